Context: an optimization exercise on an open-source flow, tuned for small area, a short achievable clock period and few clock cycles per item. The choices shown serve that exercise and are no tape-out recipe. Function was checked by simulation only, so behaviour that the tests miss may differ from the original. Order is by start time. A run may have started before the one above it ended, and the first run may already hold edits. Some runs may be left out. An edit can pass the tests and still lose a function that they never use.

==> design/flow/design.v <==
package svf_pkg;
  localparam int CHANNELS    = 4;
  localparam int OVERSAMPLE  = 3;
  localparam int STORE_DEPTH = 2 * CHANNELS;
  localparam int IDX_W       = $clog2(STORE_DEPTH);
  localparam int ITER_W      = $clog2(OVERSAMPLE);
  localparam logic [16:0] ONE_Q16          = 17'd65536;
  localparam logic [16:0] MIN_CUTOFF_RESET = 17'd27;
  localparam logic [31:0] KX_Q32           = 32'd2231032131;
  localparam logic [31:0] DIV_D3    = 32'd6;
  localparam logic [31:0] DIV_D5    = 32'd120;
  localparam logic [31:0] DIV_D7    = 32'd5040;
  localparam logic [31:0] DIV_DOUT  = 32'd3;
  localparam logic [31:0] DIV_M3    = 32'd715827882;    
  localparam logic [31:0] DIV_M5    = 32'd35791394;     
  localparam logic [31:0] DIV_M7    = 32'd852176;       
  localparam logic [31:0] DIV_MOUT  = 32'd1431655765;   
  localparam int IN_W  = 86;
  localparam int OUT_W = 48;
  localparam logic [1:0] MODE_OFF = 2'd0;
  localparam logic [1:0] MODE_LP  = 2'd1;
  localparam logic [1:0] MODE_HP  = 2'd2;
  localparam logic [1:0] MODE_BP  = 2'd3;
  localparam logic [3:0] MA_C = 4'd0, MA_X = 4'd1, MA_X2 = 4'd2, MA_X3 = 4'd3, MA_X5 = 4'd4,
                         MA_F = 4'd5, MA_D = 4'd6, MA_DIVV = 4'd7, MA_Q = 4'd8;
  localparam logic [2:0] MB_KX = 3'd0, MB_X = 3'd1, MB_X2 = 3'd2, MB_BP = 3'd3, MB_HP = 3'd4,
                         MB_DIVM = 3'd5, MB_DIVD = 3'd6;
  localparam logic [3:0] WB_NONE = 4'd0, WB_X = 4'd1, WB_X2 = 4'd2, WB_X3 = 4'd3, WB_X5 = 4'd4,
                         WB_X7 = 4'd5, WB_Q = 4'd6, WB_DIV = 4'd7, WB_F = 4'd8, WB_LOAD = 4'd9,
                         WB_LP = 4'd10, WB_HP = 4'd11, WB_BP = 4'd12, WB_STORE = 4'd13,
                         WB_PASS = 4'd14;
  localparam logic [1:0] DT_X3 = 2'd0, DT_X5 = 2'd1, DT_X7 = 2'd2, DT_OUT = 2'd3;
  localparam logic [1:0] JC_NONE = 2'd0, JC_PASS = 2'd1, JC_ITER = 2'd2, JC_SIDE = 2'd3;
  localparam logic SQ_IDLE = 1'b0;
  localparam logic SQ_RUN  = 1'b1;
  localparam int STEP_W = 6;
  localparam logic [STEP_W-1:0] STEP_SIDE = 6'd23;
  localparam logic [STEP_W-1:0] STEP_ITER = 6'd24;
  localparam logic [STEP_W-1:0] STEP_PASS = 6'd35;
  localparam int UC_W = 22;
endpackage
module svf_seq (
  input  logic       clk,
  input  logic       rst,
  input  logic       start,
  input  logic       pass,
  input  logic       out_free,
  output logic [3:0] uc_ma,
  output logic [2:0] uc_mb,
  output logic [3:0] uc_wb,
  output logic [1:0] uc_dt,
  output logic       side_o,
  output logic       idle,
  output logic       fire_o
);
  localparam int STEP_W = svf_pkg::STEP_W;
  localparam int ITER_W = svf_pkg::ITER_W;
  localparam int UC_W   = svf_pkg::UC_W;
  function automatic logic [UC_W-1:0] uw(input logic [3:0] ma, input logic [2:0] mb,
                                         input logic [3:0] wb, input logic [1:0] dt,
                                         input logic [1:0] jc, input logic [STEP_W-1:0] target,
                                         input logic done);
    uw = {ma, mb, wb, dt, jc, target, done};
  endfunction
  function automatic logic [UC_W-1:0] ucode(input logic [STEP_W-1:0] a);
    case (a)
      6'd0:  ucode = uw(svf_pkg::MA_C,    svf_pkg::MB_KX,   svf_pkg::WB_PASS,  svf_pkg::DT_X3,  svf_pkg::JC_PASS, svf_pkg::STEP_PASS, 1'b0);
      6'd1:  ucode = uw(svf_pkg::MA_C,    svf_pkg::MB_KX,   svf_pkg::WB_X,     svf_pkg::DT_X3,  svf_pkg::JC_NONE, '0, 1'b0);
      6'd2:  ucode = uw(svf_pkg::MA_X,    svf_pkg::MB_X,    svf_pkg::WB_NONE,  svf_pkg::DT_X3,  svf_pkg::JC_NONE, '0, 1'b0);
      6'd3:  ucode = uw(svf_pkg::MA_X,    svf_pkg::MB_X,    svf_pkg::WB_X2,    svf_pkg::DT_X3,  svf_pkg::JC_NONE, '0, 1'b0);
      6'd4:  ucode = uw(svf_pkg::MA_X2,   svf_pkg::MB_X,    svf_pkg::WB_NONE,  svf_pkg::DT_X3,  svf_pkg::JC_NONE, '0, 1'b0);
      6'd5:  ucode = uw(svf_pkg::MA_X2,   svf_pkg::MB_X,    svf_pkg::WB_X3,    svf_pkg::DT_X3,  svf_pkg::JC_NONE, '0, 1'b0);
      6'd6:  ucode = uw(svf_pkg::MA_X3,   svf_pkg::MB_X2,   svf_pkg::WB_NONE,  svf_pkg::DT_X3,  svf_pkg::JC_NONE, '0, 1'b0);
      6'd7:  ucode = uw(svf_pkg::MA_X3,   svf_pkg::MB_X2,   svf_pkg::WB_X5,    svf_pkg::DT_X3,  svf_pkg::JC_NONE, '0, 1'b0);
      6'd8:  ucode = uw(svf_pkg::MA_X5,   svf_pkg::MB_X2,   svf_pkg::WB_NONE,  svf_pkg::DT_X3,  svf_pkg::JC_NONE, '0, 1'b0);
      6'd9:  ucode = uw(svf_pkg::MA_X5,   svf_pkg::MB_X2,   svf_pkg::WB_X7,    svf_pkg::DT_X3,  svf_pkg::JC_NONE, '0, 1'b0);
      6'd10: ucode = uw(svf_pkg::MA_DIVV, svf_pkg::MB_DIVM, svf_pkg::WB_NONE,  svf_pkg::DT_X3,  svf_pkg::JC_NONE, '0, 1'b0);
      6'd11: ucode = uw(svf_pkg::MA_DIVV, svf_pkg::MB_DIVM, svf_pkg::WB_Q,     svf_pkg::DT_X3,  svf_pkg::JC_NONE, '0, 1'b0);
      6'd12: ucode = uw(svf_pkg::MA_Q,    svf_pkg::MB_DIVD, svf_pkg::WB_NONE,  svf_pkg::DT_X3,  svf_pkg::JC_NONE, '0, 1'b0);
      6'd13: ucode = uw(svf_pkg::MA_Q,    svf_pkg::MB_DIVD, svf_pkg::WB_DIV,   svf_pkg::DT_X3,  svf_pkg::JC_NONE, '0, 1'b0);
      6'd14: ucode = uw(svf_pkg::MA_DIVV, svf_pkg::MB_DIVM, svf_pkg::WB_NONE,  svf_pkg::DT_X5,  svf_pkg::JC_NONE, '0, 1'b0);
      6'd15: ucode = uw(svf_pkg::MA_DIVV, svf_pkg::MB_DIVM, svf_pkg::WB_Q,     svf_pkg::DT_X5,  svf_pkg::JC_NONE, '0, 1'b0);
      6'd16: ucode = uw(svf_pkg::MA_Q,    svf_pkg::MB_DIVD, svf_pkg::WB_NONE,  svf_pkg::DT_X5,  svf_pkg::JC_NONE, '0, 1'b0);
      6'd17: ucode = uw(svf_pkg::MA_Q,    svf_pkg::MB_DIVD, svf_pkg::WB_DIV,   svf_pkg::DT_X5,  svf_pkg::JC_NONE, '0, 1'b0);
      6'd18: ucode = uw(svf_pkg::MA_DIVV, svf_pkg::MB_DIVM, svf_pkg::WB_NONE,  svf_pkg::DT_X7,  svf_pkg::JC_NONE, '0, 1'b0);
      6'd19: ucode = uw(svf_pkg::MA_DIVV, svf_pkg::MB_DIVM, svf_pkg::WB_Q,     svf_pkg::DT_X7,  svf_pkg::JC_NONE, '0, 1'b0);
      6'd20: ucode = uw(svf_pkg::MA_Q,    svf_pkg::MB_DIVD, svf_pkg::WB_NONE,  svf_pkg::DT_X7,  svf_pkg::JC_NONE, '0, 1'b0);
      6'd21: ucode = uw(svf_pkg::MA_Q,    svf_pkg::MB_DIVD, svf_pkg::WB_DIV,   svf_pkg::DT_X7,  svf_pkg::JC_NONE, '0, 1'b0);
      6'd22: ucode = uw(svf_pkg::MA_C,    svf_pkg::MB_KX,   svf_pkg::WB_F,     svf_pkg::DT_X3,  svf_pkg::JC_NONE, '0, 1'b0);
      6'd23: ucode = uw(svf_pkg::MA_C,    svf_pkg::MB_KX,   svf_pkg::WB_LOAD,  svf_pkg::DT_X3,  svf_pkg::JC_NONE, '0, 1'b0);
      6'd24: ucode = uw(svf_pkg::MA_F,    svf_pkg::MB_BP,   svf_pkg::WB_NONE,  svf_pkg::DT_X3,  svf_pkg::JC_NONE, '0, 1'b0);
      6'd25: ucode = uw(svf_pkg::MA_D,    svf_pkg::MB_BP,   svf_pkg::WB_LP,    svf_pkg::DT_X3,  svf_pkg::JC_NONE, '0, 1'b0);
      6'd26: ucode = uw(svf_pkg::MA_D,    svf_pkg::MB_BP,   svf_pkg::WB_HP,    svf_pkg::DT_X3,  svf_pkg::JC_NONE, '0, 1'b0);
      6'd27: ucode = uw(svf_pkg::MA_F,    svf_pkg::MB_HP,   svf_pkg::WB_NONE,  svf_pkg::DT_X3,  svf_pkg::JC_NONE, '0, 1'b0);
      6'd28: ucode = uw(svf_pkg::MA_F,    svf_pkg::MB_HP,   svf_pkg::WB_BP,    svf_pkg::DT_X3,  svf_pkg::JC_ITER, svf_pkg::STEP_ITER, 1'b0);
      6'd29: ucode = uw(svf_pkg::MA_C,    svf_pkg::MB_KX,   svf_pkg::WB_STORE, svf_pkg::DT_OUT, svf_pkg::JC_NONE, '0, 1'b0);
      6'd30: ucode = uw(svf_pkg::MA_DIVV, svf_pkg::MB_DIVM, svf_pkg::WB_NONE,  svf_pkg::DT_OUT, svf_pkg::JC_NONE, '0, 1'b0);
      6'd31: ucode = uw(svf_pkg::MA_DIVV, svf_pkg::MB_DIVM, svf_pkg::WB_Q,     svf_pkg::DT_OUT, svf_pkg::JC_NONE, '0, 1'b0);
      6'd32: ucode = uw(svf_pkg::MA_Q,    svf_pkg::MB_DIVD, svf_pkg::WB_NONE,  svf_pkg::DT_OUT, svf_pkg::JC_NONE, '0, 1'b0);
      6'd33: ucode = uw(svf_pkg::MA_Q,    svf_pkg::MB_DIVD, svf_pkg::WB_DIV,   svf_pkg::DT_OUT, svf_pkg::JC_SIDE, svf_pkg::STEP_SIDE, 1'b0);
      6'd34: ucode = uw(svf_pkg::MA_C,    svf_pkg::MB_KX,   svf_pkg::WB_NONE,  svf_pkg::DT_X3,  svf_pkg::JC_NONE, '0, 1'b1);
      6'd35: ucode = uw(svf_pkg::MA_C,    svf_pkg::MB_KX,   svf_pkg::WB_NONE,  svf_pkg::DT_X3,  svf_pkg::JC_NONE, '0, 1'b1);
      default: ucode = uw(svf_pkg::MA_C,  svf_pkg::MB_KX,   svf_pkg::WB_NONE,  svf_pkg::DT_X3,  svf_pkg::JC_NONE, '0, 1'b0);
    endcase
  endfunction
  logic              state, state_next;
  logic [STEP_W-1:0] step, step_next;
  logic [ITER_W-1:0] iter, iter_next;
  logic              side, side_next;
  logic [UC_W-1:0]   uc;
  logic [1:0]        uc_jc;
  logic [STEP_W-1:0] uc_target;
  logic              uc_done;
  logic              fire;
  assign {uc_ma, uc_mb, uc_wb, uc_dt, uc_jc, uc_target, uc_done} = uc;
  always_ff @(posedge clk) begin
    if (rst) begin
      state <= svf_pkg::SQ_IDLE;
      step  <= '0;
      iter  <= '0;
      side  <= 1'b0;
    end else begin
      state <= state_next;
      step  <= step_next;
      iter  <= iter_next;
      side  <= side_next;
    end
  end
  always_comb begin
    state_next = state;
    step_next  = step;
    iter_next  = iter;
    side_next  = side;
    uc         = uw(svf_pkg::MA_C, svf_pkg::MB_KX, svf_pkg::WB_NONE, svf_pkg::DT_X3,
                    svf_pkg::JC_NONE, '0, 1'b0);
    fire       = 1'b0;
    if (state == svf_pkg::SQ_IDLE) begin
      if (start) begin
        state_next = svf_pkg::SQ_RUN;
        step_next  = '0;
        iter_next  = '0;
        side_next  = 1'b0;
      end
    end else begin
      uc = ucode(step);
      if (uc_done) begin
        if (out_free) begin
          fire       = 1'b1;
          state_next = svf_pkg::SQ_IDLE;
        end
      end else begin
        step_next = STEP_W'(step + 1'b1);
        case (uc_jc)
          svf_pkg::JC_PASS: begin
            if (pass) step_next = uc_target;
          end
          svf_pkg::JC_ITER: begin
            if (iter == ITER_W'(svf_pkg::OVERSAMPLE - 1)) begin
              iter_next = '0;
            end else begin
              iter_next = ITER_W'(iter + 1'b1);
              step_next = uc_target;
            end
          end
          svf_pkg::JC_SIDE: begin
            if (!side) begin
              side_next = 1'b1;
              step_next = uc_target;
            end else begin
              side_next = 1'b0;
            end
          end
          default: ;
        endcase
      end
    end
  end
  assign side_o = side;
  assign idle   = (state == svf_pkg::SQ_IDLE);
  assign fire_o = fire;
endmodule
module svf_datapath (
  input  logic        clk,
  input  logic        rst,
  input  logic        load,
  input  logic [85:0] item,
  input  logic        cfg_we,
  input  logic [16:0] cfg_data,
  input  logic [3:0]  uc_ma,
  input  logic [2:0]  uc_mb,
  input  logic [3:0]  uc_wb,
  input  logic [1:0]  uc_dt,
  input  logic        side,
  output logic        pass,
  output logic [47:0] result
);
  localparam int STORE_DEPTH = svf_pkg::STORE_DEPTH;
  localparam int IDX_W       = svf_pkg::IDX_W;
  function automatic logic signed [31:0] sat32(input logic signed [39:0] v);
    if (v > 40'sd2147483647)       sat32 = 32'sh7FFFFFFF;
    else if (v < -40'sd2147483648) sat32 = 32'sh80000000;
    else                           sat32 = $signed(v[31:0]);
  endfunction
  logic [1:0]         item_channel;
  logic signed [23:0] item_left, item_right;
  logic [16:0]        item_cutoff, item_damping;
  logic [1:0]         item_mode;
  assign {item_channel, item_left, item_right, item_cutoff, item_mode, item_damping} = item;
  logic [16:0]        min_cutoff;
  logic [1:0]         ch;
  logic [1:0]         mode;
  logic signed [23:0] left_s, right_s;
  logic [16:0]        c_q, d_q;
  logic               pass_q;
  logic [16:0]        c_lo, c_cl, d_cl;
  logic [29:0]        x, x2, x3, x5, x7, q;
  logic signed [31:0] s, f;
  logic signed [31:0] lp, bp, hp;
  logic signed [25:0] in_s;
  logic signed [33:0] sum;
  logic [30:0]        u;
  logic               neg;
  logic signed [23:0] res_l, res_r;
  logic signed [31:0] lp_mem [STORE_DEPTH];
  logic signed [31:0] bp_mem [STORE_DEPTH];
  logic [IDX_W-1:0]   idx;
  logic signed [32:0] mul_a, mul_b;
  logic signed [65:0] prod;
  logic signed [63:0] p;
  logic signed [63:0] p_r30, p_r18, p_r16;
  logic [30:0]        dvv;
  logic [31:0]        div_m, div_d;
  logic signed [33:0] div_r;
  logic [30:0]        qq;
  logic [31:0]        qn;
  logic signed [23:0] res_val;
  logic signed [31:0] lp_new, hp_new, bp_new;
  logic [33:0]        sum_abs;
  always_comb begin
    c_lo = (item_cutoff < min_cutoff) ? min_cutoff : item_cutoff;
    c_cl = (c_lo > svf_pkg::ONE_Q16) ? svf_pkg::ONE_Q16 : c_lo;
    d_cl = (item_damping > svf_pkg::ONE_Q16) ? svf_pkg::ONE_Q16 : item_damping;
  end
  assign idx = IDX_W'({ch, side});
  always_comb begin
    case (uc_dt)
      svf_pkg::DT_X3: begin
        dvv = {1'b0, x3};
        div_m = svf_pkg::DIV_M3;
        div_d = svf_pkg::DIV_D3;
      end
      svf_pkg::DT_X5: begin
        dvv = {1'b0, x5};
        div_m = svf_pkg::DIV_M5;
        div_d = svf_pkg::DIV_D5;
      end
      svf_pkg::DT_X7: begin
        dvv = {1'b0, x7};
        div_m = svf_pkg::DIV_M7;
        div_d = svf_pkg::DIV_D7;
      end
      default: begin
        dvv = u;
        div_m = svf_pkg::DIV_MOUT;
        div_d = svf_pkg::DIV_DOUT;
      end
    endcase
  end
  always_comb begin
    case (uc_ma)
      svf_pkg::MA_C:    mul_a = $signed({16'd0, c_q});
      svf_pkg::MA_X:    mul_a = $signed({3'd0, x});
      svf_pkg::MA_X2:   mul_a = $signed({3'd0, x2});
      svf_pkg::MA_X3:   mul_a = $signed({3'd0, x3});
      svf_pkg::MA_X5:   mul_a = $signed({3'd0, x5});
      svf_pkg::MA_F:    mul_a = 33'(f);
      svf_pkg::MA_D:    mul_a = $signed({16'd0, d_q});
      svf_pkg::MA_DIVV: mul_a = $signed({2'd0, dvv});
      svf_pkg::MA_Q:    mul_a = $signed({3'd0, q});
      default:          mul_a = '0;
    endcase
    case (uc_mb)
      svf_pkg::MB_KX:   mul_b = $signed({1'b0, svf_pkg::KX_Q32});
      svf_pkg::MB_X:    mul_b = $signed({3'd0, x});
      svf_pkg::MB_X2:   mul_b = $signed({3'd0, x2});
      svf_pkg::MB_BP:   mul_b = 33'(bp);
      svf_pkg::MB_HP:   mul_b = 33'(hp);
      svf_pkg::MB_DIVM: mul_b = $signed({1'b0, div_m});
      svf_pkg::MB_DIVD: mul_b = $signed({1'b0, div_d});
      default:          mul_b = '0;
    endcase
  end
  assign prod = mul_a * mul_b;
  always_ff @(posedge clk) begin
    p <= prod[63:0];
  end
  always_comb begin
    p_r30 = (p + 64'sd536870912) >>> 30;
    p_r18 = (p + 64'sd131072) >>> 18;
    p_r16 = (p + 64'sd32768) >>> 16;
  end
  always_comb begin
    lp_new  = sat32(40'(lp) + 40'(p_r30));
    hp_new  = sat32(40'(in_s) - 40'(lp) - 40'(p_r16));
    bp_new  = sat32(40'(bp) + 40'(p_r30));
    sum_abs = sum[33] ? 34'(-sum) : sum;
    div_r   = $signed({3'd0, dvv}) - $signed(p[33:0]);
    qq      = (div_r >= $signed({2'd0, div_d})) ? ({1'b0, q} + 31'd1) : {1'b0, q};
    qn      = 32'd0 - {1'b0, qq};
    if (!neg) begin
      res_val = (qq > 31'd8388607) ? 24'sh7FFFFF : $signed(qq[23:0]);
    end else begin
      res_val = (qq > 31'd8388608) ? 24'sh800000 : $signed(qn[23:0]);
    end
  end
  always_ff @(posedge clk) begin
    if (rst) begin
      min_cutoff <= svf_pkg::MIN_CUTOFF_RESET;
      for (int i = 0; i < STORE_DEPTH; i++) begin
        lp_mem[i] <= '0;
        bp_mem[i] <= '0;
      end
    end else begin
      if (cfg_we) min_cutoff <= cfg_data;
      if (uc_wb == svf_pkg::WB_STORE) begin
        lp_mem[idx] <= lp;
        bp_mem[idx] <= bp;
      end
    end
  end
  always_ff @(posedge clk) begin
    if (load) begin
      ch      <= item_channel;
      mode    <= item_mode;
      left_s  <= item_left;
      right_s <= item_right;
      c_q     <= c_cl;
      d_q     <= d_cl;
      pass_q  <= (item_mode == svf_pkg::MODE_OFF) || (int'(item_channel) >= svf_pkg::CHANNELS);
    end
  end
  always_ff @(posedge clk) begin
    case (uc_wb)
      svf_pkg::WB_X: begin
        x <= p_r18[29:0];
        s <= $signed({2'd0, p_r18[29:0]});
      end
      svf_pkg::WB_X2: x2 <= p_r30[29:0];
      svf_pkg::WB_X3: x3 <= p_r30[29:0];
      svf_pkg::WB_X5: x5 <= p_r30[29:0];
      svf_pkg::WB_X7: x7 <= p_r30[29:0];
      svf_pkg::WB_Q:  q  <= p[61:32];
      svf_pkg::WB_DIV: begin
        case (uc_dt)
          svf_pkg::DT_X3: s <= s - $signed({1'b0, qq});
          svf_pkg::DT_X5: s <= s + $signed({1'b0, qq});
          svf_pkg::DT_X7: s <= s - $signed({1'b0, qq});
          default: begin
            if (side) res_r <= res_val;
            else      res_l <= res_val;
          end
        endcase
      end
      svf_pkg::WB_F: f <= s <<< 1;
      svf_pkg::WB_LOAD: begin
        lp   <= lp_mem[idx];
        bp   <= bp_mem[idx];
        in_s <= side ? $signed({right_s, 2'b00}) : $signed({left_s, 2'b00});
        sum  <= '0;
      end
      svf_pkg::WB_LP: begin
        lp <= lp_new;
        if (mode == svf_pkg::MODE_LP) sum <= sum + 34'(lp_new);
      end
      svf_pkg::WB_HP: begin
        hp <= hp_new;
        if (mode == svf_pkg::MODE_HP) sum <= sum + 34'(hp_new);
      end
      svf_pkg::WB_BP: begin
        bp <= bp_new;
        if (mode == svf_pkg::MODE_BP) sum <= sum + 34'(bp_new);
      end
      svf_pkg::WB_STORE: begin
        u   <= sum_abs[32:2];
        neg <= sum[33];
      end
      svf_pkg::WB_PASS: begin
        res_l <= left_s;
        res_r <= right_s;
      end
      default: ;
    endcase
  end
  assign pass   = pass_q;
  assign result = {res_l, res_r};
endmodule
module stereo_state_variable_filter_top (
  input  logic        clk,
  input  logic        rst,
  input  logic        in_valid,
  output logic        in_ready,
  input  logic [85:0] in_data,
  output logic        out_valid,
  input  logic        out_ready,
  output logic [47:0] out_data,
  input  logic        cfg_we,
  input  logic [16:0] cfg_data
);
  logic [3:0]  uc_ma;
  logic [2:0]  uc_mb;
  logic [3:0]  uc_wb;
  logic [1:0]  uc_dt;
  logic        side;
  logic        idle;
  logic        fire;
  logic [47:0] result;
  logic        accept;
  logic        pass;
  logic        out_free;
  assign accept   = in_valid && in_ready;
  assign in_ready = idle;
  assign out_free = !out_valid || out_ready;
  svf_seq u_seq (
    .clk      (clk),
    .rst      (rst),
    .start    (accept),
    .pass     (pass),
    .out_free (out_free),
    .uc_ma    (uc_ma),
    .uc_mb    (uc_mb),
    .uc_wb    (uc_wb),
    .uc_dt    (uc_dt),
    .side_o   (side),
    .idle     (idle),
    .fire_o   (fire)
  );
  svf_datapath u_dp (
    .clk      (clk),
    .rst      (rst),
    .load     (accept),
    .item     (in_data),
    .cfg_we   (cfg_we),
    .cfg_data (cfg_data),
    .uc_ma    (uc_ma),
    .uc_mb    (uc_mb),
    .uc_wb    (uc_wb),
    .uc_dt    (uc_dt),
    .side     (side),
    .pass     (pass),
    .result   (result)
  );
  always_ff @(posedge clk) begin
    if (rst) begin
      out_valid <= 1'b0;
    end else if (fire) begin
      out_valid <= 1'b1;
    end else if (out_ready) begin
      out_valid <= 1'b0;
    end
  end
  always_ff @(posedge clk) begin
    if (fire) out_data <= result;
  end
endmodule
==> design/flow/run.sh <==
#!/bin/bash
# synth_recipe.tcl (not shown) runs the flow's synth.tcl, then flattens the netlist and writes it again
# the make line also repeats each setting of config.mk as NAME=value (left out here)
make -C /OpenROAD-flow-scripts/flow DESIGN_CONFIG=/design/flow/config.mk WORK_HOME=/design/flow/orfs CLKGATE_MAP_FILE= SYNTH_SCRIPT=/design/flow/synth_recipe.tcl finish
==> design/flow/config.mk <==
export PLATFORM = sky130hd
export DESIGN_NAME = stereo_state_variable_filter_top
export DESIGN_NICKNAME = stereo_state_variable_filter_top
export VERILOG_FILES = /design/flow/design.v
export SDC_FILE = /design/flow/constraint.sdc
export NUM_CORES = 4
export LEC_CHECK = 0
export CAP_MARGIN = 20
export CORE_MARGIN = 2
export CORE_UTILIZATION = 40
export SLEW_MARGIN = 20
==> design/flow/constraint.sdc <==
create_clock -name core_clock -period 11.0 [get_ports {clk}]
set_input_delay 2.2000 -clock core_clock [delete_from_list [all_inputs] [get_ports {clk}]]
set_output_delay 2.2000 -clock core_clock [all_outputs]
set_load 0.01 [all_outputs]
==> run notes, run 1 <==
- The run finished with no timing, DRC or antenna violations.
- The hold-fix buffer count after cts is 0.
- The pre-antenna-repair detailed-routing pass consisted of 10 iterations.
- Adding up every negative setup slack in the final design gives 0 ps.
- For this run, the post-layout net count is 12460.
- The largest single stage delay on the critical path is 780 ps.
- Counting every instance in the synthesized netlist gives 10100.
- The reported max-cap violation count is 0.
- After clock tree synthesis, the clock-pin slew on the worst setup and hold paths is 60 ps.
- The arrival time of the worst setup path is 11330 ps.
- The worst hold path begins at u_dp.res_l[18].
- Sequential cells were found to cover 34.98% of the synthesized design area.
- The clock net in this run drives a total of 1234 sinks.
- The share of the synthesized netlist area taken by xor and xnor gates is 3.832%.
- After global routing the overflow that remains totals 0.
- The number of buffers added by the clock tree synthesis step is 135.
- In the global route stage, overall resource usage came out at 31.30%.
- The cell that appears most often on the critical path is fa_1.
- edfxtp_1 takes more of the synthesized area than any other cell.
- The worst hold path endpoint is out_data[42].
- The area growth from synthesis to layout is 15.85%.
- The maximum net fanout on the critical path is 11.
- For this run, the top clock speed supported by timing is 94.12 MHz.
- Measured along the x axis, the die boundary spans 510.9 um.
- The buffer cell driving the clock tree root is clkbuf_16.
- The routed layout has 83140 vias.
- The min-delay analysis places its worst path in the category reg -> reg.
- The worst hold path stage count is 0.
- The final count of negative-setup-slack endpoints is 0.
- The final-report hold violation count is 0.
- The transition time at the pin with the least slew margin is 1229 ps.
- The initial antenna violation count is 34.
- The share of the synthesized area in the top cell type is 32.82%.
- The number of cells on the worst reg-to-reg path is 36.
- The startpoint identified for the worst register-to-register timing path is u_seq.state.
- The initialized floorplan defines 186 standard-cell rows.
- The fraction of final layout cells with drive strength greater than 1 is 11.71%.
- In the synthesized netlist the async set-or-reset flop fraction comes to 0%.
- On the critical path, the stage with the largest delay is an instance of nand3_1.
- Once detail routing completed, the nets flagged for antenna violations numbered 0.
- The number of design-rule violations left by the first detailed-router iteration is 10550.
- The combined flip-flop and latch cell area is 35950 um2.
- The setup check on the worst reg-to-reg path leaves a slack of 380 ps.
- The count of cell instances traversed by the critical path is 36.
- The via count of the first global-routing pass came to 82860.
- The category of cells accounting for the largest share of critical-path delay is adder cells.
- The max-slew headroom at the worst pin is 17.57%.
- The post-detailed-routing wire length is 413700 um.
- The per-cell via count in the routed design is 5.837.
- The post-detailed-route wirelength per cell is 29.04 um.
- The count of buffers added on input and output ports is 157.
- The number of buffers and inverters on the critical path is 10.
- The worst-case clock skew is 65.14 ps.
- The required time of the critical path is 11710 ps.
- A synthesized cell averages 10.17 um2.
- Once layout is complete, the utilization of the core stands at 46.46%.
- After the flow finishes, the layout carries non-filler instances totaling 14240.
- For this run, the number of Yosys warnings is 3.
- After synthesis the cells add up to 102800 um2.
- The critical path in this run is classified as reg -> reg.
- The leading register cell type out of synthesis is edfxtp_1.
- The core footprint is 256200 um2.
- Routability-driven placement finished with a final weighted congestion of 1.020.
- The maximum clock insertion buffer count is 3.
- The die footprint is 261000 um2.
- Timing analysis after detailed placement gives a worst setup slack of 131.8 ps.
- The floorplan die height is 510.9 um.
- The mux contribution to synthesized area is 0.7452%.
- The post-layout worst setup margin is 375.6 ps.
- The number of distinct standard cells referenced by the synthesized netlist is 95.
- The nature of the critical path startpoint is a flip-flop.
- Of the total synthesized cell area, the portion taken by AND, OR, NAND and NOR gates is 14.69%.
- The worst path in the final design needs a cycle of 10620 ps, including I/O delays and setup.
- The footprint of the multi-input gates is 60700 um2.
- The worst flop-to-flop path endpoint is u_dp.p[60].
- The first global-routing pass estimated 591900 um of wire.
- The clock insertion delay at the later pin of the skew report is 830 ps.
- The max-slew violation count is 0.
- The number of placed cells counting well taps is 13980.
- The H-tree was split into 4 levels.
- In this run the count of I/O pins placed on the die edge is 158.
- Summing the areas of all compound-gate instances in the mapped netlist gives 11.23% of the synthesized area.
- When the netlist entered floorplanning its net count stood at 11820.
- The arithmetic-cell share of the synthesized area counting full adders, half adders and majority gates is 27.72%.
- The flip-flop and latch count after synthesis is 1234.
- STA classifies the critical path endpoint as a flip-flop.
- The wire-length estimate of the detail-placed layout is 327100 um.
- The initial core utilization is 40.11%.
- After synthesis, the cell types taking the most area are edfxtp_1 (33%), fa_1 (22%), ha_1 (6.1%), inv_1 (4.8%), nand2_1 (4.1%).
- The maximum number of pins on one net before global-route repair is 201.
- By area, the combinational part of the netlist is dominated by adder cells.
- After filler insertion, the fill cell instance count of the layout stands at 23880.
- The part of the cycle the worst path needs is 96.59%.
- The synthesized design contains 1123 enable-type register cells.
- TritonCTS built the clock tree.
- For this run, design rule violations remaining after detail routing come to 0.
-- sequential cells by signal, summed over array words and instances, names as in the netlist, 31 cells and up, named ones only --
name,count
u_dp.bp,32
u_dp.hp,32
u_dp.bp_mem,256
u_dp.u,31
u_dp.f,31
u_dp.sum,34
u_dp.p,64
out_data,48
u_dp.s,31
u_dp.lp_mem,256
u_dp.lp,32
-- stage by stage --
stage | instance area [um2] | hold slack [ps]
detailed placement | 114100 | 405.2
finish | 119100 | 382.5
global route | 119000 | 397.5
CTS | 118700 | 377.7
floorplan | 102900 | 400.3
global placement | 114000 | 402.5
-- final cells by class --
class	instances	share of cell area, %
sequential	1234	30.19
timing repair buffer	1003	7.091
multi-input combinational	7011	50.99
clock buffer	165	2.983
clock inverter	83	0.8891
tap	3384	3.556
inverter	1357	4.285
antenna	7	0.01471
-- repair_timing --
item,in CTS,in global routing
endpoints found under the setup margin,0,37
setup buffers,0,8
gates resized for setup,0,75
-- metal layers --
layer,wire [um],GRT usage [%],vias up
li1,-,-,35590
met1,165600,41.86,42300
met2,184500,48.24,4382
met3,41980,7.377,842
met4,21430,14.18,22
met5,149,0,-
-- worst max path at each step --
stage,start,end
floorplan,u_seq.state,u_dp.p[60]
global placement,u_seq.state,u_dp.p[60]
detailed placement,u_seq.state,u_dp.p[60]
CTS,u_seq.state,u_dp.p[60]
global route,u_seq.state,u_dp.s[30]
finish,u_seq.state,u_dp.p[60]
-- cells in the final DEF (no fill, tap or decap), drive strengths merged, types with 26 or more instances in the layout --
master / Yosys / layout
inv: 1317 / 1322
nand2: 1131 / 1131
edfxtp: 1123 / 1123
fa: 1111 / 1111
buf: 40 / 847
nor2: 760 / 760
ha: 498 / 498
and2: 379 / 379
nor3: 338 / 338
a21oi: 313 / 313
o21ai: 303 / 303
xnor2: 299 / 299
a22oi: 175 / 175
clkbuf: 461 / 165
clkdlybuf4s50: 0 / 156
nand3: 151 / 151
xor2: 148 / 148
a221oi: 143 / 143
dfxtp: 111 / 111
a21o: 110 / 110
and3: 102 / 102
clkinv: 40 / 94
nand2b: 73 / 73
a22o: 72 / 72
nor2b: 70 / 70
o21a: 67 / 67
nand4: 54 / 54
a211oi: 48 / 48
a222oi: 46 / 46
mux2i: 45 / 45
a31oi: 42 / 42
a2111oi: 38 / 38
or2: 37 / 37
nor4: 35 / 35
o2111ai: 33 / 33
or3: 33 / 33
mux2: 28 / 28
o211ai: 27 / 27
o21bai: 27 / 27
o31ai: 26 / 26
-- cell families after synthesis --
kind of cell             count (synthesis)
AO/OA/AOI/OAI                         1646
XOR/XNOR                               448
adder cells (fa/ha/maj)               1610
buffers and inverters                 1858
flip-flops                            1234
multiplexers                            73
AND/OR/NAND/NOR                       3234
-- synth_stat cells, types with 14 or more instances --
cell type	count
a22o_1	72
clkinv_1	40
nand3_1	151
clkbuf_1	460
a41oi_1	16
o21bai_1	27
nand2_1	1131
a21o_1	110
and2_1	378
xnor2_1	299
nor3_1	338
and3_1	102
buf_1	32
fa_1	1111
o31a_1	17
and4_1	25
o2111ai_1	32
a2111oi_0	35
a211oi_1	48
a22oi_1	175
inv_1	1317
xor2_1	148
nor4_1	33
o211ai_1	27
a31oi_1	42
a222oi_1	46
nand2b_1	73
a21oi_1	313
nor2_1	759
or3_1	28
mux2i_1	45
nor2b_1	70
o21a_1	67
mux2_2	28
dfxtp_1	111
or2_2	35
a221oi_1	143
nand4_1	54
edfxtp_1	1123
a2111o_1	19
a211o_1	14
o31ai_1	26
ha_1	498
o21ai_0	295
Testbench counts, summed over its fixed seeds: cycles 197,832, items 3,200.
Power of run 1 is not shown: the default activity estimate is doubtful for this run.
==> inputs of run 2 (changes only) <==
==> design/flow/design.v (replaced) <==
package svf_pkg;
  localparam logic [16:0] ONE_Q16          = 17'd65536;
  localparam logic [16:0] MIN_CUTOFF_RESET = 17'd27;
  localparam logic [31:0] KX_Q32           = 32'd2231032131;
  localparam logic [31:0] MAG6    = 32'd715827883;    
  localparam logic [31:0] MAG120  = 32'd1145324613;   
  localparam logic [31:0] MAG5040 = 32'd1745256553;   
  localparam logic [1:0] MODE_OFF = 2'd0;
  localparam logic [1:0] MODE_LP  = 2'd1;
  localparam logic [1:0] MODE_HP  = 2'd2;
  localparam logic [1:0] MODE_BP  = 2'd3;
endpackage
module svf_div12 (
  input  logic        clk,
  input  logic        en,
  input  logic [33:0] acc,
  output logic [23:0] res
);
  logic        neg, big_p, big_n;
  logic [24:0] u;
  logic [33:0] mag;
  logic [30:0] uf;
  assign mag = acc[33] ? (34'd0 - acc) : acc;
  assign uf  = mag[32:2];
  always_ff @(posedge clk) begin
    if (en) begin
      neg   <= acc[33];
      u     <= uf[24:0];
      big_p <= (uf[30:25] != 6'd0) || (uf[24:0] >= 25'd25165824);
      big_n <= (uf[30:25] != 6'd0) || (uf[24:0] >= 25'd25165827);
    end
  end
  function automatic logic [1:0] add3(input logic [1:0] x, input logic [1:0] y);
    logic [2:0] s;
    s = {1'b0, x} + {1'b0, y};
    add3 = (s >= 3'd3) ? 2'(s - 3'd3) : s[1:0];
  endfunction
  logic [1:0]  m  [13];
  logic [1:0]  s1 [13];
  logic [1:0]  s2 [13];
  logic [1:0]  s4 [13];
  logic [1:0]  s8 [13];
  logic [25:0] v;
  logic [25:0] q;
  logic [23:0] qn;
  assign v = {1'b0, u};
  always_comb begin
    for (int i = 0; i < 13; i++) m[i] = (v[2*i +: 2] == 2'd3) ? 2'd0 : v[2*i +: 2];
    for (int i = 0; i < 13; i++) s1[i] = (i + 1 < 13) ? add3(m[i], m[i+1]) : m[i];
    for (int i = 0; i < 13; i++) s2[i] = (i + 2 < 13) ? add3(s1[i], s1[i+2]) : s1[i];
    for (int i = 0; i < 13; i++) s4[i] = (i + 4 < 13) ? add3(s2[i], s2[i+4]) : s2[i];
    for (int i = 0; i < 13; i++) s8[i] = (i + 8 < 13) ? add3(s4[i], s4[i+8]) : s4[i];
    for (int i = 0; i < 13; i++) begin
      logic [1:0] r;
      logic [3:0] t;
      r = (i + 1 < 13) ? s8[i+1] : 2'd0;
      t = {r, 2'b00} + {2'b00, v[2*i +: 2]};
      q[2*i +: 2] = (t >= 4'd9) ? 2'd3 : (t >= 4'd6) ? 2'd2 : (t >= 4'd3) ? 2'd1 : 2'd0;
    end
  end
  assign qn  = 24'd0 - q[23:0];
  assign res = !neg ? (big_p ? 24'h7FFFFF : q[23:0]) : (big_n ? 24'h800000 : qn);
endmodule
module svf_booth_macc #(
  parameter int NA  = 30,
  parameter int NB  = 32,
  parameter int W   = 64,
  parameter bit NEG = 1'b0
) (
  input  logic [NA-1:0]        a,
  input  logic signed [NB-1:0] b,
  input  logic [W-1:0]         c,
  output logic [W-1:0]         y
);
  localparam int ND = (NA + 2) / 2;    
  localparam int S  = NB + 2;          
  function automatic logic [W-1:0] cconst(input int nd);
    logic [W-1:0] k;
    k = '0;
    for (int i = 0; i < nd; i++) k = k - ({{(W-1){1'b0}}, 1'b1} << (S - 1 + 2*i));
    cconst = k;
  endfunction
  logic [2*ND:0] ax;
  assign ax = NEG ? ~{{(2*ND-NA){1'b0}}, a, 1'b0} : {{(2*ND-NA){1'b0}}, a, 1'b0};
  logic [W-1:0] rows [ND];
  logic [W-1:0] corr;
  always_comb begin
    corr = '0;
    for (int i = 0; i < ND; i++) begin
      logic [2:0]   t;
      logic         one, two, neg;
      logic [S-1:0] mag, pp;
      t   = ax[2*i +: 3];
      one = t[0] ^ t[1];
      two = (t == 3'b011) || (t == 3'b100);
      neg = t[2] && !(t == 3'b111);
      mag = two ? {b[NB-1], b, 1'b0} : (one ? {b[NB-1], b[NB-1], b} : '0);
      pp  = mag ^ {S{neg}};
      rows[i] = {{(W-S){1'b0}}, ~pp[S-1], pp[S-2:0]} << (2*i);
      corr[2*i] = neg;
    end
  end
  always_comb begin
    y = c + corr + cconst(ND);
    for (int i = 0; i < ND; i++) y = y + rows[i];
  end
endmodule
module stereo_state_variable_filter_top (
  input  logic        clk,
  input  logic        rst,
  input  logic        in_valid,
  output logic        in_ready,
  input  logic [85:0] in_data,
  output logic        out_valid,
  input  logic        out_ready,
  output logic [47:0] out_data,
  input  logic        cfg_we,
  input  logic [16:0] cfg_data
);
  function automatic logic signed [31:0] sat32(input logic [35:0] v);
    if (v[35:31] == 5'b00000 || v[35:31] == 5'b11111) sat32 = v[31:0];
    else if (v[35])                                     sat32 = 32'sh80000000;
    else                                                sat32 = 32'sh7FFFFFFF;
  endfunction
  logic [1:0]  i_ch, i_mode;
  logic [23:0] i_l, i_r;
  logic [16:0] i_cut, i_damp, i_c, i_d, i_lo;
  assign {i_ch, i_l, i_r, i_cut, i_mode, i_damp} = in_data;
  logic [16:0] min_cutoff;
  always_comb begin
    i_lo = (i_cut < min_cutoff) ? min_cutoff : i_cut;
    i_c  = (i_lo > svf_pkg::ONE_Q16) ? svf_pkg::ONE_Q16 : i_lo;
    i_d  = (i_damp > svf_pkg::ONE_Q16) ? svf_pkg::ONE_Q16 : i_damp;
  end
  logic [3:0]  cv;
  logic [16:0] ckey [4];
  logic [29:0] cf   [4];
  logic        i_hit;
  assign i_hit = cv[i_ch] && (ckey[i_ch] == i_c);
  logic        w_v, a_run, w_hit;
  logic [1:0]  w_ch, w_mode;
  logic [23:0] w_xl, w_xr;
  logic [16:0] w_d, w_c;
  logic [29:0] w_f;
  logic [2:0]  a_slot;
  logic signed [31:0] lp_m [8];
  logic signed [31:0] bp_m [8];
  logic [7:0]         vld;
  logic signed [31:0] bpW, lpW;
  logic               b_act, b_side, b_first, b_last;
  logic [1:0]         b_ch, b_mode;
  logic [29:0]        fB;
  logic signed [31:0] hpR, bpR, lpR;
  logic               v_act, v_side, v_first, v_last;
  logic signed [31:0] accV;
  logic signed [33:0] acc [2];
  logic               d1_L, d1_R, d2_L, d2_R;
  logic [47:0]        pbuf;
  logic [4:0]         ptok;
  logic               c_run;
  logic [8:0]         c_oh;      
  logic [29:0]        x2r;
  logic signed [31:0] s_r;
  logic a_last, stall, adv, out_free, release_w, accept, c_start;
  logic p_free, p_direct, p_move;
  assign out_free  = !out_valid || out_ready;
  assign stall     = (d2_L || ptok[4]) && !out_free;
  assign adv       = !stall;
  assign a_last    = a_run && (a_slot == 3'd5);
  assign p_free    = (ptok == 5'd0);
  assign p_move    = w_v && !a_run && (w_mode == svf_pkg::MODE_OFF) && p_free;
  assign release_w = a_last || p_move;
  assign in_ready  = adv && (!w_v || release_w);
  assign accept    = in_valid && in_ready;
  assign p_direct  = accept && (i_mode == svf_pkg::MODE_OFF) && p_free && !p_move;
  assign c_run     = |c_oh;
  assign c_start   = w_v && !a_run && (w_mode != svf_pkg::MODE_OFF) && !w_hit && !c_run && !b_act;
  logic [2:0]         idxA;
  logic               sA;
  logic signed [25:0] xinA;
  logic [63:0]        x1;
  logic [49:0]        x2;
  logic signed [35:0] lA, tA, hp_u, hp_s;
  logic signed [31:0] lp_new, hp;
  logic               ovfL;
  assign sA   = a_slot[0];
  assign idxA = {w_ch, sA};
  assign xinA = sA ? $signed({w_xr, 2'b00}) : $signed({w_xl, 2'b00});
  svf_booth_macc #(.NA(30), .NB(32), .W(64), .NEG(1'b0)) u_fa (
    .a(w_f), .b(bpW), .c({{2{lpW[31]}}, lpW, 30'h20000000}), .y(x1));
  svf_booth_macc #(.NA(17), .NB(32), .W(50), .NEG(1'b1)) u_da (
    .a(w_d), .b(bpW), .c({{8{xinA[25]}}, xinA, 16'h7FFF}), .y(x2));
  assign lA     = {{2{x1[63]}}, x1[63:30]};
  assign tA     = {{2{x2[49]}}, x2[49:16]};
  assign ovfL   = !(lA[35:31] == 5'b00000 || lA[35:31] == 5'b11111);
  assign lp_new = sat32(lA);
  assign hp_u   = tA - lA;
  assign hp_s   = lA[35] ? (tA + 36'sd2147483648) : (tA - 36'sd2147483647);
  assign hp     = sat32(ovfL ? hp_s : hp_u);
  logic signed [32:0] bmul;
  logic [63:0]        badd, x3;
  logic signed [31:0] bp_new;
  logic [29:0]        t30, q6, q120, q5040;
  always_comb begin
    bmul = 33'(hpR);
    badd = {{2{bpR[31]}}, bpR, 30'h20000000};
    if (c_oh[1]) begin bmul = $signed({1'b0, svf_pkg::KX_Q32});  badd = 64'h20000; end
    if (c_oh[4]) begin bmul = $signed({1'b0, svf_pkg::MAG6});    badd = 64'd0; end
    if (c_oh[6]) begin bmul = $signed({1'b0, svf_pkg::MAG120});  badd = 64'd0; end
    if (c_oh[8]) begin bmul = $signed({1'b0, svf_pkg::MAG5040}); badd = 64'd0; end
    if (c_oh[2] || c_oh[3] || c_oh[5] || c_oh[7]) begin
      bmul = $signed({3'b0, x2r});
      badd = 64'h20000000;
    end
  end
  svf_booth_macc #(.NA(30), .NB(33), .W(64), .NEG(1'b0)) u_fb (
    .a(fB), .b(bmul), .c(badd), .y(x3));
  assign bp_new = sat32({{2{x3[63]}}, x3[63:30]});
  assign t30    = x3[59:30];
  assign q6     = x3[61:32];
  assign q120   = {4'd0, x3[62:37]};
  assign q5040  = {10'd0, x3[62:43]};
  logic       n_side;
  logic [1:0] n_ch;
  logic [2:0] idxN;
  always_comb begin
    if (a_run && !a_last) begin
      n_ch   = w_ch;
      n_side = !a_slot[0];
    end else if (accept) begin
      n_ch   = i_ch;
      n_side = 1'b0;
    end else begin
      n_ch   = w_ch;
      n_side = 1'b0;
    end
  end
  assign idxN = {n_ch, n_side};
  logic [23:0] dres;
  svf_div12 u_div (.clk(clk), .en(adv), .acc(d1_R ? acc[1] : acc[0]), .res(dres));
  always_ff @(posedge clk) begin
    if (rst) begin
      min_cutoff <= svf_pkg::MIN_CUTOFF_RESET;
      cv         <= '0;
      vld        <= '0;
      w_v        <= 1'b0;
      a_run      <= 1'b0;
      b_act      <= 1'b0;
      v_act      <= 1'b0;
      d1_L       <= 1'b0;
      d1_R       <= 1'b0;
      d2_L       <= 1'b0;
      d2_R       <= 1'b0;
      ptok       <= '0;
      c_oh       <= '0;
      out_valid  <= 1'b0;
    end else begin
      if (cfg_we) min_cutoff <= cfg_data;
      if (out_valid && out_ready) out_valid <= 1'b0;
      if (adv) begin
        if (ptok[4]) begin
          out_data  <= pbuf;
          out_valid <= 1'b1;
        end
        if (d2_L) out_data[47:24] <= dres;
        if (d2_R) begin
          out_data[23:0] <= dres;
          out_valid      <= 1'b1;
        end
      end
      if (accept && !p_direct) begin
        w_v    <= 1'b1;
        w_ch   <= i_ch;
        w_mode <= i_mode;
        w_xl   <= i_l;
        w_xr   <= i_r;
        w_d    <= i_d;
        w_c    <= i_c;
        w_f    <= cf[i_ch];
        w_hit  <= i_hit;
        a_run  <= (i_mode != svf_pkg::MODE_OFF) && i_hit;
        a_slot <= 3'd0;
      end else if (release_w) begin
        w_v   <= 1'b0;
        a_run <= 1'b0;
      end else if (a_run && adv) begin
        a_slot <= a_slot + 3'd1;
      end
      if (adv) begin
        ptok <= {ptok[3:0], p_direct || p_move};
        if (p_direct) pbuf <= {i_l, i_r};
        if (p_move)   pbuf <= {w_xl, w_xr};
        if (a_run) begin
          lp_m[idxA] <= lp_new;
          vld[idxA]  <= 1'b1;
        end
        b_act   <= a_run;
        b_side  <= sA;
        b_first <= (a_slot[2:1] == 2'd0);
        b_last  <= (a_slot[2:1] == 2'd2);
        b_ch    <= w_ch;
        b_mode  <= w_mode;
        hpR     <= hp;
        lpR     <= lp_new;
        bpR     <= bpW;
        if (b_act && ({b_ch, b_side} == idxN)) bpW <= bp_new;
        else                                   bpW <= vld[idxN] ? bp_m[idxN] : 32'sd0;
        lpW <= vld[idxN] ? lp_m[idxN] : 32'sd0;
        if (b_act) bp_m[{b_ch, b_side}] <= bp_new;
        v_act   <= b_act;
        v_side  <= b_side;
        v_first <= b_first;
        v_last  <= b_last;
        accV    <= (b_mode == svf_pkg::MODE_LP) ? lpR :
                   (b_mode == svf_pkg::MODE_HP) ? hpR : bp_new;
        if (v_act) acc[v_side] <= (v_first ? 34'sd0 : acc[v_side]) + 34'(accV);
        d1_L <= v_act && v_last && !v_side;
        d1_R <= v_act && v_last && v_side;
        d2_L <= d1_L;
        d2_R <= d1_R;
        c_oh <= {c_oh[7:0], c_start};
        if (c_oh[0]) fB <= {13'd0, w_c};
        if (c_oh[1]) begin fB <= x3[47:18]; x2r <= x3[47:18]; s_r <= {2'b0, x3[47:18]}; end
        if (c_oh[2]) x2r <= t30;
        if (c_oh[3] || c_oh[5] || c_oh[7]) fB <= t30;
        if (c_oh[4]) s_r <= s_r - {2'b0, q6};
        if (c_oh[6]) s_r <= s_r + {2'b0, q120};
        if (c_oh[8]) begin
          w_f        <= 30'({s_r - {2'b0, q5040}, 1'b0});
          ckey[w_ch] <= w_c;
          cf[w_ch]   <= 30'({s_r - {2'b0, q5040}, 1'b0});
          cv[w_ch]   <= 1'b1;
          w_hit      <= 1'b1;
          a_run      <= 1'b1;
          a_slot     <= 3'd0;
        end
        if (!c_run) fB <= w_f;
      end
    end
  end
endmodule
==> run 2 against run 1 <==
  * The layout now fails its checks (negative setup slack)
  * Non-clock buffer count increased by 1049
  * Clock skew increased by 47 ps
  * Sequential cell count increased by 118
  * Global-route usage decreased by 3.3 points
  * First-iteration DRC count increased by 3.5%
  * Largest cell class unchanged
  * Hold slack improved by 68 ps
  * Final cell count increased by 35%
  * Core utilization increased by 2.6 points
  * Critical endpoint is now s_r[25]
  * Sequential share of layout area decreased by 5.9 points
==> run notes, run 2 <==
- Leaving out fill and tap cells, the most frequent cell in the layout is buf_4.
- The number of non-filler instances in the completed layout is 19170.
- In the synthesized netlist, the cells that appear most often are inv_1 (1426), edfxtp_1 (1299), fa_1 (1239), a21oi_1 (1211), xnor2_1 (1076).
- The nature of the critical path startpoint is a flip-flop.
- The post-layout worst setup margin is -808.7 ps.
- The part of the cycle the worst path needs is 107.4%.
- The global-route usage over all layers is 27.99%.
- Of all nets on the critical path, the largest fanout is 7.
- The tightest min-delay check is of the reg -> reg type.
- The number of placed cells counting well taps is 18750.
- In the routed design, unresolved DRC markers number 0.
- STA puts the critical path data required time at 11520 ps.
- The checks that failed were negative setup slack.
- The final layout contains 16700 nets.
- The synthesized netlist net count is 15460.
- The length of the first detailed-routing pass in iterations is 6.
- The via count of the first global-routing pass is 106700.
- The floorplan die height is 585.2 um.
- The delay contributed by the slowest stage of the critical path is 640 ps.
- At the end of routability-driven placement, the weighted congestion stood at 1.025.
- After synthesis the cells add up to 135100 um2.
- Data on the critical path arrives at its endpoint at 12330 ps.
- The initial antenna violation count came to 30.
- The area growth from synthesis to final layout is 22.00%.
- The share of the Yosys chip area taken by registers is 29.65%.
- Cells with a size suffix above 1 make up 21.24% of the layout.
- The flow ran to the end, but the layout failed its checks.
- After clock tree synthesis, the clock-pin slew on the worst setup and hold paths is 70 ps.
- The final-report hold violation count came to 0.
- The placed instances occupy a cell area of 155200 um2.
- The worst setup path is captured at a flip-flop.
- The per-cell via count in the routed design is 5.699.
- Once the floorplan was initialized, standard cells occupied 40.18% of the core.
- The maximum number of pins on one net before global-route repair is 129.
- The worst setup path is of the reg -> reg kind.
- Clock tree synthesis inserted a total of 156 buffers.
- The reported max-cap violation count is 0.
- The share of the synthesized area in the top cell type is 28.87%.
- Clock skew on the completed layout was measured at 112.6 ps.
- The worst hold margin is 450.1 ps.
- The internal reg-to-reg setup slack is -810 ps.
- The floorplan has 213 rows.
- The number of clock sinks is 1352.
- The most numerous cell on the critical path is fa_1.
- The post-detailed-route wirelength per cell is 25.35 um.
- In this run the horizontal extent of the chip is 585.2 um.
- The max-slew violation count is 0.
- The total half-perimeter wirelength after legalization and detailed placement is 375900 um.
- The floorplan step defined a die boundary enclosing 342500 um2.
- After routing, the total negative slack on setup checks comes to -14260 ps.
- Headroom to the max-slew limit came out at 20.39%.
- For this design the top-level I/O count stands at 158.
- In the final layout, the registers with the most flip-flops are bp_m (256), lp_m (256), cf (116).
- The post-detailed-routing wire length is 486100 um.
- Setup violations remaining at the end of the flow were counted as 40.
- The footprint of the multi-input gates is 90060 um2.
- The synthesized design contains 1352 register bits.
- The most frequent cell after synthesis is inv_1.
- In this run the deepest clock path goes through 4 buffers.
- At the pin with the least slew margin, the transition time is 1186 ps.
- The count of flip-flops with a built-in enable after synthesis is 1299.
- Setup repair after global routing could not meet its margin everywhere.
- The detailed router finished its first iteration with 10910 violations.
- The clock tree from TritonCTS is done.
- In this run the number of H-tree levels came out at 4.
- The quantity of I/O buffers inserted on ports is 157.
- After routing the design area is 164900 um2.
- The Yosys step of the flow raised 13 warnings.
- The cell taking the most area after synthesis is edfxtp_1.
- The core footprint is 336300 um2.
- The minimum period implied by the final worst setup slack is 11810 ps.
- Static timing analysis puts the maximum clock frequency at 84.68 MHz.
- The synthesized area per cell is 10.17 um2.
- The buffer cell driving the clock tree root is clkbuf_16.
- Leaving out fill and tap cells, the most frequent cells in the layout are buf_4 (1628), inv_1 (1398), edfxtp_1 (1299).
- The post-detailed-route count of antenna-violating nets is 0.
- For the worst-skew pair, the clock arrives at the later sink with an insertion delay of 890 ps.
- Summed over all layers, the global routing overflow is 0.
- For this run, asynchronously set or reset flops after synthesis account for 0%.
- The total via count after detailed routing is 109300.
- Sorting the synthesized cells by area gives the leading types as edfxtp_1 (29%), fa_1 (18%), ha_1 (7.6%), xnor2_1 (7.0%), a21oi_1 (4.5%).
- The number of different library cells used by synthesis comes to 115.
- In the synthesized netlist the dominant register cell turns out to be edfxtp_1.
- The combined flip-flop and latch cell area is 40080 um2.
- The largest individual stage delay along the critical path comes from the cell or4_4.
- The cell count after synthesis came out at 13290.
- The count of fill cells added during filler insertion is 30710.
- The first global-routing pass estimated 716300 um of wire.
[run 2: changes by cell type in the layout (fill, tap and decap cells not counted), moves of 403 or more]
cell	change
o22ai_1	+455
and3_1	+570
buf_4	+831
nand2_1	-403
xnor2_1	+747
a21oi_1	+791
[run 2: per-layer routing]
| metal | GRT usage, % | vias up | wire (um) |
|---|---|---|---|
| met1 | 37.72 | 54530 | 195700 |
| met3 | 5.790 | 1019 | 46590 |
| met4 | 13.50 | 20 | 27370 |
| met5 | 0 | - | 213 |
| li1 | - | 48430 | - |
| met2 | 42.95 | 5262 | 216200 |
[run 2: final cells by class]
| type | instances | area share [%] |
|---|---|---|
| flip-flops and latches | 1352 | 24.31 |
| inverters | 1444 | 3.296 |
| repair buffers | 2052 | 11.31 |
| multi-input cells | 9524 | 54.63 |
| clock buffers | 185 | 2.498 |
| clock inverters | 85 | 0.4987 |
| well taps | 4515 | 3.427 |
| diodes | 15 | 0.02277 |
[run 2: logic make-up after synthesis]
family	Yosys count	synth area share [%]
simple gates	2640	9.849
xor+xnor	1557	10.11
flops	1352	29.65
compound gates	2734	12.04
fa+ha+maj	2077	26.09
mux	514	5.534
buf+inv	2415	6.725
[run 2: path summary, 6_finish.rpt]
kind / to / depth (start not counted) / startpoint
setup / recovery: s_r[25] / 46 / c_oh[3]
hold / removal: v_last / 0 / b_last
setup reg to reg: s_r[25] / 46 / c_oh[3]
hold reg to reg: v_last / 0 / b_last
[run 2: stage by stage]
| step | utilization [%] | worst slack (ps) |
|---|---|---|
| 5_1_grt | 49.01 | -1169 |
| 2_1_floorplan | - | -326.7 |
| 4_1_cts | 48.11 | -686.4 |
| 3_3_place_gp | 46.13 | -977.8 |
| 3_5_place_dp | 46.14 | -1041 |
| 6_report | 49.01 | -808.7 |
[run 2: repair_timing]
action	CTS	global route
hold buffers	0	0
gates cloned	4	5
pin swaps	137	244
setup buffers	62	77
setup endpoints to repair	106	121
resized for setup	238	457
[run 2: worst max-delay path: cells and delay by family (launching register included)]
| family | cells | cell delay [ps] |
|---|---|---|
| XOR/XNOR | 2 | 330 |
| AO/OA/AOI/OAI | 16 | 2930 |
| flip-flops | 1 | 330 |
| buffers and inverters | 8 | 770 |
| multiplexers | 1 | 330 |
| AND/OR/NAND/NOR | 7 | 1880 |
| adder cells (fa/ha/maj) | 12 | 4890 |
Testbench counts for the RTL of run 2, summed over its fixed seeds: cycles 19,698, items 3,200.
Power of run 2 is not shown: default switching activity piles up to over one toggle a cycle in this logic, so the estimate is an artifact.
==> inputs of run 3 (changes only) <==
--- a/design/flow/design.v
+++ b/design/flow/design.v
@@ -62,17 +62,17 @@
   assign res = !neg ? (big_p ? 24'h7FFFFF : q[23:0]) : (big_n ? 24'h800000 : qn);
 endmodule
-module svf_booth_macc #(
-  parameter int NA  = 30,
-  parameter int NB  = 32,
-  parameter int W   = 64,
-  parameter bit NEG = 1'b0
+module svf_booth_rows #(
+  parameter int ND = 16,
+  parameter int NB = 32,
+  parameter int W  = 64
 ) (
-  input  logic [NA-1:0]        a,
+  input  logic [ND-1:0]        one,
+  input  logic [ND-1:0]        two,
+  input  logic [ND-1:0]        neg,
   input  logic signed [NB-1:0] b,
-  input  logic [W-1:0]         c,
-  output logic [W-1:0]         y
+  output logic [ND*W-1:0]      rows,
+  output logic [W-1:0]         extra
 );
-  localparam int ND = (NA + 2) / 2;    
-  localparam int S  = NB + 2;          
+  localparam int S = NB + 2;
   function automatic logic [W-1:0] cconst(input int nd);
     logic [W-1:0] k;
@@ -81,28 +81,74 @@
     cconst = k;
   endfunction
-  logic [2*ND:0] ax;
-  assign ax = NEG ? ~{{(2*ND-NA){1'b0}}, a, 1'b0} : {{(2*ND-NA){1'b0}}, a, 1'b0};
-  logic [W-1:0] rows [ND];
   logic [W-1:0] corr;
   always_comb begin
     corr = '0;
     for (int i = 0; i < ND; i++) begin
-      logic [2:0]   t;
-      logic         one, two, neg;
       logic [S-1:0] mag, pp;
-      t   = ax[2*i +: 3];
-      one = t[0] ^ t[1];
-      two = (t == 3'b011) || (t == 3'b100);
-      neg = t[2] && !(t == 3'b111);
-      mag = two ? {b[NB-1], b, 1'b0} : (one ? {b[NB-1], b[NB-1], b} : '0);
-      pp  = mag ^ {S{neg}};
-      rows[i] = {{(W-S){1'b0}}, ~pp[S-1], pp[S-2:0]} << (2*i);
-      corr[2*i] = neg;
+      mag = ({S{two[i]}} & {b[NB-1], b, 1'b0}) | ({S{one[i]}} & {b[NB-1], b[NB-1], b});
+      pp  = mag ^ {S{neg[i]}};
+      rows[i*W +: W] = {{(W-S){1'b0}}, ~pp[S-1], pp[S-2:0]} << (2*i);
+      corr[2*i] = neg[i];
     end
   end
-  always_comb begin
-    y = c + corr + cconst(ND);
-    for (int i = 0; i < ND; i++) y = y + rows[i];
+  assign extra = corr + cconst(ND);
+endmodule
+module svf_csa_tree #(
+  parameter int N = 4,
+  parameter int W = 64
+) (
+  input  logic [N*W-1:0] rows,
+  output logic [W-1:0]   s,
+  output logic [W-1:0]   c
+);
+  function automatic int lvl_n(input int k);
+    int n;
+    n = N;
+    for (int i = 0; i < k; i++) n = 2 * (n / 3) + (n % 3);
+    lvl_n = n;
+  endfunction
+  function automatic int num_lvls(input int dummy);
+    int n, k;
+    n = N;
+    k = 0;
+    for (int i = 0; i < 32; i++) begin
+      if (n > 2) begin
+        n = 2 * (n / 3) + (n % 3);
+        k = k + 1;
+      end
+    end
+    num_lvls = k;
+  endfunction
+  function automatic int lvl_off(input int k);
+    int o;
+    o = 0;
+    for (int i = 0; i < k; i++) o = o + lvl_n(i);
+    lvl_off = o;
+  endfunction
+  localparam int NL  = num_lvls(0);
+  localparam int TOT = lvl_off(NL + 1);
+  logic [W-1:0] r [TOT];
+  for (genvar i = 0; i < N; i++) begin : g_in
+    assign r[i] = rows[i*W +: W];
   end
+  for (genvar k = 0; k < NL; k++) begin : g_lvl
+    localparam int NI = lvl_n(k);
+    localparam int OI = lvl_off(k);
+    localparam int OO = lvl_off(k + 1);
+    for (genvar g = 0; g < NI / 3; g++) begin : g_csa
+      logic [W-1:0] a0, a1, a2, mj;
+      assign a0 = r[OI + 3*g];
+      assign a1 = r[OI + 3*g + 1];
+      assign a2 = r[OI + 3*g + 2];
+      assign mj = (a0 & a1) | (a0 & a2) | (a1 & a2);
+      assign r[OO + 2*g]     = a0 ^ a1 ^ a2;
+      assign r[OO + 2*g + 1] = {mj[W-2:0], 1'b0};
+    end
+    for (genvar g = 0; g < NI % 3; g++) begin : g_pass
+      assign r[OO + 2*(NI/3) + g] = r[OI + 3*(NI/3) + g];
+    end
+  end
+  assign s = r[lvl_off(NL)];
+  assign c = r[lvl_off(NL) + 1];
 endmodule
 module stereo_state_variable_filter_top (
@@ -123,4 +169,26 @@
     else                                                sat32 = 32'sh7FFFFFFF;
   endfunction
+  function automatic logic [47:0] enc30(input logic [29:0] a);
+    logic [32:0] ax;
+    logic [15:0] one, two, neg;
+    ax = {2'b00, a, 1'b0};
+    for (int i = 0; i < 16; i++) begin
+      one[i] = ax[2*i] ^ ax[2*i+1];
+      two[i] = (ax[2*i +: 3] == 3'b011) || (ax[2*i +: 3] == 3'b100);
+      neg[i] = ax[2*i+2] && !(ax[2*i +: 3] == 3'b111);
+    end
+    enc30 = {one, two, neg};
+  endfunction
+  function automatic logic [26:0] enc17n(input logic [16:0] a);
+    logic [18:0] ax;
+    logic [8:0]  one, two, neg;
+    ax = ~{1'b0, a, 1'b0};
+    for (int i = 0; i < 9; i++) begin
+      one[i] = ax[2*i] ^ ax[2*i+1];
+      two[i] = (ax[2*i +: 3] == 3'b011) || (ax[2*i +: 3] == 3'b100);
+      neg[i] = ax[2*i+2] && !(ax[2*i +: 3] == 3'b111);
+    end
+    enc17n = {one, two, neg};
+  endfunction
   logic [1:0]  i_ch, i_mode;
   logic [23:0] i_l, i_r;
@@ -141,6 +209,8 @@
   logic [1:0]  w_ch, w_mode;
   logic [23:0] w_xl, w_xr;
-  logic [16:0] w_d, w_c;
+  logic [16:0] w_c;
   logic [29:0] w_f;
+  logic [47:0] w_fe;    
+  logic [26:0] w_de;    
   logic [2:0]  a_slot;
   logic signed [31:0] lp_m [8];
@@ -150,5 +220,5 @@
   logic               b_act, b_side, b_first, b_last;
   logic [1:0]         b_ch, b_mode;
-  logic [29:0]        fB;
+  logic [47:0]        fBe;    
   logic signed [31:0] hpR, bpR, lpR;
   logic               v_act, v_side, v_first, v_last;
@@ -159,7 +229,9 @@
   logic [4:0]         ptok;
   logic               c_run;
-  logic [8:0]         c_oh;      
+  logic [9:0]         c_oh;      
   logic [29:0]        x2r;
   logic signed [31:0] s_r;
+  logic [29:0]        qr;
+  logic [29:0]        f_new;
   logic a_last, stall, adv, out_free, release_w, accept, c_start;
   logic p_free, p_direct, p_move;
@@ -175,11 +247,10 @@
   assign p_direct  = accept && (i_mode == svf_pkg::MODE_OFF) && p_free && !p_move;
   assign c_run     = |c_oh;
+  assign f_new     = 30'({s_r - {2'b0, qr}, 1'b0});
   assign c_start   = w_v && !a_run && (w_mode != svf_pkg::MODE_OFF) && !w_hit && !c_run && !b_act;
   logic [2:0]         idxA;
   logic               sA;
   logic signed [25:0] xinA;
-  logic [63:0]        x1;
-  logic [49:0]        x2;
-  logic signed [35:0] lA, tA, hp_u, hp_s;
+  logic signed [35:0] lA, hp_u;
   logic signed [31:0] lp_new, hp;
   logic               ovfL;
@@ -187,15 +258,35 @@
   assign idxA = {w_ch, sA};
   assign xinA = sA ? $signed({w_xr, 2'b00}) : $signed({w_xl, 2'b00});
-  svf_booth_macc #(.NA(30), .NB(32), .W(64), .NEG(1'b0)) u_fa (
-    .a(w_f), .b(bpW), .c({{2{lpW[31]}}, lpW, 30'h20000000}), .y(x1));
-  svf_booth_macc #(.NA(17), .NB(32), .W(50), .NEG(1'b1)) u_da (
-    .a(w_d), .b(bpW), .c({{8{xinA[25]}}, xinA, 16'h7FFF}), .y(x2));
-  assign lA     = {{2{x1[63]}}, x1[63:30]};
-  assign tA     = {{2{x2[49]}}, x2[49:16]};
+  logic [16*64-1:0] rx;
+  logic [63:0]      ex, xs, xc;
+  svf_booth_rows #(.ND(16), .NB(32), .W(64)) u_rx (
+    .one(w_fe[47:32]), .two(w_fe[31:16]), .neg(w_fe[15:0]), .b(bpW), .rows(rx), .extra(ex));
+  svf_csa_tree #(.N(18), .W(64)) u_tx (
+    .rows({{{2{lpW[31]}}, lpW, 30'h20000000}, ex, rx}), .s(xs), .c(xc));
+  logic [9*50-1:0]  ry;
+  logic [49:0]      ey, ys, yc;
+  logic             c16;
+  svf_booth_rows #(.ND(9), .NB(32), .W(50)) u_ry (
+    .one(w_de[26:18]), .two(w_de[17:9]), .neg(w_de[8:0]), .b(bpW), .rows(ry), .extra(ey));
+  svf_csa_tree #(.N(11), .W(50)) u_ty (
+    .rows({{{8{xinA[25]}}, xinA, 16'h7FFF}, ey, ry}), .s(ys), .c(yc));
+  assign c16 = ({1'b0, ys[15:0]} + {1'b0, yc[15:0]}) >= 17'h10000;
+  logic [63:0] hs, hc, hsum, xsum;
+  svf_csa_tree #(.N(5), .W(64)) u_th (
+    .rows({{32'd0, c16, !c16, 29'd0, 1'b1}, ~xc, ~xs, {yc[49:16], 30'd0}, {ys[49:16], 30'd0}}),
+    .s(hs), .c(hc));
+  assign hsum = hs + hc;
+  assign xsum = xs + xc;
+  logic [33:0]        t0, t1;
+  logic signed [31:0] hp_pos, hp_neg;
+  assign t0     = ys[49:16] + yc[49:16] + {33'd0, c16};
+  assign t1     = ys[49:16] + yc[49:16] + {32'd0, c16, !c16};
+  assign hp_neg = !t0[33] ? 32'sh7FFFFFFF : {~t0[31], t0[30:0]};    
+  assign hp_pos = t1[33]  ? 32'sh80000000 : {~t1[31], t1[30:0]};    
+  assign lA     = {{2{xsum[63]}}, xsum[63:30]};
   assign ovfL   = !(lA[35:31] == 5'b00000 || lA[35:31] == 5'b11111);
   assign lp_new = sat32(lA);
-  assign hp_u   = tA - lA;
-  assign hp_s   = lA[35] ? (tA + 36'sd2147483648) : (tA - 36'sd2147483647);
-  assign hp     = sat32(ovfL ? hp_s : hp_u);
+  assign hp_u   = {{2{hsum[63]}}, hsum[63:30]};
+  assign hp     = !ovfL ? sat32(hp_u) : (lA[35] ? hp_neg : hp_pos);
   logic signed [32:0] bmul;
   logic [63:0]        badd, x3;
@@ -214,6 +305,12 @@
     end
   end
-  svf_booth_macc #(.NA(30), .NB(33), .W(64), .NEG(1'b0)) u_fb (
-    .a(fB), .b(bmul), .c(badd), .y(x3));
+  logic [16*64-1:0] rb;
+  logic [63:0]      eb;
+  svf_booth_rows #(.ND(16), .NB(33), .W(64)) u_rb (
+    .one(fBe[47:32]), .two(fBe[31:16]), .neg(fBe[15:0]), .b(bmul), .rows(rb), .extra(eb));
+  always_comb begin
+    x3 = badd + eb;
+    for (int i = 0; i < 16; i++) x3 = x3 + rb[i*64 +: 64];
+  end
   assign bp_new = sat32({{2{x3[63]}}, x3[63:30]});
   assign t30    = x3[59:30];
@@ -275,7 +372,8 @@
         w_xl   <= i_l;
         w_xr   <= i_r;
-        w_d    <= i_d;
+        w_de   <= enc17n(i_d);
         w_c    <= i_c;
         w_f    <= cf[i_ch];
+        w_fe   <= enc30(cf[i_ch]);
         w_hit  <= i_hit;
         a_run  <= (i_mode != svf_pkg::MODE_OFF) && i_hit;
@@ -319,15 +417,18 @@
         d2_L <= d1_L;
         d2_R <= d1_R;
-        c_oh <= {c_oh[7:0], c_start};
-        if (c_oh[0]) fB <= {13'd0, w_c};
-        if (c_oh[1]) begin fB <= x3[47:18]; x2r <= x3[47:18]; s_r <= {2'b0, x3[47:18]}; end
+        c_oh <= {c_oh[8:0], c_start};
+        if (c_oh[0]) fBe <= enc30({13'd0, w_c});
+        if (c_oh[1]) begin fBe <= enc30(x3[47:18]); x2r <= x3[47:18]; s_r <= {2'b0, x3[47:18]}; end
         if (c_oh[2]) x2r <= t30;
-        if (c_oh[3] || c_oh[5] || c_oh[7]) fB <= t30;
-        if (c_oh[4]) s_r <= s_r - {2'b0, q6};
-        if (c_oh[6]) s_r <= s_r + {2'b0, q120};
-        if (c_oh[8]) begin
-          w_f        <= 30'({s_r - {2'b0, q5040}, 1'b0});
+        if (c_oh[3] || c_oh[5] || c_oh[7]) fBe <= enc30(t30);
+        if (c_oh[4]) qr <= q6;
+        if (c_oh[5]) s_r <= s_r - {2'b0, qr};
+        if (c_oh[6]) qr <= q120;
+        if (c_oh[7]) s_r <= s_r + {2'b0, qr};
+        if (c_oh[8]) qr <= q5040;
+        if (c_oh[9]) begin
+          w_fe       <= enc30(f_new);
           ckey[w_ch] <= w_c;
-          cf[w_ch]   <= 30'({s_r - {2'b0, q5040}, 1'b0});
+          cf[w_ch]   <= f_new;
           cv[w_ch]   <= 1'b1;
           w_hit      <= 1'b1;
@@ -335,5 +436,5 @@
           a_slot     <= 3'd0;
         end
-        if (!c_run) fB <= w_f;
+        if (!c_run) fBe <= w_fe;
       end
     end
==> run 3 against run 2 <==
  * The run now finishes clean
  * Sequential share of layout area increased by 2.3 points
  * Final area decreased by 3.3%
  * Fmax increased by 9.9%
  * Global-route usage decreased by 0.29 points
  * Wire length increased by 6.1%
  * Non-clock buffer count decreased by 1276
  * Setup slack improved by 1100 ps
  * First-iteration DRC count increased by 33%
  * Die area increased by 7.2%
  * Register-to-register slack improved by 1100 ps
  * Final cell count increased by 0.33%
  * Critical endpoint is now hpR[9]
==> run notes, run 3 <==
- Counting flops with an async set or reset pin after synthesis yields a share of 0%.
- Headroom to the max-slew limit came out at 13.93%.
- The highest attainable clock frequency is 93.03 MHz.
- The hold-fix buffer count after cts is 0.
- The maximum number of pins on one net before global-route repair is 153.
- The top cell types in the final layout, fill and taps aside, are inv_1 (1767), edfxtp_1 (1374), a22oi_1 (1307).
- Synthesis handed over a netlist of 14510 instances.
- The deepest level of the CTS H-tree is 4.
- In the routed design, unresolved DRC markers number 0.
- During I/O placement, the number of pins put on the boundary was 158.
- Counting I/O delays and the setup requirement, the final critical path takes 10750 ps.
- Yosys mapped a number of flops with a built-in enable equal to 1374.
- Yosys printed 16 warnings.
- The initial antenna violation count is 42.
- After legalization and detailed placement, the total HPWL measured 384800 um.
- Row generation in the floorplan step produced 221 rows.
- The most numerous cell on the critical path is fa_1.
- The horizontal die dimension is 605.9 um.
- The sequential share of the synthesized area is 29.22%.
- In this run the most critical hold path is launched from b_last.
- The final count of negative-setup-slack endpoints is 0.
- The clock net in this run drives a total of 1428 sinks.
- The max-slew violation count is 0.
- The most frequent cell after synthesis is inv_1.
- The worst hold path class is reg -> reg.
- The number of buffers added by the clock tree synthesis step is 164.
- The clock tree from TritonCTS is done.
- Sorting the synthesized cells by area gives the leading types as edfxtp_1 (28%), fa_1 (18%), ha_1 (8.8%), a22oi_1 (6.8%), xnor2_1 (6.4%).
- The number of placed cells counting well taps is 18890.
- The longest clock path from root to sink contains 4 buffers.
- The fraction of final layout cells with drive strength greater than 1 is 8.740%.
- The most frequent standard cell in the layout excluding fill and tap cells is inv_1.
- The run finished with no timing, DRC or antenna violations.
- In this run, distinct cell masters in the synthesized netlist total 117.
- In this run the worst setup path begins at bpW[11].
- The net count of the finished layout is 16730.
- Clock-pin slew was measured on the worst setup and hold paths at 60 ps.
- The pre-CTS setup slack is -114.0 ps.
- The post-detailed-routing wire length is 515800 um.
- In this design, the stage delay of the slowest critical-path cell is 900 ps.
- The post-detailed-route wirelength per cell is 26.82 um.
- For this configuration, the core starts out at a cell density of 40.10%.
- The flip-flop and latch count after synthesis is 1428.
- In this run the worst path has a maximum fanout of 30.
- The quantity of I/O buffers inserted on ports is 157.
- The final-report hold violation count was 0.
- The die footprint is 367100 um2.
- Among all flip-flop cells after synthesis, the most frequent one is edfxtp_1.
- Clock tree synthesis selected as its root buffer the cell clkbuf_16.
- Dividing the detail-routed via count by the number of cells gives 5.913.
- edfxtp_1 takes more of the synthesized area than any other cell.
- Before antenna repair, the detailed router went through 7 iterations.
- The largest registers in the layout are bp_m (256), lp_m (256), cf (116).
- The leftover overflow at the end of global routing is 0.
- Sorting the synthesized cells by how often they occur yields inv_1 (1769), edfxtp_1 (1374), a22oi_1 (1307), fa_1 (1299), nand2_1 (1092).
- The floorplan step defined a core boundary enclosing 361400 um2.
- The arrival time of the worst setup path is 11430 ps.
- The total via count after detailed routing is 113700.
- The worst setup path is of the reg -> reg kind.
- Setup repair after global routing left no endpoint under its margin.
- The clock arrives with 67.69 ps of skew.
- Data on the critical path is required at its endpoint by 11680 ps.
- Dividing the final minimum period by the clock period gives 97.72%.
- The nature of the critical path startpoint is a flip-flop.
- The floorplan die height is 605.9 um.
- The synthesized netlist net count is 16940.
- The post-layout worst setup margin is 250.3 ps.
- The via count of the first global-routing pass was 109900.
- The kind of capture point of the worst setup path is a flip-flop.
- The placer congestion estimate is 0.9932.
- The first-pass GRT wire length is 756200 um.
- For this block, the initial DRC count from the detailed router was 14550.
- The area growth from synthesis to final layout is 9.978%.
- The post-detailed-route count of antenna-violating nets is 0.
- The tool flagged a number of max-cap violations equal to 0.
- The later pin in the worst-skew pair is clocked with a latency of 910 ps.
- The largest individual stage delay along the critical path comes from the cell edfxtp_1.
- Across every metal layer, demand over resource in global routing totals 27.70%.
- The post-synthesis instance area is 144900 um2.
- The number of non-filler instances in the completed layout is 19240.
- The transition time at the pin with the least slew margin is 1291 ps.
- The tightest hold path in the finished design has a slack of 443.7 ps.
- After synthesis, the mean cell area works out to 9.988 um2.
- Summed over its instances, the top area cell type makes up 28.47% of the synthesized netlist area.
- The startpoint identified for the worst register-to-register timing path is bpW[11].
[run 3: cell count changes after synthesis, sizes merged, moves of 353 or more]
| cell | delta |
|---|---|
| a22oi | +1298 |
| a21oi | -651 |
| and3 | -570 |
| o22ai | -463 |
| inv | +357 |
| nand2 | +353 |
[run 3: final cells by class]
type	instances	area (um2)
Multi-Input combinational cell	10130	91880
Inverter	1803	6780
Tap cell	4794	5998
Sequential cell	1428	42350
Fill cell	34220	202000
Clock buffer	184	4260
Clock inverter	107	1333
Timing Repair Buffer	776	6739
Antenna cell	13	32.53
[run 3: metal layers]
| layer | track usage (%) | up-vias | share of wire (%) |
|---|---|---|---|
| met3 | 7.187 | 1041 | 12 |
| li1 | - | 49410 | - |
| met5 | 0 | - | 0.037 |
| met4 | 11.83 | 28 | 4.9 |
| met2 | 40.18 | 6170 | 42 |
| met1 | 38.89 | 57080 | 41 |
[run 3: stage by stage]
step                setup TNS [ps]  area (um2)  util [%]
finish                           0      159400     44.10
global route                     0      159400     44.09
floorplan                        0      144900         -
detailed placement           -1214      153300     42.42
CTS                              0      159000     44.00
global placement             -2726      153200     42.40
[run 3: path summary, 6_finish.rpt]
path / to / slack (ps) / cells after the start
worst max-delay path: hpR[9] / 250 / 32
worst min-delay path: v_last / 440 / 0
worst max register to register: hpR[9] / 250 / 32
worst min register to register: v_last / 440 / 0
[run 3: critical path, delay by kind of cell (launching register included)]
| family | cells | cell delay, ps |
|---|---|---|
| compound gates | 9 | 2420 |
| buf+inv | 7 | 970 |
| simple gates | 4 | 980 |
| fa+ha+maj | 10 | 4810 |
| xor+xnor | 2 | 400 |
| flops | 1 | 900 |
[run 3: repair_timing]
action                                 in CTS  in global routing
gates resized for setup                     2                  4
pin swaps                                   0                  1
setup endpoints to repair                  31                 31
setup buffers                              10                 31
endpoints found under the hold margin       0                  0
[run 3: logic make-up (layout without fill, tap and decap cells)]
family	after synthesis	after routing	synth area share [%]
mux	350	350	2.925
simple gates	2533	2533	7.874
xor+xnor	1697	1697	10.31
compound gates	3232	3232	15.23
other cells	0	13	0
flops	1428	1428	29.22
fa+ha+maj	2318	2318	26.74
buf+inv	2951	2870	7.703
Testbench counts for the RTL of run 3, summed over its fixed seeds: cycles 19,830, items 3,200.
Power of run 3 is left out for the same reason.
## Run 4: large edit since run 3, in outline
design/flow/design.v: 442 -> 4637 lines; modules unchanged: 2
  svf_mul_fa: new, 1608 lines, not shown
  svf_mul_da: new, 910 lines, not shown
  svf_mul_fb: new, 1719 lines, shown in part
  stereo_state_variable_filter_top: edited, 289 -> 279 lines
  removed: svf_booth_rows
==> module svf_mul_fb as of run 4, first 30 of 1719 lines <==
module svf_mul_fb (
  input  logic [15:0] one,
  input  logic [15:0] two,
  input  logic [15:0] neg,
  input  logic [32:0] b,
  input  logic [63:0] a,
  output logic [63:0] s,
  output logic [63:0] c
);
  wire svf_mul_fb_p0_0 = ((one[0] & b[0]) ^ neg[0]);
  wire svf_mul_fb_p0_1 = (((two[0] & b[0]) | (one[0] & b[1])) ^ neg[0]);
  wire svf_mul_fb_p0_2 = (((two[0] & b[1]) | (one[0] & b[2])) ^ neg[0]);
  wire svf_mul_fb_p0_3 = (((two[0] & b[2]) | (one[0] & b[3])) ^ neg[0]);
  wire svf_mul_fb_p0_4 = (((two[0] & b[3]) | (one[0] & b[4])) ^ neg[0]);
  wire svf_mul_fb_p0_5 = (((two[0] & b[4]) | (one[0] & b[5])) ^ neg[0]);
  wire svf_mul_fb_p0_6 = (((two[0] & b[5]) | (one[0] & b[6])) ^ neg[0]);
  wire svf_mul_fb_p0_7 = (((two[0] & b[6]) | (one[0] & b[7])) ^ neg[0]);
  wire svf_mul_fb_p0_8 = (((two[0] & b[7]) | (one[0] & b[8])) ^ neg[0]);
  wire svf_mul_fb_p0_9 = (((two[0] & b[8]) | (one[0] & b[9])) ^ neg[0]);
  wire svf_mul_fb_p0_10 = (((two[0] & b[9]) | (one[0] & b[10])) ^ neg[0]);
  wire svf_mul_fb_p0_11 = (((two[0] & b[10]) | (one[0] & b[11])) ^ neg[0]);
  wire svf_mul_fb_p0_12 = (((two[0] & b[11]) | (one[0] & b[12])) ^ neg[0]);
  wire svf_mul_fb_p0_13 = (((two[0] & b[12]) | (one[0] & b[13])) ^ neg[0]);
  wire svf_mul_fb_p0_14 = (((two[0] & b[13]) | (one[0] & b[14])) ^ neg[0]);
  wire svf_mul_fb_p0_15 = (((two[0] & b[14]) | (one[0] & b[15])) ^ neg[0]);
  wire svf_mul_fb_p0_16 = (((two[0] & b[15]) | (one[0] & b[16])) ^ neg[0]);
  wire svf_mul_fb_p0_17 = (((two[0] & b[16]) | (one[0] & b[17])) ^ neg[0]);
  wire svf_mul_fb_p0_18 = (((two[0] & b[17]) | (one[0] & b[18])) ^ neg[0]);
  wire svf_mul_fb_p0_19 = (((two[0] & b[18]) | (one[0] & b[19])) ^ neg[0]);
  wire svf_mul_fb_p0_20 = (((two[0] & b[19]) | (one[0] & b[20])) ^ neg[0]);
==> module stereo_state_variable_filter_top, changes in run 4 <==
@@ -105,17 +105,11 @@
   assign idxA = {w_ch, sA};
   assign xinA = sA ? $signed({w_xr, 2'b00}) : $signed({w_xl, 2'b00});
-  logic [16*64-1:0] rx;
-  logic [63:0]      ex, xs, xc;
-  svf_booth_rows #(.ND(16), .NB(32), .W(64)) u_rx (
-    .one(w_fe[47:32]), .two(w_fe[31:16]), .neg(w_fe[15:0]), .b(bpW), .rows(rx), .extra(ex));
-  svf_csa_tree #(.N(18), .W(64)) u_tx (
-    .rows({{{2{lpW[31]}}, lpW, 30'h20000000}, ex, rx}), .s(xs), .c(xc));
-  logic [9*50-1:0]  ry;
-  logic [49:0]      ey, ys, yc;
+  logic [63:0]      xs, xc;
+  svf_mul_fa u_fa (
+    .one(w_fe[47:32]), .two(w_fe[31:16]), .neg(w_fe[15:0]), .b(bpW), .a(lpW), .s(xs), .c(xc));
+  logic [49:0]      ys, yc;
   logic             c16;
-  svf_booth_rows #(.ND(9), .NB(32), .W(50)) u_ry (
-    .one(w_de[26:18]), .two(w_de[17:9]), .neg(w_de[8:0]), .b(bpW), .rows(ry), .extra(ey));
-  svf_csa_tree #(.N(11), .W(50)) u_ty (
-    .rows({{{8{xinA[25]}}, xinA, 16'h7FFF}, ey, ry}), .s(ys), .c(yc));
+  svf_mul_da u_da (
+    .one(w_de[26:18]), .two(w_de[17:9]), .neg(w_de[8:0]), .b(bpW), .a(xinA), .s(ys), .c(yc));
   assign c16 = ({1'b0, ys[15:0]} + {1'b0, yc[15:0]}) >= 17'h10000;
   logic [63:0] hs, hc, hsum, xsum;
@@ -152,12 +146,8 @@
     end
   end
-  logic [16*64-1:0] rb;
-  logic [63:0]      eb;
-  svf_booth_rows #(.ND(16), .NB(33), .W(64)) u_rb (
-    .one(fBe[47:32]), .two(fBe[31:16]), .neg(fBe[15:0]), .b(bmul), .rows(rb), .extra(eb));
-  always_comb begin
-    x3 = badd + eb;
-    for (int i = 0; i < 16; i++) x3 = x3 + rb[i*64 +: 64];
-  end
+  logic [63:0]      bs, bc;
+  svf_mul_fb u_fb (
+    .one(fBe[47:32]), .two(fBe[31:16]), .neg(fBe[15:0]), .b(bmul), .a(badd), .s(bs), .c(bc));
+  assign x3 = bs + bc;
   assign bp_new = sat32({{2{x3[63]}}, x3[63:30]});
   assign t30    = x3[59:30];
==> run 4 against run 3 <==
  * Clock-buffer cell count grew 21
  * Critical path type unchanged
  * Critical endpoint is now hpR[29]
  * First-iteration DRC count shrank 2.9%
  * Final cell count shrank 3.0%
  * Sequential share of layout area grew 0.30 points
  * Hold slack lost 14 ps
  * Wire length grew 1.2%
  * Still clean on timing, DRC and antenna
  * Largest cell class unchanged
  * Global-route usage grew 0.60 points
  * Synthesized area shrank 1.8%
  * Die area shrank 1.8%
  * Synthesized cell count shrank 4.6%
  * Final area shrank 1.1%
==> run notes, run 4 <==
- The proportion of register bits with asynchronous set or reset after synthesis is 0%.
- Counting the buffers created by CTS gives 162.
- The die footprint is 360600 um2.
- The first routing iteration left 14140 violations.
- Entering global routing, the biggest net connects 94 pins.
- In the post-synthesis netlist, the biggest area contributors are edfxtp_1 (29%), fa_1 (18%), ha_1 (7.1%), a22oi_1 (6.9%), xor2_1 (5.4%).
- The arrival time of the worst setup path is 11240 ps.
- The number of distinct standard cells referenced by the synthesized netlist is 112.
- The horizontal die dimension is 600.5 um.
- The critical setup path kind is reg -> reg.
- At the later pin of the worst-skew pair, clock insertion delay measures 880 ps.
- Global routing consumed, over all layers together, 28.30% of the routing resources.
- The largest registers in the layout are bp_m (256), lp_m (256), cf (116).
- The fraction of final layout cells with drive strength greater than 1 is 10.12%.
- The required time of the critical path is 11570 ps.
- The minimum period implied by the final worst setup slack is 10660 ps.
- The tightest hold path in the finished design has a slack of 430.0 ps.
- The clock slew at the register clock pins of the worst setup and hold paths is 60 ps.
- The final-report hold violation count is 0.
- For this design, the slowest cell found on the critical path is edfxtp_1.
- In the synthesized netlist, the cells that appear most often are inv_1 (1731), edfxtp_1 (1374), a22oi_1 (1308), fa_1 (1283), clkbuf_1 (933).
- The number of DRC violations after detailed routing is 0.
- Hold repair after CTS inserted 0 buffers.
- The via count of the first global-routing pass was 109100.
- Along the worst path, the maximum fanout reaches 31.
- The top cell types in the final layout, fill and taps aside, are inv_1 (1729), edfxtp_1 (1374), a22oi_1 (1308).
- In the synthesized netlist the dominant register cell turns out to be edfxtp_1.
- The per-cell via count in the routed design is 6.004.
- The floorplan step defined a core boundary enclosing 355100 um2.
- The sequential share of the synthesized area is 29.75%.
- The kind of capture point of the worst setup path is a flip-flop.
- The routed design has 522100 um of wire.
- Row generation in the floorplan step produced 219 rows.
- The warning count from the yosys run is 9.
- The cell taking the most area after synthesis is edfxtp_1.
- Setup repair after global routing left no endpoint under its margin.
- The number of placed cells counting well taps is 18240.
- The initial core utilization is 40.08%.
- The HPWL after detailed placement is 387200 um.
- The synthesized netlist net count is 16040.
- Relative to the synthesized area, the layout overhead comes to 10.72%.
- The part of the cycle the worst path needs is 96.94%.
- For this block, the via count after detailed routing is 112000.
- 158 I/O pins were placed.
- The post-detailed-route count of antenna-violating nets is 0.
- The number of clock sinks is 1428.
- The quantity of I/O buffers inserted on ports is 157.
- The clock tree from TritonCTS is done.
- The final count of negative-setup-slack endpoints is 0.
- The nature of the critical path startpoint is a flip-flop.
- The length of the first detailed-routing pass in iterations is 8.
- Synthesis produced a netlist whose cell count is 13840.
- The max-slew headroom at the worst pin is 17.82%.
- For the final database, setup skew stands at 79.59 ps.
- The number of non-filler instances in the completed layout is 18650.
- The transition time at the pin with the least slew margin is 1198 ps.
- The net count of the finished layout is 15950.
- The delay contributed by the slowest stage of the critical path is 1120 ps.
- The path class of the tightest hold or removal check is reg -> reg.
- In this run the number of H-tree levels came out at 4.
- In this run the mean area of a mapped cell was 10.29 um2.
- The post-synthesis instance area is 142300 um2.
- The post-detailed-route wirelength per cell is 27.99 um.
- In this run the deepest clock path goes through 4 buffers.
- The die is 600.5 um tall.
- Max-cap violations in this run came to 0.
- inv_1 is the most common cell in the netlist.
- The flow ran to the end and the layout has no timing, DRC or antenna violations.
- The library cell used most frequently in the layout, excluding fill and tap cells, is inv_1.
- Counting flops with a built-in enable in the synthesized netlist gives 1374.
- Routability-driven placement finished with a final weighted congestion of 1.003.
- The share of the synthesized area in the top cell type is 28.99%.
- The first global-routing pass estimated 759300 um of wire.
- The flip-flop and latch count after synthesis is 1428.
- The most numerous cell type found on the critical path is fa_1.
- The leftover overflow at the end of global routing is 0.
- Derived from the worst setup path, the maximum achievable clock frequency is 93.78 MHz.
- The tree is rooted in a clkbuf_16.
- The initial antenna violation count was 49.
- The max-slew violation count is 0.
==> run 4: changes by cell type after synthesis, sizes merged, moves of 45 or more <==
cell,change
inv,-54
a311oi,-59
nand2,-434
xnor2,-279
a21o,-61
ha,-210
mux4,+130
xor2,+247
and3,-45
clkbuf,-45
nor2,+47
nand3,-87
==> run 4: critical path, delay by kind of cell (launching register included) <==
kind	cells	cell delay [ps]
xor gates and xnor gates	2	490
and+or+nand+nor	4	880
DFF	1	1120
AOI/OAI and AO/OA	8	2200
adders and majority gates	10	4890
buffers and inverters	7	740
==> run 4: routing by layer <==
| metal | up-vias | wire length, um | track usage, % |
|---|---|---|---|
| met5 | - | 135 | 0 |
| met4 | 18 | 29290 | 13.72 |
| met3 | 1188 | 59320 | 7.227 |
| li1 | 47890 | - | - |
| met1 | 56520 | 208900 | 38.51 |
| met2 | 6366 | 224400 | 41.90 |
==> run 4: area by class of cell <==
class | instances | area, um2
fillers | 33690 | 197500
multi-input cells | 9549 | 89810
flip-flops and latches | 1428 | 42350
repair buffers | 862 | 7729
inverters | 1747 | 6569
well taps | 4751 | 5944
clock buffers | 205 | 4349
clock inverters | 86 | 794.5
diodes | 23 | 57.56
==> run 4: worst paths after layout <==
path	cells after the start	slack [ps]	from	end
setup reg to reg	31	340	w_fe[44]	hpR[29]
hold reg to reg	0	430	b_last	v_last
setup / recovery	31	340	w_fe[44]	hpR[29]
hold / removal	0	430	b_last	v_last
==> run 4: metrics by stage <==
step / area [um2] / setup TNS, ps / setup WS [ps] / util, %
finish: 157600 / 0 / 336.5 / 44.38
global route: 157600 / 0 / 11.13 / 44.37
CTS: 156600 / 0 / 42.04 / 44.10
detailed placement: 151200 / -2127 / -775.6 / 42.57
global placement: 151100 / -4022 / -1739 / 42.54
floorplan: 142300 / 0 / 1488 / -
==> run 4: kinds of logic after synthesis <==
kind of cell	count (synthesis)	synth area share, %
buffers and inverters	2860	7.569
adders and majority gates	2092	25.16
xor gates and xnor gates	1665	10.26
AOI/OAI and AO/OA	3198	15.26
and+or+nand+nor	2090	6.816
muxes	504	5.191
DFF	1428	29.75
==> run 4: repair_timing <==
item | CTS | global route
pin swaps | 0 | 1
setup endpoints to repair | 12 | 50
setup buffers | 21 | 74
hold endpoints to repair | 0 | 0
resized for setup | 4 | 9
Testbench counts for the RTL of run 4, summed over its fixed seeds: cycles 19,830, items 3,200.
Power of run 4 is left out for the same reason.
==> inputs of run 5 (changes only) <==
--- a/design/flow/design.v
+++ b/design/flow/design.v
@@ -4434,5 +4434,5 @@
   logic [4:0]         ptok;
   logic               c_run;
-  logic [9:0]         c_oh;      
+  logic [8:0]         c_oh;      
   logic [29:0]        x2r;
   logic signed [31:0] s_r;
@@ -4453,5 +4453,5 @@
   assign c_run     = |c_oh;
   assign f_new     = 30'({s_r - {2'b0, qr}, 1'b0});
-  assign c_start   = w_v && !a_run && (w_mode != svf_pkg::MODE_OFF) && !w_hit && !c_run && !b_act;
+  assign c_start   = w_v && !a_run && (w_mode != svf_pkg::MODE_OFF) && !w_hit && !c_run;
   logic [2:0]         idxA;
   logic               sA;
@@ -4495,9 +4495,9 @@
     bmul = 33'(hpR);
     badd = {{2{bpR[31]}}, bpR, 30'h20000000};
-    if (c_oh[1]) begin bmul = $signed({1'b0, svf_pkg::KX_Q32});  badd = 64'h20000; end
-    if (c_oh[4]) begin bmul = $signed({1'b0, svf_pkg::MAG6});    badd = 64'd0; end
-    if (c_oh[6]) begin bmul = $signed({1'b0, svf_pkg::MAG120});  badd = 64'd0; end
-    if (c_oh[8]) begin bmul = $signed({1'b0, svf_pkg::MAG5040}); badd = 64'd0; end
-    if (c_oh[2] || c_oh[3] || c_oh[5] || c_oh[7]) begin
+    if (c_oh[0]) begin bmul = $signed({1'b0, svf_pkg::KX_Q32});  badd = 64'h20000; end
+    if (c_oh[3]) begin bmul = $signed({1'b0, svf_pkg::MAG6});    badd = 64'd0; end
+    if (c_oh[5]) begin bmul = $signed({1'b0, svf_pkg::MAG120});  badd = 64'd0; end
+    if (c_oh[7]) begin bmul = $signed({1'b0, svf_pkg::MAG5040}); badd = 64'd0; end
+    if (c_oh[1] || c_oh[2] || c_oh[4] || c_oh[6]) begin
       bmul = $signed({3'b0, x2r});
       badd = 64'h20000000;
@@ -4612,15 +4612,14 @@
         d2_L <= d1_L;
         d2_R <= d1_R;
-        c_oh <= {c_oh[8:0], c_start};
-        if (c_oh[0]) fBe <= enc30({13'd0, w_c});
-        if (c_oh[1]) begin fBe <= enc30(x3[47:18]); x2r <= x3[47:18]; s_r <= {2'b0, x3[47:18]}; end
-        if (c_oh[2]) x2r <= t30;
-        if (c_oh[3] || c_oh[5] || c_oh[7]) fBe <= enc30(t30);
-        if (c_oh[4]) qr <= q6;
-        if (c_oh[5]) s_r <= s_r - {2'b0, qr};
-        if (c_oh[6]) qr <= q120;
-        if (c_oh[7]) s_r <= s_r + {2'b0, qr};
-        if (c_oh[8]) qr <= q5040;
-        if (c_oh[9]) begin
+        c_oh <= {c_oh[7:0], c_start};
+        if (c_oh[0]) begin fBe <= enc30(x3[47:18]); x2r <= x3[47:18]; s_r <= {2'b0, x3[47:18]}; end
+        if (c_oh[1]) x2r <= t30;
+        if (c_oh[2] || c_oh[4] || c_oh[6]) fBe <= enc30(t30);
+        if (c_oh[3]) qr <= q6;
+        if (c_oh[4]) s_r <= s_r - {2'b0, qr};
+        if (c_oh[5]) qr <= q120;
+        if (c_oh[6]) s_r <= s_r + {2'b0, qr};
+        if (c_oh[7]) qr <= q5040;
+        if (c_oh[8]) begin
           w_fe       <= enc30(f_new);
           ckey[w_ch] <= w_c;
@@ -4632,4 +4631,5 @@
         end
         if (!c_run) fBe <= w_fe;
+        if (c_start) fBe <= enc30({13'd0, w_c});
       end
     end
--- a/design/flow/config.mk
+++ b/design/flow/config.mk
@@ -8,4 +8,5 @@
 export CAP_MARGIN = 20
 export CORE_MARGIN = 2
-export CORE_UTILIZATION = 40
+export CORE_UTILIZATION = 50
+export SETUP_SLACK_MARGIN = 1.0
 export SLEW_MARGIN = 20
==> run 5 against run 4 <==
  * Still clean on timing, DRC and antenna
  * Synthesized area barely moved
  * Critical path depth up 1
  * Clock skew up 25 ps
  * Synthesized cell count shrank 0.49%
  * Final area decreased by 0.54%
  * Register-to-register slack improved by 820 ps
  * Wire length rose by 11%
  * Critical path type unchanged
  * Critical endpoint is now fBe[22]
==> run notes, run 5 <==
- For this block, the via count after detailed routing is 114900.
- Hold repair after CTS inserted 0 buffers.
- The sequential share of the synthesized area is 29.70%.
- Yosys attributes the largest share of cell area to edfxtp_1 (29%), fa_1 (18%), ha_1 (7.1%), a22oi_1 (6.9%), xor2_1 (5.5%).
- After synthesis, the share of flip-flops with an asynchronous set or reset is 0%.
- The die covers 289200 um2.
- The library cell used most frequently in the layout, excluding fill and tap cells, is inv_1.
- The clock passes through at most 4 buffers.
- In the final layout, the registers with the most flip-flops are bp_m (256), lp_m (256), cf (116).
- The share of the synthesized area in the top cell type is 28.96%.
- The post-route cell area is 156800 um2.
- The total half-perimeter wirelength after legalization and detailed placement is 430400 um.
- The clock slew at the register clock pins of the worst setup and hold paths is 60 ps.
- The run finished with no timing, DRC or antenna violations.
- The placer congestion estimate is 1.019.
- The worst hold path class is reg -> reg.
- The footprint of the multi-input gates is 90300 um2.
- The worst path needs 9840 ps of the cycle, external delays included.
- For this run, the number of Yosys warnings is 9.
- The horizontal die dimension is 537.8 um.
- Leaving out fill and tap cells, the most frequent cells in the layout are inv_1 (1700), edfxtp_1 (1374), a22oi_1 (1316).
- The worst setup path is of the reg -> reg kind.
- The initial utilization of the core area, before any placement, comes to 50.38%.
- Of the total synthesized cell area, the portion taken by AND, OR, NAND and NOR gates is 6.419%.
- Setup repair after global routing could not meet its margin everywhere.
- The top-level port count is 158.
- TritonCTS built the clock tree.
- Setup slack on the critical path of the routed design comes to 1160 ps.
- The count of flip-flops with a built-in enable after synthesis is 1374.
- The part of the cycle the worst path needs is 89.46%.
- The worst-case clock skew is 104.7 ps.
- The buffer cell driving the clock tree root is clkbuf_16.
- The area growth from synthesis to final layout is 10.03%.
- The post-detailed-route count of antenna-violating nets is 0.
- The reported max-cap violation count is 0.
- The floorplan step defined a core boundary enclosing 282800 um2.
- The standard cell with the maximum stage delay on the critical path is xor2_1.
- The nature of the critical path startpoint is a flip-flop.
- Among all flip-flop cells after synthesis, the most frequent one is edfxtp_1.
- The most numerous cell on the critical path is fa_1.
- The number of design-rule violations left by the first detailed-router iteration is 15740.
- The placed instances occupy a cell area of 149800 um2.
- The quantity of I/O buffers inserted on ports is 157.
- The maximum net fanout on the critical path is 31.
- Dividing the synthesized area by the synthesized cell count gives 10.35 um2.
- At the worst endpoint, the required time is 11500 ps.
- The number of clock sinks is 1427.
- The deepest level of the CTS H-tree is 4.
- The synthesized netlist devotes 25.13% of its cell area to adder and majority cells.
- In the synthesized netlist, the number of instances is 13770.
- The transition time at the pin with the least slew margin is 1312 ps.
- For the worst-skew pair, the clock arrives at the later sink with an insertion delay of 920 ps.
- After synthesis, the largest family of logic cells by area is adder cells.
- Global routing used 39.55% of the available tracks across all layers.
- After synthesis, the netlist uses 102 different library cells.
- In the routed layout, each cell is associated on average with a via count of 6.533.
- After the last flow step, the layout net total stands at 15890.
- After global routing the overflow that remains totals 0.
- Setup violations remaining at the end of the flow were counted as 0.
- The number of buffers added by the clock tree synthesis step is 163.
- The post-route core utilization is 55.44%.
- The number of DRC violations after detailed routing is 0.
- The first global-routing pass estimated 823500 um of wire.
- The pre-CTS setup slack is 13.50 ps.
- The most frequent cell after synthesis is inv_1.
- Synthesis produced a netlist with a net count of 15970.
- The combined flip-flop and latch cell area is 42330 um2.
- Headroom to the max-slew limit came out at 12.51%.
- The floorplan has 195 rows.
- The post-detailed-route wirelength per cell is 32.92 um.
- The delay contributed by the slowest stage of the critical path is 570 ps.
- In the synthesized netlist, the cells that appear most often are inv_1 (1702), edfxtp_1 (1374), a22oi_1 (1317), fa_1 (1283), clkbuf_1 (953).
- The mux contribution to synthesized area is 5.084%.
- edfxtp_1 takes more of the synthesized area than any other cell.
- The fraction of final layout cells with drive strength greater than 1 is 10.51%.
- Adding up every negative setup slack in the final design gives 0 ps.
- Based on the critical path, the design can be clocked at up to 101.6 MHz.
- Summed over all layers, the routed wires come to 578800 um.
- The share of the synthesized netlist area taken by xor and xnor gates is 10.32%.
- The initial antenna violation count is 41.
- The final-report hold violation count is 0.
- The maximum number of pins on one net before global-route repair is 101.
- The max-slew violation count was 0.
- The kind of capture point of the worst setup path is a flip-flop.
- The flip-flop and latch count after synthesis is 1427.
- The length of the first detailed-routing pass in iterations is 9.
- Summing the areas of all compound-gate instances in the mapped netlist gives 15.83% of the synthesized area.
- The via count of the first global-routing pass is 113400.
- The count of fill cells added during filler insertion is 24660.
- The synthesized netlist occupies a cell area of 142500 um2.
- The arrival time of the worst setup path is 10340 ps.
- In this run the vertical extent of the chip is 537.8 um.
-- run 5: cell count changes in the layout (fill, tap and decap cells not counted), moves of 21 or more --
cell       change
a21o_1        +64
a31oi_1       -21
inv_1         -29
nand2_1       -38
nand3_1       -21
nor2_1        -66
o21ai_0       -35
o22ai_1       -49
o2bb2ai_1     +24
-- run 5: worst max-delay path, delay by kind of cell, from the launching register on --
family / cells / cell delay (ps)
and+or+nand+nor: 4 / 1050
muxes: 1 / 280
buffers and inverters: 5 / 800
DFF: 1 / 310
xor gates and xnor gates: 2 / 790
AOI/OAI and AO/OA: 12 / 2400
adders and majority gates: 8 / 3820
-- run 5: final timing paths --
| kind | depth (start not counted) | end | start | slack [ps] |
|---|---|---|---|---|
| min reg2reg | 0 | v_last | b_last | 400 |
| min | 0 | v_last | b_last | 400 |
| max reg2reg | 32 | fBe[22] | c_oh[7] | 1160 |
| max | 32 | fBe[22] | c_oh[7] | 1160 |
-- run 5: cell families after synthesis --
family	Yosys count
AO/OA/AOI/OAI	3281
XOR/XNOR	1678
adder cells (fa/ha/maj)	2092
buffers and inverters	2834
flip-flops	1427
multiplexers	491
AND/OR/NAND/NOR	1966
-- run 5: repair_timing --
item / CTS / global route
gates resized for setup: 29 / 63
gates cloned: 1 / 1
setup buffers: 80 / 39
pin swaps: 3 / 9
endpoints found under the setup margin: 324 / 481
-- run 5: final cells by class --
class | count | share of cell area, %
Clock buffer | 191 | 2.715
Timing Repair Buffer | 877 | 4.979
Multi-Input combinational cell | 9510 | 57.61
Clock inverter | 105 | 0.5707
Antenna cell | 16 | 0.02554
Sequential cell | 1427 | 27.01
Inverter | 1712 | 4.113
Tap cell | 3743 | 2.988
-- run 5: routing by layer --
layer  up-vias  share of wire, %  track usage (%)
met5         -             0.062                0
met4        36               5.3            17.01
met3      1466                13            13.82
met2      7512                42            56.54
met1     57990                39            54.24
li1      47850                 -                -
-- run 5: through the flow --
step	cells	hold slack [ps]
floorplan	13770	400.3
global placement	17140	414.1
detailed placement	17150	406.3
CTS	17520	421.5
global route	17570	415.9
finish	17580	402.6
Testbench counts for the RTL of run 5, summed over its fixed seeds: cycles 19,580, items 3,200.
Power of run 5 is left out for the same reason.
==> inputs of run 6 (changes only) <==
--- a/design/flow/config.mk
+++ b/design/flow/config.mk
@@ -6,7 +6,7 @@
 export NUM_CORES = 4
 export LEC_CHECK = 0
+export ABC_AREA = 1
 export CAP_MARGIN = 20
 export CORE_MARGIN = 2
 export CORE_UTILIZATION = 50
-export SETUP_SLACK_MARGIN = 1.0
 export SLEW_MARGIN = 20
==> run 6 against run 5 <==
  * Still clean
  * Critical path depth shrank 1
  * Sequential cell count is the same
  * Wire length grew 6.6%
  * Hold slack lost 11 ps
  * Final cell count grew 15%
  * Register-to-register slack lost 730 ps
  * Synthesized area grew 1.7%
  * Die area grew 1.7%
==> run notes, run 6 <==
- The run finished with no timing, DRC or antenna violations.
- For this run, the detailed router's first-pass iteration total came to 9.
- The region available for standard cell placement spans 288100 um2.
- Derived from the worst setup path, the maximum achievable clock frequency is 94.65 MHz.
- The placed standard-cell area is 151300 um2.
- The floorplan has 197 rows.
- The via count of the first global-routing pass is 121200.
- The reg-to-reg startpoint is c_oh[6].
- Setup violations remaining at the end of the flow were counted as 0.
- The quantity of I/O buffers inserted on ports is 157.
- Of the available clock period, the critical path in the final layout requires 96.05%.
- The placer congestion estimate is 1.104.
- From bottom edge to top edge, the die measures 542.4 um.
- 158 I/O pins were placed.
- The first global-routing pass estimated 876100 um of wire.
- After synthesis, flip-flops and latches occupy 29.20% of the total area.
- The share of the synthesized area in the top cell type is 28.47%.
- The post-detailed-routing wire length is 617000 um.
- The per-cell via count in the routed design is 6.175.
- The number of gates resized after CTS was 0.
- STA classifies the critical path endpoint as a flip-flop.
- The buffer cell driving the clock tree root is clkbuf_16.
- In the final layout, the share of cells above drive strength 1 is 5.861%.
- After the first detailed-routing iteration, the DRC count stood at 16920.
- The most frequent cell after synthesis is inv_1.
- By area the synthesized netlist is led by edfxtp_1 (28%), fa_1 (18%), xor2_1 (9.6%), ha_1 (7.0%), inv_1 (6.8%).
- The worst hold path class is reg -> reg.
- The most frequent standard cell in the layout excluding fill and tap cells is inv_1.
- Synthesis instantiated 73 different standard cells from the library.
- The number of DRC violations after detailed routing is 0.
- The reported max-cap violation count is 0.
- The global-route usage over all layers is 41.54%.
- The fraction of the mapped netlist area in simple logic gates is 12.38%.
- Across the routed clock network, the largest skew measured is 131.1 ps.
- For this run, the share of the core covered by cells in the final layout is 54.47%.
- The worst pin sits at a relative slew slack of 10.38%.
- For hold timing, the worst endpoint is v_last.
- Synthesis inferred 1427 register bits.
- Hold timing on the final database bottoms out at a slack of 391.5 ps.
- The routed design could run at a clock period as short as 10570 ps.
- The leading register cell type out of synthesis is edfxtp_1.
- The post-CTS setup buffer count is 0.
- The horizontal die dimension is 542.4 um.
- STA puts the critical path data required time at 11590 ps.
- The delay contributed by the slowest stage of the critical path is 850 ps.
- The number of clock buffers added by TritonCTS is 166.
- For this run, the number of Yosys warnings is 9.
- The summed negative setup slack over all endpoints is 0 ps.
- The proportion of register bits with asynchronous set or reset after synthesis is 0%.
- In the final layout, the registers with the most flip-flops are bp_m (256), lp_m (256), cf (116).
- In this run the number of H-tree levels came out at 4.
- The arithmetic-cell share of the synthesized area counting full adders, half adders and majority gates is 24.70%.
- The initial antenna violation count is 77.
- Synthesis handed over a netlist of 16550 instances.
- The clock passes through at most 4 buffers.
- The post-synthesis compound-gate area fraction is 12.98%.
- The post-detailed-route wirelength per cell is 30.40 um.
- The die footprint is 294200 um2.
- The post-detailed-route count of antenna-violating nets is 0.
- The most numerous cell on the critical path is inv_1.
- The number of cells on the worst reg-to-reg path is 31.
- Multiplexer cells account for 0.9884% of the synthesized area.
- After synthesis, the largest family of logic cells by area is adder cells.
- The number of clock sinks is 1427.
- The synthesized netlist occupies a cell area of 144900 um2.
- For the pin with the worst max-slew slack, the measured transition is 1338 ps.
- Among all stages on the critical path, the largest delay is contributed by nor2_8.
- Entering global routing, the biggest net connects 142 pins.
- Counting every net in the synthesized netlist gives 18750.
- The worst hold path stage count is 0.
- The total number of nets in the final design is 18530.
- The max-slew violation count is 0.
- The clock tree from TritonCTS is done.
- The HPWL after detailed placement is 460400 um.
- Counting flops with a built-in enable in the synthesized netlist gives 1374.
- The final-report hold violation count is 0.
- The initial utilization of the core area, before any placement, comes to 50.30%.
- The routed layout has 125300 vias.
- The finished cells cover 156900 um2.
- The worst hold path begins at b_last.
- The synthesized area per cell is 8.760 um2.
- For the worst-skew pair, the clock arrives at the later sink with an insertion delay of 930 ps.
- The worst flop-to-flop path endpoint is fBe[37].
- The leftover overflow at the end of global routing is 0.
- In this run the register-to-register setup slack is 430 ps.
- By count the netlist is led by inv_1 (2639), nand2_1 (2473), xor2_1 (1582), edfxtp_1 (1374), o22ai_1 (1330).
- The maximum net fanout on the critical path is 55.
- The top cell types in the final layout, fill and taps aside, are inv_1 (2613), nand2_1 (2470), xor2_1 (1581).
- The nature of the critical path startpoint is a flip-flop.
- After clock tree synthesis, the clock-pin slew on the worst setup and hold paths is 70 ps.
- The critical setup path kind is reg -> reg.
- The share of the synthesized netlist area taken by xor and xnor gates is 10.04%.
- From synthesis to final layout, the design area changed by 8.280%.
- The arrival time of the worst setup path is 11150 ps.
- Hold repair after CTS inserted 0 buffers.
- Setup repair after global routing left no endpoint under its margin.
- The cell taking the most area after synthesis is edfxtp_1.
[run 6: critical path: cells and delay by family, from the launching register on]
family,cells,cell delay [ps]
AO/OA/AOI/OAI,8,2280
flip-flops,1,460
buffers and inverters,8,1200
adder cells (fa/ha/maj),8,4060
XOR/XNOR,1,210
AND/OR/NAND/NOR,6,2040
[run 6: logic make-up after synthesis]
family	after synthesis
xor gates and xnor gates	1654
muxes	142
and+or+nand+nor	4352
buffers and inverters	3715
DFF	1427
AOI/OAI and AO/OA	3164
adders and majority gates	2092
[run 6: how the worst max path moves through the flow]
stage / from / end / slack (ps) / cells past startpoint
after floorplan: out_ready / pbuf[0] / 2310 / 7
after global placement: c_oh[7] / bpW[26] / 840 / 35
after detailed placement: c_oh[6] / bpW[26] / 940 / 37
after CTS: w_fe[40] / hpR[30] / 890 / 36
after global routing: c_oh[6] / bpW[26] / 230 / 38
final: c_oh[6] / fBe[37] / 430 / 31
[run 6: final cells by class]
| class | instances | area, um2 |
|---|---|---|
| Clock buffer | 212 | 4431 |
| Fill cell | 26880 | 131200 |
| Clock inverter | 94 | 1065 |
| Multi-Input combinational cell | 11400 | 89060 |
| Antenna cell | 50 | 125.1 |
| Sequential cell | 1427 | 42320 |
| Tap cell | 3781 | 4731 |
| Inverter | 2736 | 10280 |
| Timing Repair Buffer | 591 | 4937 |
[run 6: through the flow]
stage,std cells,worst slack (ps)
finish,20300,434.6
global route,20270,230.9
CTS,20240,889.2
detailed placement,19940,943.0
global placement,19940,838.9
floorplan,16550,2309
[run 6: layer usage]
metal | wire length [um] | vias up | part of all wire, % | track usage [%]
met4 | 40230 | 78 | 6.5 | 23.03
met5 | 854 | - | 0.14 | 0.5589
met3 | 88560 | 1829 | 14 | 16.27
li1 | - | 54250 | - | -
met1 | 236100 | 61080 | 38 | 54.50
met2 | 251200 | 8075 | 41 | 58.27
Power of run 6 is left out for the same reason.
==> inputs of run 7 (changes only) <==
--- a/design/flow/design.v
+++ b/design/flow/design.v
@@ -31,31 +31,16 @@
     end
   end
-  function automatic logic [1:0] add3(input logic [1:0] x, input logic [1:0] y);
-    logic [2:0] s;
-    s = {1'b0, x} + {1'b0, y};
-    add3 = (s >= 3'd3) ? 2'(s - 3'd3) : s[1:0];
-  endfunction
-  logic [1:0]  m  [13];
-  logic [1:0]  s1 [13];
-  logic [1:0]  s2 [13];
-  logic [1:0]  s4 [13];
-  logic [1:0]  s8 [13];
+  logic [1:0]  r [14];
   logic [25:0] v;
   logic [25:0] q;
   logic [23:0] qn;
-  assign v = {1'b0, u};
-  always_comb begin
-    for (int i = 0; i < 13; i++) m[i] = (v[2*i +: 2] == 2'd3) ? 2'd0 : v[2*i +: 2];
-    for (int i = 0; i < 13; i++) s1[i] = (i + 1 < 13) ? add3(m[i], m[i+1]) : m[i];
-    for (int i = 0; i < 13; i++) s2[i] = (i + 2 < 13) ? add3(s1[i], s1[i+2]) : s1[i];
-    for (int i = 0; i < 13; i++) s4[i] = (i + 4 < 13) ? add3(s2[i], s2[i+4]) : s2[i];
-    for (int i = 0; i < 13; i++) s8[i] = (i + 8 < 13) ? add3(s4[i], s4[i+8]) : s4[i];
-    for (int i = 0; i < 13; i++) begin
-      logic [1:0] r;
-      logic [3:0] t;
-      r = (i + 1 < 13) ? s8[i+1] : 2'd0;
-      t = {r, 2'b00} + {2'b00, v[2*i +: 2]};
-      q[2*i +: 2] = (t >= 4'd9) ? 2'd3 : (t >= 4'd6) ? 2'd2 : (t >= 4'd3) ? 2'd1 : 2'd0;
-    end
+  assign v     = {1'b0, u};
+  assign r[13] = 2'd0;
+  for (genvar i = 12; i >= 0; i--) begin : g_dig
+    logic [3:0] t;
+    assign t = {r[i+1], v[2*i+1:2*i]};
+    assign q[2*i+1:2*i] = (t >= 4'd9) ? 2'd3 : (t >= 4'd6) ? 2'd2 : (t >= 4'd3) ? 2'd1 : 2'd0;
+    assign r[i] = (t >= 4'd9) ? 2'(t - 4'd9) : (t >= 4'd6) ? 2'(t - 4'd6) :
+                  (t >= 4'd3) ? 2'(t - 4'd3) : 2'(t);
   end
   assign qn  = 24'd0 - q[23:0];
@@ -4435,7 +4420,4 @@
   logic               c_run;
   logic [8:0]         c_oh;      
-  logic [29:0]        x2r;
-  logic signed [31:0] s_r;
-  logic [29:0]        qr;
   logic [29:0]        f_new;
   logic a_last, stall, adv, out_free, release_w, accept, c_start;
@@ -4452,5 +4434,5 @@
   assign p_direct  = accept && (i_mode == svf_pkg::MODE_OFF) && p_free && !p_move;
   assign c_run     = |c_oh;
-  assign f_new     = 30'({s_r - {2'b0, qr}, 1'b0});
+  assign f_new     = 30'({bpR - {2'b0, lpR[29:0]}, 1'b0});
   assign c_start   = w_v && !a_run && (w_mode != svf_pkg::MODE_OFF) && !w_hit && !c_run;
   logic [2:0]         idxA;
@@ -4500,5 +4482,5 @@
     if (c_oh[7]) begin bmul = $signed({1'b0, svf_pkg::MAG5040}); badd = 64'd0; end
     if (c_oh[1] || c_oh[2] || c_oh[4] || c_oh[6]) begin
-      bmul = $signed({3'b0, x2r});
+      bmul = $signed({3'b0, accV[29:0]});
       badd = 64'h20000000;
     end
@@ -4595,6 +4577,8 @@
         b_mode  <= w_mode;
         hpR     <= hp;
-        lpR     <= lp_new;
-        bpR     <= bpW;
+        if (!c_run) begin
+          lpR   <= lp_new;
+          bpR   <= bpW;
+        end
         if (b_act && ({b_ch, b_side} == idxN)) bpW <= bp_new;
         else                                   bpW <= vld[idxN] ? bp_m[idxN] : 32'sd0;
@@ -4605,5 +4589,6 @@
         v_first <= b_first;
         v_last  <= b_last;
-        accV    <= (b_mode == svf_pkg::MODE_LP) ? lpR :
+        if (!c_run)
+          accV  <= (b_mode == svf_pkg::MODE_LP) ? lpR :
                    (b_mode == svf_pkg::MODE_HP) ? hpR : bp_new;
         if (v_act) acc[v_side] <= (v_first ? 34'sd0 : acc[v_side]) + 34'(accV);
@@ -4613,12 +4598,12 @@
         d2_R <= d1_R;
         c_oh <= {c_oh[7:0], c_start};
-        if (c_oh[0]) begin fBe <= enc30(x3[47:18]); x2r <= x3[47:18]; s_r <= {2'b0, x3[47:18]}; end
-        if (c_oh[1]) x2r <= t30;
+        if (c_oh[0]) begin fBe <= enc30(x3[47:18]); accV <= {2'b0, x3[47:18]}; bpR <= {2'b0, x3[47:18]}; end
+        if (c_oh[1]) accV <= {2'b0, t30};
         if (c_oh[2] || c_oh[4] || c_oh[6]) fBe <= enc30(t30);
-        if (c_oh[3]) qr <= q6;
-        if (c_oh[4]) s_r <= s_r - {2'b0, qr};
-        if (c_oh[5]) qr <= q120;
-        if (c_oh[6]) s_r <= s_r + {2'b0, qr};
-        if (c_oh[7]) qr <= q5040;
+        if (c_oh[3]) lpR <= {2'b0, q6};
+        if (c_oh[4]) bpR <= bpR - {2'b0, lpR[29:0]};
+        if (c_oh[5]) lpR <= {2'b0, q120};
+        if (c_oh[6]) bpR <= bpR + {2'b0, lpR[29:0]};
+        if (c_oh[7]) lpR <= {2'b0, q5040};
         if (c_oh[8]) begin
           w_fe       <= enc30(f_new);
--- a/design/flow/config.mk
+++ b/design/flow/config.mk
@@ -6,7 +6,7 @@
 export NUM_CORES = 4
 export LEC_CHECK = 0
-export ABC_AREA = 1
 export CAP_MARGIN = 20
 export CORE_MARGIN = 2
 export CORE_UTILIZATION = 50
+export SETUP_SLACK_MARGIN = 2.0
 export SLEW_MARGIN = 20
==> run 7 against run 6 <==
  * Clock skew fell by 60 ps
  * Critical path type unchanged
  * Wire length fell by 13%
  * Still clean on timing, DRC and antenna
  * Highest routed layer unchanged
  * Synthesized area fell by 7.2%
  * First-iteration DRC count fell by 21%
==> run notes, run 7 <==
- The number of instances in the synthesized netlist is 12920.
- After synthesis, flip-flops and latches occupy 29.51% of the total area.
- The worst setup path is of the reg -> reg kind.
- The total number of nets in the final design is 15720.
- The via count of the first global-routing pass is 109900.
- The max-slew headroom at the worst pin is 15.09%.
- The worst-case clock skew is 70.64 ps.
- Fill cells in the final layout number 22160.
- After clock tree synthesis, the clock-pin slew on the worst setup and hold paths is 70 ps.
- At the end of routability-driven placement, the weighted congestion stood at 1.017.
- Counting every net in the synthesized netlist gives 15070.
- The flip-flop and latch count after synthesis is 1339.
- On the final layout, the worst hold slack is 421.5 ps.
- The initial antenna violation count is 36.
- The worst hold path class is reg -> reg.
- The placed standard-cell area is 144200 um2.
- The post-detailed-route wirelength per cell is 31.24 um.
- The largest individual stage delay along the critical path comes from the cell or4_4.
- In this run, placement finished with an instance count of 16330.
- The total area inside the core boundary comes to 267700 um2.
- STA classifies the critical path startpoint as a flip-flop.
- The initial utilization of the core area, before any placement, comes to 50.23%.
- Yosys printed 5 warnings.
- Yosys attributes the largest share of cell area to edfxtp_1 (29%), fa_1 (19%), a22oi_1 (7.4%), ha_1 (7.2%), xor2_1 (5.8%).
- The multi-input combinational cells in the finished layout cover a total of 90190 um2.
- Relative to the synthesized area, the layout overhead comes to 20.27%.
- Counting instances in the post-synthesis netlist gives the leading cell types as inv_1 (1768), a22oi_1 (1320), edfxtp_1 (1286), fa_1 (1260), clkbuf_1 (907).
- The quantity of I/O buffers inserted on ports is 157.
- On the worst path, the slowest cell contributes a delay of 670 ps.
- Global routing used 38.58% of the available tracks across all layers.
- The die footprint is 273100 um2.
- The count of flip-flops with a built-in enable after synthesis is 1286.
- The part of the cycle the worst path needs is 91.59%.
- Clock latency on the worst-skew pair, taken at its later pin, is 870 ps.
- The finished layout holds 17260 standard cells, fillers aside.
- The required time of the critical path is 11630 ps.
- During I/O placement, the number of pins put on the boundary was 158.
- Across the run, the number of max-cap violations was 0.
- The kind of capture point of the worst setup path is a flip-flop.
- For this run the aggregate overflow at the end of global routing stands at 0.
- Across the whole layout, storage elements account for 39690 um2.
- TritonCTS built the clock tree.
- The flow ran to the end and the layout has no timing, DRC or antenna violations.
- The most frequent cell after synthesis is inv_1.
- The fraction of final layout cells with drive strength greater than 1 is 20.97%.
- The share of the synthesized area in the top cell type is 28.72%.
- The synthesized area per cell is 10.40 um2.
- Of all flip-flops after synthesis, the portion carrying an async set or reset was 0%.
- In the routed layout, each cell is associated on average with a via count of 6.351.
- In the layout the commonest cells are inv_1 (1696), edfxtp_1 (1286), fa_1 (1227).
- The hold-fix buffer count after cts is 0.
- The transition time at the pin with the least slew margin is 1272 ps.
- Setup repair after global routing could not meet its margin everywhere.
- The largest registers in the layout are bp_m (256), lp_m (256), cf (116).
- The pre-antenna-repair detailed-routing pass consisted of 7 iterations.
- For this run, the leading register cell type out of synthesis is edfxtp_1.
- The startpoint identified for the worst register-to-register timing path is c_oh[6].
- The post-detailed-route count of antenna-violating nets is 0.
- The most frequent standard cell in the layout excluding fill and tap cells is inv_1.
- The horizontal die dimension is 522.6 um.
- The first routing iteration left 13450 violations.
- Of all nets on the critical path, the largest fanout is 13.
- The total half-perimeter wirelength after legalization and detailed placement is 380000 um.
- The cell taking the most area after synthesis is edfxtp_1.
- Entering global routing, the biggest net connects 81 pins.
- The beginning of the critical path is c_oh[6].
- The deepest level of the CTS H-tree is 4.
- The number of DRC violations after detailed routing is 0.
- The clock net in this run drives a total of 1339 sinks.
- The minimum period implied by the final worst setup slack is 10080 ps.
- Based on the critical path, the design can be clocked at up to 99.25 MHz.
- The max-slew violation count came to 0.
- With fillers left out, the area of the finished cells amounts to 161700 um2.
- Buffers inserted during clock tree synthesis total 155.
- The buffer cell driving the clock tree root is clkbuf_16.
- The first-pass GRT wire length is 765700 um.
- In this run the deepest clock path goes through 4 buffers.
- The startpoint of the most critical hold path is b_last.
- The final count of negative-setup-slack endpoints is 0.
- The final-report hold violation count came to 0.
- The post-detailed-routing wire length is 539300 um.
- The row count is 190.
- The arrival time of the worst setup path is 10700 ps.
- The floorplan die height is 522.6 um.
- The number of distinct standard cells referenced by the synthesized netlist is 110.
- The post-synthesis instance area is 134400 um2.
- The routed layout has 109600 vias.
[run 7: path summary, 6_finish.rpt]
kind             to  slack [ps]  cells past startpoint
max          bpW[4]         920                     36
min          v_last         420                      0
max reg2reg  bpW[4]         920                     36
min reg2reg  v_last         420                      0
[run 7: what timing repair did]
item                       CTS  global route
pin swaps                  291           261
setup endpoints to repair  738           717
setup buffers              370           226
cloned                      31             8
gates resized for setup    720           657
[run 7: logic make-up after synthesis]
logic type / Yosys count / share of synthesized area (%)
compound gates: 2896 / 14.65
buf+inv: 2831 / 7.929
fa+ha+maj: 2038 / 26.00
xor+xnor: 1674 / 10.92
simple gates: 1665 / 5.670
flops: 1339 / 29.51
mux: 480 / 5.314
[run 7: final cells by class]
class	instances	share of cell area, %
clock buffer	182	2.520
multi-input combinational	8757	55.78
timing repair buffer	1540	9.622
antenna	18	0.02786
sequential	1339	24.55
inverter	1780	4.196
clock inverter	95	0.5571
tap	3552	2.749
[run 7: worst max-delay path: cells and delay by family (launching register included)]
| family | cells | cell delay [ps] |
|---|---|---|
| xor gates and xnor gates | 2 | 410 |
| adders and majority gates | 7 | 3490 |
| and+or+nand+nor | 2 | 880 |
| DFF | 1 | 320 |
| buffers and inverters | 12 | 1870 |
| AOI/OAI and AO/OA | 13 | 2850 |
[run 7: stage by stage]
stage               util [%]  worst slack [ps]  setup TNS [ps]
finish                 60.41             924.7               0
global route           60.39             751.2               0
CTS                    58.47              1209               0
detailed placement     53.89             89.56               0
global placement       53.85            -521.5          -521.5
floorplan                  -              1860               0
[run 7: metal layers]
layer	wire length, um	track usage (%)	part of all wire [%]
met1	198100	49.14	37
met5	193	0	0.036
met4	40350	23.46	7.5
met3	62720	10.56	12
met2	237900	58.54	44
Testbench counts for the RTL of run 7, summed over its fixed seeds: cycles 19,580, items 3,200.
Power of run 7 is left out for the same reason.
==> inputs of run 8 (changes only) <==
--- a/design/flow/design.v
+++ b/design/flow/design.v
@@ -3,7 +3,7 @@
   localparam logic [16:0] MIN_CUTOFF_RESET = 17'd27;
   localparam logic [31:0] KX_Q32           = 32'd2231032131;
-  localparam logic [31:0] MAG6    = 32'd715827883;    
-  localparam logic [31:0] MAG120  = 32'd1145324613;   
-  localparam logic [31:0] MAG5040 = 32'd1745256553;   
+  localparam logic [31:0] MAGA6    = 32'd1431655766;   
+  localparam logic [31:0] MAGA120  = 32'd1145324613;   
+  localparam logic [31:0] MAGA5040 = 32'd1745256553;   
   localparam logic [1:0] MODE_OFF = 2'd0;
   localparam logic [1:0] MODE_LP  = 2'd1;
@@ -4418,6 +4418,7 @@
   logic [47:0]        pbuf;
   logic [4:0]         ptok;
-  logic               c_run;
-  logic [8:0]         c_oh;      
+  logic [6:0]         c_oh;      
+  logic               c_run;     
+  logic               c_x;       
   logic [29:0]        f_new;
   logic a_last, stall, adv, out_free, release_w, accept, c_start;
@@ -4433,5 +4434,4 @@
   assign accept    = in_valid && in_ready;
   assign p_direct  = accept && (i_mode == svf_pkg::MODE_OFF) && p_free && !p_move;
-  assign c_run     = |c_oh;
   assign f_new     = 30'({bpR - {2'b0, lpR[29:0]}, 1'b0});
   assign c_start   = w_v && !a_run && (w_mode != svf_pkg::MODE_OFF) && !w_hit && !c_run;
@@ -4473,13 +4473,10 @@
   logic [63:0]        badd, x3;
   logic signed [31:0] bp_new;
-  logic [29:0]        t30, q6, q120, q5040;
+  logic [29:0]        t30;
   always_comb begin
     bmul = 33'(hpR);
     badd = {{2{bpR[31]}}, bpR, 30'h20000000};
     if (c_oh[0]) begin bmul = $signed({1'b0, svf_pkg::KX_Q32});  badd = 64'h20000; end
-    if (c_oh[3]) begin bmul = $signed({1'b0, svf_pkg::MAG6});    badd = 64'd0; end
-    if (c_oh[5]) begin bmul = $signed({1'b0, svf_pkg::MAG120});  badd = 64'd0; end
-    if (c_oh[7]) begin bmul = $signed({1'b0, svf_pkg::MAG5040}); badd = 64'd0; end
-    if (c_oh[1] || c_oh[2] || c_oh[4] || c_oh[6]) begin
+    if (c_x) begin
       bmul = $signed({3'b0, accV[29:0]});
       badd = 64'h20000000;
@@ -4492,7 +4489,4 @@
   assign bp_new = sat32({{2{x3[63]}}, x3[63:30]});
   assign t30    = x3[59:30];
-  assign q6     = x3[61:32];
-  assign q120   = {4'd0, x3[62:37]};
-  assign q5040  = {10'd0, x3[62:43]};
   logic       n_side;
   logic [1:0] n_ch;
@@ -4528,4 +4522,6 @@
       ptok       <= '0;
       c_oh       <= '0;
+      c_run      <= 1'b0;
+      c_x        <= 1'b0;
       out_valid  <= 1'b0;
     end else begin
@@ -4597,14 +4593,20 @@
         d2_L <= d1_L;
         d2_R <= d1_R;
-        c_oh <= {c_oh[7:0], c_start};
+        c_oh <= {c_oh[5:0], c_start};
+        c_run <= c_start || (c_run && !c_oh[6]);
+        c_x   <= c_oh[0] || c_oh[1] || c_oh[2] || c_oh[3];
         if (c_oh[0]) begin fBe <= enc30(x3[47:18]); accV <= {2'b0, x3[47:18]}; bpR <= {2'b0, x3[47:18]}; end
         if (c_oh[1]) accV <= {2'b0, t30};
-        if (c_oh[2] || c_oh[4] || c_oh[6]) fBe <= enc30(t30);
-        if (c_oh[3]) lpR <= {2'b0, q6};
-        if (c_oh[4]) bpR <= bpR - {2'b0, lpR[29:0]};
-        if (c_oh[5]) lpR <= {2'b0, q120};
-        if (c_oh[6]) bpR <= bpR + {2'b0, lpR[29:0]};
-        if (c_oh[7]) lpR <= {2'b0, q5040};
-        if (c_oh[8]) begin
+        if (c_oh[2] || c_oh[3] || c_oh[4]) begin
+          fBe  <= enc30(t30);
+          w_fe <= enc30(t30);
+          lpW  <= 32'sd0;
+          bpW  <= c_oh[2] ? $signed(svf_pkg::MAGA6) : c_oh[3] ? $signed(svf_pkg::MAGA120)
+                                                    : $signed(svf_pkg::MAGA5040);
+        end
+        if (c_oh[3]) lpR <= {2'b0, xsum[62:33]};
+        if (c_oh[4]) begin bpR <= bpR - {2'b0, lpR[29:0]}; lpR <= {5'b0, xsum[63:37]}; end
+        if (c_oh[5]) begin bpR <= bpR + {2'b0, lpR[29:0]}; lpR <= {11'b0, xsum[63:43]}; end
+        if (c_oh[6]) begin
           w_fe       <= enc30(f_new);
           ckey[w_ch] <= w_c;
--- a/design/flow/config.mk
+++ b/design/flow/config.mk
@@ -9,4 +9,4 @@
 export CORE_MARGIN = 2
 export CORE_UTILIZATION = 50
-export SETUP_SLACK_MARGIN = 2.0
+export SETUP_SLACK_MARGIN = 1.0
 export SLEW_MARGIN = 20
==> run 8 against run 7 <==
  * Final cell count fell by 1.1%
  * Fmax rose by 0.40%
  * Register-to-register slack improved by 40 ps
  * Still clean
  * Clock skew rose by 20 ps
  * Sequential share of layout area rose by 1.0 points
  * Synthesized area rose by 1.2%
  * Synthesized cell count rose by 1.5%
  * Critical path type unchanged
  * Via count rose by 0.38%
  * Core utilization fell by 3.1 points
==> run notes, run 8 <==
- The run finished with no timing, DRC or antenna violations.
- In the post-synthesis netlist, the biggest area contributors are edfxtp_1 (28%), fa_1 (19%), a22oi_1 (7.5%), ha_1 (7.2%), xor2_1 (5.9%).
- The slowest stage of the critical path belongs to the cell or4_4.
- The highest metal layer carrying signal wires in the routed design is met5.
- In the routed design, unresolved DRC markers number 0.
- The final-report hold violation count came to 0.
- Among the stages of the critical path, the cell type that occurs most often is buf_6.
- For this run, the total global-route usage over all layers was measured as 38.98%.
- For the final database, setup skew stands at 90.16 ps.
- The share of the synthesized area in the top cell type is 28.39%.
- The core footprint is 270800 um2.
- The met3 routed wirelength is 64290 um.
- CTS built an H-tree with a depth of 4.
- The category of cells accounting for the largest share of critical-path delay is simple AND/OR/NAND/NOR gates.
- The clock insertion delay at the later pin of the skew report is 940 ps.
- The kind of capture point of the worst setup path is a flip-flop.
- In the routed layout, each cell is associated on average with a via count of 6.449.
- The max-slew violation count is 0.
- Once the floorplan was initialized, standard cells occupied 50.24% of the core.
- Setup repair after global routing could not meet its margin everywhere.
- The placer congestion estimate is 1.055.
- The length of the first detailed-routing pass in iterations is 7.
- Leaving out fill and tap cells, the most frequent cell in the layout is inv_1.
- The post-route core utilization is 57.33%.
- The first routing iteration left 14220 violations.
- The worst setup path is launched from a flip-flop.
- No sink is reached through more buffers than the 4 on the longest clock path.
- The required time of the critical path is 11560 ps.
- The post-route cell area is 155200 um2.
- The synthesized design contains 1286 enable-type register cells.
- The commonest cells after synthesis are inv_1 (1726), a22oi_1 (1361), edfxtp_1 (1286), fa_1 (1260), clkbuf_1 (929).
- The number of placed cells counting well taps is 16480.
- After layout, the minimum clock period comes to 10040 ps.
- 158 I/O pins were placed.
- After technology mapping, the gate count stands at 13120.
- The reported max-cap violation count is 0.
- Leaving out fill and tap cells, the most frequent cells in the layout are inv_1 (1716), a22oi_1 (1322), edfxtp_1 (1286).
- The die is 525.6 um tall.
- In the synthesized netlist the dominant register cell turns out to be edfxtp_1.
- Of the synthesized area, sequential elements account for 29.17%.
- The worst hold margin is 424.5 ps.
- The arrival time of the worst setup path is 10600 ps.
- The most frequent cell after synthesis is inv_1.
- The area growth from synthesis to final layout is 14.10%.
- The warning count from the yosys run is 5.
- The critical path is of the reg -> reg type.
- Summing all placed instances gives a cell area of 144700 um2.
- The post-detailed-routing wire length is 553000 um.
- The number of buffers added by the clock tree synthesis step is 157.
- The part of the cycle the worst path needs is 91.23%.
- The delay contributed by the slowest stage of the critical path is 550 ps.
- The row count is 191.
- The fraction of final layout cells with drive strength greater than 1 is 14.45%.
- The post-detailed-route wirelength per cell is 32.41 um.
- The worst hold path class is reg -> reg.
- Detailed routing placed a total of 239900 um of wire on met2.
- The initial antenna violation count is 51.
- The flip-flop and latch count after synthesis is 1339.
- TritonCTS built the clock tree.
- The number of nets in the synthesized netlist is 15260.
- Buffers inserted to repair hold after CTS numbered 0.
- The max-slew headroom at the worst pin is 14.22%.
- In the final routing, the length of wire on met1 measures 211700 um.
- Entering global routing, the biggest net connects 97 pins.
- The first-pass GRT wire length is 782200 um.
- The leftover overflow at the end of global routing is 0.
- The via count of the first global-routing pass was 109800.
- The total number of nets in the final design is 15490.
- In this run the tool buffered the top-level ports with 157 buffer cells.
- The synthesized area per cell is 10.37 um2.
- The tree built by TritonCTS fans out to 1339 sinks.
- In the final layout, the registers with the most flip-flops are bp_m (256), lp_m (256), cf (116).
- In the synthesized netlist the async set-or-reset flop fraction comes to 0%.
- Along the worst path, the maximum fanout reaches 5.
- The number of buffers and inverters on the critical path is 8.
- The die footprint is 276300 um2.
- The final count of negative-setup-slack endpoints is 0.
- Static timing analysis puts the maximum clock frequency at 99.65 MHz.
- The cell taking the most area after synthesis is edfxtp_1.
- The total via count after detailed routing is 110100.
- The transition time at the pin with the least slew margin is 1285 ps.
- The total half-perimeter wirelength after legalization and detailed placement is 407200 um.
- The detail route stage leaves a number of antenna-violating nets equal to 0.
- The mapped netlist covers 136000 um2.
- Excluding fillers, the count of instances in the completed layout stands at 17070.
- The buffer cell driving the clock tree root is clkbuf_16.
- The number of distinct standard cells referenced by the synthesized netlist is 112.
- Clock-pin slew was measured on the worst setup and hold paths at 60 ps.
- The horizontal die dimension is 525.6 um.
[run 8: what timing repair did]
item | in CTS | in global routing
cloned | 5 | 21
gates resized for setup | 155 | 377
setup buffers | 105 | 137
pin swaps | 42 | 141
endpoints found under the setup margin | 540 | 525
[run 8: final timing paths]
path / startpoint / to / slack, ps / cells past startpoint
max: u_div.u[22] / out_data[14] / 960 / 43
min: b_first / v_first / 420 / 0
max reg2reg: u_div.u[22] / out_data[14] / 960 / 43
min reg2reg: b_first / v_first / 420 / 0
[run 8: cell families (layout without fill, tap and decap cells)]
kind of cell / count (synthesis) / count (layout) / share of synthesized area (%)
compound gates: 2955 / 2955 / 14.93
buf+inv: 2828 / 3171 / 7.837
fa+ha+maj: 2038 / 2038 / 25.70
simple gates: 1761 / 1762 / 6.042
xor+xnor: 1705 / 1708 / 10.98
flops: 1339 / 1339 / 29.17
mux: 491 / 492 / 5.354
other cells: 0 / 30 / 0
[run 8: cell type report]
class                      instances  area [um2]
antenna                           30       75.07
clock buffer                     195        4154
clock inverter                    89        1149
fill                           23290      115500
inverter                        1739        6538
multi-input combinational       8955       88270
sequential                      1339       39700
tap                             3570        4467
timing repair buffer            1148       10870
[run 8: worst reg2reg max path: cells and delay by family (launching register included)]
kind	cells	cell delay [ps]
compound gates	15	2640
fa+ha+maj	2	450
buf+inv	8	1110
flops	1	430
mux	5	1410
simple gates	13	3740
[run 8: metrics by stage]
stage	setup TNS (ps)	setup WS [ps]
finish	0	964.9
detailed placement	-1813	-221.6
CTS	0	886.9
global route	0	614.6
global placement	-26020	-540.3
floorplan	0	1005
[run 8: routing by layer]
layer,global-route usage [%],up-vias
li1,-,45720
met1,50.60,55930
met2,58.44,6725
met3,11.55,1645
met4,21.32,38
met5,0,-
Testbench counts for the RTL of run 8, summed over its fixed seeds: cycles 19,316, items 3,200.
Power of run 8 is left out for the same reason.
==> inputs of run 9 (changes only) <==
--- a/design/flow/config.mk
+++ b/design/flow/config.mk
@@ -8,5 +8,5 @@
 export CAP_MARGIN = 20
 export CORE_MARGIN = 2
-export CORE_UTILIZATION = 50
-export SETUP_SLACK_MARGIN = 1.0
+export CORE_UTILIZATION = 55
+export SETUP_SLACK_MARGIN = 1.3
 export SLEW_MARGIN = 20
==> run 9 against run 8 <==
  * Core utilization is 6.1 points higher
  * Register-to-register slack better by 50 ps
  * Setup slack improved by 53 ps
  * Critical path depth is 5 lower
  * Global-route usage rose by 4.5 points
  * Final cell count decreased by 1.9%
  * Fmax grew 0.53%
  * Clock skew rose by 68 ps
  * Final area grew 0.44%
==> run notes, run 9 <==
- The run finished with no timing, DRC or antenna violations.
- The floorplan step defined a core boundary enclosing 245900 um2.
- The warning count from the yosys run is 5.
- The die covers 251300 um2.
- The number of DRC violations after detailed routing is 0.
- The number of clock sinks is 1339.
- After the first detailed-routing iteration, the DRC count stood at 15310.
- Data on the critical path is required at its endpoint by 11550 ps.
- The placed standard-cell area is 143700 um2.
- The horizontal die dimension is 501.3 um.
- The final-report hold violation count is 0.
- After clock tree synthesis, the flow added hold-fix buffers numbering 0.
- The library cell used most frequently in the layout, excluding fill and tap cells, is inv_1.
- Counting distinct cell types in the post-synthesis netlist gives 112.
- No sink is reached through more buffers than the 3 on the longest clock path.
- The maximum net fanout on the critical path is 7.
- In the final layout, the registers with the most flip-flops are bp_m (256), lp_m (256), cf (116).
- The arrival time of the worst setup path is 10530 ps.
- By instance count, the cell type seen most on the critical path is mux2_4.
- The sequential share of the synthesized area is 29.17%.
- The post-detailed-route count of antenna-violating nets is 0.
- The clock tree from TritonCTS is done.
- The final count of negative-setup-slack endpoints is 0.
- The initial core utilization is 55.32%.
- The top cell types in the final layout, fill and taps aside, are inv_1 (1696), a22oi_1 (1303), edfxtp_1 (1286).
- The largest single stage delay on the critical path is 550 ps.
- The transition time at the pin with the least slew margin is 1312 ps.
- The via count of the first global-routing pass is 110400.
- The post-synthesis instance area is 136000 um2.
- The combined flip-flop and latch cell area is 39690 um2.
- The flip-flop and latch count after synthesis is 1339.
- The max-slew violation count is 0.
- Yosys mapped a number of flops with a built-in enable equal to 1286.
- By area the synthesized netlist is led by edfxtp_1 (28%), fa_1 (19%), a22oi_1 (7.5%), ha_1 (7.2%), xor2_1 (5.9%).
- The quantity of I/O buffers inserted on ports is 157.
- The total via count after detailed routing is 110900.
- The finished layout holds 16730 standard cells, fillers aside.
- The area growth from synthesis to final layout is 14.60%.
- From bottom edge to top edge, the die measures 501.3 um.
- The part of the cycle the worst path needs is 90.74%.
- After global routing the overflow that remains totals 0.
- Global routing consumed, over all layers together, 43.49% of the routing resources.
- The synthesized netlist net count is 15260.
- The minimum period implied by the final worst setup slack is 9982 ps.
- For this block, the routed nets add up to 554100 um of wire.
- Once placement completed, the tool counted placed cells totaling 16090.
- The standard cell with the maximum stage delay on the critical path is or4_4.
- In the final design database the tool counted 15510 nets.
- The worst setup path is captured at a flip-flop.
- At the end of routability-driven placement, the weighted congestion stood at 1.056.
- Entering global routing, the biggest net connects 76 pins.
- CTS built an H-tree with a depth of 4.
- In this run the mean area of a mapped cell was 10.37 um2.
- The floorplan has 182 rows.
- The footprint of the multi-input gates is 89300 um2.
- The post-route cell area is 155900 um2.
- Derived from the worst setup path, the maximum achievable clock frequency is 100.2 MHz.
- The number of buffers added by the clock tree synthesis step is 152.
- In the synthesized netlist the async set-or-reset flop fraction comes to 0%.
- In the synthesized netlist, the cells that appear most often are inv_1 (1726), a22oi_1 (1361), edfxtp_1 (1286), fa_1 (1260), clkbuf_1 (929).
- The setup path with the least slack is of type reg -> reg.
- The share of the synthesized area in the top cell type is 28.39%.
- The first detailed-routing pass took 11 iterations.
- STA classifies the critical path startpoint as a flip-flop.
- The fraction of final layout cells with drive strength greater than 1 is 16.09%.
- After filler insertion, the fill cell instance count of the layout stands at 19680.
- The initial antenna violation count is 51.
- In the routed layout, each cell is associated on average with a via count of 6.628.
- The number of instances in the synthesized netlist is 13120.
- The top-level port count is 158.
- For this run, the leading register cell type out of synthesis is edfxtp_1.
- Setup repair after global routing could not meet its margin everywhere.
- Clock tree synthesis selected as its root buffer the cell clkbuf_16.
- After detailed routing, the average wire length per cell comes to 33.11 um.
- The most frequent cell after synthesis is inv_1.
- The first-pass GRT wire length is 785900 um.
- The worst hold path class is reg -> reg.
- Summed over all nets, the half-perimeter wirelength after detailed placement is 410300 um.
- The worst-case clock skew is 158.3 ps.
- The tool flagged a number of max-cap violations equal to 0.
- The largest total area in the synthesized netlist belongs to edfxtp_1.
- Headroom to the max-slew limit came out at 12.18%.
- The clock slew at the register clock pins of the worst setup and hold paths is 60 ps.
- For the worst-skew pair, the clock arrives at the later sink with an insertion delay of 920 ps.
[run 9: area by class of cell]
cell class | count | share of cell area, %
Timing Repair Buffer | 1176 | 7.028
Clock buffer | 173 | 2.497
Antenna cell | 28 | 0.04494
Clock inverter | 102 | 0.9084
Sequential cell | 1339 | 25.46
Tap cell | 3220 | 2.584
Inverter | 1739 | 4.201
Multi-Input combinational cell | 8956 | 57.28
[run 9: timing repair]
item	4_1_cts	5_1_grt
pin swaps	164	249
endpoints found under the setup margin	761	553
setup buffers	198	123
cloned	13	8
resized for setup	429	400
[run 9: worst max-delay path, delay by kind of cell (launching register included)]
family          cells  cell delay [ps]
compound gates      9             1720
fa+ha+maj           2              440
buf+inv             3              500
flops               1              450
mux                 6             1880
simple gates       18             4680
[run 9: per-layer routing]
layer	vias up	track usage, %	part of all wire (%)
li1	45760	-	-
met1	55770	56.26	37
met2	7478	63.73	43
met3	1869	12.36	12
met4	42	28.76	8.2
met5	-	0	0.054
[run 9: kinds of logic (layout without fill, tap and decap cells)]
| family | Yosys count | after routing | synth area share, % |
|---|---|---|---|
| compound gates | 2955 | 2957 | 14.93 |
| fa+ha+maj | 2038 | 2038 | 25.70 |
| mux | 491 | 492 | 5.354 |
| flops | 1339 | 1339 | 29.17 |
| other cells | 0 | 28 | 0 |
| simple gates | 1761 | 1762 | 6.042 |
| buf+inv | 2828 | 3190 | 7.837 |
| xor+xnor | 1705 | 1707 | 10.98 |
[run 9: metrics by stage]
stage,TNS [ps],util [%],worst slack (ps),hold slack [ps]
global placement,-4042,58.40,-533.3,408.8
CTS,0,62.16,1002,396.7
finish,0,63.39,1018,405.9
floorplan,0,-,1261,400.3
global route,0,63.37,709.1,401.6
detailed placement,-2369,58.44,-204.4,413.4
[run 9: final timing paths]
kind | start | end | slack [ps] | depth (start not counted)
worst max-delay path | u_div.u[22] | out_data[16] | 1020 | 38
worst min-delay path | b_first | v_first | 410 | 0
worst max register to register | u_div.u[22] | out_data[16] | 1020 | 38
worst min register to register | b_first | v_first | 410 | 0
Power of run 9 is left out for the same reason.
==> inputs of run 10 (changes only) <==
--- a/design/flow/config.mk
+++ b/design/flow/config.mk
@@ -8,5 +8,5 @@
 export CAP_MARGIN = 20
 export CORE_MARGIN = 2
-export CORE_UTILIZATION = 55
-export SETUP_SLACK_MARGIN = 1.3
+export CORE_UTILIZATION = 60
+export SETUP_SLACK_MARGIN = 1.0
 export SLEW_MARGIN = 20
==> run 10 against run 9 <==
  * Still clean on timing, DRC and antenna
  * Global-route usage up 3.5 points
  * Via count is 1.9% higher
  * Sequential cell count is the same
  * Clock-buffer cell count is 6 higher
  * First-iteration DRC count increased by 8.8%
  * Synthesized area stayed put
  * Final area decreased by 0.74%
  * Die area shrank 8.3%
  * Clock skew down 41 ps
  * Non-clock buffer count increased by 38
  * Largest cell class unchanged
==> run notes, run 10 <==
- The run finished with no timing, DRC or antenna violations.
- The core region is 225100 um2.
- CTS placed an instance of clkbuf_16 at the clock tree root.
- The max-slew violation count came to 0.
- The warning count from the yosys run is 5.
- The hold-fix buffer count after cts is 0.
- The sequential share of the synthesized area is 29.17%.
- The total number of nets in the final design is 15540.
- The arithmetic-cell share of the synthesized area counting full adders, half adders and majority gates is 25.70%.
- The final-report hold violation count came to 0.
- The via count of the first global-routing pass is 113300.
- The leftover overflow at the end of global routing is 0.
- Counting flops and latches in the post-synthesis netlist gives 1339.
- The initial antenna violation count is 48.
- The most numerous cell on the critical path is fa_1.
- The share of the synthesized netlist area taken by xor and xnor gates is 10.98%.
- The count of nets left with antenna violations once routing finished came out at 0.
- Global routing used 47.02% of the available tracks.
- The initial core utilization is 60.43%.
- In this run, the number of DRC markers left after iteration 0 of detailed routing was 16650.
- The die is 480.2 um tall.
- In the final layout, the share of cells above drive strength 1 is 15.33%.
- The worst setup path is launched from a flip-flop.
- The met1 capacity usage during global routing is 58.58%.
- The number of nets in the synthesized netlist is 15260.
- The mux contribution to synthesized area is 5.354%.
- Relative to the synthesized area, the layout overhead comes to 13.75%.
- The part of the cycle the worst path needs is 91.17%.
- The worst-case clock skew is 116.9 ps.
- Setup violations remaining at the end of the flow were counted as 0.
- The proportion of register bits with asynchronous set or reset after synthesis is 0%.
- The critical path contains buffers and inverters numbering 6 combined.
- The largest registers in the layout are bp_m (256), lp_m (256), cf (116).
- Along the worst path, the maximum fanout reaches 15.
- By count the netlist is led by inv_1 (1726), a22oi_1 (1361), edfxtp_1 (1286), fa_1 (1260), clkbuf_1 (929).
- After global routing, the most crowded layer is met2.
- inv_1 is the most common cell in the netlist.
- The leading register cell type out of synthesis is edfxtp_1.
- The first detailed-routing pass ran for 9 iterations.
- The post-synthesis compound-gate area fraction is 14.93%.
- The kind of capture point of the worst setup path is a flip-flop.
- By area the synthesized netlist is led by edfxtp_1 (28%), fa_1 (19%), a22oi_1 (7.5%), ha_1 (7.2%), xor2_1 (5.9%).
- The number of different library cells used by synthesis comes to 112.
- The total half-perimeter wirelength after legalization and detailed placement is 400600 um.
- The summed negative setup slack over all endpoints is 0 ps.
- Clock-pin slew was measured on the worst setup and hold paths at 70 ps.
- The clock passes through at most 3 buffers.
- The combinational family with the most area after synthesis is adder cells.
- In this run the count of I/O pins placed on the die edge is 158.
- Among cell families on the critical path, the largest total delay comes from adder cells.
- On the critical path, the stage with the largest delay is an instance of edfxtp_1.
- The delay contributed by the slowest stage of the critical path is 810 ps.
- For this design, the sink count on the clock tree is 1339.
- The minimum period implied by the final worst setup slack is 10030 ps.
- The met3 routing resource usage after global routing is 16.47%.
- The worst hold margin is 358.5 ps.
- In this run the worst hold path is classified as reg -> reg.
- TritonCTS built the clock tree.
- The first global-routing pass estimated 784300 um of wire.
- The count of flip-flops with a built-in enable after synthesis is 1286.
- The number of instances in the synthesized netlist is 13120.
- The share of the synthesized area in the top cell type is 28.39%.
- The setup path with the least slack is of type reg -> reg.
- The max-slew headroom at the worst pin is 8.091%.
- The cell taking the most area after synthesis is edfxtp_1.
- The quantity of I/O buffers inserted on ports is 157.
- In the global route stage, met2 resource usage came out at 67.88%.
- The fraction of the mapped netlist area in simple logic gates is 6.042%.
- Routability-driven placement finished with a final weighted congestion of 1.071.
- The clock insertion delay at the later pin of the skew report is 920 ps.
- The post-detailed-routing wire length is 548600 um.
- Leaving out fill and tap cells, the most frequent cell in the layout is inv_1.
- For the worst setup path, the data arrival time is 10730 ps.
- Row generation in the floorplan step produced 174 rows.
- Setup repair after global routing could not meet its margin everywhere.
- The deepest level of the CTS H-tree is 4.
- The transition time at the pin with the least slew margin is 1364 ps.
- The reported max-cap violation count is 0.
- The finished cells cover 154800 um2.
- Detailed routing inserted a total of 113000 vias.
- After detailed routing, the average wire length per cell comes to 33.17 um.
- The highest attainable clock frequency is 99.71 MHz.
- The maximum number of pins on one net before global-route repair is 77.
- Summing all placed instances gives a cell area of 144000 um2.
- After detailed routing, the number of remaining DRC violations is 0.
- The horizontal die dimension is 480.2 um.
- A synthesized cell averages 10.37 um2.
- Leaving out fill and tap cells, the most frequent cells in the layout are inv_1 (1703), a22oi_1 (1307), edfxtp_1 (1286).
- The required time of the critical path is 11700 ps.
- Counting the buffers created by CTS gives 149.
- The post-synthesis instance area is 136000 um2.
- The die covers 230600 um2.
- The per-cell via count in the routed design is 6.833.
run 10: cell types whose count changed in the layout (fill, tap and decap cells not counted), moves of 14 or more:
cell     before   now
fa_2         31    15
nor2_1      468   486
a21oi_1     468   484
o21ai_0     307   321
nor2_4       30    16
fa_1       1229  1245
buf_4       831   878
run 10: timing repair:
action                     in CTS  in global routing
setup buffers                 141                142
resized for setup             188                421
cloned                          3                 12
pin swaps                      59                226
setup endpoints to repair     613                536
run 10: cell type report:
class	count	area [um2]
Inverter	1739	6553
Multi-Input combinational cell	8953	88530
Sequential cell	1339	39690
Clock buffer	179	3881
Clock inverter	94	1222
Tap cell	2992	3744
Fill cell	16860	70360
Antenna cell	30	75.07
Timing Repair Buffer	1214	11060
run 10: worst paths after layout:
check / startpoint / cells after the start / endpoint / slack, ps
max reg2reg: accV[16] / 30 / accV[1] / 970
min: b_first / 0 / v_first / 360
max: accV[16] / 30 / accV[1] / 970
min reg2reg: b_first / 0 / v_first / 360
run 10: stage by stage:
| step | util, % | worst slack, ps | cells |
|---|---|---|---|
| 2_1_floorplan | - | 1005 | 13120 |
| 3_3_place_gp | 63.93 | -370.7 | 15930 |
| 3_5_place_dp | 63.98 | -33.97 | 15940 |
| 4_1_cts | 67.22 | 986.8 | 16350 |
| 5_1_grt | 68.72 | 715.3 | 16510 |
| 6_report | 68.75 | 971.3 | 16540 |
run 10: worst register-to-register path, delay by kind of cell, from the launching register on:
family	cells	cell delay, ps
adder cells (fa/ha/maj)	7	3740
flip-flops	1	810
XOR/XNOR	1	160
buffers and inverters	6	1020
AND/OR/NAND/NOR	3	650
AO/OA/AOI/OAI	13	3460
run 10: layer usage:
metal / wire length (um) / share of wire [%] / vias up
met3: 78410 / 14 / 2410
met1: 188300 / 34 / 55950
li1: - / - / 45790
met4: 49590 / 9.0 / 42
met5: 315 / 0.057 / -
met2: 232100 / 42 / 8825
run 10: logic make-up after synthesis:
logic type	Yosys count
AOI/OAI and AO/OA	2955
adders and majority gates	2038
DFF	1339
xor gates and xnor gates	1705
and+or+nand+nor	1761
buffers and inverters	2828
muxes	491
Power of run 10 is left out for the same reason.

==> static timing again, ports no longer ideal <==
No port has a modelled driver above. Below, the same layouts with a new extraction and two added sets of constraints.
Step 1: set_driving_cell puts a clkbuf_16 on clk and a buf_2 on each other input, an assumption about the parent block.
Step 2 moves the port delays by t, midway between the first and last clock arrival at a register: inputs arrive t later, outputs are due t later. That takes back most of the time a late clock gives input paths.
Slacks: ideal / step 1 / step 2; pairs: ideal / step 1.
run	t (ns)	setup WS [ns]	worst setup path at the end	worst register clock-pin slew, ns
run 1	0.893	0.376 / 0.376 / 0.376	register to register	0.07 / 0.07
run 2	0.926	-0.809 / -0.809 / -0.809	register to register	0.08 / 0.08
run 3	0.986	0.250 / 0.250 / 0.250	register to register	0.09 / 0.09
run 4	0.961	0.336 / 0.336 / 0.336	register to register	0.09 / 0.09
run 5	0.968	1.160 / 1.160 / 1.160	register to register	0.09 / 0.09
run 6	0.975	0.435 / 0.435 / 0.435	register to register	0.09 / 0.09
run 7	0.934	0.925 / 0.925 / 0.925	register to register	0.08 / 0.08
run 8	0.982	0.965 / 0.965 / 0.965	register to register	0.07 / 0.07
run 9	0.945	1.018 / 1.018 / 1.018	register to register	0.08 / 0.08
run 10	0.963	0.971 / 0.971 / 0.971	register to register	0.07 / 0.07
